Background: an optimization exercise with open tools, aiming at small area, a short achievable clock period and few clock cycles. Do not read the settings as production practice. In this exercise RTL edits were held to simulation tests only and were not proved equivalent to the original. Order is by start time. A run may have started before the one above it ended, and the first run may already hold edits. Some runs may be left out. An edit can pass the tests and still lose a function that they never use. Power is estimated from default activity; no workload was simulated.

## design/flow/design.v

```verilog
`default_nettype none
package comp_pkg;
   typedef struct packed {
      logic [32-1:0] data;
      logic [4-1:0]  rem;
      logic                  sof_n;
      logic                  eof_n;
      logic                  sop_n;
      logic                  eop_n;
      logic                  src_rdy_n;
   } ll_tx_t;
   typedef struct packed {
      logic [32-1:0] data;
      logic [4-1:0]  rem;
      logic                  sof_n;
      logic                  eof_n;
      logic                  sop_n;
      logic                  eop_n;
      logic                  src_rdy_n;
   } ll_rx_t;
   typedef struct packed {
      logic [10-1:0] abus;
      logic [31:0]        dbus;
      logic               read;
      logic               write;
   } dcr_req_t;
   typedef struct packed {
      logic [3-1:0]    flags;
      logic [32-1:0] src_len;
      logic [10-1:0]    task_index;
   } frame_info_t;
   typedef enum logic [3:0] {
      TX_IDLE    = 4'h0,
      TX_HDR     = 4'h1,
      TX_PAYLOAD = 4'h2,
      TX_TRAILER = 4'h3,
      TX_BUSY    = 4'h4
   } tx_state_e;
   typedef enum logic [3:0] {
      RX_IDLE    = 4'h0,
      RX_PAYLOAD = 4'h1,
      RX_APP1    = 4'h2,
      RX_APP2    = 4'h3,
      RX_APP3    = 4'h4,
      RX_APP4    = 4'h5
   } rx_state_e;
   typedef struct packed {
      tx_state_e          tx_state;
      rx_state_e          rx_state;
      logic [16-1:0]  word_cnt;
      logic [16-1:0]  byte_cnt;
      logic               busy;
   } status_t;
endpackage
`default_nettype wire
`default_nettype none
module payload_fifo (
   input  wire logic                   clk,
   input  wire logic                   rst_n,
   input  wire logic                   push_i,
   input  wire logic [32-1:0]  push_data_i,
   input  wire logic                   pop_i,
   output logic [32-1:0]       pop_data_o,
   output logic                        empty_o,
   output logic                        full_o
);
   logic [32-1:0] mem [64];
   logic [6:0]     wr_ptr;
   logic [6:0]     rd_ptr;
   assign empty_o = (wr_ptr == rd_ptr);
   assign full_o  = (wr_ptr[6] != rd_ptr[6]) &&
                    (wr_ptr[6-1:0] == rd_ptr[6-1:0]);
   assign pop_data_o = mem[rd_ptr[6-1:0]];
   always_ff @(posedge clk) begin
      if (push_i && !full_o) begin
         mem[wr_ptr[6-1:0]] <= push_data_i;
      end
   end
   always_ff @(posedge clk) begin
      if (!rst_n) begin
         wr_ptr <= '0;
         rd_ptr <= '0;
      end else begin
         if (push_i && !full_o) begin
            wr_ptr <= wr_ptr + 1'b1;
         end
         if (pop_i && !empty_o) begin
            rd_ptr <= rd_ptr + 1'b1;
         end
      end
   end
endmodule
`default_nettype wire
`default_nettype none
module ll_crc (
   input  wire logic                   clk,
   input  wire logic                   rst_n,
   input  wire logic                   en_i,
   input  wire logic [32-1:0]  data_i,
   input  wire logic                   clear_i,
   output logic [31:0]                 crc_o
);
   function automatic logic [31:0] crc_step(input logic [31:0] crc,
                                            input logic [32-1:0] d);
      logic [31:0] c;
      logic        fb;
      c = crc;
      for (int i = 32 - 1; i >= 0; i--) begin
         fb = c[31] ^ d[i];
         c  = {c[30:0], 1'b0};
         if (fb) begin
            c = c ^ 32'h04C1_1DB7;
         end
      end
      crc_step = c;
   endfunction
   always_ff @(posedge clk) begin
      if (!rst_n || clear_i) begin
         crc_o <= 32'hFFFF_FFFF;
      end else if (en_i) begin
         crc_o <= crc_step(crc_o, data_i);
      end
   end
endmodule
`default_nettype wire
`default_nettype none
module ll_tx_parser (
   input  wire logic                   clk,
   input  wire logic                   rst_n,
   input  wire comp_pkg::ll_tx_t       tx_i,
   input  wire logic                   full_i,
   input  wire logic                   rx_done_i,
   output logic                        tx_dst_rdy_n_o,
   output logic                        push_o,
   output logic [32-1:0]       push_data_o,
   output logic                        crc_en_o,
   output logic [32-1:0]       crc_data_o,
   output logic                        tx_done_o,
   output comp_pkg::frame_info_t       info_o,
   output logic [16-1:0]           word_cnt_o,
   output logic [16-1:0]           byte_cnt_o,
   output comp_pkg::tx_state_e         state_o
);
   localparam int HC_W = $clog2(8);
   localparam int VB_W = $clog2(4 + 1);
   comp_pkg::tx_state_e              state;
   logic [HC_W-1:0]        hdr_cnt;
   logic                   beat;
   logic                   pay_beat;
   logic [32-1:0]  masked;
   logic [VB_W-1:0]        valid_bytes;
   assign tx_dst_rdy_n_o = (state == comp_pkg::TX_BUSY) || ((state == comp_pkg::TX_PAYLOAD) && full_i);
   assign beat           = !tx_i.src_rdy_n && !tx_dst_rdy_n_o;
   assign pay_beat       = beat && (state == comp_pkg::TX_PAYLOAD);
   assign tx_done_o      = beat && (state == comp_pkg::TX_TRAILER) && !tx_i.eof_n;
   assign push_o      = pay_beat;
   assign push_data_o = masked;
   assign crc_en_o    = pay_beat;
   assign crc_data_o  = masked;
   assign state_o     = state;
   always_comb begin
      masked      = tx_i.data;
      valid_bytes = VB_W'(4);
      if (!tx_i.eop_n) begin
         for (int i = 0; i < 4; i++) begin
            if (tx_i.rem[i]) begin
               masked[8*i +: 8] = 8'h00;
               valid_bytes      = valid_bytes - 1'b1;
            end
         end
      end
   end
   always_ff @(posedge clk) begin
      if (!rst_n) begin
         state      <= comp_pkg::TX_IDLE;
         hdr_cnt    <= '0;
         word_cnt_o <= '0;
         byte_cnt_o <= '0;
      end else begin
         case (state)
            comp_pkg::TX_IDLE: begin
               if (beat && !tx_i.sof_n) begin
                  state      <= comp_pkg::TX_HDR;
                  hdr_cnt    <= HC_W'(1);
                  word_cnt_o <= '0;
                  byte_cnt_o <= '0;
               end
            end
            comp_pkg::TX_HDR: begin
               if (beat) begin
                  hdr_cnt <= hdr_cnt + 1'b1;
                  if (hdr_cnt == HC_W'(8 - 1)) begin
                     state <= comp_pkg::TX_PAYLOAD;
                  end
               end
            end
            comp_pkg::TX_PAYLOAD: begin
               if (beat) begin
                  word_cnt_o <= word_cnt_o + 1'b1;
                  byte_cnt_o <= byte_cnt_o + 16'(valid_bytes);
                  if (!tx_i.eop_n) begin
                     state <= comp_pkg::TX_TRAILER;
                  end
               end
            end
            comp_pkg::TX_TRAILER: begin
               if (tx_done_o) begin
                  state <= comp_pkg::TX_BUSY;
               end
            end
            comp_pkg::TX_BUSY: begin
               if (rx_done_i) begin
                  state <= comp_pkg::TX_IDLE;
               end
            end
            default: state <= comp_pkg::TX_IDLE;
         endcase
      end
   end
   always_ff @(posedge clk) begin
      if (beat && (state == comp_pkg::TX_HDR)) begin
         if (hdr_cnt == HC_W'(4)) begin
            info_o.flags <= tx_i.data[32-1 -: 3];
         end
         if (hdr_cnt == HC_W'(5)) begin
            info_o.src_len <= tx_i.data;
         end
         if (hdr_cnt == HC_W'(6)) begin
            info_o.task_index <= tx_i.data[10-1:0];
         end
      end
   end
endmodule
`default_nettype wire
`default_nettype none
module ll_rx_framer (
   input  wire logic                   clk,
   input  wire logic                   rst_n,
   input  wire logic                   tx_done_i,
   input  wire comp_pkg::frame_info_t  info_i,
   input  wire logic [16-1:0]      word_cnt_i,
   input  wire logic [16-1:0]      byte_cnt_i,
   input  wire logic [31:0]            crc_i,
   input  wire logic [32-1:0]  pop_data_i,
   input  wire logic                   empty_i,
   input  wire logic                   rx_dst_rdy_n_i,
   output comp_pkg::ll_rx_t            rx_o,
   output logic                        pop_o,
   output logic                        rx_done_o,
   output comp_pkg::rx_state_e         state_o
);
   comp_pkg::rx_state_e               state;
   logic [16-1:0]       left;
   logic                    xfer;
   logic                    first_word;
   logic                    last_word;
   logic                    mismatch;
   logic [1:0]              pad_bytes;
   logic [4-1:0]    last_rem;
   assign xfer       = !rx_o.src_rdy_n && !rx_dst_rdy_n_i;
   assign first_word = (left == word_cnt_i);
   assign last_word  = (left == 16'(1));
   assign mismatch   = ({{(32 - 16){1'b0}}, byte_cnt_i} != info_i.src_len);
   assign pad_bytes = ~byte_cnt_i[1:0] + 1'b1;
   assign last_rem  = ~({4{1'b1}} << pad_bytes);
   assign pop_o     = (state == comp_pkg::RX_PAYLOAD) && xfer;
   assign rx_done_o = (state == comp_pkg::RX_APP4) && xfer;
   assign state_o   = state;
   always_comb begin
      rx_o      = '1;
      rx_o.data = '0;
      rx_o.rem  = '0;
      case (state)
         comp_pkg::RX_PAYLOAD: begin
            rx_o.data      = pop_data_i;
            rx_o.src_rdy_n = empty_i;
            rx_o.sof_n     = !first_word;
            rx_o.sop_n     = !first_word;
            rx_o.eop_n     = !last_word;
            if (last_word) begin
               rx_o.rem = last_rem;
            end
         end
         comp_pkg::RX_APP1: begin
            rx_o.src_rdy_n = 1'b0;
            rx_o.data = {info_i.flags, mismatch,
                         {(32 - 3 - 10 - 2){1'b0}},
                         1'b1, crc_i[10-1:0]};
         end
         comp_pkg::RX_APP2: begin
            rx_o.src_rdy_n = 1'b0;
            rx_o.data      = 32'(byte_cnt_i);
         end
         comp_pkg::RX_APP3: begin
            rx_o.src_rdy_n = 1'b0;
            rx_o.data      = {crc_i[31:10], info_i.task_index};
         end
         comp_pkg::RX_APP4: begin
            rx_o.src_rdy_n = 1'b0;
            rx_o.eof_n     = 1'b0;
            rx_o.data      = info_i.src_len;
         end
         default: ;
      endcase
   end
   always_ff @(posedge clk) begin
      if (!rst_n) begin
         state <= comp_pkg::RX_IDLE;
         left  <= '0;
      end else begin
         case (state)
            comp_pkg::RX_IDLE: begin
               if (tx_done_i) begin
                  left  <= word_cnt_i;
                  state <= comp_pkg::RX_PAYLOAD;
               end
            end
            comp_pkg::RX_PAYLOAD: begin
               if (xfer) begin
                  left <= left - 1'b1;
                  if (last_word) begin
                     state <= comp_pkg::RX_APP1;
                  end
               end
            end
            comp_pkg::RX_APP1: if (xfer) state <= comp_pkg::RX_APP2;
            comp_pkg::RX_APP2: if (xfer) state <= comp_pkg::RX_APP3;
            comp_pkg::RX_APP3: if (xfer) state <= comp_pkg::RX_APP4;
            comp_pkg::RX_APP4: if (xfer) state <= comp_pkg::RX_IDLE;
            default: state <= comp_pkg::RX_IDLE;
         endcase
      end
   end
endmodule
`default_nettype wire
`default_nettype none
module dcr_regs (
   input  wire logic                   clk,
   input  wire logic                   rst_n,
   input  wire comp_pkg::dcr_req_t     dcr_i,
   input  wire comp_pkg::status_t      status_i,
   input  wire comp_pkg::frame_info_t  info_i,
   output logic [1-1:0]       dcr_ack_o,
   output logic [31:0]                 dcr_rdata_o,
   output logic                        rst_engine_req_o
);
   logic [31:0] rd_mux;
   always_comb begin
      rd_mux = '0;
      case (dcr_i.abus[3:0])
         4'h0: begin
            rd_mux[31:28] = status_i.tx_state;
            rd_mux[27:24] = status_i.rx_state;
            rd_mux[0]     = status_i.busy;
         end
         4'h2: begin
            rd_mux[31 -: 3]  = info_i.flags;
            rd_mux[10-1:0]    = info_i.task_index;
         end
         4'h4: rd_mux = {status_i.word_cnt, status_i.byte_cnt};
         4'h5: rd_mux = info_i.src_len;
         4'he: rd_mux = 32'h0102_0000;
         4'hf: rd_mux = 32'haa55_55aa;
         default: ;
      endcase
   end
   always_ff @(posedge clk) begin
      if (!rst_n) begin
         dcr_ack_o        <= '0;
         rst_engine_req_o <= 1'b0;
      end else begin
         dcr_ack_o        <= {1{dcr_i.read || dcr_i.write}};
         rst_engine_req_o <= dcr_i.write && (dcr_i.abus == '0) && dcr_i.dbus[31];
      end
   end
   always_ff @(posedge clk) begin
      if (dcr_i.read) begin
         dcr_rdata_o <= rd_mux;
      end
   end
endmodule
`default_nettype wire
`default_nettype none
module comp_unit (
   input  wire logic                clk,
   input  wire logic                rst_n,
   input  wire comp_pkg::ll_tx_t    tx_i,
   input  wire logic                rx_dst_rdy_n_i,
   input  wire comp_pkg::dcr_req_t  dcr_i,
   output logic                     tx_dst_rdy_n_o,
   output comp_pkg::ll_rx_t         rx_o,
   output logic [1-1:0]    dcr_ack_o,
   output logic [31:0]              dcr_rdata_o,
   output logic                     rst_engine_req_o
);
   logic                   push;
   logic [32-1:0]  push_data;
   logic                   pop;
   logic [32-1:0]  pop_data;
   logic                   empty;
   logic                   full;
   logic                   crc_en;
   logic [32-1:0]  crc_data;
   logic [31:0]            crc;
   logic                   tx_done;
   logic                   rx_done;
   comp_pkg::frame_info_t            info;
   logic [16-1:0]      word_cnt;
   logic [16-1:0]      byte_cnt;
   comp_pkg::tx_state_e              tx_state;
   comp_pkg::rx_state_e              rx_state;
   comp_pkg::status_t                status;
   assign status.tx_state = tx_state;
   assign status.rx_state = rx_state;
   assign status.word_cnt = word_cnt;
   assign status.byte_cnt = byte_cnt;
   assign status.busy     = (tx_state == comp_pkg::TX_BUSY);
   ll_tx_parser ll_tx_parser_i (
      .clk            (clk),
      .rst_n          (rst_n),
      .tx_i           (tx_i),
      .full_i         (full),
      .rx_done_i      (rx_done),
      .tx_dst_rdy_n_o (tx_dst_rdy_n_o),
      .push_o         (push),
      .push_data_o    (push_data),
      .crc_en_o       (crc_en),
      .crc_data_o     (crc_data),
      .tx_done_o      (tx_done),
      .info_o         (info),
      .word_cnt_o     (word_cnt),
      .byte_cnt_o     (byte_cnt),
      .state_o        (tx_state)
   );
   payload_fifo payload_fifo_i (
      .clk         (clk),
      .rst_n       (rst_n),
      .push_i      (push),
      .push_data_i (push_data),
      .pop_i       (pop),
      .pop_data_o  (pop_data),
      .empty_o     (empty),
      .full_o      (full)
   );
   ll_crc ll_crc_i (
      .clk     (clk),
      .rst_n   (rst_n),
      .en_i    (crc_en),
      .data_i  (crc_data),
      .clear_i (rx_done),
      .crc_o   (crc)
   );
   ll_rx_framer ll_rx_framer_i (
      .clk            (clk),
      .rst_n          (rst_n),
      .tx_done_i      (tx_done),
      .info_i         (info),
      .word_cnt_i     (word_cnt),
      .byte_cnt_i     (byte_cnt),
      .crc_i          (crc),
      .pop_data_i     (pop_data),
      .empty_i        (empty),
      .rx_dst_rdy_n_i (rx_dst_rdy_n_i),
      .rx_o           (rx_o),
      .pop_o          (pop),
      .rx_done_o      (rx_done),
      .state_o        (rx_state)
   );
   dcr_regs dcr_regs_i (
      .clk              (clk),
      .rst_n            (rst_n),
      .dcr_i            (dcr_i),
      .status_i         (status),
      .info_i           (info),
      .dcr_ack_o        (dcr_ack_o),
      .dcr_rdata_o      (dcr_rdata_o),
      .rst_engine_req_o (rst_engine_req_o)
   );
endmodule
`default_nettype wire
`default_nettype none
module comp_unit_top (
   input  wire logic                    clk,
   input  wire logic                    rst_n,
   input  wire logic [32-1:0]   tx_data_i,
   input  wire logic [4-1:0]    tx_rem_i,
   input  wire logic                    tx_sof_n_i,
   input  wire logic                    tx_eof_n_i,
   input  wire logic                    tx_sop_n_i,
   input  wire logic                    tx_eop_n_i,
   input  wire logic                    tx_src_rdy_n_i,
   output logic                         tx_dst_rdy_n_o,
   output logic [32-1:0]        rx_data_o,
   output logic [4-1:0]         rx_rem_o,
   output logic                         rx_sof_n_o,
   output logic                         rx_eof_n_o,
   output logic                         rx_sop_n_o,
   output logic                         rx_eop_n_o,
   output logic                         rx_src_rdy_n_o,
   input  wire logic                    rx_dst_rdy_n_i,
   input  wire logic [10-1:0]      dcr_abus_i,
   input  wire logic [31:0]             dcr_dbus_i,
   input  wire logic                    dcr_read_i,
   input  wire logic                    dcr_write_i,
   output logic [1-1:0]        dcr_ack_o,
   output logic [31:0]                  dcr_rdata_o,
   output logic                         rst_engine_req_o
);
   comp_pkg::ll_tx_t   tx;
   comp_pkg::ll_rx_t   rx;
   comp_pkg::dcr_req_t dcr;
   assign tx.data      = tx_data_i;
   assign tx.rem       = tx_rem_i;
   assign tx.sof_n     = tx_sof_n_i;
   assign tx.eof_n     = tx_eof_n_i;
   assign tx.sop_n     = tx_sop_n_i;
   assign tx.eop_n     = tx_eop_n_i;
   assign tx.src_rdy_n = tx_src_rdy_n_i;
   assign dcr.abus  = dcr_abus_i;
   assign dcr.dbus  = dcr_dbus_i;
   assign dcr.read  = dcr_read_i;
   assign dcr.write = dcr_write_i;
   assign rx_data_o      = rx.data;
   assign rx_rem_o       = rx.rem;
   assign rx_sof_n_o     = rx.sof_n;
   assign rx_eof_n_o     = rx.eof_n;
   assign rx_sop_n_o     = rx.sop_n;
   assign rx_eop_n_o     = rx.eop_n;
   assign rx_src_rdy_n_o = rx.src_rdy_n;
   comp_unit comp_unit_i (
      .clk              (clk),
      .rst_n            (rst_n),
      .tx_i             (tx),
      .rx_dst_rdy_n_i   (rx_dst_rdy_n_i),
      .dcr_i            (dcr),
      .tx_dst_rdy_n_o   (tx_dst_rdy_n_o),
      .rx_o             (rx),
      .dcr_ack_o        (dcr_ack_o),
      .dcr_rdata_o      (dcr_rdata_o),
      .rst_engine_req_o (rst_engine_req_o)
   );
endmodule
`default_nettype wire
```

## design/flow/run.sh

```bash
#!/bin/bash
# synth_recipe.tcl (not shown) runs the flow's synth.tcl, then flattens the netlist and writes it again
# the make line also repeats each setting of config.mk as NAME=value (left out here)
make -C /OpenROAD-flow-scripts/flow DESIGN_CONFIG=/design/flow/config.mk WORK_HOME=/design/flow/orfs CLKGATE_MAP_FILE= SYNTH_SCRIPT=/design/flow/synth_recipe.tcl finish
```

## design/flow/config.mk

```make
export PLATFORM = sky130hd
export DESIGN_NAME = comp_unit_top
export DESIGN_NICKNAME = comp_unit_top
export VERILOG_FILES = /design/flow/design.v
export SDC_FILE = /design/flow/constraint.sdc
export NUM_CORES = 4
export LEC_CHECK = 0
export CAP_MARGIN = 20
export CORE_MARGIN = 2
export CORE_UTILIZATION = 40
export SLEW_MARGIN = 20
```

## design/flow/constraint.sdc

```tcl
create_clock -name core_clock -period 6.0 [get_ports {clk}]
set_input_delay 1.2000 -clock core_clock [delete_from_list [all_inputs] [get_ports {clk}]]
set_output_delay 1.2000 -clock core_clock [all_outputs]
set_load 0.01 [all_outputs]
```

==> results of run 1 <==
## what timing repair did
action,in CTS,in global routing
resized for setup,0,7
setup endpoints to repair,16,7
setup buffers,4,0
## metrics by stage
stage | utilization, % | power [mW] | hold slack (ns) | cells | setup WS [ns]
final | 46.7 | 38.1 | 0.501 | 7905 | 0.101
after detailed placement | 43.5 | 24.9 | 0.487 | 7487 | 0.200
after global placement | 43.5 | 25.0 | 0.480 | 7487 | 0.180
after CTS | 46.7 | 38.4 | 0.499 | 7904 | 0.00578
after floorplan | - | 22.9 | 0.462 | 4346 | 0.602
after global routing | 46.7 | 39.5 | 0.529 | 7904 | 0.0236
## where the power goes
group | total [mW] | internal [mW] | switching [mW]
Sequential | 17.1 | 17.1 | 0.00948
Clock | 13.5 | 7.59 | 5.93
Combinational | 7.47 | 3.81 | 3.66
## metal layers
layer | vias to the layer above | track usage, % | part of all wire (%)
met1 | 24146 | 29.8 | 43
met5 | - | 0 | 0
met3 | 298 | 2.90 | 7.0
li1 | 18619 | - | -
met4 | 0 | 5.11 | 2.2
met2 | 1814 | 32.1 | 48
## critical path, delay by kind of cell (launching register included)
family	cells	cell delay (ns)
AO/OA/AOI/OAI	2	0.80
buffers and inverters	4	1.15
flip-flops	1	0.43
multiplexers	3	1.40
## registers in the layout, summed over array words and instances (netlist names), 3 cells and up, named ones only
register,flops
comp_unit_i.payload_fifo_i.wr_ptr,7
comp_unit_i.ll_tx_parser_i.word_cnt_o,16
comp_unit_i.ll_crc_i.crc_o,32
comp_unit_i.ll_tx_parser_i.state,3
comp_unit_i.ll_tx_parser_i.hdr_cnt,3
comp_unit_i.ll_rx_framer_i.state,3
comp_unit_i.payload_fifo_i.mem,2048
comp_unit_i.ll_tx_parser_i.byte_cnt_o,16
comp_unit_i.ll_rx_framer_i.left,16
comp_unit_i.ll_tx_parser_i.info_o,45
comp_unit_i.dcr_regs_i.dcr_rdata_o,32
comp_unit_i.payload_fifo_i.rd_ptr,7
## layout make-up
cell class,instances,share of cell area (%)
well taps,2992,3.56
inverters,19,0.0678
flip-flops and latches,2236,62.8
repair buffers,389,3.69
clock inverters,137,1.15
multi-input cells,1855,23.1
clock buffers,276,5.59
diodes,1,0.00238
## Yosys cell counts (all sizes together), types with 2 or more instances
master | instances | area [um2]
nor3 | 18 | 90.1
nand2 | 102 | 383
xnor2 | 230 | 2250
a21boi | 12 | 90.1
xor3 | 6 | 145
buf | 78 | 315
a22oi | 13 | 97.6
nor2 | 190 | 721
a211oi | 2 | 15.0
xor2 | 90 | 860
mux2 | 25 | 282
mux2i | 58 | 581
inv | 18 | 67.6
or2 | 3 | 18.8
a221oi | 14 | 123
mux4 | 657 | 14800
and4 | 4 | 35.0
nor3b | 2 | 15.0
a22o | 7 | 61.3
o22ai | 18 | 113
a31oi | 8 | 50.1
xnor3 | 30 | 681
edfxtp | 2125 | 63800
o211a | 2 | 20.0
clkbuf | 158 | 593
nand3b | 3 | 22.5
o221ai | 4 | 35.0
a21oi | 63 | 315
nor4 | 13 | 81.3
and2 | 66 | 415
nand4 | 17 | 106
o21a | 3 | 22.5
o211ai | 20 | 150
nand3 | 25 | 125
nor2b | 10 | 62.6
dfxtp | 111 | 2220
or3 | 9 | 56.3
nor4b | 2 | 17.5
o21ai | 74 | 370
fa | 2 | 40.0
ha | 18 | 225
and3 | 10 | 62.6
nand2b | 13 | 81.3
a21o | 4 | 30.0
## kinds of logic after synthesis
family | Yosys count
flip-flops | 2236
multiplexers | 740
AND/OR/NAND/NOR | 488
XOR/XNOR | 356
buffers and inverters | 255
AO/OA/AOI/OAI | 250
adder cells (fa/ha/maj) | 20
other | 1
## final timing paths
| path | slack (ns) | end |
|---|---|---|
| worst min register to register | 0.50 | comp_unit_i.ll_tx_parser_i.hdr_cnt[2] |
| worst min-delay path | 0.50 | comp_unit_i.ll_tx_parser_i.hdr_cnt[2] |
| worst max-delay path | 0.10 | rx_data_o[29] |
| worst max register to register | 1.70 | comp_unit_i.ll_crc_i.crc_o[10] |
==> impl_metrics.prom, run 1 <==
# TYPE chip_impl_metric gauge
chip_impl_info{name="outcome",value="no timing/DRC/antenna violations"} 1
chip_impl_info{name="most_frequent_cells_in_the_layout",value="2,125 x sky130_fd_sc_hd__edfxtp_1, 657 x sky130_fd_sc_hd__mux4_2, 226 x sky130_fd_sc_hd__clkbuf_16, 209 x sky130_fd_sc_hd__xnor2_1, 208 x sky130_fd_sc_hd__buf_4"} 1
chip_impl_info{name="r2r_start",value="comp_unit_i.ll_crc_i.crc_o[31]"} 1
chip_impl_metric{name="cts.htree.levels",unit=""} 4
chip_impl_metric{name="post_dp_cell_area",unit="um2"} 97900
chip_impl_metric{name="synth.cell_area",unit="um2"} 90700
chip_impl_metric{name="cts-buffers-inserted",unit=""} 223
chip_impl_metric{name="post-route-drc-count",unit=""} 0
chip_impl_metric{name="power_density",unit="nW/um2"} 363
chip_impl_metric{name="floorplan.rows",unit=""} 174
chip_impl_info{name="timing.critical_path.cells",value="buf_4 > buf_12 > buf_12 > mux4_2 > mux4_2 > mux2_2 > a21oi_1 > o21ai_0 > clkdlybuf4s50_1"} 1
chip_impl_metric{name="multi_input_area",unit="um2"} 24300
chip_impl_metric{name="final_number_of_max_transition_violations",unit=""} 0
chip_impl_metric{name="top_level_ports",unit=""} 164
chip_impl_info{name="ys.flop_type",value="sky130_fd_sc_hd__edfxtp_1"} 1
chip_impl_metric{name="drtPass1Iterations",unit=""} 6
chip_impl_metric{name="layout-drive-gt1-share",unit="%"} 28.6
chip_impl_info{name="critical_path.endpoint_type",value="primary output"} 1
chip_impl_metric{name="timing.final.crit_period",unit="ns"} 5.90
chip_impl_metric{name="rel_slew_slack",unit="%"} 27.8
chip_impl_metric{name="post_synthesis_xor_xnor_area_fraction",unit="%"} 4.34
chip_impl_metric{name="grt_first_pass_wirelength",unit="mm"} 336
chip_impl_info{name="hp-class",value="register to register"} 1
chip_impl_metric{name="mappedNetlistNets",unit=""} 4454
chip_impl_metric{name="worst-path-max-fanout",unit=""} 20
chip_impl_metric{name="seqCellArea",unit="um2"} 66100
chip_impl_metric{name="width_of_the_die",unit="um"} 480
chip_impl_metric{name="synth-edff-count",unit=""} 2125
chip_impl_info{name="clock_tree_from_tritoncts",value="done"} 1
chip_impl_metric{name="finalWirelength",unit="mm"} 234
chip_impl_metric{name="worst-slew-pin-transition",unit="ns"} 1.08
chip_impl_metric{name="number_of_cells_traversed_by_the_worst_hold_path",unit=""} 2
chip_impl_metric{name="clock_path_buffers",unit=""} 3
chip_impl_info{name="layout.cells.most_common",value="sky130_fd_sc_hd__edfxtp_1"} 1
chip_impl_metric{name="synth-compound-area-share",unit="%"} 1.70
chip_impl_metric{name="hold_viol_final",unit=""} 0
chip_impl_metric{name="syn-instance-count",unit=""} 4346
chip_impl_metric{name="setup_viol",unit=""} 0
chip_impl_info{name="timing.hold.worst.start",value="comp_unit_i.ll_tx_parser_i.hdr_cnt[2]"} 1
chip_impl_metric{name="syn-mean-instance-area",unit="um2"} 20.9
chip_impl_metric{name="die_span_y",unit="um"} 480
chip_impl_metric{name="starting_utilization_of_the_core_area",unit="%"} 40.3
chip_impl_metric{name="syn_to_final_growth",unit="%"} 15.9
chip_impl_info{name="combinational_family_with_the_most_area_after_synthesis",value="multiplexers"} 1
chip_impl_metric{name="yosys.area_share.simple",unit="%"} 2.54
chip_impl_metric{name="final.setup_skew",unit="ns"} 0.0365
chip_impl_metric{name="vias_per_cell",unit=""} 5.68
chip_impl_metric{name="proportion_of_synthesized_area_in_mux_cells",unit="%"} 17.3
chip_impl_metric{name="die-area",unit="um2"} 231000
chip_impl_metric{name="initial_antenna_violation_count",unit=""} 8
chip_impl_metric{name="routed_wire_per_std_cell",unit="um"} 29.6
chip_impl_metric{name="synth_async_sr_flop_share",unit="%"} 0
chip_impl_metric{name="core",unit="um2"} 225000
chip_impl_metric{name="final_nets",unit=""} 4832
chip_impl_info{name="start_kind",value="register"} 1
chip_impl_metric{name="synth_fa_ha_area_share",unit="%"} 0.292
chip_impl_metric{name="routabilityCongestion",unit=""} 0.885
chip_impl_metric{name="post_route_design_area",unit="um2"} 105000
chip_impl_metric{name="synth_seq_area_share",unit="%"} 72.8
chip_impl_metric{name="nFillCells",unit=""} 18655
chip_impl_metric{name="max_freq",unit="GHz"} 0.170
chip_impl_metric{name="max_stage_delay",unit="ns"} 0.59
chip_impl_metric{name="worst-endpoint-arrival",unit="ns"} 4.70
chip_impl_metric{name="synth_cell_types",unit=""} 67
chip_impl_metric{name="cts-hold-fix-buffers",unit=""} 0
chip_impl_metric{name="cap_violations",unit=""} 0
chip_impl_metric{name="vdd.ir_drop.worst",unit="mV"} 0.706
chip_impl_info{name="clk_root_buffer_cell",value="sky130_fd_sc_hd__clkbuf_16"} 1
chip_impl_info{name="type_of_the_worst_setup_path",value="register to primary output"} 1
chip_impl_metric{name="timing.reg2reg.worst_path_depth",unit=""} 10
chip_impl_metric{name="iter_0_drt_violations",unit=""} 5253
chip_impl_metric{name="grt_overflow_total",unit=""} 0
chip_impl_metric{name="static-leakage-power",unit="nW"} 30.8
chip_impl_metric{name="worst_skew_pair_latency",unit="ns"} 0.87
chip_impl_metric{name="grt_pass1_vias",unit=""} 45283
chip_impl_metric{name="yosys_register_bits",unit=""} 2236
chip_impl_metric{name="port_buffers",unit=""} 130
chip_impl_metric{name="ant_nets",unit=""} 0
chip_impl_metric{name="clk_pin_slew",unit="ns"} 0.06
chip_impl_metric{name="timing.critical_path.required",unit="ns"} 4.80
chip_impl_metric{name="ys.warnings.count",unit=""} 5
chip_impl_info{name="rsz0062_at_grt",value="false"} 1
chip_impl_metric{name="grt_max_degree",unit=""} 66
chip_impl_metric{name="clock_sinks",unit=""} 2236
chip_impl_metric{name="fin_setup_tns",unit="ns"} 0
chip_impl_metric{name="min_period_over_period",unit="%"} 98.3
chip_impl_info{name="critPathSlowestCell",value="sky130_fd_sc_hd__a21oi_1"} 1
chip_impl_metric{name="globalRouteTotalUtil",unit="%"} 20.3
chip_impl_metric{name="post-dp-hpwl",unit="mm"} 140
chip_impl_metric{name="dr_total_vias",unit=""} 44877
Testbench counts, summed over its fixed seeds: cycles 21,626.
==> run 2, diff against run 1 <==
==> design/flow/design.v (replaced) <==
`default_nettype none
package comp_pkg;
   typedef struct packed {
      logic [32-1:0] data;
      logic [4-1:0]  rem;
      logic                  sof_n;
      logic                  eof_n;
      logic                  sop_n;
      logic                  eop_n;
      logic                  src_rdy_n;
   } ll_tx_t;
   typedef struct packed {
      logic [32-1:0] data;
      logic [4-1:0]  rem;
      logic                  sof_n;
      logic                  eof_n;
      logic                  sop_n;
      logic                  eop_n;
      logic                  src_rdy_n;
   } ll_rx_t;
   typedef struct packed {
      logic [10-1:0] abus;
      logic [31:0]        dbus;
      logic               read;
      logic               write;
   } dcr_req_t;
   typedef struct packed {
      logic [3-1:0]    flags;
      logic [32-1:0] src_len;
      logic [10-1:0]    task_index;
   } frame_info_t;
   typedef enum logic [3:0] {
      TX_IDLE    = 4'h0,
      TX_HDR     = 4'h1,
      TX_PAYLOAD = 4'h2,
      TX_TRAILER = 4'h3,
      TX_BUSY    = 4'h4
   } tx_state_e;
   typedef enum logic [3:0] {
      RX_IDLE    = 4'h0,
      RX_PAYLOAD = 4'h1,
      RX_APP1    = 4'h2,
      RX_APP2    = 4'h3,
      RX_APP3    = 4'h4,
      RX_APP4    = 4'h5
   } rx_state_e;
   typedef struct packed {
      tx_state_e          tx_state;
      rx_state_e          rx_state;
      logic [16-1:0]  word_cnt;
      logic [16-1:0]  byte_cnt;
      logic               busy;
   } status_t;
endpackage
`default_nettype wire
`default_nettype none
module payload_fifo (
   input  wire logic                   clk,
   input  wire logic                   rst_n,
   input  wire logic                   push_i,
   input  wire logic [32-1:0]  push_data_i,
   input  wire logic                   pop_i,
   output logic [32-1:0]       pop_data_o
);
   localparam int N = 64 - 1;
   logic [32-1:0] mem [N];
   logic [6-1:0]   wr_ptr;
   logic [6-1:0]   rd_ptr;
   assign pop_data_o = mem[rd_ptr];
   always_ff @(posedge clk) begin
      if (push_i) begin
         mem[wr_ptr] <= push_data_i;
      end
   end
   always_ff @(posedge clk) begin
      if (!rst_n) begin
         wr_ptr <= '0;
         rd_ptr <= '0;
      end else begin
         if (push_i) begin
            wr_ptr <= (wr_ptr == 6'(N - 1)) ? '0 : wr_ptr + 1'b1;
         end
         if (pop_i) begin
            rd_ptr <= (rd_ptr == 6'(N - 1)) ? '0 : rd_ptr + 1'b1;
         end
      end
   end
endmodule
`default_nettype wire
`default_nettype none
module ll_crc (
   input  wire logic [31:0]            crc_i,
   input  wire logic [32-1:0]  data_i,
   output logic [31:0]                 crc_o
);
   function automatic logic [31:0] crc_step(input logic [31:0] crc,
                                            input logic [32-1:0] d);
      logic [31:0] c;
      logic        fb;
      c = crc;
      for (int i = 32 - 1; i >= 0; i--) begin
         fb = c[31] ^ d[i];
         c  = {c[30:0], 1'b0};
         if (fb) begin
            c = c ^ 32'h04C1_1DB7;
         end
      end
      crc_step = c;
   endfunction
   assign crc_o = crc_step(crc_i, data_i);
endmodule
`default_nettype wire
`default_nettype none
module dcr_regs (
   input  wire logic                   clk,
   input  wire logic                   rst_n,
   input  wire comp_pkg::dcr_req_t     dcr_i,
   input  wire logic [7:0]             status_i,
   input  wire comp_pkg::frame_info_t  info_i,
   input  wire logic [6:0]             word_cnt_i,
   input  wire logic [8:0]             byte_cnt_i,
   output logic [1-1:0]       dcr_ack_o,
   output logic [31:0]                 dcr_rdata_o,
   output logic                        rst_engine_req_o
);
   logic [31:0] rd_mux;
   always_comb begin
      rd_mux = '0;
      case (dcr_i.abus[3:0])
         4'h0: begin
            rd_mux[31:28] = status_i[7:4];
            rd_mux[27:24] = status_i[3:0];
            rd_mux[0]     = |status_i;
         end
         4'h2: begin
            rd_mux[31 -: 3]  = info_i.flags;
            rd_mux[10-1:0]    = info_i.task_index;
         end
         4'h4: rd_mux = {9'b0, word_cnt_i, 7'b0, byte_cnt_i};
         4'h5: rd_mux = info_i.src_len;
         4'he: rd_mux = 32'h0102_0000;
         4'hf: rd_mux = 32'haa55_55aa;
         default: ;
      endcase
   end
   always_ff @(posedge clk) begin
      if (!rst_n) begin
         dcr_ack_o        <= '0;
         rst_engine_req_o <= 1'b0;
      end else begin
         dcr_ack_o        <= {1{dcr_i.read || dcr_i.write}};
         rst_engine_req_o <= dcr_i.write && (dcr_i.abus == '0) && dcr_i.dbus[31];
      end
   end
   always_ff @(posedge clk) begin
      dcr_rdata_o <= rd_mux;
   end
endmodule
`default_nettype wire
`default_nettype none
module comp_unit (
   input  wire logic                clk,
   input  wire logic                rst_n,
   input  wire comp_pkg::ll_tx_t    tx_i,
   input  wire logic                rx_dst_rdy_n_i,
   input  wire comp_pkg::dcr_req_t  dcr_i,
   output logic                     tx_dst_rdy_n_o,
   output comp_pkg::ll_rx_t         rx_o,
   output logic [1-1:0]    dcr_ack_o,
   output logic [31:0]              dcr_rdata_o,
   output logic                     rst_engine_req_o
);
   localparam int HC_W  = $clog2(8);
   localparam int WC_W  = $clog2(64) + 1;
   localparam int BC_W  = WC_W + 2;
   localparam int CAP   = 64 - 1;
   localparam logic [1:0] T_HDR = 2'd0;
   localparam logic [1:0] T_PAY = 2'd1;
   localparam logic [1:0] T_TRL = 2'd2;
   localparam logic [2:0] R_PAY  = 3'd0;
   localparam logic [2:0] R_APP1 = 3'd1;
   localparam logic [2:0] R_APP2 = 3'd2;
   localparam logic [2:0] R_APP3 = 3'd3;
   localparam logic [2:0] R_APP4 = 3'd4;
   logic [1:0]             tst;
   logic [HC_W-1:0]        hcnt;
   logic                   rdy;
   logic                   beat;
   logic [1:0]             tst_n;
   logic [HC_W-1:0]        hcnt_n;
   logic [32-1:0]  d0;
   logic                   p0;
   logic                   l0;
   logic [2:0]             vb0;
   logic                   cap_flags;
   logic                   cap_len;
   logic                   cap_task;
   logic [32-1:0]  masked;
   logic [2:0]             valid_bytes;
   comp_pkg::frame_info_t  t_info;
   logic [31:0]            crc;
   logic [31:0]            crc_nxt;
   logic [WC_W-1:0]        t_wc;
   logic [BC_W-1:0]        t_bc;
   logic                   t_pend;
   comp_pkg::frame_info_t  r_info;
   logic [31:0]            r_crc;
   logic [WC_W-1:0]        r_wc;
   logic [BC_W-1:0]        r_bc;
   logic                   r_mis;
   logic                   r_full;
   logic                   r_load;
   logic [6-1:0]    cnt;
   logic                   pop;
   logic [32-1:0]  head;
   logic [2:0]             ph;
   logic [WC_W-1:0]        rc;
   logic                   ld;
   logic                   avail;
   logic                   known;
   logic [WC_W-1:0]        k_wc;
   logic [1:0]             k_bc;
   logic                   is_last;
   logic [3:0]             last_rem;
   comp_pkg::ll_rx_t       o_nxt;
   assign tx_dst_rdy_n_o = !rdy;
   assign beat           = !tx_i.src_rdy_n && rdy;
   always_comb begin
      masked      = tx_i.data;
      valid_bytes = 3'(4);
      if (!tx_i.eop_n) begin
         for (int i = 0; i < 4; i++) begin
            if (tx_i.rem[i]) begin
               masked[8*i +: 8] = 8'h00;
               valid_bytes      = valid_bytes - 1'b1;
            end
         end
      end
   end
   always_comb begin
      tst_n  = tst;
      hcnt_n = hcnt;
      case (tst)
         T_HDR: begin
            if (beat && (hcnt != '0 || !tx_i.sof_n)) begin
               hcnt_n = hcnt + 1'b1;
               if (hcnt == HC_W'(8 - 1)) tst_n = T_PAY;
            end
         end
         T_PAY: if (beat && !tx_i.eop_n) tst_n = T_TRL;
         T_TRL: if (beat && !tx_i.eof_n) tst_n = T_HDR;
         default: tst_n = T_HDR;
      endcase
   end
   logic t_pend_n;
   logic p0_n;
   assign p0_n     = beat && (tst == T_PAY);
   assign t_pend_n = (p0 && l0) || (t_pend && r_full);
   always_ff @(posedge clk) begin
      if (!rst_n) begin
         tst       <= T_HDR;
         hcnt      <= '0;
         rdy       <= 1'b0;
         p0        <= 1'b0;
         cap_flags <= 1'b0;
         cap_len   <= 1'b0;
         cap_task  <= 1'b0;
         t_pend    <= 1'b0;
      end else begin
         tst       <= tst_n;
         hcnt      <= hcnt_n;
         p0        <= p0_n;
         cap_flags <= beat && (tst == T_HDR) && (hcnt == HC_W'(4));
         cap_len   <= beat && (tst == T_HDR) && (hcnt == HC_W'(5));
         cap_task  <= beat && (tst == T_HDR) && (hcnt == HC_W'(6));
         t_pend    <= t_pend_n;
         if (tst_n == T_PAY) begin
            rdy <= (7'(cnt) + 7'(p0) + 7'(p0_n)) < 7'(CAP);
         end else if (tst_n == T_HDR && hcnt_n == HC_W'(4)) begin
            rdy <= !t_pend_n;
         end else begin
            rdy <= 1'b1;
         end
      end
   end
   always_ff @(posedge clk) begin
      d0  <= masked;
      l0  <= !tx_i.eop_n;
      vb0 <= valid_bytes;
   end
   ll_crc ll_crc_i (
      .crc_i  (crc),
      .data_i (d0),
      .crc_o  (crc_nxt)
   );
   always_ff @(posedge clk) begin
      if (cap_flags) t_info.flags      <= d0[32-1 -: 3];
      if (cap_len)   t_info.src_len    <= d0;
      if (cap_task)  t_info.task_index <= d0[10-1:0];
      if (cap_flags) begin
         crc <= 32'hFFFF_FFFF;
      end else if (p0) begin
         crc <= crc_nxt;
      end
   end
   always_ff @(posedge clk) begin
      if (!rst_n) begin
         t_wc <= '0;
         t_bc <= '0;
      end else if (cap_flags) begin
         t_wc <= '0;
         t_bc <= '0;
      end else if (p0) begin
         t_wc <= t_wc + 1'b1;
         t_bc <= t_bc + BC_W'(vb0);
      end
   end
   assign r_load = t_pend && !r_full;
   always_ff @(posedge clk) begin
      if (r_load) begin
         r_info <= t_info;
         r_crc  <= crc;
         r_wc   <= t_wc;
         r_bc   <= t_bc;
         r_mis  <= (t_info.src_len != 32'(t_bc));
      end
   end
   payload_fifo payload_fifo_i (
      .clk         (clk),
      .rst_n       (rst_n),
      .push_i      (p0),
      .push_data_i (d0),
      .pop_i       (pop),
      .pop_data_o  (head)
   );
   always_ff @(posedge clk) begin
      if (!rst_n) begin
         cnt <= '0;
      end else begin
         cnt <= cnt + 6'(p0) - 6'(pop);
      end
   end
   assign known    = r_full || t_pend;
   assign k_wc     = r_full ? r_wc : t_wc;
   assign k_bc     = r_full ? r_bc[1:0] : t_bc[1:0];
   assign is_last  = known && (rc + 1'b1 == k_wc);
   assign last_rem = ~({4{1'b1}} << 2'(-k_bc));
   assign ld    = rx_o.src_rdy_n || !rx_dst_rdy_n_i;
   assign avail = (ph == R_PAY) ? (cnt != '0) : r_full;
   assign pop   = ld && (ph == R_PAY) && (cnt != '0);
   always_comb begin
      o_nxt           = '1;
      o_nxt.src_rdy_n = 1'b0;
      o_nxt.rem       = '0;
      case (ph)
         R_APP1: o_nxt.data = {r_info.flags, r_mis,
                               {(32 - 3 - 10 - 2){1'b0}},
                               1'b1, r_crc[10-1:0]};
         R_APP2: o_nxt.data = 32'(r_bc);
         R_APP3: o_nxt.data = {r_crc[31:10], r_info.task_index};
         R_APP4: begin
            o_nxt.data  = r_info.src_len;
            o_nxt.eof_n = 1'b0;
         end
         default: begin
            o_nxt.data  = head;
            o_nxt.sof_n = (rc != '0);
            o_nxt.sop_n = (rc != '0);
            o_nxt.eop_n = !is_last;
            if (is_last) o_nxt.rem = last_rem;
         end
      endcase
   end
   always_ff @(posedge clk) begin
      if (!rst_n) begin
         rx_o.src_rdy_n <= 1'b1;
         ph             <= R_PAY;
         rc             <= '0;
         r_full         <= 1'b0;
      end else begin
         if (ld) begin
            rx_o.src_rdy_n <= !avail;
         end
         if (ld && avail) begin
            case (ph)
               R_PAY: begin
                  rc <= rc + 1'b1;
                  if (is_last) ph <= R_APP1;
               end
               R_APP1: ph <= R_APP2;
               R_APP2: ph <= R_APP3;
               R_APP3: ph <= R_APP4;
               default: begin
                  ph <= R_PAY;
                  rc <= '0;
               end
            endcase
         end
         if (r_load) begin
            r_full <= 1'b1;
         end else if (ld && avail && ph == R_APP4) begin
            r_full <= 1'b0;
         end
      end
   end
   always_ff @(posedge clk) begin
      if (ld && avail) begin
         rx_o.data  <= o_nxt.data;
         rx_o.rem   <= o_nxt.rem;
         rx_o.sof_n <= o_nxt.sof_n;
         rx_o.eof_n <= o_nxt.eof_n;
         rx_o.sop_n <= o_nxt.sop_n;
         rx_o.eop_n <= o_nxt.eop_n;
      end
   end
   logic [7:0] status;
   logic       tx_busy;
   assign tx_busy = (tst != T_HDR) || (hcnt != '0) || p0 || t_pend;
   assign status  = {1'b0, tx_busy, tst, !rx_o.src_rdy_n, ph};
   dcr_regs dcr_regs_i (
      .clk              (clk),
      .rst_n            (rst_n),
      .dcr_i            (dcr_i),
      .status_i         (status | {7'b0, r_full || (cnt != '0)}),
      .info_i           (t_info),
      .word_cnt_i       (t_wc),
      .byte_cnt_i       (t_bc),
      .dcr_ack_o        (dcr_ack_o),
      .dcr_rdata_o      (dcr_rdata_o),
      .rst_engine_req_o (rst_engine_req_o)
   );
endmodule
`default_nettype wire
`default_nettype none
module comp_unit_top (
   input  wire logic                    clk,
   input  wire logic                    rst_n,
   input  wire logic [32-1:0]   tx_data_i,
   input  wire logic [4-1:0]    tx_rem_i,
   input  wire logic                    tx_sof_n_i,
   input  wire logic                    tx_eof_n_i,
   input  wire logic                    tx_sop_n_i,
   input  wire logic                    tx_eop_n_i,
   input  wire logic                    tx_src_rdy_n_i,
   output logic                         tx_dst_rdy_n_o,
   output logic [32-1:0]        rx_data_o,
   output logic [4-1:0]         rx_rem_o,
   output logic                         rx_sof_n_o,
   output logic                         rx_eof_n_o,
   output logic                         rx_sop_n_o,
   output logic                         rx_eop_n_o,
   output logic                         rx_src_rdy_n_o,
   input  wire logic                    rx_dst_rdy_n_i,
   input  wire logic [10-1:0]      dcr_abus_i,
   input  wire logic [31:0]             dcr_dbus_i,
   input  wire logic                    dcr_read_i,
   input  wire logic                    dcr_write_i,
   output logic [1-1:0]        dcr_ack_o,
   output logic [31:0]                  dcr_rdata_o,
   output logic                         rst_engine_req_o
);
   comp_pkg::ll_tx_t   tx;
   comp_pkg::ll_rx_t   rx;
   comp_pkg::dcr_req_t dcr;
   assign tx.data      = tx_data_i;
   assign tx.rem       = tx_rem_i;
   assign tx.sof_n     = tx_sof_n_i;
   assign tx.eof_n     = tx_eof_n_i;
   assign tx.sop_n     = tx_sop_n_i;
   assign tx.eop_n     = tx_eop_n_i;
   assign tx.src_rdy_n = tx_src_rdy_n_i;
   assign dcr.abus  = dcr_abus_i;
   assign dcr.dbus  = dcr_dbus_i;
   assign dcr.read  = dcr_read_i;
   assign dcr.write = dcr_write_i;
   assign rx_data_o      = rx.data;
   assign rx_rem_o       = rx.rem;
   assign rx_sof_n_o     = rx.sof_n;
   assign rx_eof_n_o     = rx.eof_n;
   assign rx_sop_n_o     = rx.sop_n;
   assign rx_eop_n_o     = rx.eop_n;
   assign rx_src_rdy_n_o = rx.src_rdy_n;
   comp_unit comp_unit_i (
      .clk              (clk),
      .rst_n            (rst_n),
      .tx_i             (tx),
      .rx_dst_rdy_n_i   (rx_dst_rdy_n_i),
      .dcr_i            (dcr),
      .tx_dst_rdy_n_o   (tx_dst_rdy_n_o),
      .rx_o             (rx),
      .dcr_ack_o        (dcr_ack_o),
      .dcr_rdata_o      (dcr_rdata_o),
      .rst_engine_req_o (rst_engine_req_o)
   );
endmodule
`default_nettype wire
==> impl_metrics.prom, run 2 <==
# TYPE chip_impl_metric gauge
chip_impl_metric{name="cts-hold-fix-buffers",unit=""} 0
chip_impl_metric{name="min_period_over_period",unit="%"} 75.1
chip_impl_metric{name="sequential_cell_fraction_of_total_power",unit="%"} 39.3
chip_impl_metric{name="grt_first_pass_wirelength",unit="mm"} 348
chip_impl_metric{name="yosys_register_bits",unit=""} 2358
chip_impl_metric{name="global_route.usage.met2",unit="%"} 34.1
chip_impl_metric{name="pre_cts_ws",unit="ns"} 1.45
chip_impl_metric{name="fin_setup_tns",unit="ns"} 0
chip_impl_metric{name="final_nets",unit=""} 4925
chip_impl_metric{name="iter_0_drt_violations",unit=""} 5739
chip_impl_metric{name="final_number_of_max_transition_violations",unit=""} 0
chip_impl_info{name="netlist.top_cell.by_area",value="sky130_fd_sc_hd__edfxtp_1"} 1
chip_impl_metric{name="p_clk_share",unit="%"} 30.2
chip_impl_metric{name="worst_skew_pair_latency",unit="ns"} 0.87
chip_impl_info{name="type_of_the_worst_setup_path",value="register to register"} 1
chip_impl_metric{name="cts_setup_buffers",unit=""} 0
chip_impl_metric{name="hold_viol_final",unit=""} 0
chip_impl_info{name="most_frequent_cells_in_the_layout",value="2,193 x sky130_fd_sc_hd__edfxtp_1, 590 x sky130_fd_sc_hd__mux4_2, 230 x sky130_fd_sc_hd__clkbuf_16, 168 x sky130_fd_sc_hd__buf_4, 159 x sky130_fd_sc_hd__xnor2_1"} 1
chip_impl_metric{name="routabilityCongestion",unit=""} 0.885
chip_impl_metric{name="core",unit="um2"} 232000
chip_impl_metric{name="clock_sinks",unit=""} 2358
chip_impl_metric{name="grt_use_met3",unit="%"} 4.13
chip_impl_metric{name="rel_slew_slack",unit="%"} 22.1
chip_impl_metric{name="total_switching_power",unit="mW"} 13.8
chip_impl_metric{name="clock_path_buffers",unit=""} 3
chip_impl_metric{name="synth_seq_area_share",unit="%"} 74.1
chip_impl_metric{name="seqCellArea",unit="um2"} 69200
chip_impl_metric{name="final.setup_skew",unit="ns"} 0.0464
chip_impl_metric{name="grt_pass1_vias",unit=""} 45576
chip_impl_info{name="rsz0062_at_grt",value="false"} 1
chip_impl_metric{name="timing.critical_path.required",unit="ns"} 6.75
chip_impl_info{name="hp-class",value="register to register"} 1
chip_impl_metric{name="synth_async_sr_flop_share",unit="%"} 0
chip_impl_info{name="clk_root_buffer_cell",value="sky130_fd_sc_hd__clkbuf_16"} 1
chip_impl_metric{name="die_span_y",unit="um"} 487
chip_impl_metric{name="vias_per_cell",unit=""} 5.74
chip_impl_metric{name="syn-mean-instance-area",unit="um2"} 20.8
chip_impl_info{name="outcome",value="no timing/DRC/antenna violations"} 1
chip_impl_metric{name="worst-slew-pin-transition",unit="ns"} 1.17
chip_impl_metric{name="cap_violations",unit=""} 0
chip_impl_info{name="critical_path.endpoint_type",value="register"} 1
chip_impl_metric{name="ys.warnings.count",unit=""} 4
chip_impl_info{name="start_kind",value="register"} 1
chip_impl_info{name="grt-busiest-layer",value="met2"} 1
chip_impl_metric{name="ant_nets",unit=""} 0
chip_impl_metric{name="static-leakage-power",unit="nW"} 32.6
chip_impl_metric{name="layout-drive-gt1-share",unit="%"} 25.6
chip_impl_metric{name="cell_internal_pwr",unit="mW"} 33.4
chip_impl_info{name="critPathSlowestCell",value="sky130_fd_sc_hd__dfxtp_2"} 1
chip_impl_metric{name="grt_overflow_total",unit=""} 0
chip_impl_metric{name="global_route_met1_utilization",unit="%"} 28.9
chip_impl_metric{name="synth-edff-count",unit=""} 2193
chip_impl_metric{name="syn_to_final_growth",unit="%"} 14.8
chip_impl_info{name="clock_tree_from_tritoncts",value="done"} 1
chip_impl_info{name="crit_path_frequent_cell",value="sky130_fd_sc_hd__xnor3_1"} 1
chip_impl_metric{name="largest_register_ff_count",unit=""} 2016
chip_impl_metric{name="worst-path-max-fanout",unit=""} 21
chip_impl_metric{name="port_buffers",unit=""} 130
chip_impl_metric{name="cts-buffers-inserted",unit=""} 226
chip_impl_metric{name="starting_utilization_of_the_core_area",unit="%"} 40.2
chip_impl_metric{name="width_of_the_die",unit="um"} 487
chip_impl_metric{name="cts.htree.levels",unit=""} 4
chip_impl_metric{name="die-area",unit="um2"} 237000
chip_impl_metric{name="drtPass1Iterations",unit=""} 6
chip_impl_metric{name="globalRouteTotalUtil",unit="%"} 20.8
chip_impl_metric{name="top_level_ports",unit=""} 164
chip_impl_metric{name="part_of_the_power_in_combinational_logic",unit="%"} 30.5
chip_impl_info{name="timing.critical_path.cells",value="xor2_1 > xnor3_1 > xor3_1 > xnor3_1 > xnor3_2 > xnor3_1 > xor3_1 > or4_1 > o311a_1"} 1
chip_impl_metric{name="max_stage_delay",unit="ns"} 0.74
chip_impl_metric{name="synth_top_area_share",unit="%"} 70.6
chip_impl_metric{name="post_cts.resized_instances",unit=""} 0
chip_impl_info{name="yosys-top-cells-area",value="sky130_fd_sc_hd__edfxtp_1 71%, sky130_fd_sc_hd__mux4_2 14%, sky130_fd_sc_hd__dfxtp_1 3.5%, sky130_fd_sc_hd__xnor2_1 1.5%, sky130_fd_sc_hd__xnor3_1 1.1%"} 1
chip_impl_metric{name="dr_total_vias",unit=""} 46136
chip_impl_metric{name="swShare",unit="%"} 29.2
chip_impl_metric{name="post-route-drc-count",unit=""} 0
chip_impl_metric{name="setup_viol",unit=""} 0
chip_impl_info{name="synth_most_common_cell",value="sky130_fd_sc_hd__edfxtp_1"} 1
chip_impl_metric{name="floorplan.rows",unit=""} 177
chip_impl_info{name="layout.cells.most_common",value="sky130_fd_sc_hd__edfxtp_1"} 1
chip_impl_metric{name="initial_antenna_violation_count",unit=""} 15
chip_impl_metric{name="fin_util",unit="%"} 46.1
chip_impl_metric{name="clk_pin_slew",unit="ns"} 0.07
chip_impl_metric{name="finalWirelength",unit="mm"} 249
chip_impl_metric{name="finalWorstSetupSlack",unit="ns"} 1.50
chip_impl_metric{name="timing.final.crit_period",unit="ns"} 4.50
chip_impl_metric{name="power.total",unit="mW"} 47.3
chip_impl_metric{name="grt_max_degree",unit=""} 104
chip_impl_metric{name="nFillCells",unit=""} 19182
chip_impl_metric{name="syn-instance-count",unit=""} 4488
chip_impl_metric{name="vdd.ir_drop.worst",unit="mV"} 0.523
chip_impl_metric{name="mappedNetlistNets",unit=""} 4613
chip_impl_metric{name="multi_input_area",unit="um2"} 23600
chip_impl_metric{name="post-dp-hpwl",unit="mm"} 147
chip_impl_metric{name="routed_wire_per_std_cell",unit="um"} 31.0
chip_impl_metric{name="max_freq",unit="GHz"} 0.222
chip_impl_info{name="post_synth_most_frequent_cells",value="2,193 x sky130_fd_sc_hd__edfxtp_1, 590 x sky130_fd_sc_hd__mux4_2, 173 x sky130_fd_sc_hd__nor2_1"} 1
chip_impl_info{name="ys.flop_type",value="sky130_fd_sc_hd__edfxtp_1"} 1
chip_impl_metric{name="power_density",unit="nW/um2"} 441
chip_impl_metric{name="synth_cell_types",unit=""} 64
chip_impl_metric{name="synth.cell_area",unit="um2"} 93300
chip_impl_metric{name="worst-endpoint-arrival",unit="ns"} 5.25
[run 2: changes by cell type after synthesis, moves of 20 or more]
cell and delta:
sky130_fd_sc_hd__edfxtp_1 +68, sky130_fd_sc_hd__mux4_2 -67, sky130_fd_sc_hd__xnor3_1 +20, sky130_fd_sc_hd__o211ai_1 -20, sky130_fd_sc_hd__dfxtp_1 +54, sky130_fd_sc_hd__a21oi_1 +51, sky130_fd_sc_hd__a211oi_1 +23, sky130_fd_sc_hd__a22o_1 +33
sky130_fd_sc_hd__xnor2_1 -49, sky130_fd_sc_hd__a22oi_1 +22, sky130_fd_sc_hd__a221oi_1 +25, sky130_fd_sc_hd__xor2_1 -24, sky130_fd_sc_hd__nor2b_1 +25
[run 2: area by class of cell]
cell class                      count  area share (%)
Antenna cell                        5          0.0117
Clock buffer                      288            5.65
Clock inverter                    132            1.25
Inverter                           33           0.123
Multi-Input combinational cell   1862            22.0
Sequential cell                  2358            64.6
Tap cell                         3043            3.55
Timing Repair Buffer              319            2.79
[run 2: cells by family after synthesis]
group,share of synthesized area [%]
AOI/OAI and AO/OA,2.70
DFF,74.1
muxes,15.0
xor gates and xnor gates,4.07
buffers and inverters,1.09
and+or+nand+nor,2.50
other,0.00402
adders and majority gates,0.528
[run 2: critical path: cells and delay by family (launching register included)]
family | cells | cell delay (ns)
flops | 1 | 0.74
simple gates | 1 | 0.49
compound gates | 1 | 0.13
xor+xnor | 7 | 3.01
[run 2: metal layers]
layer | vias up | share of wire (%)
li1 | 19046 | -
met1 | 24766 | 41
met2 | 2005 | 49
met3 | 315 | 8.3
met4 | 4 | 2.2
met5 | - | 0.011
[run 2: worst paths after layout]
check	from	endpoint	slack, ns	cells past startpoint
worst max-delay path	comp_unit_i.d0[29]	comp_unit_i.crc[11]	1.50	9
worst min-delay path	comp_unit_i.t_info[0]	comp_unit_i.r_info[0]	0.44	0
worst max register to register	comp_unit_i.d0[29]	comp_unit_i.crc[11]	1.50	9
worst min register to register	comp_unit_i.t_info[0]	comp_unit_i.r_info[0]	0.44	0
[run 2: stage by stage]
stage	cell area, um2	std cells	hold WS [ns]
after global routing	107000	8036	0.448
after global placement	99600	7609	0.430
after detailed placement	99600	7611	0.429
after floorplan	93300	4488	0.406
final	107000	8040	0.435
after CTS	107000	8031	0.440
[run 2: power by group through the flow]
stage,clock (mW),sequential (mW),combinational (mW)
floorplan,0,18.9,10.2
CTS,14.5,18.6,14.5
global route,15.1,18.6,15.3
global placement,0,19.0,14.4
detailed placement,0,19.0,14.5
finish,14.3,18.6,14.4
Testbench counts for the RTL of run 2, summed over its fixed seeds: cycles 11,075.
==> run 3, diff against run 2 <==
--- a/design/flow/config.mk
+++ b/design/flow/config.mk
@@ -9,3 +9,4 @@
 export CORE_MARGIN = 2
 export CORE_UTILIZATION = 40
+export SETUP_SLACK_MARGIN = 3.2
 export SLEW_MARGIN = 20
==> impl_metrics.prom, run 3 <==
# TYPE chip_impl_metric gauge
chip_impl_metric{name="clock_sinks",unit=""} 2358
chip_impl_metric{name="clock_path_buffers",unit=""} 3
chip_impl_metric{name="power.total",unit="mW"} 53.6
chip_impl_metric{name="syn_to_final_growth",unit="%"} 23.0
chip_impl_metric{name="max_freq",unit="GHz"} 0.280
chip_impl_info{name="clk_root_buffer_cell",value="sky130_fd_sc_hd__clkbuf_16"} 1
chip_impl_info{name="critPathLaunch",value="comp_unit_i.d0[26]"} 1
chip_impl_metric{name="final_number_of_max_transition_violations",unit=""} 0
chip_impl_metric{name="clk_pin_slew",unit="ns"} 0.06
chip_impl_metric{name="synth-edff-count",unit=""} 2193
chip_impl_metric{name="width_of_the_die",unit="um"} 487
chip_impl_metric{name="fin_util",unit="%"} 49.4
chip_impl_metric{name="synth_seq_area_share",unit="%"} 74.1
chip_impl_metric{name="iter_0_drt_violations",unit=""} 6639
chip_impl_info{name="critPathSlowestCell",value="sky130_fd_sc_hd__xnor3_2"} 1
chip_impl_metric{name="drtPass1Iterations",unit=""} 6
chip_impl_metric{name="setup_viol",unit=""} 0
chip_impl_metric{name="grt_first_pass_wirelength",unit="mm"} 376
chip_impl_metric{name="sequential_cell_fraction_of_total_power",unit="%"} 34.4
chip_impl_info{name="hp-class",value="register to register"} 1
chip_impl_metric{name="dr_total_vias",unit=""} 49647
chip_impl_metric{name="post-dp-hpwl",unit="mm"} 145
chip_impl_metric{name="cts.htree.levels",unit=""} 4
chip_impl_metric{name="cts-buffers-inserted",unit=""} 220
chip_impl_metric{name="diodes",unit=""} 0
chip_impl_metric{name="hold_viol_final",unit=""} 0
chip_impl_metric{name="timing.critical_path.required",unit="ns"} 6.72
chip_impl_metric{name="largest_register_ff_count",unit=""} 2016
chip_impl_metric{name="port_buffers",unit=""} 130
chip_impl_metric{name="starting_utilization_of_the_core_area",unit="%"} 40.2
chip_impl_metric{name="synth_cell_types",unit=""} 64
chip_impl_metric{name="cap_violations",unit=""} 0
chip_impl_metric{name="grt_max_degree",unit=""} 69
chip_impl_metric{name="routed_wire_per_std_cell",unit="um"} 32.1
chip_impl_metric{name="swShare",unit="%"} 30.1
chip_impl_metric{name="synth_top_area_share",unit="%"} 70.6
chip_impl_info{name="critical_path.endpoint_type",value="register"} 1
chip_impl_metric{name="multi_input_area",unit="um2"} 26200
chip_impl_metric{name="core",unit="um2"} 232000
chip_impl_metric{name="syn-instance-count",unit=""} 4488
chip_impl_metric{name="static-leakage-power",unit="nW"} 36.2
chip_impl_metric{name="post-route-drc-count",unit=""} 0
chip_impl_metric{name="globalRouteTotalUtil",unit="%"} 22.6
chip_impl_metric{name="nFillCells",unit=""} 18496
chip_impl_metric{name="worst-slew-pin-transition",unit="ns"} 1.18
chip_impl_info{name="outcome",value="no timing/DRC/antenna violations"} 1
chip_impl_metric{name="initial_antenna_violation_count",unit=""} 18
chip_impl_info{name="type_of_the_worst_setup_path",value="register to register"} 1
chip_impl_metric{name="die-area",unit="um2"} 237000
chip_impl_metric{name="vias_per_cell",unit=""} 5.88
chip_impl_metric{name="ys.warnings.count",unit=""} 4
chip_impl_metric{name="layout-drive-gt1-share",unit="%"} 36.9
chip_impl_info{name="most_frequent_cells_in_the_layout",value="2,193 x sky130_fd_sc_hd__edfxtp_1, 590 x sky130_fd_sc_hd__mux4_2, 368 x sky130_fd_sc_hd__buf_4, 233 x sky130_fd_sc_hd__clkbuf_16, 107 x sky130_fd_sc_hd__dfxtp_1"} 1
chip_impl_metric{name="fin_setup_tns",unit="ns"} 0
chip_impl_metric{name="hold_ws",unit="ns"} 0.451
chip_impl_metric{name="final_nets",unit=""} 5336
chip_impl_metric{name="timing.final.crit_period",unit="ns"} 3.58
chip_impl_metric{name="yosys_register_bits",unit=""} 2358
chip_impl_info{name="synth_most_common_cell",value="sky130_fd_sc_hd__edfxtp_1"} 1
chip_impl_info{name="ys.flop_type",value="sky130_fd_sc_hd__edfxtp_1"} 1
chip_impl_metric{name="grt_overflow_total",unit=""} 0
chip_impl_metric{name="seqCellArea",unit="um2"} 69300
chip_impl_metric{name="p_clk_share",unit="%"} 25.5
chip_impl_info{name="start_kind",value="register"} 1
chip_impl_info{name="rsz0062_at_grt",value="true"} 1
chip_impl_info{name="timing.hold.worst.start",value="comp_unit_i.t_info[3]"} 1
chip_impl_metric{name="part_of_the_power_in_combinational_logic",unit="%"} 40.1
chip_impl_metric{name="total_switching_power",unit="mW"} 16.1
chip_impl_metric{name="final.setup_skew",unit="ns"} 0.0250
chip_impl_metric{name="mappedNetlistNets",unit=""} 4613
chip_impl_metric{name="synth.cell_area",unit="um2"} 93300
chip_impl_metric{name="routabilityCongestion",unit=""} 0.906
chip_impl_metric{name="power_density",unit="nW/um2"} 467
chip_impl_info{name="timing.critical_path.cells",value="xnor2_4 > xnor3_2 > xor3_2 > xnor3_2 > buf_4 > xor3_2 > xnor3_2 > xor2_4 > nor2_2 > a211o_1"} 1
chip_impl_info{name="clock_tree_from_tritoncts",value="done"} 1
chip_impl_info{name="yosys-top-cells-area",value="sky130_fd_sc_hd__edfxtp_1 71%, sky130_fd_sc_hd__mux4_2 14%, sky130_fd_sc_hd__dfxtp_1 3.5%, sky130_fd_sc_hd__xnor2_1 1.5%, sky130_fd_sc_hd__xnor3_1 1.1%"} 1
chip_impl_metric{name="max_stage_delay",unit="ns"} 0.53
chip_impl_metric{name="cts-hold-fix-buffers",unit=""} 0
chip_impl_metric{name="rel_slew_slack",unit="%"} 20.9
chip_impl_metric{name="floorplan.rows",unit=""} 177
chip_impl_metric{name="grt_pass1_vias",unit=""} 48265
chip_impl_metric{name="min_period_over_period",unit="%"} 59.6
chip_impl_metric{name="top_level_ports",unit=""} 164
chip_impl_metric{name="worst-path-max-fanout",unit=""} 5
chip_impl_metric{name="finalWirelength",unit="mm"} 271
chip_impl_metric{name="synth_async_sr_flop_share",unit="%"} 0
chip_impl_info{name="post_synth_most_frequent_cells",value="2,193 x sky130_fd_sc_hd__edfxtp_1, 590 x sky130_fd_sc_hd__mux4_2, 173 x sky130_fd_sc_hd__nor2_1"} 1
chip_impl_metric{name="ff2ff_setup_slack",unit="ns"} 2.42
chip_impl_info{name="layout.cells.most_common",value="sky130_fd_sc_hd__edfxtp_1"} 1
chip_impl_info{name="netlist.top_cell.by_area",value="sky130_fd_sc_hd__edfxtp_1"} 1
chip_impl_metric{name="die_span_y",unit="um"} 487
chip_impl_metric{name="vdd.ir_drop.worst",unit="mV"} 0.829
chip_impl_metric{name="worst_skew_pair_latency",unit="ns"} 0.85
chip_impl_metric{name="syn-mean-instance-area",unit="um2"} 20.8
chip_impl_info{name="r2r_start",value="comp_unit_i.d0[26]"} 1
chip_impl_metric{name="cell_internal_pwr",unit="mW"} 37.5
chip_impl_metric{name="ant_nets",unit=""} 0
chip_impl_info{name="crit_path_frequent_cell",value="sky130_fd_sc_hd__xnor3_2"} 1
chip_impl_metric{name="worst-endpoint-arrival",unit="ns"} 4.30
[run 3: timing repair]
action / CTS / global route
pin swaps: 178 / 110
setup endpoints to repair: 1735 / 434
gates resized for setup: 484 / 171
setup buffers: 325 / 69
cloned: 26 / 5
[run 3: logic make-up (layout without fill, tap and decap cells)]
kind of cell | count (synthesis) | count (layout) | synth area share [%]
flops | 2358 | 2358 | 74.1
mux | 656 | 656 | 15.0
simple gates | 485 | 490 | 2.50
buf+inv | 268 | 1170 | 1.09
xor+xnor | 306 | 306 | 4.07
compound gates | 377 | 377 | 2.70
other cells | 1 | 1 | 0.00402
fa+ha+maj | 37 | 37 | 0.528
[run 3: layout make-up]
cell class / count / area share (%)
Sequential cell: 2358 / 60.4
Multi-Input combinational cell: 1867 / 22.9
Timing Repair Buffer: 729 / 7.16
Clock buffer: 292 / 5.25
Tap cell: 3043 / 3.32
Clock inverter: 114 / 0.865
Inverter: 33 / 0.134
Timing Repair inverter: 2 / 0.0153
[run 3: power by group through the flow]
stage          Clock, mW  Sequential [mW]  Combinational (mW)
6_report            13.7             18.5                21.5
5_1_grt             14.5             18.5                22.4
3_3_place_gp           0             19.1                14.8
4_1_cts             13.9             18.5                19.8
2_1_floorplan          0             18.9                10.9
3_5_place_dp           0             19.1                14.8
[run 3: routing by layer]
metal / global-route usage, % / vias up / part of all wire, %
met2: 34.8 / 2618 / 46
li1: - / 19887 / -
met5: 0 / - / 0.014
met4: 5.04 / 6 / 2.3
met3: 4.10 / 376 / 9.9
met1: 33.6 / 26760 / 41
[run 3: worst max-delay path: cells and delay by family (launching register included)]
| family | cells | cell delay, ns |
|---|---|---|
| XOR/XNOR | 7 | 2.64 |
| flip-flops | 1 | 0.38 |
| AO/OA/AOI/OAI | 1 | 0.23 |
| buffers and inverters | 1 | 0.16 |
| AND/OR/NAND/NOR | 1 | 0.06 |
[run 3: final timing paths]
check / cells after the start / end
max: 10 / comp_unit_i.crc[1]
min: 0 / comp_unit_i.r_info[3]
max reg2reg: 10 / comp_unit_i.crc[1]
min reg2reg: 0 / comp_unit_i.r_info[3]
[run 3: stage by stage]
stage,cells,cell area (um2),worst slack [ns]
after floorplan,4488,94400,2.30
after global placement,7604,100000,1.58
after detailed placement,7607,100000,1.62
after CTS,8364,113000,2.32
after global routing,8438,115000,2.32
final,8438,115000,2.42
==> run 4, diff against run 3 <==
--- a/design/flow/design.v
+++ b/design/flow/design.v
@@ -66,6 +66,11 @@
    logic [32-1:0] mem [N];
    logic [6-1:0]   wr_ptr;
-   logic [6-1:0]   rd_ptr;
-   assign pop_data_o = mem[rd_ptr];
+   logic [N-1:0]          rd_sel;
+   always_comb begin
+      pop_data_o = '0;
+      for (int i = 0; i < N; i++) begin
+         pop_data_o = pop_data_o | (mem[i] & {32{rd_sel[i]}});
+      end
+   end
    always_ff @(posedge clk) begin
       if (push_i) begin
@@ -76,5 +81,5 @@
       if (!rst_n) begin
          wr_ptr <= '0;
-         rd_ptr <= '0;
+         rd_sel <= N'(1);
       end else begin
          if (push_i) begin
@@ -82,5 +87,5 @@
          end
          if (pop_i) begin
-            rd_ptr <= (rd_ptr == 6'(N - 1)) ? '0 : rd_ptr + 1'b1;
+            rd_sel <= {rd_sel[N-2:0], rd_sel[N-1]};
          end
       end
@@ -94,19 +99,38 @@
    output logic [31:0]                 crc_o
 );
-   function automatic logic [31:0] crc_step(input logic [31:0] crc,
-                                            input logic [32-1:0] d);
-      logic [31:0] c;
-      logic        fb;
-      c = crc;
-      for (int i = 32 - 1; i >= 0; i--) begin
-         fb = c[31] ^ d[i];
-         c  = {c[30:0], 1'b0};
-         if (fb) begin
-            c = c ^ 32'h04C1_1DB7;
-         end
-      end
-      crc_step = c;
-   endfunction
-   assign crc_o = crc_step(crc_i, data_i);
+   logic [31:0] x;
+   assign x = crc_i ^ data_i;
+   assign crc_o[0] = ^(x & 32'hf7011641);
+   assign crc_o[1] = ^(x & 32'h19033ac3);
+   assign crc_o[2] = ^(x & 32'hc50763c7);
+   assign crc_o[3] = ^(x & 32'h8a0ec78e);
+   assign crc_o[4] = ^(x & 32'he31c995d);
+   assign crc_o[5] = ^(x & 32'h313824fb);
+   assign crc_o[6] = ^(x & 32'h627049f6);
+   assign crc_o[7] = ^(x & 32'h33e185ad);
+   assign crc_o[8] = ^(x & 32'h90c21d1b);
+   assign crc_o[9] = ^(x & 32'h21843a36);
+   assign crc_o[10] = ^(x & 32'hb409622d);
+   assign crc_o[11] = ^(x & 32'h9f13d21b);
+   assign crc_o[12] = ^(x & 32'hc926b277);
+   assign crc_o[13] = ^(x & 32'h924d64ee);
+   assign crc_o[14] = ^(x & 32'h249ac9dc);
+   assign crc_o[15] = ^(x & 32'h493593b8);
+   assign crc_o[16] = ^(x & 32'h656a3131);
+   assign crc_o[17] = ^(x & 32'hcad46262);
+   assign crc_o[18] = ^(x & 32'h95a8c4c4);
+   assign crc_o[19] = ^(x & 32'h2b518988);
+   assign crc_o[20] = ^(x & 32'h56a31310);
+   assign crc_o[21] = ^(x & 32'had462620);
+   assign crc_o[22] = ^(x & 32'had8d5a01);
+   assign crc_o[23] = ^(x & 32'hac1ba243);
+   assign crc_o[24] = ^(x & 32'h58374486);
+   assign crc_o[25] = ^(x & 32'hb06e890c);
+   assign crc_o[26] = ^(x & 32'h97dc0459);
+   assign crc_o[27] = ^(x & 32'h2fb808b2);
+   assign crc_o[28] = ^(x & 32'h5f701164);
+   assign crc_o[29] = ^(x & 32'hbee022c8);
+   assign crc_o[30] = ^(x & 32'h7dc04590);
+   assign crc_o[31] = ^(x & 32'hfb808b20);
 endmodule
 `default_nettype wire
--- a/design/flow/config.mk
+++ b/design/flow/config.mk
@@ -9,4 +9,4 @@
 export CORE_MARGIN = 2
 export CORE_UTILIZATION = 40
-export SETUP_SLACK_MARGIN = 3.2
+export SETUP_SLACK_MARGIN = 3.5
 export SLEW_MARGIN = 20
==> impl_metrics.prom, run 4 <==
# TYPE chip_impl_metric gauge
chip_impl_metric{name="die-area",unit="um2"} 227000
chip_impl_metric{name="syn-mean-instance-area",unit="um2"} 17.2
chip_impl_metric{name="mappedNetlistNets",unit=""} 5322
chip_impl_info{name="critical_path.endpoint_type",value="primary output"} 1
chip_impl_metric{name="ant_nets",unit=""} 0
chip_impl_info{name="clock_tree_from_tritoncts",value="done"} 1
chip_impl_info{name="start_kind",value="register"} 1
chip_impl_metric{name="ys.warnings.count",unit=""} 3
chip_impl_metric{name="finalWirelength",unit="mm"} 379
chip_impl_metric{name="vdd.ir_drop.worst",unit="mV"} 0.336
chip_impl_metric{name="core",unit="um2"} 222000
chip_impl_metric{name="floorplan.rows",unit=""} 173
chip_impl_metric{name="clock_sinks",unit=""} 2409
chip_impl_metric{name="fin_util",unit="%"} 48.1
chip_impl_metric{name="routed_wire_per_std_cell",unit="um"} 43.2
chip_impl_metric{name="seqCellArea",unit="um2"} 70400
chip_impl_metric{name="iter_0_drt_violations",unit=""} 13258
chip_impl_metric{name="synth_cell_types",unit=""} 68
chip_impl_metric{name="initial_antenna_violation_count",unit=""} 23
chip_impl_metric{name="final.setup_skew",unit="ns"} 0.0902
chip_impl_metric{name="post-route-drc-count",unit=""} 0
chip_impl_metric{name="synth-edff-count",unit=""} 2193
chip_impl_metric{name="static-leakage-power",unit="nW"} 33.0
chip_impl_metric{name="syn-instance-count",unit=""} 5199
chip_impl_metric{name="synth.cell_area",unit="um2"} 89300
chip_impl_info{name="worst_path_dominant_cell_family",value="flip-flops"} 1
chip_impl_metric{name="cap_violations",unit=""} 0
chip_impl_metric{name="drtPass1Iterations",unit=""} 10
chip_impl_info{name="rsz0062_at_grt",value="true"} 1
chip_impl_metric{name="cts.htree.levels",unit=""} 4
chip_impl_metric{name="port_buffers",unit=""} 130
chip_impl_metric{name="cts-hold-fix-buffers",unit=""} 0
chip_impl_metric{name="synth_seq_area_share",unit="%"} 78.6
chip_impl_metric{name="max_stage_delay",unit="ns"} 0.53
chip_impl_info{name="hp-class",value="register to register"} 1
chip_impl_metric{name="final_nets",unit=""} 5720
chip_impl_metric{name="worst_skew_pair_latency",unit="ns"} 0.91
chip_impl_metric{name="synth_top_area_share",unit="%"} 73.8
chip_impl_metric{name="synth_async_sr_flop_share",unit="%"} 0
chip_impl_metric{name="grt_pass1_vias",unit=""} 54525
chip_impl_metric{name="grt_max_degree",unit=""} 81
chip_impl_metric{name="routabilityCongestion",unit=""} 0.888
chip_impl_info{name="synth_most_common_cell",value="sky130_fd_sc_hd__edfxtp_1"} 1
chip_impl_info{name="outcome",value="no timing/DRC/antenna violations"} 1
chip_impl_metric{name="top_level_ports",unit=""} 164
chip_impl_metric{name="power.total",unit="mW"} 40.4
chip_impl_metric{name="worst-endpoint-arrival",unit="ns"} 1.63
chip_impl_metric{name="worst-slew-pin-transition",unit="ns"} 1.30
chip_impl_metric{name="width_of_the_die",unit="um"} 476
chip_impl_info{name="critPathSlowestCell",value="sky130_fd_sc_hd__edfxtp_1"} 1
chip_impl_metric{name="timing.final.crit_period",unit="ns"} 2.83
chip_impl_info{name="most_frequent_cells_in_the_layout",value="2,193 x sky130_fd_sc_hd__edfxtp_1, 646 x sky130_fd_sc_hd__a22oi_1, 232 x sky130_fd_sc_hd__clkbuf_16, 215 x sky130_fd_sc_hd__buf_4, 207 x sky130_fd_sc_hd__nand2_1"} 1
chip_impl_metric{name="layout-drive-gt1-share",unit="%"} 20.6
chip_impl_info{name="yosys-top-cells-area",value="sky130_fd_sc_hd__edfxtp_1 74%, sky130_fd_sc_hd__a22oi_1 5.4%, sky130_fd_sc_hd__dfxtp_1 4.8%, sky130_fd_sc_hd__xnor2_1 1.9%, sky130_fd_sc_hd__a22o_1 1.7%"} 1
chip_impl_metric{name="setup_viol",unit=""} 0
chip_impl_metric{name="hold_viol_final",unit=""} 0
chip_impl_info{name="ys.flop_type",value="sky130_fd_sc_hd__edfxtp_1"} 1
chip_impl_info{name="type_of_the_worst_setup_path",value="register to primary output"} 1
chip_impl_metric{name="grt_overflow_total",unit=""} 0
chip_impl_info{name="netlist.top_cell.by_area",value="sky130_fd_sc_hd__edfxtp_1"} 1
chip_impl_metric{name="post-dp-hpwl",unit="mm"} 205
chip_impl_metric{name="rel_slew_slack",unit="%"} 13.6
chip_impl_metric{name="cts-buffers-inserted",unit=""} 223
chip_impl_info{name="post_synth_most_frequent_cells",value="2,193 x sky130_fd_sc_hd__edfxtp_1, 646 x sky130_fd_sc_hd__a22oi_1, 303 x sky130_fd_sc_hd__clkbuf_1"} 1
chip_impl_metric{name="starting_utilization_of_the_core_area",unit="%"} 40.2
chip_impl_metric{name="max_freq",unit="GHz"} 0.353
chip_impl_metric{name="grt_first_pass_wirelength",unit="mm"} 493
chip_impl_metric{name="die_span_y",unit="um"} 476
chip_impl_metric{name="worst-path-max-fanout",unit=""} 1
chip_impl_info{name="clk_root_buffer_cell",value="sky130_fd_sc_hd__clkbuf_16"} 1
chip_impl_metric{name="dr_total_vias",unit=""} 59446
chip_impl_metric{name="min_period_over_period",unit="%"} 47.2
chip_impl_metric{name="power_density",unit="nW/um2"} 379
chip_impl_metric{name="fin_setup_tns",unit="ns"} 0
chip_impl_metric{name="clk_pin_slew",unit="ns"} 0.07
chip_impl_metric{name="syn_to_final_growth",unit="%"} 19.6
chip_impl_metric{name="nFillCells",unit=""} 18559
chip_impl_metric{name="clock_path_buffers",unit=""} 3
chip_impl_metric{name="largest_register_ff_count",unit=""} 2016
chip_impl_metric{name="globalRouteTotalUtil",unit="%"} 32.3
chip_impl_metric{name="multi_input_area",unit="um2"} 19700
chip_impl_metric{name="vias_per_cell",unit=""} 6.77
chip_impl_info{name="timing.critical_path.cells",value="buf_6"} 1
chip_impl_metric{name="timing.critical_path.required",unit="ns"} 4.80
chip_impl_info{name="layout.cells.most_common",value="sky130_fd_sc_hd__edfxtp_1"} 1
chip_impl_metric{name="final_number_of_max_transition_violations",unit=""} 0
chip_impl_metric{name="crit_buf_inv",unit=""} 1
chip_impl_metric{name="yosys_register_bits",unit=""} 2409
[run 4: cell types whose count changed after synthesis, moves of 69 or more]
cell	delta
sky130_fd_sc_hd__a221oi_1	+126
sky130_fd_sc_hd__a22o_1	+130
sky130_fd_sc_hd__a22oi_1	+611
sky130_fd_sc_hd__clkbuf_1	+137
sky130_fd_sc_hd__mux4_2	-590
sky130_fd_sc_hd__nand2_1	+118
sky130_fd_sc_hd__nand4_1	+181
sky130_fd_sc_hd__nor2_1	-69
[run 4: cell type report]
type / count / share of cell area [%]
Sequential cell: 2409 / 65.9
Multi-Input combinational cell: 2415 / 18.4
Clock buffer: 326 / 5.97
Timing Repair Buffer: 509 / 5.03
Tap cell: 2975 / 3.49
Clock inverter: 95 / 0.950
Inverter: 39 / 0.157
Antenna cell: 11 / 0.0258
[run 4: final timing paths]
check | slack [ns] | depth (start not counted) | startpoint | end
max | 3.17 | 1 | comp_unit_i.rx_o[9] | rx_data_o[0]
min | 0.45 | 0 | comp_unit_i.t_info[9] | comp_unit_i.r_info[9]
max reg2reg | 3.40 | 7 | comp_unit_i.payload_fifo_i.rd_sel[33] | comp_unit_i.rx_o[34]
min reg2reg | 0.45 | 0 | comp_unit_i.t_info[9] | comp_unit_i.r_info[9]
[run 4: cell families (layout without fill, tap and decap cells)]
| group | count (synthesis) | after routing | share of synthesized area [%] |
|---|---|---|---|
| other cells | 1 | 12 | 0.00420 |
| compound gates | 1266 | 1266 | 10.9 |
| fa+ha+maj | 35 | 35 | 0.524 |
| xor+xnor | 287 | 287 | 3.46 |
| flops | 2409 | 2409 | 78.6 |
| mux | 25 | 25 | 0.296 |
| buf+inv | 375 | 969 | 1.59 |
| simple gates | 801 | 801 | 4.60 |
[run 4: timing repair]
| item | CTS | global route |
|---|---|---|
| gates cloned | 5 | 6 |
| setup buffers | 102 | 49 |
| setup endpoints to repair | 2067 | 1188 |
| resized for setup | 745 | 124 |
| pin swaps | 75 | 42 |
| endpoints found under the hold margin | 0 | 0 |
[run 4: power breakdown]
part | total (mW) | switching (mW) | internal, mW
registers | 19.0 | 0.332 | 18.7
logic | 6.96 | 3.75 | 3.21
clock network | 14.5 | 6.41 | 8.06
[run 4: stage by stage]
stage          cell area, um2  worst slack, ns  hold slack [ns]  std cells
2_1_floorplan           89500             2.76            0.406       5199
3_3_place_gp            95400             2.14            0.432       8180
3_5_place_dp            95500             2.08            0.435       8185
4_1_cts                106000             3.17            0.448       8713
5_1_grt                107000             3.15            0.456       8770
6_report               107000             3.17            0.448       8779
[run 4: routing by layer]
metal / track usage (%) / part of all wire, %
met5: 0.567 / 0.085
met4: 18.2 / 7.2
met1: 41.3 / 33
met3: 12.8 / 18
met2: 46.8 / 42
Testbench counts for the RTL of run 4, summed over its fixed seeds: cycles 11,075.
==> run 5, diff against run 4 <==
--- a/design/flow/config.mk
+++ b/design/flow/config.mk
@@ -8,5 +8,7 @@
 export CAP_MARGIN = 20
 export CORE_MARGIN = 2
-export CORE_UTILIZATION = 40
+export CORE_UTILIZATION = 60
+export CTS_CLUSTER_DIAMETER = 80
+export CTS_CLUSTER_SIZE = 30
 export SETUP_SLACK_MARGIN = 3.5
 export SLEW_MARGIN = 20
==> impl_metrics.prom, run 5 <==
# TYPE chip_impl_metric gauge
chip_impl_metric{name="syn-mean-instance-area",unit="um2"} 17.2
chip_impl_metric{name="post-dp-hpwl",unit="mm"} 206
chip_impl_info{name="critical_path.endpoint_type",value="primary output"} 1
chip_impl_info{name="worstSetupEndpoint",value="rx_data_o[17]"} 1
chip_impl_info{name="r2r_start",value="comp_unit_i.d0[29]"} 1
chip_impl_metric{name="finalWirelength",unit="mm"} 364
chip_impl_metric{name="static-leakage-power",unit="nW"} 31.2
chip_impl_metric{name="grt_overflow_total",unit=""} 0
chip_impl_metric{name="grt_first_pass_wirelength",unit="mm"} 471
chip_impl_metric{name="timing.final.crit_period",unit="ns"} 3.06
chip_impl_metric{name="drtPass1Iterations",unit=""} 7
chip_impl_metric{name="min_period_over_period",unit="%"} 50.9
chip_impl_metric{name="final_nets",unit=""} 5634
chip_impl_metric{name="worst-path-max-fanout",unit=""} 1
chip_impl_metric{name="worst-endpoint-arrival",unit="ns"} 1.86
chip_impl_metric{name="layout-drive-gt1-share",unit="%"} 18.6
chip_impl_metric{name="port_buffers",unit=""} 130
chip_impl_info{name="outcome",value="no timing/DRC/antenna violations"} 1
chip_impl_info{name="hp-class",value="register to register"} 1
chip_impl_metric{name="synth.cell_area",unit="um2"} 89300
chip_impl_metric{name="mappedNetlistNets",unit=""} 5322
chip_impl_metric{name="grt_max_degree",unit=""} 68
chip_impl_metric{name="multi_input_area",unit="um2"} 19600
chip_impl_metric{name="routed_wire_per_std_cell",unit="um"} 48.2
chip_impl_metric{name="width_of_the_die",unit="um"} 390
chip_impl_metric{name="nFillCells",unit=""} 9818
chip_impl_metric{name="ff2ff_setup_slack",unit="ns"} 3.40
chip_impl_metric{name="synth-edff-count",unit=""} 2193
chip_impl_metric{name="globalRouteTotalUtil",unit="%"} 47.2
chip_impl_metric{name="final.setup_skew",unit="ns"} 0.0543
chip_impl_metric{name="vdd.ir_drop.worst",unit="mV"} 0.659
chip_impl_metric{name="clock_path_buffers",unit=""} 3
chip_impl_metric{name="worst_skew_pair_latency",unit="ns"} 0.81
chip_impl_metric{name="worst-slew-pin-transition",unit="ns"} 0.984
chip_impl_metric{name="synth_seq_area_share",unit="%"} 78.6
chip_impl_metric{name="core",unit="um2"} 148000
chip_impl_info{name="ys.flop_type",value="sky130_fd_sc_hd__edfxtp_1"} 1
chip_impl_metric{name="vias_per_cell",unit=""} 7.75
chip_impl_metric{name="crit_buf_inv",unit=""} 1
chip_impl_info{name="yosys-top-cells-area",value="sky130_fd_sc_hd__edfxtp_1 74%, sky130_fd_sc_hd__a22oi_1 5.4%, sky130_fd_sc_hd__dfxtp_1 4.8%, sky130_fd_sc_hd__xnor2_1 1.9%, sky130_fd_sc_hd__a22o_1 1.7%"} 1
chip_impl_metric{name="syn_to_final_growth",unit="%"} 13.9
chip_impl_metric{name="final_cell_count_no_fill",unit=""} 7540
chip_impl_info{name="layout.cells.most_common",value="sky130_fd_sc_hd__edfxtp_1"} 1
chip_impl_metric{name="pre_cts_ws",unit="ns"} 2.17
chip_impl_info{name="type_of_the_worst_setup_path",value="register to primary output"} 1
chip_impl_metric{name="initial_antenna_violation_count",unit=""} 22
chip_impl_metric{name="cap_violations",unit=""} 0
chip_impl_metric{name="ys.warnings.count",unit=""} 3
chip_impl_metric{name="synth_async_sr_flop_share",unit="%"} 0
chip_impl_metric{name="floorplan.rows",unit=""} 141
chip_impl_metric{name="power_density",unit="nW/um2"} 346
chip_impl_info{name="critPathLaunch",value="comp_unit_i.rx_o[26]"} 1
chip_impl_metric{name="syn-instance-count",unit=""} 5199
chip_impl_metric{name="cp.depth",unit=""} 1
chip_impl_metric{name="ant_nets",unit=""} 0
chip_impl_metric{name="fin_setup_tns",unit="ns"} 0
chip_impl_metric{name="numPlacedInstances",unit=""} 7161
chip_impl_metric{name="seqCellArea",unit="um2"} 70500
chip_impl_info{name="critical_path.reg2reg.endpoint",value="comp_unit_i.crc[30]"} 1
chip_impl_metric{name="timing.reg2reg.worst_path_depth",unit=""} 7
chip_impl_metric{name="clock_sinks",unit=""} 2409
chip_impl_info{name="critPathSlowestCell",value="sky130_fd_sc_hd__edfxtp_1"} 1
chip_impl_info{name="clock_tree_from_tritoncts",value="done"} 1
chip_impl_info{name="timing.critical_path.cells",value="buf_6"} 1
chip_impl_info{name="most_frequent_cells_in_the_layout",value="2,193 x sky130_fd_sc_hd__edfxtp_1, 646 x sky130_fd_sc_hd__a22oi_1, 275 x sky130_fd_sc_hd__buf_4, 207 x sky130_fd_sc_hd__nand2_1, 195 x sky130_fd_sc_hd__nand4_1"} 1
chip_impl_metric{name="max_freq",unit="GHz"} 0.327
chip_impl_metric{name="die-area",unit="um2"} 152000
chip_impl_metric{name="yosys_register_bits",unit=""} 2409
chip_impl_metric{name="grt_pass1_vias",unit=""} 52508
chip_impl_metric{name="cts.htree.levels",unit=""} 3
chip_impl_metric{name="clk_pin_slew",unit="ns"} 0.11
chip_impl_info{name="worst_path_dominant_cell_family",value="flip-flops"} 1
chip_impl_metric{name="hold_viol_final",unit=""} 0
chip_impl_metric{name="power.total",unit="mW"} 35.2
chip_impl_metric{name="top_level_ports",unit=""} 164
chip_impl_metric{name="cts-hold-fix-buffers",unit=""} 0
chip_impl_metric{name="routabilityCongestion",unit=""} 0.908
chip_impl_metric{name="post-route-drc-count",unit=""} 0
chip_impl_metric{name="synth_cell_types",unit=""} 68
chip_impl_info{name="post_synth_most_frequent_cells",value="2,193 x sky130_fd_sc_hd__edfxtp_1, 646 x sky130_fd_sc_hd__a22oi_1, 303 x sky130_fd_sc_hd__clkbuf_1"} 1
chip_impl_info{name="netlist.top_cell.by_area",value="sky130_fd_sc_hd__edfxtp_1"} 1
chip_impl_metric{name="timing.critical_path.required",unit="ns"} 4.80
chip_impl_metric{name="finalWorstSetupSlack",unit="ns"} 2.94
chip_impl_metric{name="max_stage_delay",unit="ns"} 0.84
chip_impl_metric{name="iter_0_drt_violations",unit=""} 13001
chip_impl_metric{name="setup_viol",unit=""} 0
chip_impl_metric{name="rel_slew_slack",unit="%"} 34.4
chip_impl_info{name="clk_root_buffer_cell",value="sky130_fd_sc_hd__clkbuf_16"} 1
chip_impl_metric{name="dr_total_vias",unit=""} 58424
chip_impl_metric{name="final_number_of_max_transition_violations",unit=""} 0
chip_impl_metric{name="cts-buffers-inserted",unit=""} 105
chip_impl_metric{name="largest_register_ff_count",unit=""} 2016
chip_impl_metric{name="starting_utilization_of_the_core_area",unit="%"} 60.5
chip_impl_metric{name="die_span_y",unit="um"} 390
chip_impl_metric{name="synth_top_area_share",unit="%"} 73.8
chip_impl_info{name="start_kind",value="register"} 1
chip_impl_info{name="rsz0062_at_grt",value="true"} 1
chip_impl_info{name="synth_most_common_cell",value="sky130_fd_sc_hd__edfxtp_1"} 1
run 5: cell counts after synthesis:
Identical to the previous run, type by type.
run 5: worst min path at each step:
| stage | start | cells past startpoint | end |
|---|---|---|---|
| floorplan | comp_unit_i.t_bc[3] | 0 | comp_unit_i.r_bc[3] |
| global route | comp_unit_i.t_info[4] | 0 | comp_unit_i.r_info[4] |
| finish | comp_unit_i.t_info[9] | 0 | comp_unit_i.r_info[9] |
| CTS | comp_unit_i.t_info[9] | 0 | comp_unit_i.r_info[9] |
| global placement | comp_unit_i.t_info[5] | 0 | comp_unit_i.r_info[5] |
| detailed placement | comp_unit_i.t_info[1] | 0 | comp_unit_i.r_info[1] |
run 5: cell type report:
cell class,instances,share of cell area [%]
sequential,2409,69.3
multi-input combinational,2415,19.3
timing repair buffer,540,5.32
clock buffer,136,2.82
tap,1930,2.37
clock inverter,54,0.676
inverter,39,0.172
antenna,16,0.0394
timing repair inverter,1,0.00615
run 5: cell families (layout without fill, tap and decap cells):
family                   count (synthesis)  count (layout)  share of synthesized area, %
AO/OA/AOI/OAI                         1266            1266                          10.9
XOR/XNOR                               287             287                          3.46
adder cells (fa/ha/maj)                 35              35                         0.524
buffers and inverters                  375             770                          1.59
flip-flops                            2409            2409                          78.6
multiplexers                            25              25                         0.296
other                                    1              17                       0.00420
AND/OR/NAND/NOR                        801             801                          4.60
run 5: per-stage QoR:
step | area [um2] | utilization [%] | hold WS [ns]
4_1_cts | 100000 | 68.0 | 0.445
3_5_place_dp | 94400 | 63.9 | 0.437
3_3_place_gp | 94300 | 63.8 | 0.429
2_1_floorplan | 89500 | - | 0.406
5_1_grt | 102000 | 68.8 | 0.463
6_report | 102000 | 68.9 | 0.445
run 5: power breakdown:
| group | total [mW] | leakage (nW) | switching [mW] | internal (mW) |
|---|---|---|---|---|
| Combinational | 7.01 | 9.02 | 3.81 | 3.20 |
| Sequential | 19.0 | 20.5 | 0.404 | 18.6 |
| Clock | 9.17 | 1.72 | 5.46 | 3.71 |
run 5: per-layer routing:
layer | track usage, % | wire [um] | share of wire, % | vias up
met1 | 61.8 | 116000 | 32 | 29240
met3 | 16.9 | 63900 | 18 | 1444
met2 | 68.9 | 155000 | 43 | 6086
met4 | 27.1 | 28800 | 7.9 | 14
li1 | - | - | - | 21640
met5 | 0 | 92 | 0.025 | -
run 5: repair_timing:
action / in CTS / in global routing
gates resized for setup: 685 / 137
endpoints found under the setup margin: 1930 / 720
gates cloned: 5 / 6
pin swaps: 76 / 50
setup buffers: 106 / 56
==> run 6, diff against run 5 <==
--- a/design/flow/design.v
+++ b/design/flow/design.v
@@ -66,6 +66,12 @@
    logic [32-1:0] mem [N];
    logic [6-1:0]   wr_ptr;
+   logic [6-1:0]   rd_ptr;
    logic [N-1:0]          rd_sel;
    always_comb begin
+      for (int i = 0; i < N; i++) begin
+         rd_sel[i] = (rd_ptr == 6'(i));
+      end
+   end
+   always_comb begin
       pop_data_o = '0;
       for (int i = 0; i < N; i++) begin
@@ -81,5 +87,5 @@
       if (!rst_n) begin
          wr_ptr <= '0;
-         rd_sel <= N'(1);
+         rd_ptr <= '0;
       end else begin
          if (push_i) begin
@@ -87,5 +93,5 @@
          end
          if (pop_i) begin
-            rd_sel <= {rd_sel[N-2:0], rd_sel[N-1]};
+            rd_ptr <= (rd_ptr == 6'(N - 1)) ? '0 : rd_ptr + 1'b1;
          end
       end
@@ -213,8 +219,5 @@
    logic [1:0]             tst_n;
    logic [HC_W-1:0]        hcnt_n;
-   logic [32-1:0]  d0;
-   logic                   p0;
-   logic                   l0;
-   logic [2:0]             vb0;
+   logic                   push;
    logic                   cap_flags;
    logic                   cap_len;
@@ -278,7 +281,9 @@
    end
    logic t_pend_n;
-   logic p0_n;
-   assign p0_n     = beat && (tst == T_PAY);
-   assign t_pend_n = (p0 && l0) || (t_pend && r_full);
+   assign push      = beat && (tst == T_PAY);
+   assign cap_flags = beat && (tst == T_HDR) && (hcnt == HC_W'(4));
+   assign cap_len   = beat && (tst == T_HDR) && (hcnt == HC_W'(5));
+   assign cap_task  = beat && (tst == T_HDR) && (hcnt == HC_W'(6));
+   assign t_pend_n  = (push && !tx_i.eop_n) || (t_pend && r_full);
    always_ff @(posedge clk) begin
       if (!rst_n) begin
@@ -286,19 +291,11 @@
          hcnt      <= '0;
          rdy       <= 1'b0;
-         p0        <= 1'b0;
-         cap_flags <= 1'b0;
-         cap_len   <= 1'b0;
-         cap_task  <= 1'b0;
          t_pend    <= 1'b0;
       end else begin
          tst       <= tst_n;
          hcnt      <= hcnt_n;
-         p0        <= p0_n;
-         cap_flags <= beat && (tst == T_HDR) && (hcnt == HC_W'(4));
-         cap_len   <= beat && (tst == T_HDR) && (hcnt == HC_W'(5));
-         cap_task  <= beat && (tst == T_HDR) && (hcnt == HC_W'(6));
          t_pend    <= t_pend_n;
          if (tst_n == T_PAY) begin
-            rdy <= (7'(cnt) + 7'(p0) + 7'(p0_n)) < 7'(CAP);
+            rdy <= (7'(cnt) + 7'(push)) < 7'(CAP);
          end else if (tst_n == T_HDR && hcnt_n == HC_W'(4)) begin
             rdy <= !t_pend_n;
@@ -308,21 +305,16 @@
       end
    end
-   always_ff @(posedge clk) begin
-      d0  <= masked;
-      l0  <= !tx_i.eop_n;
-      vb0 <= valid_bytes;
-   end
    ll_crc ll_crc_i (
       .crc_i  (crc),
-      .data_i (d0),
+      .data_i (masked),
       .crc_o  (crc_nxt)
    );
    always_ff @(posedge clk) begin
-      if (cap_flags) t_info.flags      <= d0[32-1 -: 3];
-      if (cap_len)   t_info.src_len    <= d0;
-      if (cap_task)  t_info.task_index <= d0[10-1:0];
+      if (cap_flags) t_info.flags      <= tx_i.data[32-1 -: 3];
+      if (cap_len)   t_info.src_len    <= tx_i.data;
+      if (cap_task)  t_info.task_index <= tx_i.data[10-1:0];
       if (cap_flags) begin
          crc <= 32'hFFFF_FFFF;
-      end else if (p0) begin
+      end else if (push) begin
          crc <= crc_nxt;
       end
@@ -335,7 +327,7 @@
          t_wc <= '0;
          t_bc <= '0;
-      end else if (p0) begin
+      end else if (push) begin
          t_wc <= t_wc + 1'b1;
-         t_bc <= t_bc + BC_W'(vb0);
+         t_bc <= t_bc + BC_W'(valid_bytes);
       end
    end
@@ -353,6 +345,6 @@
       .clk         (clk),
       .rst_n       (rst_n),
-      .push_i      (p0),
-      .push_data_i (d0),
+      .push_i      (push),
+      .push_data_i (masked),
       .pop_i       (pop),
       .pop_data_o  (head)
@@ -362,5 +354,5 @@
          cnt <= '0;
       end else begin
-         cnt <= cnt + 6'(p0) - 6'(pop);
+         cnt <= cnt + 6'(push) - 6'(pop);
       end
    end
@@ -440,5 +432,5 @@
    logic [7:0] status;
    logic       tx_busy;
-   assign tx_busy = (tst != T_HDR) || (hcnt != '0) || p0 || t_pend;
+   assign tx_busy = (tst != T_HDR) || (hcnt != '0) || t_pend;
    assign status  = {1'b0, tx_busy, tst, !rx_o.src_rdy_n, ph};
    dcr_regs dcr_regs_i (
--- a/design/flow/config.mk
+++ b/design/flow/config.mk
@@ -8,7 +8,7 @@
 export CAP_MARGIN = 20
 export CORE_MARGIN = 2
-export CORE_UTILIZATION = 60
-export CTS_CLUSTER_DIAMETER = 80
-export CTS_CLUSTER_SIZE = 30
+export CORE_UTILIZATION = 45
+export CTS_CLUSTER_DIAMETER = 60
+export CTS_CLUSTER_SIZE = 20
 export SETUP_SLACK_MARGIN = 3.5
 export SLEW_MARGIN = 20
==> impl_metrics.prom, run 6 <==
# TYPE chip_impl_metric gauge
chip_impl_metric{name="synth.cell_area",unit="um2"} 88200
chip_impl_metric{name="p_clk_share",unit="%"} 28.6
chip_impl_metric{name="yosys_register_bits",unit=""} 2312
chip_impl_metric{name="ant_nets",unit=""} 0
chip_impl_info{name="critPathSlowestCell",value="sky130_fd_sc_hd__nor2_4"} 1
chip_impl_info{name="netlist.top_cell.by_area",value="sky130_fd_sc_hd__edfxtp_1"} 1
chip_impl_metric{name="power_density",unit="nW/um2"} 369
chip_impl_metric{name="layout-drive-gt1-share",unit="%"} 31.4
chip_impl_metric{name="core",unit="um2"} 195000
chip_impl_metric{name="crit_buf_inv",unit=""} 5
chip_impl_info{name="critical_path.reg2reg.endpoint",value="comp_unit_i.rx_o[36]"} 1
chip_impl_metric{name="power.total",unit="mW"} 41.1
chip_impl_info{name="timing.critical_path.cells",value="buf_16 > nand3b_1 > buf_12 > nor2_4 > buf_4 > buf_12 > a21oi_1 > o2111ai_1 > nor4_2 > a21oi_1 > buf_6 > a221o_1"} 1
chip_impl_metric{name="clock_sinks",unit=""} 2312
chip_impl_info{name="ys.flop_type",value="sky130_fd_sc_hd__edfxtp_1"} 1
chip_impl_metric{name="vdd.ir_drop.worst",unit="mV"} 0.417
chip_impl_metric{name="post_synthesis_xor_xnor_area_fraction",unit="%"} 4.10
chip_impl_info{name="worstHoldEndpoint",value="comp_unit_i.r_info[3]"} 1
chip_impl_metric{name="hold_viol_final",unit=""} 0
chip_impl_metric{name="static-leakage-power",unit="nW"} 35.5
chip_impl_metric{name="fin_setup_tns",unit="ns"} 0
chip_impl_metric{name="final_cell_count_no_fill",unit=""} 8932
chip_impl_metric{name="synth-edff-count",unit=""} 2193
chip_impl_info{name="timing.hold.worst.start",value="comp_unit_i.t_info[3]"} 1
chip_impl_metric{name="synth_seq_area_share",unit="%"} 77.4
chip_impl_metric{name="clk_pin_slew",unit="ns"} 0.08
chip_impl_metric{name="finalWirelength",unit="mm"} 415
chip_impl_metric{name="part_of_the_power_in_combinational_logic",unit="%"} 26.5
chip_impl_metric{name="cts.htree.levels",unit=""} 4
chip_impl_metric{name="rel_slew_slack",unit="%"} 25.9
chip_impl_metric{name="synth-compound-area-share",unit="%"} 10.8
chip_impl_metric{name="total_switching_power",unit="mW"} 12.4
chip_impl_metric{name="pre_cts_ws",unit="ns"} 1.43
chip_impl_metric{name="cap_violations",unit=""} 0
chip_impl_info{name="combinational_family_with_the_most_area_after_synthesis",value="compound AO/OA/AOI/OAI gates"} 1
chip_impl_metric{name="max_stage_delay",unit="ns"} 0.53
chip_impl_metric{name="routabilityCongestion",unit=""} 0.902
chip_impl_metric{name="worst-slew-pin-transition",unit="ns"} 1.10
chip_impl_metric{name="cts-buffers-inserted",unit=""} 160
chip_impl_metric{name="synth_fa_ha_area_share",unit="%"} 0.579
chip_impl_metric{name="grt_pass1_vias",unit=""} 57896
chip_impl_metric{name="ys.warnings.count",unit=""} 3
chip_impl_metric{name="mappedNetlistNets",unit=""} 5345
chip_impl_info{name="layout.cells.most_common",value="sky130_fd_sc_hd__edfxtp_1"} 1
chip_impl_metric{name="grt_max_degree",unit=""} 76
chip_impl_metric{name="post_route_design_area",unit="um2"} 111000
chip_impl_info{name="start_kind",value="register"} 1
chip_impl_metric{name="syn_to_final_growth",unit="%"} 26.3
chip_impl_info{name="r2r_start",value="comp_unit_i.payload_fifo_i.rd_ptr[4]"} 1
chip_impl_metric{name="globalRouteTotalUtil",unit="%"} 40.9
chip_impl_metric{name="final_number_of_max_transition_violations",unit=""} 0
chip_impl_metric{name="die-area",unit="um2"} 200000
chip_impl_metric{name="top_level_ports",unit=""} 164
chip_impl_metric{name="width_of_the_die",unit="um"} 447
chip_impl_metric{name="grt_overflow_total",unit=""} 0
chip_impl_metric{name="syn-instance-count",unit=""} 5218
chip_impl_metric{name="final.setup_skew",unit="ns"} 0.0429
chip_impl_metric{name="grt_first_pass_wirelength",unit="mm"} 535
chip_impl_metric{name="worst-endpoint-arrival",unit="ns"} 4.01
chip_impl_metric{name="die_span_y",unit="um"} 447
chip_impl_info{name="type_of_the_worst_setup_path",value="register to register"} 1
chip_impl_info{name="post_synth_most_frequent_cells",value="2,193 x sky130_fd_sc_hd__edfxtp_1, 642 x sky130_fd_sc_hd__a22oi_1, 242 x sky130_fd_sc_hd__xnor2_1"} 1
chip_impl_metric{name="worst-path-max-fanout",unit=""} 16
chip_impl_metric{name="synth_async_sr_flop_share",unit="%"} 0
chip_impl_info{name="most_frequent_cells_in_the_layout",value="2,193 x sky130_fd_sc_hd__edfxtp_1, 605 x sky130_fd_sc_hd__a22oi_1, 549 x sky130_fd_sc_hd__buf_4, 174 x sky130_fd_sc_hd__xnor2_1"} 1
chip_impl_metric{name="floorplan.rows",unit=""} 162
chip_impl_info{name="clock_tree_from_tritoncts",value="done"} 1
chip_impl_metric{name="synth_cell_types",unit=""} 79
chip_impl_metric{name="clock_path_buffers",unit=""} 3
chip_impl_metric{name="final_nets",unit=""} 6277
chip_impl_metric{name="vias_per_cell",unit=""} 7.17
chip_impl_info{name="synth_most_common_cell",value="sky130_fd_sc_hd__edfxtp_1"} 1
chip_impl_metric{name="timing.critical_path.required",unit="ns"} 6.70
chip_impl_metric{name="setup_viol",unit=""} 0
chip_impl_info{name="hp-class",value="register to register"} 1
chip_impl_metric{name="hold_ws",unit="ns"} 0.461
chip_impl_info{name="worst_path_dominant_cell_family",value="buffers and inverters"} 1
chip_impl_metric{name="sequential_cell_fraction_of_total_power",unit="%"} 44.9
chip_impl_metric{name="proportion_of_synthesized_area_in_mux_cells",unit="%"} 0.692
chip_impl_metric{name="post-dp-hpwl",unit="mm"} 219
chip_impl_metric{name="timing.final.crit_period",unit="ns"} 3.31
chip_impl_metric{name="routed_wire_per_std_cell",unit="um"} 46.5
chip_impl_info{name="critical_path.endpoint_type",value="register"} 1
chip_impl_metric{name="cts-hold-fix-buffers",unit=""} 0
chip_impl_metric{name="synth_top_area_share",unit="%"} 74.7
chip_impl_metric{name="syn-mean-instance-area",unit="um2"} 16.9
chip_impl_metric{name="drtPass1Iterations",unit=""} 10
chip_impl_metric{name="post-route-drc-count",unit=""} 0
chip_impl_metric{name="post_dp_cell_area",unit="um2"} 95600
chip_impl_metric{name="timing.reg2reg.worst_path_depth",unit=""} 12
chip_impl_metric{name="finalWorstSetupSlack",unit="ns"} 2.69
chip_impl_metric{name="iter_0_drt_violations",unit=""} 13961
chip_impl_info{name="rsz0062_at_grt",value="true"} 1
chip_impl_info{name="outcome",value="no timing/DRC/antenna violations"} 1
chip_impl_metric{name="port_buffers",unit=""} 130
chip_impl_info{name="critPathLaunch",value="comp_unit_i.payload_fifo_i.rd_ptr[4]"} 1
chip_impl_metric{name="yosys.area_share.simple",unit="%"} 4.95
chip_impl_metric{name="cell_internal_pwr",unit="mW"} 28.7
chip_impl_metric{name="dr_total_vias",unit=""} 64042
chip_impl_metric{name="ff2ff_setup_slack",unit="ns"} 2.69
chip_impl_metric{name="fin_util",unit="%"} 57.2
chip_impl_info{name="clk_root_buffer_cell",value="sky130_fd_sc_hd__clkbuf_16"} 1
chip_impl_metric{name="worst_skew_pair_latency",unit="ns"} 0.87
chip_impl_metric{name="swShare",unit="%"} 30.2
chip_impl_metric{name="number_of_cells_traversed_by_the_worst_hold_path",unit=""} 0
chip_impl_metric{name="starting_utilization_of_the_core_area",unit="%"} 45.3
chip_impl_metric{name="min_period_over_period",unit="%"} 55.1
chip_impl_metric{name="largest_register_ff_count",unit=""} 2016
chip_impl_info{name="yosys-top-cells-area",value="sky130_fd_sc_hd__edfxtp_1 75%, sky130_fd_sc_hd__a22oi_1 5.5%, sky130_fd_sc_hd__dfxtp_1 2.7%, sky130_fd_sc_hd__xnor2_1 2.4%, sky130_fd_sc_hd__a221oi_1 1.5%"} 1
chip_impl_metric{name="max_freq",unit="GHz"} 0.302
chip_impl_metric{name="initial_antenna_violation_count",unit=""} 40
chip_impl_metric{name="numPlacedInstances",unit=""} 7941
-- run 6: cell count changes in the layout (fill, tap and decap cells not counted), moves of 70 or more --
cell,change
sky130_fd_sc_hd__buf_4,+274
sky130_fd_sc_hd__nand2_1,-74
sky130_fd_sc_hd__buf_6,+86
sky130_fd_sc_hd__a221oi_1,-90
sky130_fd_sc_hd__buf_12,+118
sky130_fd_sc_hd__nor2_4,+74
sky130_fd_sc_hd__a221oi_2,+70
sky130_fd_sc_hd__nand4_1,-77
-- run 6: worst reg2reg max path, delay by kind of cell (launching register included) --
kind	cells	cell delay, ns
AOI/OAI and AO/OA	4	0.79
buffers and inverters	5	1.02
DFF	1	0.52
and+or+nand+nor	3	0.83
-- run 6: how the worst max path moves through the flow --
| stage | end | slack [ns] | depth (start not counted) |
|---|---|---|---|
| 3_5_place_dp | comp_unit_i.crc[12] | 1.43 | 9 |
| 4_1_cts | comp_unit_i.rx_o[25] | 2.93 | 12 |
| 2_1_floorplan | comp_unit_i.t_bc[6] | 2.49 | 12 |
| 5_1_grt | comp_unit_i.rx_o[36] | 2.78 | 13 |
| 3_3_place_gp | comp_unit_i.rx_o[20] | 1.49 | 8 |
| 6_report | comp_unit_i.rx_o[36] | 2.69 | 12 |
-- run 6: cell families after synthesis --
family | count (synthesis)
AOI/OAI and AO/OA | 1246
xor gates and xnor gates | 366
adders and majority gates | 39
buffers and inverters | 327
DFF | 2312
muxes | 60
other | 1
and+or+nand+nor | 867
-- run 6: final cells by class --
type / instances / area (um2)
fillers: 14617 / 83400
flip-flops and latches: 2312 / 68300
multi-input cells: 2633 / 23400
repair buffers: 1001 / 10700
clock buffers: 175 / 4130
well taps: 2624 / 3280
clock inverters: 98 / 1210
inverters: 41 / 198
diodes: 47 / 118
repair inverters: 1 / 7.51
-- run 6: timing repair --
action	CTS	global route
setup endpoints to repair	2723	274
setup buffers	511	94
pin swaps	316	168
resized for setup	1082	274
gates cloned	63	3
-- run 6: metal layers --
metal,routed length (um),global-route usage (%),up-vias
li1,-,-,23101
met1,129000,49.2,31841
met2,170000,57.7,7042
met3,75000,18.5,2032
met4,40700,29.9,26
met5,378,0.269,-
-- run 6: power by group through the flow --
| stage | clock, mW | sequential, mW | combinational, mW |
|---|---|---|---|
| 6_report | 11.8 | 18.5 | 10.9 |
| 3_5_place_dp | 0 | 18.8 | 8.25 |
| 3_3_place_gp | 0 | 18.8 | 8.24 |
| 2_1_floorplan | 0 | 18.7 | 5.37 |
| 4_1_cts | 11.7 | 18.4 | 9.90 |
| 5_1_grt | 12.2 | 18.5 | 11.2 |
Testbench counts for the RTL of run 6, summed over its fixed seeds: cycles 11,063.
==> run 7, diff against run 6 <==
--- a/design/flow/design.v
+++ b/design/flow/design.v
@@ -66,12 +66,6 @@
    logic [32-1:0] mem [N];
    logic [6-1:0]   wr_ptr;
-   logic [6-1:0]   rd_ptr;
    logic [N-1:0]          rd_sel;
    always_comb begin
-      for (int i = 0; i < N; i++) begin
-         rd_sel[i] = (rd_ptr == 6'(i));
-      end
-   end
-   always_comb begin
       pop_data_o = '0;
       for (int i = 0; i < N; i++) begin
@@ -87,5 +81,5 @@
       if (!rst_n) begin
          wr_ptr <= '0;
-         rd_ptr <= '0;
+         rd_sel <= N'(1);
       end else begin
          if (push_i) begin
@@ -93,5 +87,5 @@
          end
          if (pop_i) begin
-            rd_ptr <= (rd_ptr == 6'(N - 1)) ? '0 : rd_ptr + 1'b1;
+            rd_sel <= {rd_sel[N-2:0], rd_sel[N-1]};
          end
       end
--- a/design/flow/config.mk
+++ b/design/flow/config.mk
@@ -8,5 +8,5 @@
 export CAP_MARGIN = 20
 export CORE_MARGIN = 2
-export CORE_UTILIZATION = 45
+export CORE_UTILIZATION = 40
 export CTS_CLUSTER_DIAMETER = 60
 export CTS_CLUSTER_SIZE = 20
==> impl_metrics.prom, run 7 <==
# TYPE chip_impl_metric gauge
chip_impl_metric{name="number_of_cells_traversed_by_the_worst_hold_path",unit=""} 0
chip_impl_metric{name="min_period_over_period",unit="%"} 47.8
chip_impl_metric{name="grt_pass1_vias",unit=""} 54167
chip_impl_metric{name="power.total",unit="mW"} 37.8
chip_impl_metric{name="worst-path-max-fanout",unit=""} 3
chip_impl_info{name="yosys-top-cells-area",value="sky130_fd_sc_hd__edfxtp_1 74%, sky130_fd_sc_hd__a221oi_1 4.0%, sky130_fd_sc_hd__dfxtp_1 3.9%, sky130_fd_sc_hd__a22o_1 3.9%, sky130_fd_sc_hd__xnor2_1 2.3%"} 1
chip_impl_info{name="most_frequent_cells_in_the_layout",value="2,193 x sky130_fd_sc_hd__edfxtp_1, 393 x sky130_fd_sc_hd__a22o_1, 374 x sky130_fd_sc_hd__buf_4, 325 x sky130_fd_sc_hd__a221oi_1, 211 x sky130_fd_sc_hd__a22oi_1"} 1
chip_impl_metric{name="worst-endpoint-arrival",unit="ns"} 3.55
chip_impl_metric{name="synth_top_area_share",unit="%"} 73.6
chip_impl_metric{name="die_span_y",unit="um"} 477
chip_impl_metric{name="initial_antenna_violation_count",unit=""} 19
chip_impl_metric{name="synth_cell_types",unit=""} 72
chip_impl_metric{name="starting_utilization_of_the_core_area",unit="%"} 40.3
chip_impl_metric{name="yosys_register_bits",unit=""} 2369
chip_impl_metric{name="ys.warnings.count",unit=""} 3
chip_impl_info{name="clock_tree_from_tritoncts",value="done"} 1
chip_impl_metric{name="cts-buffers-inserted",unit=""} 150
chip_impl_metric{name="timing.final.crit_period",unit="ns"} 2.87
chip_impl_metric{name="swShare",unit="%"} 27.6
chip_impl_metric{name="syn-mean-instance-area",unit="um2"} 17.2
chip_impl_info{name="synth_most_common_cell",value="sky130_fd_sc_hd__edfxtp_1"} 1
chip_impl_metric{name="ff2ff_setup_slack",unit="ns"} 3.17
chip_impl_metric{name="seqCellArea",unit="um2"} 69600
chip_impl_metric{name="nFillCells",unit=""} 18473
chip_impl_info{name="timing.hold.worst.start",value="comp_unit_i.t_info[8]"} 1
chip_impl_metric{name="core",unit="um2"} 222000
chip_impl_metric{name="mappedNetlistNets",unit=""} 5325
chip_impl_info{name="hp-class",value="register to register"} 1
chip_impl_metric{name="timing.reg2reg.worst_path_depth",unit=""} 7
chip_impl_metric{name="part_of_the_power_in_combinational_logic",unit="%"} 21.6
chip_impl_metric{name="cts-hold-fix-buffers",unit=""} 0
chip_impl_metric{name="total_switching_power",unit="mW"} 10.4
chip_impl_info{name="ys.flop_type",value="sky130_fd_sc_hd__edfxtp_1"} 1
chip_impl_metric{name="multi_input_area",unit="um2"} 21100
chip_impl_info{name="critical_path.endpoint_type",value="register"} 1
chip_impl_metric{name="largest_register_ff_count",unit=""} 2016
chip_impl_metric{name="grt_max_degree",unit=""} 93
chip_impl_metric{name="clock_path_buffers",unit=""} 3
chip_impl_metric{name="drtPass1Iterations",unit=""} 8
chip_impl_info{name="rsz0062_at_grt",value="true"} 1
chip_impl_metric{name="port_buffers",unit=""} 130
chip_impl_metric{name="pre_cts_ws",unit="ns"} 1.37
chip_impl_info{name="post_synth_most_frequent_cells",value="2,193 x sky130_fd_sc_hd__edfxtp_1, 407 x sky130_fd_sc_hd__a221oi_1, 395 x sky130_fd_sc_hd__a22o_1"} 1
chip_impl_metric{name="syn_to_final_growth",unit="%"} 19.6
chip_impl_metric{name="routabilityCongestion",unit=""} 0.897
chip_impl_info{name="netlist.top_cell.by_area",value="sky130_fd_sc_hd__edfxtp_1"} 1
chip_impl_metric{name="hold_viol_final",unit=""} 0
chip_impl_metric{name="final_nets",unit=""} 5837
chip_impl_info{name="start_kind",value="input pin"} 1
chip_impl_info{name="clk_root_buffer_cell",value="sky130_fd_sc_hd__clkbuf_16"} 1
chip_impl_metric{name="sequential_cell_fraction_of_total_power",unit="%"} 49.6
chip_impl_metric{name="power_density",unit="nW/um2"} 353
chip_impl_info{name="worstHoldEndpoint",value="comp_unit_i.r_info[8]"} 1
chip_impl_metric{name="vias_per_cell",unit=""} 6.81
chip_impl_metric{name="timing.critical_path.required",unit="ns"} 6.68
chip_impl_metric{name="synth.cell_area",unit="um2"} 89500
chip_impl_metric{name="worst_skew_pair_latency",unit="ns"} 0.87
chip_impl_metric{name="synth-edff-count",unit=""} 2193
chip_impl_metric{name="cts.htree.levels",unit=""} 4
chip_impl_metric{name="max_freq",unit="GHz"} 0.349
chip_impl_metric{name="final_number_of_max_transition_violations",unit=""} 0
chip_impl_metric{name="grt_overflow_total",unit=""} 0
chip_impl_metric{name="finalWirelength",unit="mm"} 384
chip_impl_metric{name="syn-instance-count",unit=""} 5202
chip_impl_info{name="layout.cells.most_common",value="sky130_fd_sc_hd__edfxtp_1"} 1
chip_impl_metric{name="ant_nets",unit=""} 0
chip_impl_metric{name="width_of_the_die",unit="um"} 477
chip_impl_metric{name="hold_ws",unit="ns"} 0.460
chip_impl_metric{name="layout-drive-gt1-share",unit="%"} 23.5
chip_impl_metric{name="iter_0_drt_violations",unit=""} 11989
chip_impl_metric{name="post-dp-hpwl",unit="mm"} 216
chip_impl_metric{name="synth_async_sr_flop_share",unit="%"} 0
chip_impl_metric{name="globalRouteTotalUtil",unit="%"} 32.6
chip_impl_metric{name="floorplan.rows",unit=""} 173
chip_impl_metric{name="static-leakage-power",unit="nW"} 33.4
chip_impl_metric{name="worst-slew-pin-transition",unit="ns"} 1.07
chip_impl_metric{name="routed_wire_per_std_cell",unit="um"} 43.7
chip_impl_metric{name="cell_internal_pwr",unit="mW"} 27.4
chip_impl_metric{name="vdd.ir_drop.worst",unit="mV"} 0.367
chip_impl_metric{name="die-area",unit="um2"} 228000
chip_impl_metric{name="fin_setup_tns",unit="ns"} 0
chip_impl_metric{name="cap_violations",unit=""} 0
chip_impl_metric{name="grt_first_pass_wirelength",unit="mm"} 499
chip_impl_metric{name="final.setup_skew",unit="ns"} 0.0539
chip_impl_metric{name="clk_pin_slew",unit="ns"} 0.08
chip_impl_metric{name="p_clk_share",unit="%"} 28.8
chip_impl_info{name="outcome",value="no timing/DRC/antenna violations"} 1
chip_impl_metric{name="rel_slew_slack",unit="%"} 28.2
chip_impl_metric{name="dr_total_vias",unit=""} 59926
chip_impl_metric{name="synth_seq_area_share",unit="%"} 77.5
chip_impl_metric{name="top_level_ports",unit=""} 164
chip_impl_metric{name="clock_sinks",unit=""} 2369
chip_impl_info{name="r2r_start",value="comp_unit_i.payload_fifo_i.rd_sel[2]"} 1
chip_impl_metric{name="setup_viol",unit=""} 0
chip_impl_metric{name="finalWorstSetupSlack",unit="ns"} 3.13
chip_impl_metric{name="post-route-drc-count",unit=""} 0
chip_impl_info{name="type_of_the_worst_setup_path",value="input pin to register"} 1
chip_impl_info{name="critical_path.reg2reg.endpoint",value="comp_unit_i.rx_o[20]"} 1
## run 7: cell count changes in the layout (fill, tap and decap cells not counted), sizes merged, moves of 43 or more
cell / before / now
buf: 950 / 653
mux2i: 52 / 9
a22o: 149 / 395
dfxtp: 119 / 176
nand3: 139 / 55
a221oi: 151 / 407
a21boi: 2 / 70
and2: 101 / 50
a22oi: 642 / 214
nor2: 213 / 151
## run 7: kinds of logic after synthesis
logic type	share of synthesized area (%)
fa+ha+maj	0.515
buf+inv	1.71
mux	0.101
compound gates	11.6
flops	77.5
xor+xnor	4.26
other cells	0.00419
simple gates	4.27
## run 7: cell type report
type,instances,area share (%)
Multi-Input combinational cell,2441,19.7
Tap cell,2975,3.48
Timing Repair Buffer,712,7.19
Clock inverter,47,0.544
Antenna cell,18,0.0421
Inverter,40,0.177
Clock buffer,201,3.83
Sequential cell,2369,65.1
## run 7: worst max-delay path, cell delays in order
cell and delay (ns):
sky130_fd_sc_hd__buf_12 0.08, sky130_fd_sc_hd__inv_4 0.03, sky130_fd_sc_hd__fa_2 0.62, sky130_fd_sc_hd__ha_4 0.15, sky130_fd_sc_hd__a21oi_2 0.05, sky130_fd_sc_hd__or3_4 0.40, sky130_fd_sc_hd__ha_4 0.25, sky130_fd_sc_hd__buf_6 0.11
sky130_fd_sc_hd__buf_6 0.11, sky130_fd_sc_hd__a21oi_4 0.13, sky130_fd_sc_hd__nor2_4 0.06, sky130_fd_sc_hd__nand3_1 0.12, sky130_fd_sc_hd__xor2_1 0.17, sky130_fd_sc_hd__nor2_1 0.06
## run 7: routing by layer
metal	track usage, %	vias up	share of wire [%]
met5	0.231	-	0.025
met1	42.8	30322	33
met2	47.5	6038	42
li1	-	22123	-
met4	21.1	6	8.4
met3	9.29	1437	16
## run 7: worst max-delay path by stage
stage              startpoint                                    end
4_1_cts           tx_rem_i[0]                    comp_unit_i.t_bc[6]
2_1_floorplan  tx_src_rdy_n_i  comp_unit_i.payload_fifo_i.mem[48][0]
3_3_place_gp      tx_rem_i[2]                    comp_unit_i.t_bc[6]
5_1_grt           tx_rem_i[0]                    comp_unit_i.t_bc[6]
3_5_place_dp      tx_rem_i[2]                    comp_unit_i.t_bc[6]
6_report          tx_rem_i[0]                    comp_unit_i.t_bc[5]
## run 7: what timing repair did
action | 4_1_cts | 5_1_grt
setup buffers | 218 | 83
pin swaps | 142 | 87
resized for setup | 897 | 181
setup endpoints to repair | 4365 | 908
gates cloned | 13 | 5
## run 7: through the flow
stage	util (%)	instance area, um2	cells
final	48.1	107000	8803
after global routing	48.1	107000	8789
after CTS	47.4	105000	8697
after detailed placement	43.3	96300	8218
after global placement	43.3	96300	8217
after floorplan	-	89700	5202
## run 7: power groups by stage
| stage | clock network (mW) | logic, mW | registers, mW |
|---|---|---|---|
| finish | 10.9 | 8.17 | 18.7 |
| global route | 11.4 | 8.53 | 18.8 |
| CTS | 10.8 | 7.64 | 18.7 |
| detailed placement | 0 | 6.96 | 19.1 |
| global placement | 0 | 6.96 | 19.1 |
| floorplan | 0 | 4.80 | 19.0 |
Testbench counts for the RTL of run 7, summed over its fixed seeds: cycles 11,063.
==> run 8, diff against run 7 <==
--- a/design/flow/config.mk
+++ b/design/flow/config.mk
@@ -11,4 +11,4 @@
 export CTS_CLUSTER_DIAMETER = 60
 export CTS_CLUSTER_SIZE = 20
-export SETUP_SLACK_MARGIN = 3.5
+export SETUP_SLACK_MARGIN = 3.15
 export SLEW_MARGIN = 20
==> impl_metrics.prom, run 8 <==
# TYPE chip_impl_metric gauge
chip_impl_metric{name="cts.htree.levels",unit=""} 4
chip_impl_metric{name="synth_seq_area_share",unit="%"} 77.5
chip_impl_metric{name="grt_overflow_total",unit=""} 0
chip_impl_metric{name="iter_0_drt_violations",unit=""} 11705
chip_impl_metric{name="synth_cell_types",unit=""} 72
chip_impl_metric{name="p_clk_share",unit="%"} 28.9
chip_impl_metric{name="clock_sinks",unit=""} 2369
chip_impl_info{name="most_frequent_cells_in_the_layout",value="2,193 x sky130_fd_sc_hd__edfxtp_1, 395 x sky130_fd_sc_hd__a22o_1, 392 x sky130_fd_sc_hd__a221oi_1, 243 x sky130_fd_sc_hd__buf_4, 214 x sky130_fd_sc_hd__a22oi_1"} 1
chip_impl_info{name="ys.flop_type",value="sky130_fd_sc_hd__edfxtp_1"} 1
chip_impl_metric{name="sequential_cell_fraction_of_total_power",unit="%"} 50.9
chip_impl_metric{name="post_dp_cell_area",unit="um2"} 96300
chip_impl_metric{name="drtPass1Iterations",unit=""} 8
chip_impl_metric{name="largest_register_ff_count",unit=""} 2016
chip_impl_metric{name="min_period_over_period",unit="%"} 52.4
chip_impl_info{name="type_of_the_worst_setup_path",value="register to register"} 1
chip_impl_metric{name="cell_internal_pwr",unit="mW"} 26.6
chip_impl_info{name="netlist.top_cell.by_area",value="sky130_fd_sc_hd__edfxtp_1"} 1
chip_impl_metric{name="ant_nets",unit=""} 0
chip_impl_metric{name="timing.final.crit_period",unit="ns"} 3.14
chip_impl_metric{name="clock_path_buffers",unit=""} 3
chip_impl_metric{name="part_of_the_power_in_combinational_logic",unit="%"} 20.1
chip_impl_metric{name="post_route_design_area",unit="um2"} 103000
chip_impl_metric{name="syn-instance-count",unit=""} 5202
chip_impl_metric{name="yosys_register_bits",unit=""} 2369
chip_impl_metric{name="core",unit="um2"} 222000
chip_impl_metric{name="finalWorstSetupSlack",unit="ns"} 2.86
chip_impl_metric{name="cts-buffers-inserted",unit=""} 150
chip_impl_metric{name="hold_viol_final",unit=""} 0
chip_impl_metric{name="dr_total_vias",unit=""} 58387
chip_impl_metric{name="syn-mean-instance-area",unit="um2"} 17.2
chip_impl_metric{name="port_buffers",unit=""} 130
chip_impl_metric{name="setup_viol",unit=""} 0
chip_impl_metric{name="worst-endpoint-arrival",unit="ns"} 3.66
chip_impl_metric{name="final.setup_skew",unit="ns"} 0.0360
chip_impl_info{name="critical_path.endpoint_type",value="register"} 1
chip_impl_metric{name="syn_to_final_growth",unit="%"} 15.3
chip_impl_metric{name="fin_util",unit="%"} 46.4
chip_impl_info{name="clock_tree_from_tritoncts",value="done"} 1
chip_impl_metric{name="grt_first_pass_wirelength",unit="mm"} 487
chip_impl_metric{name="cap_violations",unit=""} 0
chip_impl_info{name="critPathSlowestCell",value="sky130_fd_sc_hd__nor4_4"} 1
chip_impl_info{name="clk_root_buffer_cell",value="sky130_fd_sc_hd__clkbuf_16"} 1
chip_impl_info{name="hp-class",value="register to register"} 1
chip_impl_metric{name="grt_pass1_vias",unit=""} 53352
chip_impl_metric{name="swShare",unit="%"} 27.8
chip_impl_metric{name="synth-edff-count",unit=""} 2193
chip_impl_metric{name="static-leakage-power",unit="nW"} 31.7
chip_impl_metric{name="vias_per_cell",unit=""} 6.81
chip_impl_metric{name="synth.cell_area",unit="um2"} 89500
chip_impl_info{name="yosys-top-cells-area",value="sky130_fd_sc_hd__edfxtp_1 74%, sky130_fd_sc_hd__a221oi_1 4.0%, sky130_fd_sc_hd__dfxtp_1 3.9%, sky130_fd_sc_hd__a22o_1 3.9%, sky130_fd_sc_hd__xnor2_1 2.3%"} 1
chip_impl_metric{name="worst-slew-pin-transition",unit="ns"} 1.18
chip_impl_info{name="synth_most_common_cell",value="sky130_fd_sc_hd__edfxtp_1"} 1
chip_impl_metric{name="post-route-drc-count",unit=""} 0
chip_impl_info{name="start_kind",value="register"} 1
chip_impl_metric{name="globalRouteTotalUtil",unit="%"} 31.7
chip_impl_info{name="rsz0062_at_grt",value="true"} 1
chip_impl_metric{name="starting_utilization_of_the_core_area",unit="%"} 40.3
chip_impl_metric{name="post-dp-hpwl",unit="mm"} 207
chip_impl_metric{name="vdd.ir_drop.worst",unit="mV"} 0.328
chip_impl_metric{name="total_switching_power",unit="mW"} 10.2
chip_impl_metric{name="final_cell_count_no_fill",unit=""} 8572
chip_impl_metric{name="ys.warnings.count",unit=""} 3
chip_impl_metric{name="numPlacedInstances",unit=""} 8203
chip_impl_info{name="layout.cells.most_common",value="sky130_fd_sc_hd__edfxtp_1"} 1
chip_impl_metric{name="max_stage_delay",unit="ns"} 0.80
chip_impl_metric{name="max_freq",unit="GHz"} 0.318
chip_impl_metric{name="die-area",unit="um2"} 228000
chip_impl_metric{name="clk_pin_slew",unit="ns"} 0.08
chip_impl_info{name="timing.critical_path.cells",value="buf_6 > a22o_1 > a221oi_1 > nand4_1 > nor4_4 > o21ai_2"} 1
chip_impl_metric{name="die_span_y",unit="um"} 477
chip_impl_metric{name="rel_slew_slack",unit="%"} 21.3
chip_impl_info{name="outcome",value="no timing/DRC/antenna violations"} 1
chip_impl_metric{name="power_density",unit="nW/um2"} 357
chip_impl_metric{name="finalWirelength",unit="mm"} 371
chip_impl_metric{name="grt_max_degree",unit=""} 65
chip_impl_metric{name="timing.critical_path.required",unit="ns"} 6.51
chip_impl_metric{name="fin_setup_tns",unit="ns"} 0
chip_impl_metric{name="top_level_ports",unit=""} 164
chip_impl_metric{name="initial_antenna_violation_count",unit=""} 17
chip_impl_info{name="post_synth_most_frequent_cells",value="2,193 x sky130_fd_sc_hd__edfxtp_1, 407 x sky130_fd_sc_hd__a221oi_1, 395 x sky130_fd_sc_hd__a22o_1"} 1
chip_impl_metric{name="routabilityCongestion",unit=""} 0.898
chip_impl_metric{name="routed_wire_per_std_cell",unit="um"} 43.3
chip_impl_metric{name="final_nets",unit=""} 5612
chip_impl_metric{name="synth_top_area_share",unit="%"} 73.6
chip_impl_metric{name="width_of_the_die",unit="um"} 477
chip_impl_metric{name="synth_async_sr_flop_share",unit="%"} 0
chip_impl_metric{name="pre_cts_ws",unit="ns"} 1.27
chip_impl_metric{name="worst_skew_pair_latency",unit="ns"} 0.87
chip_impl_metric{name="floorplan.rows",unit=""} 173
chip_impl_metric{name="worst-path-max-fanout",unit=""} 24
chip_impl_metric{name="final_number_of_max_transition_violations",unit=""} 0
chip_impl_metric{name="mappedNetlistNets",unit=""} 5325
chip_impl_metric{name="layout-drive-gt1-share",unit="%"} 16.1
run 8: cell types whose count changed in the layout (fill, tap and decap cells not counted), sizes merged:
| cell | delta |
|---|---|
| clkdlybuf4s50 | +26 |
| and2b | -1 |
| dlymetal6s2s | +3 |
| nor2b | -1 |
| clkinvlp | -1 |
| clkdlybuf4s15 | -2 |
| buf | -292 |
| clkinv | +19 |
| clkbuf | -17 |
| bufbuf | -6 |
| diode | -7 |
| bufinv | -5 |
| dlygate4sd2 | +53 |
run 8: final timing paths:
path	start	endpoint	slack, ns	depth (start not counted)
hold reg to reg	comp_unit_i.t_info[42]	comp_unit_i.r_info[42]	0.46	0
setup reg to reg	comp_unit_i.payload_fifo_i.rd_sel[18]	comp_unit_i.rx_o[20]	2.86	6
hold / removal	comp_unit_i.t_info[42]	comp_unit_i.r_info[42]	0.46	0
setup / recovery	comp_unit_i.payload_fifo_i.rd_sel[18]	comp_unit_i.rx_o[20]	2.86	6
run 8: cell type report:
class	count	area [um2]
inverter	40	183
tap	2975	3720
sequential	2369	69500
clock inverter	60	604
clock buffer	189	4000
fill	18796	119000
antenna	11	27.5
timing repair buffer	489	5050
multi-input combinational	2439	20000
run 8: cells by family (layout without fill, tap and decap cells):
kind of cell | after synthesis | count (layout) | share of synthesized area, %
flops | 2369 | 2369 | 77.5
buf+inv | 396 | 778 | 1.71
other cells | 1 | 12 | 0.00419
xor+xnor | 367 | 367 | 4.26
fa+ha+maj | 35 | 35 | 0.515
simple gates | 747 | 749 | 4.27
mux | 9 | 9 | 0.101
compound gates | 1278 | 1278 | 11.6
run 8: power by group through the flow:
stage          logic (mW)  registers (mW)  clock network, mW
2_1_floorplan        4.80            19.0                  0
3_3_place_gp         6.99            19.1                  0
3_5_place_dp         6.98            19.1                  0
4_1_cts              7.11            18.7               10.6
5_1_grt              7.75            18.8               11.2
6_report             7.41            18.7               10.7
run 8: timing repair:
item	in CTS	in global routing
hold buffers	0	0
gates cloned	3	4
setup buffers	62	40
setup endpoints to repair	2034	205
gates resized for setup	262	124
pin swaps	43	34
run 8: routing by layer:
| layer | track usage (%) | wire, um |
|---|---|---|
| met4 | 18.9 | 28400 |
| met5 | 0 | 244 |
| met3 | 7.94 | 55100 |
| met2 | 46.5 | 158000 |
| met1 | 42.7 | 130000 |
run 8: critical path: cells and delay by family, from the launching register on:
kind	cells	cell delay (ns)
AOI/OAI and AO/OA	3	0.87
buffers and inverters	1	0.35
DFF	1	0.47
and+or+nand+nor	2	1.07
run 8: stage by stage:
step                      hold WS, ns  total power [mW]
after global routing            0.474              37.7
after floorplan                 0.403              23.8
after global placement          0.439              26.1
final                           0.458              36.8
after detailed placement        0.436              26.1
after CTS                       0.454              36.5
==> run 9, diff against run 8 <==
--- a/design/flow/design.v
+++ b/design/flow/design.v
@@ -61,32 +61,50 @@
    input  wire logic [32-1:0]  push_data_i,
    input  wire logic                   pop_i,
-   output logic [32-1:0]       pop_data_o
+   output logic [32-1:0]       pop_data_o,
+   output logic                        valid_o,
+   output logic [6-1:0]         count_o
 );
-   localparam int N = 64 - 1;
+   localparam int N = 64 - 2;
    logic [32-1:0] mem [N];
    logic [6-1:0]   wr_ptr;
    logic [N-1:0]          rd_sel;
+   logic [6-1:0]   fill;
+   logic [32-1:0] rd_data;
+   logic                  refill;
    always_comb begin
-      pop_data_o = '0;
+      rd_data = '0;
       for (int i = 0; i < N; i++) begin
-         pop_data_o = pop_data_o | (mem[i] & {32{rd_sel[i]}});
+         rd_data = rd_data | (mem[i] & {32{rd_sel[i]}});
       end
    end
+   assign refill  = (fill != '0) && (!valid_o || pop_i);
+   assign count_o = fill + 6'(valid_o);
    always_ff @(posedge clk) begin
       if (push_i) begin
          mem[wr_ptr] <= push_data_i;
       end
+      if (refill) begin
+         pop_data_o <= rd_data;
+      end
    end
    always_ff @(posedge clk) begin
       if (!rst_n) begin
-         wr_ptr <= '0;
-         rd_sel <= N'(1);
+         wr_ptr  <= '0;
+         rd_sel  <= N'(1);
+         fill    <= '0;
+         valid_o <= 1'b0;
       end else begin
          if (push_i) begin
             wr_ptr <= (wr_ptr == 6'(N - 1)) ? '0 : wr_ptr + 1'b1;
          end
-         if (pop_i) begin
+         if (refill) begin
             rd_sel <= {rd_sel[N-2:0], rd_sel[N-1]};
          end
+         fill <= fill + 6'(push_i) - 6'(refill);
+         if (refill) begin
+            valid_o <= 1'b1;
+         end else if (pop_i) begin
+            valid_o <= 1'b0;
+         end
       end
    end
@@ -218,9 +236,10 @@
    logic                   cap_task;
    logic [32-1:0]  masked;
-   logic [2:0]             valid_bytes;
+   logic [1:0]             pad;
    comp_pkg::frame_info_t  t_info;
    logic [31:0]            crc;
    logic [31:0]            crc_nxt;
    logic [WC_W-1:0]        t_wc;
+   logic [1:0]             t_pad;
    logic [BC_W-1:0]        t_bc;
    logic                   t_pend;
@@ -228,4 +247,5 @@
    logic [31:0]            r_crc;
    logic [WC_W-1:0]        r_wc;
+   logic [1:0]             r_pad;
    logic [BC_W-1:0]        r_bc;
    logic                   r_mis;
@@ -241,5 +261,5 @@
    logic                   known;
    logic [WC_W-1:0]        k_wc;
-   logic [1:0]             k_bc;
+   logic [1:0]             k_pad;
    logic                   is_last;
    logic [3:0]             last_rem;
@@ -248,15 +268,12 @@
    assign beat           = !tx_i.src_rdy_n && rdy;
    always_comb begin
-      masked      = tx_i.data;
-      valid_bytes = 3'(4);
+      masked = tx_i.data;
       if (!tx_i.eop_n) begin
          for (int i = 0; i < 4; i++) begin
-            if (tx_i.rem[i]) begin
-               masked[8*i +: 8] = 8'h00;
-               valid_bytes      = valid_bytes - 1'b1;
-            end
+            if (tx_i.rem[i]) masked[8*i +: 8] = 8'h00;
          end
       end
    end
+   assign pad = {tx_i.rem[1], tx_i.rem[0] ^ tx_i.rem[1] ^ tx_i.rem[2]};
    always_comb begin
       tst_n  = tst;
@@ -314,14 +331,15 @@
       end
    end
+   assign t_bc = {t_wc, 2'b00} - BC_W'(t_pad);
    always_ff @(posedge clk) begin
       if (!rst_n) begin
-         t_wc <= '0;
-         t_bc <= '0;
+         t_wc  <= '0;
+         t_pad <= '0;
       end else if (cap_flags) begin
-         t_wc <= '0;
-         t_bc <= '0;
+         t_wc  <= '0;
+         t_pad <= '0;
       end else if (push) begin
-         t_wc <= t_wc + 1'b1;
-         t_bc <= t_bc + BC_W'(valid_bytes);
+         t_wc  <= t_wc + 1'b1;
+         if (!tx_i.eop_n) t_pad <= pad;
       end
    end
@@ -332,8 +350,9 @@
          r_crc  <= crc;
          r_wc   <= t_wc;
-         r_bc   <= t_bc;
+         r_pad  <= t_pad;
          r_mis  <= (t_info.src_len != 32'(t_bc));
       end
    end
+   logic head_v;
    payload_fifo payload_fifo_i (
       .clk         (clk),
@@ -342,21 +361,17 @@
       .push_data_i (masked),
       .pop_i       (pop),
-      .pop_data_o  (head)
+      .pop_data_o  (head),
+      .valid_o     (head_v),
+      .count_o     (cnt)
    );
-   always_ff @(posedge clk) begin
-      if (!rst_n) begin
-         cnt <= '0;
-      end else begin
-         cnt <= cnt + 6'(push) - 6'(pop);
-      end
-   end
    assign known    = r_full || t_pend;
    assign k_wc     = r_full ? r_wc : t_wc;
-   assign k_bc     = r_full ? r_bc[1:0] : t_bc[1:0];
+   assign k_pad    = r_full ? r_pad : t_pad;
    assign is_last  = known && (rc + 1'b1 == k_wc);
-   assign last_rem = ~({4{1'b1}} << 2'(-k_bc));
+   assign last_rem = ~({4{1'b1}} << k_pad);
+   assign r_bc     = {r_wc, 2'b00} - BC_W'(r_pad);
    assign ld    = rx_o.src_rdy_n || !rx_dst_rdy_n_i;
-   assign avail = (ph == R_PAY) ? (cnt != '0) : r_full;
-   assign pop   = ld && (ph == R_PAY) && (cnt != '0);
+   assign avail = (ph == R_PAY) ? head_v : r_full;
+   assign pop   = ld && (ph == R_PAY) && head_v;
    always_comb begin
       o_nxt           = '1;
@@ -414,14 +429,15 @@
       end
    end
+   localparam int OW = 32 + 4 + 4;
+   logic [OW-1:0] o_word;
+   logic [OW-1:0] o_out;
+   logic [OW-1:0] o_keep;
+   assign o_word = {o_nxt.data, o_nxt.rem, o_nxt.sof_n, o_nxt.eof_n,
+                    o_nxt.sop_n, o_nxt.eop_n};
    always_ff @(posedge clk) begin
-      if (ld && avail) begin
-         rx_o.data  <= o_nxt.data;
-         rx_o.rem   <= o_nxt.rem;
-         rx_o.sof_n <= o_nxt.sof_n;
-         rx_o.eof_n <= o_nxt.eof_n;
-         rx_o.sop_n <= o_nxt.sop_n;
-         rx_o.eop_n <= o_nxt.eop_n;
-      end
+      o_out  <= (ld && avail) ? o_word : o_keep;
+      o_keep <= (ld && avail) ? o_word : o_out;
    end
+   assign {rx_o.data, rx_o.rem, rx_o.sof_n, rx_o.eof_n, rx_o.sop_n, rx_o.eop_n} = o_out;
    logic [7:0] status;
    logic       tx_busy;
--- a/design/flow/config.mk
+++ b/design/flow/config.mk
@@ -11,4 +11,4 @@
 export CTS_CLUSTER_DIAMETER = 60
 export CTS_CLUSTER_SIZE = 20
-export SETUP_SLACK_MARGIN = 3.15
+export SETUP_SLACK_MARGIN = 3.5
 export SLEW_MARGIN = 20
==> impl_metrics.prom, run 9 <==
# TYPE chip_impl_metric gauge
chip_impl_metric{name="yosys_register_bits",unit=""} 2397
chip_impl_metric{name="final.setup_skew",unit="ns"} 0.0531
chip_impl_metric{name="clk_pin_slew",unit="ns"} 0.08
chip_impl_metric{name="syn-mean-instance-area",unit="um2"} 16.8
chip_impl_metric{name="routabilityCongestion",unit=""} 0.911
chip_impl_metric{name="finalWirelength",unit="mm"} 402
chip_impl_metric{name="cts-buffers-inserted",unit=""} 155
chip_impl_info{name="rsz0062_at_grt",value="true"} 1
chip_impl_metric{name="top_level_ports",unit=""} 164
chip_impl_metric{name="synth.cell_area",unit="um2"} 90400
chip_impl_metric{name="synth_cell_types",unit=""} 71
chip_impl_metric{name="power_density",unit="nW/um2"} 366
chip_impl_info{name="critPathSlowestCell",value="sky130_fd_sc_hd__or4_4"} 1
chip_impl_info{name="worst_path_dominant_cell_family",value="simple AND/OR/NAND/NOR gates"} 1
chip_impl_metric{name="width_of_the_die",unit="um"} 479
chip_impl_metric{name="number_of_cells_traversed_by_the_worst_hold_path",unit=""} 2
chip_impl_metric{name="ff2ff_setup_slack",unit="ns"} 3.41
chip_impl_metric{name="routed_wire_per_std_cell",unit="um"} 44.7
chip_impl_info{name="layout.cells.most_common",value="sky130_fd_sc_hd__edfxtp_1"} 1
chip_impl_metric{name="synth-edff-count",unit=""} 2148
chip_impl_metric{name="synth_async_sr_flop_share",unit="%"} 0
chip_impl_info{name="post_synth_most_frequent_cells",value="2,148 x sky130_fd_sc_hd__edfxtp_1, 504 x sky130_fd_sc_hd__a22o_1, 482 x sky130_fd_sc_hd__a221oi_1"} 1
chip_impl_metric{name="worst-endpoint-arrival",unit="ns"} 3.14
chip_impl_metric{name="timing.final.crit_period",unit="ns"} 2.59
chip_impl_info{name="outcome",value="no timing/DRC/antenna violations"} 1
chip_impl_metric{name="vdd.ir_drop.worst",unit="mV"} 0.365
chip_impl_info{name="most_frequent_cells_in_the_layout",value="2,148 x sky130_fd_sc_hd__edfxtp_1, 504 x sky130_fd_sc_hd__a22o_1, 431 x sky130_fd_sc_hd__a221oi_1, 305 x sky130_fd_sc_hd__buf_4, 234 x sky130_fd_sc_hd__nand2_1"} 1
chip_impl_info{name="worstHoldEndpoint",value="comp_unit_i.o_out[15]"} 1
chip_impl_info{name="critical_path.endpoint_type",value="register"} 1
chip_impl_metric{name="crit_buf_inv",unit=""} 1
chip_impl_metric{name="worst-path-max-fanout",unit=""} 18
chip_impl_metric{name="drtPass1Iterations",unit=""} 6
chip_impl_metric{name="post-route-drc-count",unit=""} 0
chip_impl_info{name="netlist.top_cell.by_area",value="sky130_fd_sc_hd__edfxtp_1"} 1
chip_impl_metric{name="syn-instance-count",unit=""} 5374
chip_impl_metric{name="floorplan.rows",unit=""} 174
chip_impl_info{name="type_of_the_worst_setup_path",value="register to register"} 1
chip_impl_metric{name="vias_per_cell",unit=""} 6.93
chip_impl_metric{name="static-leakage-power",unit="nW"} 33.7
chip_impl_metric{name="worst-slew-pin-transition",unit="ns"} 0.986
chip_impl_metric{name="globalRouteTotalUtil",unit="%"} 34.0
chip_impl_metric{name="mappedNetlistNets",unit=""} 5491
chip_impl_metric{name="grt_overflow_total",unit=""} 0
chip_impl_info{name="hp-class",value="register to register"} 1
chip_impl_metric{name="fin_setup_tns",unit="ns"} 0
chip_impl_metric{name="initial_antenna_violation_count",unit=""} 46
chip_impl_metric{name="dr_total_vias",unit=""} 62380
chip_impl_metric{name="worst_skew_pair_latency",unit="ns"} 0.87
chip_impl_info{name="clk_root_buffer_cell",value="sky130_fd_sc_hd__clkbuf_16"} 1
chip_impl_info{name="timing.hold.worst.start",value="comp_unit_i.o_keep[15]"} 1
chip_impl_metric{name="grt_first_pass_wirelength",unit="mm"} 522
chip_impl_metric{name="cap_violations",unit=""} 0
chip_impl_metric{name="hold_viol_final",unit=""} 0
chip_impl_metric{name="power.total",unit="mW"} 39.6
chip_impl_metric{name="cp.depth",unit=""} 5
chip_impl_info{name="start_kind",value="register"} 1
chip_impl_info{name="clock_tree_from_tritoncts",value="done"} 1
chip_impl_metric{name="min_period_over_period",unit="%"} 43.2
chip_impl_info{name="timing.critical_path.cells",value="buf_12 > a22o_1 > a221oi_1 > nand4_1 > or4_4"} 1
chip_impl_metric{name="ant_nets",unit=""} 0
chip_impl_metric{name="core",unit="um2"} 225000
chip_impl_metric{name="grt_max_degree",unit=""} 70
chip_impl_metric{name="post-dp-hpwl",unit="mm"} 210
chip_impl_metric{name="layout-drive-gt1-share",unit="%"} 22.7
chip_impl_metric{name="timing.reg2reg.worst_path_depth",unit=""} 5
chip_impl_metric{name="starting_utilization_of_the_core_area",unit="%"} 40.2
chip_impl_metric{name="clock_sinks",unit=""} 2397
chip_impl_metric{name="grt_pass1_vias",unit=""} 55939
chip_impl_metric{name="die-area",unit="um2"} 230000
chip_impl_info{name="r2r_start",value="comp_unit_i.payload_fifo_i.rd_sel[1]"} 1
chip_impl_metric{name="clock_path_buffers",unit=""} 3
chip_impl_metric{name="die_span_y",unit="um"} 479
chip_impl_metric{name="cts.htree.levels",unit=""} 4
chip_impl_metric{name="largest_register_ff_count",unit=""} 1984
chip_impl_metric{name="cts-hold-fix-buffers",unit=""} 0
chip_impl_metric{name="synth_top_area_share",unit="%"} 71.3
chip_impl_metric{name="max_freq",unit="GHz"} 0.386
chip_impl_metric{name="syn_to_final_growth",unit="%"} 19.6
chip_impl_metric{name="hold_ws",unit="ns"} 0.423
chip_impl_metric{name="iter_0_drt_violations",unit=""} 13152
chip_impl_metric{name="max_stage_delay",unit="ns"} 0.66
chip_impl_metric{name="rel_slew_slack",unit="%"} 34.3
chip_impl_metric{name="final_number_of_max_transition_violations",unit=""} 0
chip_impl_metric{name="timing.critical_path.required",unit="ns"} 6.55
chip_impl_info{name="critical_path.reg2reg.endpoint",value="comp_unit_i.payload_fifo_i.pop_data_o[15]"} 1
chip_impl_info{name="synth_most_common_cell",value="sky130_fd_sc_hd__edfxtp_1"} 1
chip_impl_metric{name="setup_viol",unit=""} 0
chip_impl_metric{name="ys.warnings.count",unit=""} 3
chip_impl_info{name="ys.flop_type",value="sky130_fd_sc_hd__edfxtp_1"} 1
chip_impl_metric{name="port_buffers",unit=""} 131
chip_impl_info{name="yosys-top-cells-area",value="sky130_fd_sc_hd__edfxtp_1 71%, sky130_fd_sc_hd__dfxtp_1 5.5%, sky130_fd_sc_hd__a22o_1 4.9%, sky130_fd_sc_hd__a221oi_1 4.7%, sky130_fd_sc_hd__xnor2_1 2.3%"} 1
chip_impl_metric{name="final_nets",unit=""} 5991
chip_impl_metric{name="synth_seq_area_share",unit="%"} 76.8
-- run 9: cell types whose count changed in the layout (fill, tap and decap cells not counted), moves of 39 or more --
cell	delta
sky130_fd_sc_hd__a221oi_1	+39
sky130_fd_sc_hd__buf_4	+62
sky130_fd_sc_hd__a22oi_1	-164
sky130_fd_sc_hd__a22o_1	+109
sky130_fd_sc_hd__nand2_1	+46
sky130_fd_sc_hd__buf_6	+57
sky130_fd_sc_hd__buf_12	+57
sky130_fd_sc_hd__edfxtp_1	-45
sky130_fd_sc_hd__dlygate4sd2_1	-63
sky130_fd_sc_hd__nor2_1	+64
-- run 9: repair_timing --
action	4_1_cts	5_1_grt
setup buffers	223	69
cloned	58	6
pin swaps	105	53
endpoints found under the setup margin	3666	552
gates resized for setup	858	173
-- run 9: power breakdown --
group | internal [mW] | switching, mW
sequential | 18.8 | 0.695
clock | 5.52 | 6.08
combinational | 3.82 | 4.69
total | 28.1 | 11.5
-- run 9: final cells by class --
class / count / area [um2]
clock inverters: 67 / 967
well taps: 2992 / 3740
multi-input cells: 2631 / 21800
flip-flops and latches: 2397 / 69800
clock buffers: 198 / 4160
diodes: 29 / 72.6
repair inverters: 6 / 50.0
fillers: 18657 / 117000
repair buffers: 648 / 7390
inverters: 35 / 175
-- run 9: per-stage QoR --
stage	cell area, um2	util, %	worst slack (ns)	instances
global route	108000	48.0	3.39	8976
detailed placement	97300	43.3	1.34	8353
finish	108000	48.1	3.41	9003
CTS	107000	47.4	3.37	8899
global placement	97200	43.2	1.38	8351
floorplan	91500	-	2.77	5374
-- run 9: worst max-delay path by stage --
stage / startpoint / to / slack, ns
after floorplan: rx_dst_rdy_n_i / comp_unit_i.payload_fifo_i.fill[4] / 2.77
after global placement: tx_eop_n_i / comp_unit_i.crc[4] / 1.38
after detailed placement: tx_eop_n_i / comp_unit_i.crc[8] / 1.34
after CTS: comp_unit_i.rdy / tx_dst_rdy_n_o / 3.37
after global routing: comp_unit_i.payload_fifo_i.fill[2] / comp_unit_i.payload_fifo_i.fill[4] / 3.39
final: comp_unit_i.payload_fifo_i.rd_sel[1] / comp_unit_i.payload_fifo_i.pop_data_o[15] / 3.41
-- run 9: per-layer routing --
metal / part of all wire [%] / up-vias / global-route usage [%]
li1: - / 22724 / -
met3: 17 / 1612 / 13.4
met4: 7.7 / 41 / 19.8
met1: 34 / 31495 / 43.7
met5: 0.11 / - / 0.621
met2: 41 / 6508 / 48.6
-- run 9: cell families (layout without fill, tap and decap cells) --
kind of cell | Yosys count | after routing | share of synthesized area [%]
flip-flops | 2397 | 2397 | 76.8
AO/OA/AOI/OAI | 1337 | 1337 | 12.1
AND/OR/NAND/NOR | 809 | 854 | 4.38
buffers and inverters | 391 | 954 | 1.67
XOR/XNOR | 371 | 371 | 4.13
multiplexers | 39 | 39 | 0.439
adder cells (fa/ha/maj) | 30 | 30 | 0.421
other | 0 | 29 | 0
-- run 9: worst min-delay path, cell delays in order (launching register included) --
cell and delay (ns):
sky130_fd_sc_hd__dfxtp_1 0.30, sky130_fd_sc_hd__nand2_1 0.05, sky130_fd_sc_hd__nand2_1 0.04
Testbench counts for the RTL of run 9, summed over its fixed seeds: cycles 11,075.
==> run 10, diff against run 9 <==
--- a/design/flow/design.v
+++ b/design/flow/design.v
@@ -265,5 +265,5 @@
    logic [3:0]             last_rem;
    comp_pkg::ll_rx_t       o_nxt;
-   assign tx_dst_rdy_n_o = !rdy;
+   assign rdy            = !tx_dst_rdy_n_o;
    assign beat           = !tx_i.src_rdy_n && rdy;
    always_comb begin
@@ -301,5 +301,5 @@
          tst       <= T_HDR;
          hcnt      <= '0;
-         rdy       <= 1'b0;
+         tx_dst_rdy_n_o <= 1'b1;
          t_pend    <= 1'b0;
       end else begin
@@ -308,9 +308,9 @@
          t_pend    <= t_pend_n;
          if (tst_n == T_PAY) begin
-            rdy <= (7'(cnt) + 7'(push)) < 7'(CAP);
+            tx_dst_rdy_n_o <= (7'(cnt) + 7'(push)) >= 7'(CAP);
          end else if (tst_n == T_HDR && hcnt_n == HC_W'(4)) begin
-            rdy <= !t_pend_n;
+            tx_dst_rdy_n_o <= t_pend_n;
          end else begin
-            rdy <= 1'b1;
+            tx_dst_rdy_n_o <= 1'b0;
          end
       end
--- a/design/flow/config.mk
+++ b/design/flow/config.mk
@@ -9,6 +9,6 @@
 export CORE_MARGIN = 2
 export CORE_UTILIZATION = 40
-export CTS_CLUSTER_DIAMETER = 60
-export CTS_CLUSTER_SIZE = 20
+export CTS_CLUSTER_DIAMETER = 80
+export CTS_CLUSTER_SIZE = 30
 export SETUP_SLACK_MARGIN = 3.5
 export SLEW_MARGIN = 20
==> impl_metrics.prom, run 10 <==
# TYPE chip_impl_metric gauge
chip_impl_metric{name="finalWirelength",unit="mm"} 407
chip_impl_info{name="type_of_the_worst_setup_path",value="input pin to register"} 1
chip_impl_metric{name="seqCellArea",unit="um2"} 69800
chip_impl_metric{name="width_of_the_die",unit="um"} 481
chip_impl_info{name="clk_root_buffer_cell",value="sky130_fd_sc_hd__clkbuf_16"} 1
chip_impl_metric{name="multi_input_area",unit="um2"} 22600
chip_impl_metric{name="grt_first_pass_wirelength",unit="mm"} 514
chip_impl_info{name="grt-busiest-layer",value="met2"} 1
chip_impl_info{name="post_synth_most_frequent_cells",value="2,148 x sky130_fd_sc_hd__edfxtp_1, 504 x sky130_fd_sc_hd__a22o_1, 480 x sky130_fd_sc_hd__a221oi_1"} 1
chip_impl_metric{name="syn-instance-count",unit=""} 5397
chip_impl_metric{name="globalRouteTotalUtil",unit="%"} 33.3
chip_impl_metric{name="cts-buffers-inserted",unit=""} 113
chip_impl_metric{name="crit_buf_inv",unit=""} 7
chip_impl_metric{name="floorplan.rows",unit=""} 175
chip_impl_metric{name="syn-mean-instance-area",unit="um2"} 16.9
chip_impl_metric{name="clock_sinks",unit=""} 2397
chip_impl_info{name="timing.critical_path.cells",value="buf_8 > nor3_4 > buf_12 > nand2_8 > buf_4 > buf_6 > nor2_4 > buf_12 > nand3_4 > buf_4 > nor2_4 > buf_4"} 1
chip_impl_metric{name="final_cell_count_no_fill",unit=""} 9106
chip_impl_info{name="most_frequent_cells_in_the_layout",value="2,148 x sky130_fd_sc_hd__edfxtp_1, 504 x sky130_fd_sc_hd__a22o_1, 428 x sky130_fd_sc_hd__a221oi_1, 374 x sky130_fd_sc_hd__buf_4, 254 x sky130_fd_sc_hd__nand2_1"} 1
chip_impl_metric{name="cap_violations",unit=""} 0
chip_impl_metric{name="grt_pass1_vias",unit=""} 55345
chip_impl_metric{name="drtPass1Iterations",unit=""} 9
chip_impl_metric{name="power_density",unit="nW/um2"} 349
chip_impl_metric{name="final_nets",unit=""} 6077
chip_impl_metric{name="static-leakage-power",unit="nW"} 34.5
chip_impl_metric{name="grt_max_degree",unit=""} 68
chip_impl_metric{name="yosys_register_bits",unit=""} 2397
chip_impl_metric{name="post-dp-hpwl",unit="mm"} 215
chip_impl_metric{name="routed_wire_per_std_cell",unit="um"} 44.7
chip_impl_metric{name="vdd.ir_drop.worst",unit="mV"} 0.297
chip_impl_metric{name="iter_0_drt_violations",unit=""} 13356
chip_impl_info{name="yosys-top-cells-area",value="sky130_fd_sc_hd__edfxtp_1 71%, sky130_fd_sc_hd__dfxtp_1 5.5%, sky130_fd_sc_hd__a22o_1 4.9%, sky130_fd_sc_hd__a221oi_1 4.6%, sky130_fd_sc_hd__xnor2_1 1.9%"} 1
chip_impl_metric{name="synth_seq_area_share",unit="%"} 76.4
chip_impl_metric{name="die_span_y",unit="um"} 481
chip_impl_metric{name="max_freq",unit="GHz"} 0.365
chip_impl_metric{name="ant_nets",unit=""} 0
chip_impl_metric{name="synth_async_sr_flop_share",unit="%"} 0
chip_impl_metric{name="vias_per_cell",unit=""} 6.92
chip_impl_metric{name="layout-drive-gt1-share",unit="%"} 25.0
chip_impl_metric{name="largest_register_ff_count",unit=""} 1984
chip_impl_info{name="layout.cells.most_common",value="sky130_fd_sc_hd__edfxtp_1"} 1
chip_impl_metric{name="rel_slew_slack",unit="%"} 39.8
chip_impl_metric{name="syn_to_final_growth",unit="%"} 20.4
chip_impl_metric{name="max_stage_delay",unit="ns"} 0.40
chip_impl_metric{name="initial_antenna_violation_count",unit=""} 45
chip_impl_metric{name="setup_viol",unit=""} 0
chip_impl_metric{name="numPlacedInstances",unit=""} 8405
chip_impl_metric{name="worst-path-max-fanout",unit=""} 12
chip_impl_metric{name="die-area",unit="um2"} 231000
chip_impl_metric{name="timing.final.crit_period",unit="ns"} 2.74
chip_impl_metric{name="core",unit="um2"} 227000
chip_impl_metric{name="synth_cell_types",unit=""} 83
chip_impl_info{name="clock_tree_from_tritoncts",value="done"} 1
chip_impl_info{name="rsz0062_at_grt",value="true"} 1
chip_impl_metric{name="timing.critical_path.required",unit="ns"} 6.49
chip_impl_metric{name="final.setup_skew",unit="ns"} 0.0806
chip_impl_metric{name="grt_use_met3",unit="%"} 12.3
chip_impl_info{name="synth_most_common_cell",value="sky130_fd_sc_hd__edfxtp_1"} 1
chip_impl_metric{name="dr_total_vias",unit=""} 62972
chip_impl_metric{name="clk_pin_slew",unit="ns"} 0.11
chip_impl_metric{name="top_level_ports",unit=""} 164
chip_impl_metric{name="post-route-drc-count",unit=""} 0
chip_impl_metric{name="hold_viol_final",unit=""} 0
chip_impl_metric{name="fin_setup_tns",unit="ns"} 0
chip_impl_info{name="critical_path.endpoint_type",value="register"} 1
chip_impl_metric{name="cts.htree.levels",unit=""} 3
chip_impl_metric{name="global_route.usage.met2",unit="%"} 47.8
chip_impl_metric{name="min_period_over_period",unit="%"} 45.6
chip_impl_metric{name="nFillCells",unit=""} 18832
chip_impl_metric{name="global_route_met1_utilization",unit="%"} 43.2
chip_impl_metric{name="worst-endpoint-arrival",unit="ns"} 3.23
chip_impl_info{name="start_kind",value="input pin"} 1
chip_impl_metric{name="ys.warnings.count",unit=""} 3
chip_impl_info{name="critPathSlowestCell",value="sky130_fd_sc_hd__buf_4"} 1
chip_impl_metric{name="final_number_of_max_transition_violations",unit=""} 0
chip_impl_metric{name="mappedNetlistNets",unit=""} 5514
chip_impl_info{name="worst_path_dominant_cell_family",value="buffers and inverters"} 1
chip_impl_info{name="netlist.top_cell.by_area",value="sky130_fd_sc_hd__edfxtp_1"} 1
chip_impl_metric{name="worst-slew-pin-transition",unit="ns"} 0.903
chip_impl_metric{name="port_buffers",unit=""} 131
chip_impl_metric{name="worst_skew_pair_latency",unit="ns"} 0.86
chip_impl_metric{name="synth_top_area_share",unit="%"} 70.9
chip_impl_info{name="ys.flop_type",value="sky130_fd_sc_hd__edfxtp_1"} 1
chip_impl_metric{name="grt_overflow_total",unit=""} 0
chip_impl_metric{name="clock_path_buffers",unit=""} 3
chip_impl_info{name="hp-class",value="register to register"} 1
chip_impl_metric{name="routabilityCongestion",unit=""} 0.932
chip_impl_info{name="crit_path_frequent_cell",value="sky130_fd_sc_hd__buf_4"} 1
chip_impl_metric{name="starting_utilization_of_the_core_area",unit="%"} 40.1
chip_impl_metric{name="synth.cell_area",unit="um2"} 91000
chip_impl_metric{name="synth-edff-count",unit=""} 2148
chip_impl_info{name="outcome",value="no timing/DRC/antenna violations"} 1
==> run 10: cell count changes in the layout (fill, tap and decap cells not counted), moves of 15 or more <==
cell	before	now
sky130_fd_sc_hd__nand2_1	234	254
sky130_fd_sc_hd__a21oi_1	56	37
sky130_fd_sc_hd__buf_6	95	119
sky130_fd_sc_hd__o211ai_1	17	33
sky130_fd_sc_hd__xnor2_1	204	156
sky130_fd_sc_hd__clkbuf_16	166	147
sky130_fd_sc_hd__clkbuf_1	37	17
sky130_fd_sc_hd__dfxtp_1	121	98
sky130_fd_sc_hd__dfxtp_2	68	84
sky130_fd_sc_hd__xnor3_1	4	33
sky130_fd_sc_hd__buf_4	305	374
sky130_fd_sc_hd__diode_2	29	44
sky130_fd_sc_hd__xnor2_2	31	52
==> run 10: cell families (layout without fill, tap and decap cells) <==
logic type | count (synthesis) | after routing | share of synthesized area [%]
fa+ha+maj | 30 | 30 | 0.418
mux | 35 | 35 | 0.401
flops | 2397 | 2397 | 76.4
simple gates | 849 | 892 | 4.58
xor+xnor | 357 | 357 | 4.44
other cells | 0 | 44 | 0
compound gates | 1335 | 1335 | 12.1
buf+inv | 394 | 1007 | 1.68
==> run 10: metrics by stage <==
step                      cell area [um2]  total power [mW]  hold WS, ns  worst slack, ns  utilization (%)
after floorplan                     92100              24.7        0.392             2.73                -
after global placement              98100              27.0        0.407             1.01             43.2
after detailed placement            98100              27.1        0.404             1.20             43.3
after CTS                          107000              37.6        0.420             3.32             47.1
after global routing               110000              39.1        0.441             3.25             48.3
final                              110000              38.3        0.418             3.26             48.3
==> run 10: report_power, final <==
group	internal, mW	total, mW	switching [mW]
clock	4.10	10.0	5.93
sequential	18.8	19.4	0.642
combinational	4.23	8.84	4.61
total	27.1	38.3	11.2
==> run 10: repair_timing <==
action | 4_1_cts | 5_1_grt
pin swaps | 113 | 79
gates cloned | 53 | 37
setup buffers | 274 | 85
hold buffers | 0 | 0
setup endpoints to repair | 4220 | 736
hold endpoints to repair | 0 | 0
gates resized for setup | 932 | 273
==> run 10: layout make-up <==
type,count,share of cell area (%)
antenna,44,0.101
clock buffer,135,2.74
clock inverter,73,1.00
inverter,34,0.150
multi-input combinational,2649,20.6
sequential,2397,63.7
tap,3009,3.44
timing repair buffer,761,8.17
timing repair inverter,4,0.0286
==> run 10: path summary, 6_finish.rpt <==
kind / cells past startpoint / startpoint / slack, ns / end
setup / recovery: 12 / tx_src_rdy_n_i / 3.26 / comp_unit_i.payload_fifo_i.mem[11][10]
hold / removal: 2 / comp_unit_i.o_keep[5] / 0.42 / comp_unit_i.o_out[5]
setup reg to reg: 11 / comp_unit_i.tst[1] / 3.29 / comp_unit_i.payload_fifo_i.mem[11][10]
hold reg to reg: 2 / comp_unit_i.o_keep[5] / 0.42 / comp_unit_i.o_out[5]
==> run 10: routing by layer <==
metal  wire (um)  vias up  part of all wire, %
li1            -    22970                    -
met1      136000    31693                   33
met2      168000     6675                   41
met3       71400     1597                   18
met4       32100       37                  7.9
met5         512        -                 0.13
==> run 10: worst reg2reg max path: stages, from the launching register on <==
cell and delay (ns):
sky130_fd_sc_hd__dfxtp_4 0.37, sky130_fd_sc_hd__nor3_4 0.23, sky130_fd_sc_hd__buf_12 0.16, sky130_fd_sc_hd__nand2_8 0.09
sky130_fd_sc_hd__buf_4 0.17, sky130_fd_sc_hd__buf_6 0.12, sky130_fd_sc_hd__nor2_4 0.09, sky130_fd_sc_hd__buf_12 0.17
sky130_fd_sc_hd__nand3_4 0.18, sky130_fd_sc_hd__buf_4 0.22, sky130_fd_sc_hd__nor2_4 0.15, sky130_fd_sc_hd__buf_4 0.40
Testbench counts for the RTL of run 10, summed over its fixed seeds: cycles 11,075.
==> run 11, diff against run 10 <==
--- a/design/flow/design.v
+++ b/design/flow/design.v
@@ -81,5 +81,5 @@
    assign count_o = fill + 6'(valid_o);
    always_ff @(posedge clk) begin
-      if (push_i) begin
+      if (fill != 6'(N)) begin
          mem[wr_ptr] <= push_data_i;
       end
@@ -308,5 +308,5 @@
          t_pend    <= t_pend_n;
          if (tst_n == T_PAY) begin
-            tx_dst_rdy_n_o <= (7'(cnt) + 7'(push)) >= 7'(CAP);
+            tx_dst_rdy_n_o <= push ? (cnt >= 6'(CAP - 1)) : (cnt >= 6'(CAP));
          end else if (tst_n == T_HDR && hcnt_n == HC_W'(4)) begin
             tx_dst_rdy_n_o <= t_pend_n;
--- a/design/flow/config.mk
+++ b/design/flow/config.mk
@@ -9,6 +9,6 @@
 export CORE_MARGIN = 2
 export CORE_UTILIZATION = 40
-export CTS_CLUSTER_DIAMETER = 80
-export CTS_CLUSTER_SIZE = 30
+export CTS_CLUSTER_DIAMETER = 60
+export CTS_CLUSTER_SIZE = 20
 export SETUP_SLACK_MARGIN = 3.5
 export SLEW_MARGIN = 20
==> impl_metrics.prom, run 11 <==
# TYPE chip_impl_metric gauge
chip_impl_metric{name="grt_pass1_vias",unit=""} 55613
chip_impl_metric{name="rel_slew_slack",unit="%"} 36.7
chip_impl_metric{name="synth_top_area_share",unit="%"} 71.4
chip_impl_metric{name="static-leakage-power",unit="nW"} 35.7
chip_impl_metric{name="clock_sinks",unit=""} 2397
chip_impl_metric{name="grt_overflow_total",unit=""} 0
chip_impl_metric{name="yosys_register_bits",unit=""} 2397
chip_impl_info{name="critPathSlowestCell",value="sky130_fd_sc_hd__or4_4"} 1
chip_impl_metric{name="synth_seq_area_share",unit="%"} 76.9
chip_impl_info{name="start_kind",value="register"} 1
chip_impl_metric{name="iter_0_drt_violations",unit=""} 13889
chip_impl_metric{name="cts-buffers-inserted",unit=""} 154
chip_impl_info{name="type_of_the_worst_setup_path",value="register to register"} 1
chip_impl_metric{name="max_freq",unit="GHz"} 0.379
chip_impl_info{name="rsz0062_at_grt",value="true"} 1
chip_impl_metric{name="post-route-drc-count",unit=""} 0
chip_impl_metric{name="cts.htree.levels",unit=""} 4
chip_impl_metric{name="hold_viol_final",unit=""} 0
chip_impl_metric{name="core",unit="um2"} 225000
chip_impl_metric{name="crit_buf_inv",unit=""} 1
chip_impl_metric{name="top_level_ports",unit=""} 164
chip_impl_info{name="worst_path_dominant_cell_family",value="simple AND/OR/NAND/NOR gates"} 1
chip_impl_metric{name="vias_per_cell",unit=""} 6.99
chip_impl_metric{name="clock_path_buffers",unit=""} 3
chip_impl_metric{name="routed_wire_per_std_cell",unit="um"} 45.3
chip_impl_metric{name="routabilityCongestion",unit=""} 0.930
chip_impl_metric{name="synth_cell_types",unit=""} 67
chip_impl_metric{name="mappedNetlistNets",unit=""} 5504
chip_impl_metric{name="drtPass1Iterations",unit=""} 8
chip_impl_info{name="hp-class",value="register to register"} 1
chip_impl_metric{name="globalRouteTotalUtil",unit="%"} 34.2
chip_impl_info{name="timing.critical_path.cells",value="buf_12 > a221oi_1 > nand4_1 > or4_4"} 1
chip_impl_info{name="clock_tree_from_tritoncts",value="done"} 1
chip_impl_info{name="outcome",value="no timing/DRC/antenna violations"} 1
chip_impl_metric{name="die-area",unit="um2"} 230000
chip_impl_metric{name="worst-endpoint-arrival",unit="ns"} 3.20
chip_impl_metric{name="timing.critical_path.required",unit="ns"} 6.56
chip_impl_metric{name="nFillCells",unit=""} 18720
chip_impl_metric{name="starting_utilization_of_the_core_area",unit="%"} 40.2
chip_impl_metric{name="seqCellArea",unit="um2"} 69800
chip_impl_metric{name="syn-instance-count",unit=""} 5388
chip_impl_metric{name="synth_async_sr_flop_share",unit="%"} 0
chip_impl_metric{name="synth.cell_area",unit="um2"} 90400
chip_impl_metric{name="layout-drive-gt1-share",unit="%"} 22.9
chip_impl_metric{name="initial_antenna_violation_count",unit=""} 42
chip_impl_metric{name="power_density",unit="nW/um2"} 362
chip_impl_metric{name="final.setup_skew",unit="ns"} 0.0661
chip_impl_metric{name="final_nets",unit=""} 6022
chip_impl_metric{name="min_period_over_period",unit="%"} 44.0
chip_impl_metric{name="vdd.ir_drop.worst",unit="mV"} 0.317
chip_impl_metric{name="grt_max_degree",unit=""} 80
chip_impl_info{name="ys.flop_type",value="sky130_fd_sc_hd__edfxtp_1"} 1
chip_impl_info{name="clk_root_buffer_cell",value="sky130_fd_sc_hd__clkbuf_16"} 1
chip_impl_metric{name="syn_to_final_growth",unit="%"} 19.5
chip_impl_metric{name="setup_viol",unit=""} 0
chip_impl_metric{name="fin_util",unit="%"} 48.1
chip_impl_metric{name="largest_register_ff_count",unit=""} 1984
chip_impl_metric{name="finalWirelength",unit="mm"} 408
chip_impl_metric{name="ys.warnings.count",unit=""} 3
chip_impl_metric{name="hold_ws",unit="ns"} 0.420
chip_impl_info{name="layout.cells.most_common",value="sky130_fd_sc_hd__edfxtp_1"} 1
chip_impl_metric{name="multi_input_area",unit="um2"} 21700
chip_impl_metric{name="worst-path-max-fanout",unit=""} 25
chip_impl_metric{name="power.total",unit="mW"} 39.1
chip_impl_metric{name="die_span_y",unit="um"} 479
chip_impl_info{name="critical_path.endpoint_type",value="register"} 1
chip_impl_metric{name="dr_total_vias",unit=""} 63025
chip_impl_metric{name="cap_violations",unit=""} 0
chip_impl_info{name="netlist.top_cell.by_area",value="sky130_fd_sc_hd__edfxtp_1"} 1
chip_impl_info{name="post_synth_most_frequent_cells",value="2,148 x sky130_fd_sc_hd__edfxtp_1, 502 x sky130_fd_sc_hd__a22o_1, 481 x sky130_fd_sc_hd__a221oi_1"} 1
chip_impl_metric{name="timing.final.crit_period",unit="ns"} 2.64
chip_impl_metric{name="post-dp-hpwl",unit="mm"} 213
chip_impl_metric{name="worst-slew-pin-transition",unit="ns"} 0.950
chip_impl_metric{name="synth-edff-count",unit=""} 2148
chip_impl_metric{name="cts-hold-fix-buffers",unit=""} 0
chip_impl_metric{name="final_number_of_max_transition_violations",unit=""} 0
chip_impl_metric{name="grt_first_pass_wirelength",unit="mm"} 523
chip_impl_metric{name="fin_setup_tns",unit="ns"} 0
chip_impl_metric{name="worst_skew_pair_latency",unit="ns"} 0.88
chip_impl_info{name="most_frequent_cells_in_the_layout",value="2,148 x sky130_fd_sc_hd__edfxtp_1, 502 x sky130_fd_sc_hd__a22o_1, 441 x sky130_fd_sc_hd__a221oi_1, 345 x sky130_fd_sc_hd__buf_4, 265 x sky130_fd_sc_hd__nand2_1"} 1
chip_impl_metric{name="ant_nets",unit=""} 0
chip_impl_info{name="synth_most_common_cell",value="sky130_fd_sc_hd__edfxtp_1"} 1
chip_impl_metric{name="width_of_the_die",unit="um"} 479
chip_impl_metric{name="syn-mean-instance-area",unit="um2"} 16.8
chip_impl_metric{name="max_stage_delay",unit="ns"} 0.78
chip_impl_metric{name="floorplan.rows",unit=""} 174
chip_impl_metric{name="clk_pin_slew",unit="ns"} 0.09
chip_impl_metric{name="port_buffers",unit=""} 131
chip_impl_info{name="yosys-top-cells-area",value="sky130_fd_sc_hd__edfxtp_1 71%, sky130_fd_sc_hd__dfxtp_1 5.5%, sky130_fd_sc_hd__a22o_1 4.9%, sky130_fd_sc_hd__a221oi_1 4.7%, sky130_fd_sc_hd__xnor2_1 2.2%"} 1
run 11: changes by cell type after synthesis, moves of 11 or more:
cell,before,now
sky130_fd_sc_hd__a21boi_0,66,0
sky130_fd_sc_hd__xnor2_2,30,13
sky130_fd_sc_hd__clkbuf_1,315,336
sky130_fd_sc_hd__xnor2_1,200,226
sky130_fd_sc_hd__a21oi_1,41,111
sky130_fd_sc_hd__nand2_1,264,275
run 11: logic make-up (layout without fill, tap and decap cells):
family,after synthesis,in the layout,share of synthesized area (%)
flip-flops,2397,2397,76.9
AO/OA/AOI/OAI,1317,1317,11.8
AND/OR/NAND/NOR,842,892,4.45
buffers and inverters,402,960,1.70
XOR/XNOR,361,361,4.28
multiplexers,40,40,0.460
adder cells (fa/ha/maj),29,29,0.407
other,0,28,0
run 11: report_power, final:
part	switching, mW	internal [mW]	leakage, nW
Clock	5.86	5.37	2.37
Sequential	0.687	18.8	22.0
Combinational	4.37	4.00	11.4
run 11: timing repair:
action	CTS	global route
setup buffers	252	71
endpoints found under the setup margin	3356	815
resized for setup	958	170
gates cloned	57	10
pin swaps	112	47
run 11: area by class of cell:
class | instances | share of cell area (%)
Clock buffer | 191 | 3.79
Timing Repair Buffer | 680 | 7.05
Clock inverter | 55 | 0.699
Antenna cell | 28 | 0.0649
Sequential cell | 2397 | 64.7
Multi-Input combinational cell | 2639 | 20.1
Tap cell | 2992 | 3.47
Timing Repair inverter | 3 | 0.0243
Inverter | 31 | 0.131
run 11: through the flow:
step / cell area (um2) / cells / worst slack, ns
after floorplan: 91000 / 5388 / 2.79
final: 108000 / 9016 / 3.36
after global routing: 108000 / 8991 / 3.37
after CTS: 106000 / 8906 / 3.43
after global placement: 96700 / 8337 / 1.51
after detailed placement: 97100 / 8351 / 1.47
run 11: path summary, 6_finish.rpt:
kind | startpoint | end | slack [ns] | depth (start not counted)
setup / recovery | comp_unit_i.payload_fifo_i.rd_sel[40] | comp_unit_i.payload_fifo_i.pop_data_o[23] | 3.36 | 4
hold / removal | comp_unit_i.o_keep[5] | comp_unit_i.o_out[5] | 0.42 | 2
setup reg to reg | comp_unit_i.payload_fifo_i.rd_sel[40] | comp_unit_i.payload_fifo_i.pop_data_o[23] | 3.36 | 4
hold reg to reg | comp_unit_i.o_keep[5] | comp_unit_i.o_out[5] | 0.42 | 2
run 11: worst reg2reg max path: cells and delay by family, from the launching register on:
| family | cells | cell delay, ns |
|---|---|---|
| buffers and inverters | 1 | 0.34 |
| AOI/OAI and AO/OA | 1 | 0.39 |
| DFF | 1 | 0.49 |
| and+or+nand+nor | 2 | 1.10 |
run 11: metal layers:
layer / vias to the layer above / global-route usage [%] / share of wire (%)
li1: 22793 / - / -
met1: 31767 / 43.6 / 33
met2: 6781 / 47.6 / 40
met3: 1644 / 15.9 / 19
met4: 40 / 20.0 / 8.0
met5: - / 0 / 0.088
Testbench counts for the RTL of run 11, summed over its fixed seeds: cycles 11,075.
==> run 12, diff against run 11 <==
--- a/design/flow/config.mk
+++ b/design/flow/config.mk
@@ -9,6 +9,4 @@
 export CORE_MARGIN = 2
 export CORE_UTILIZATION = 40
-export CTS_CLUSTER_DIAMETER = 60
-export CTS_CLUSTER_SIZE = 20
 export SETUP_SLACK_MARGIN = 3.5
 export SLEW_MARGIN = 20
==> impl_metrics.prom, run 12 <==
# TYPE chip_impl_metric gauge
chip_impl_metric{name="synth_async_sr_flop_share",unit="%"} 0
chip_impl_metric{name="power.total",unit="mW"} 42.3
chip_impl_metric{name="min_period_over_period",unit="%"} 44.1
chip_impl_info{name="hp-class",value="register to register"} 1
chip_impl_metric{name="clk_pin_slew",unit="ns"} 0.06
chip_impl_metric{name="top_level_ports",unit=""} 164
chip_impl_metric{name="timing.critical_path.required",unit="ns"} 6.58
chip_impl_metric{name="worst-endpoint-arrival",unit="ns"} 3.22
chip_impl_metric{name="ant_nets",unit=""} 0
chip_impl_metric{name="routed_wire_per_std_cell",unit="um"} 44.7
chip_impl_metric{name="port_buffers",unit=""} 131
chip_impl_info{name="rsz0062_at_grt",value="true"} 1
chip_impl_metric{name="dr_total_vias",unit=""} 64361
chip_impl_metric{name="clock_sinks",unit=""} 2397
chip_impl_info{name="post_synth_most_frequent_cells",value="2,148 x sky130_fd_sc_hd__edfxtp_1, 502 x sky130_fd_sc_hd__a22o_1, 481 x sky130_fd_sc_hd__a221oi_1"} 1
chip_impl_info{name="timing.critical_path.cells",value="buf_16 > a22o_1 > a221oi_2 > nand4_1 > or4_4"} 1
chip_impl_info{name="clk_root_buffer_cell",value="sky130_fd_sc_hd__clkbuf_16"} 1
chip_impl_metric{name="grt_first_pass_wirelength",unit="mm"} 526
chip_impl_metric{name="clock_path_buffers",unit=""} 3
chip_impl_metric{name="grt_overflow_total",unit=""} 0
chip_impl_metric{name="crit_buf_inv",unit=""} 1
chip_impl_metric{name="setup_viol",unit=""} 0
chip_impl_metric{name="syn-mean-instance-area",unit="um2"} 16.8
chip_impl_metric{name="globalRouteTotalUtil",unit="%"} 34.4
chip_impl_metric{name="timing.final.crit_period",unit="ns"} 2.64
chip_impl_metric{name="routabilityCongestion",unit=""} 0.930
chip_impl_metric{name="mappedNetlistNets",unit=""} 5504
chip_impl_metric{name="nFillCells",unit=""} 18462
chip_impl_metric{name="die_span_y",unit="um"} 479
chip_impl_info{name="most_frequent_cells_in_the_layout",value="2,148 x sky130_fd_sc_hd__edfxtp_1, 502 x sky130_fd_sc_hd__a22o_1, 446 x sky130_fd_sc_hd__a221oi_1, 365 x sky130_fd_sc_hd__buf_4, 265 x sky130_fd_sc_hd__nand2_1"} 1
chip_impl_metric{name="synth.cell_area",unit="um2"} 90400
chip_impl_info{name="type_of_the_worst_setup_path",value="register to register"} 1
chip_impl_info{name="ys.flop_type",value="sky130_fd_sc_hd__edfxtp_1"} 1
chip_impl_info{name="clock_tree_from_tritoncts",value="done"} 1
chip_impl_metric{name="max_freq",unit="GHz"} 0.378
chip_impl_metric{name="vias_per_cell",unit=""} 6.97
chip_impl_metric{name="synth_top_area_share",unit="%"} 71.4
chip_impl_metric{name="post-route-drc-count",unit=""} 0
chip_impl_metric{name="synth-edff-count",unit=""} 2148
chip_impl_metric{name="static-leakage-power",unit="nW"} 37.1
chip_impl_info{name="critPathSlowestCell",value="sky130_fd_sc_hd__or4_4"} 1
chip_impl_metric{name="final_nets",unit=""} 6123
chip_impl_metric{name="pre_cts_ws",unit="ns"} 1.47
chip_impl_metric{name="post_dp_cell_area",unit="um2"} 97100
chip_impl_metric{name="yosys_register_bits",unit=""} 2397
chip_impl_metric{name="worst-slew-pin-transition",unit="ns"} 0.983
chip_impl_metric{name="largest_register_ff_count",unit=""} 1984
chip_impl_metric{name="initial_antenna_violation_count",unit=""} 41
chip_impl_metric{name="drtPass1Iterations",unit=""} 6
chip_impl_metric{name="core",unit="um2"} 225000
chip_impl_info{name="outcome",value="no timing/DRC/antenna violations"} 1
chip_impl_metric{name="fin_setup_tns",unit="ns"} 0
chip_impl_info{name="synth_most_common_cell",value="sky130_fd_sc_hd__edfxtp_1"} 1
chip_impl_metric{name="final.setup_skew",unit="ns"} 0.109
chip_impl_metric{name="grt_max_degree",unit=""} 80
chip_impl_metric{name="post_route_design_area",unit="um2"} 111000
chip_impl_metric{name="layout-drive-gt1-share",unit="%"} 24.3
chip_impl_metric{name="starting_utilization_of_the_core_area",unit="%"} 40.2
chip_impl_info{name="start_kind",value="register"} 1
chip_impl_metric{name="cts-hold-fix-buffers",unit=""} 0
chip_impl_info{name="worst_path_dominant_cell_family",value="simple AND/OR/NAND/NOR gates"} 1
chip_impl_info{name="netlist.top_cell.by_area",value="sky130_fd_sc_hd__edfxtp_1"} 1
chip_impl_metric{name="syn-instance-count",unit=""} 5388
chip_impl_metric{name="floorplan.rows",unit=""} 174
chip_impl_metric{name="final_cell_count_no_fill",unit=""} 9229
chip_impl_metric{name="worst-path-max-fanout",unit=""} 15
chip_impl_metric{name="finalWirelength",unit="mm"} 413
chip_impl_metric{name="die-area",unit="um2"} 230000
chip_impl_metric{name="rel_slew_slack",unit="%"} 34.5
chip_impl_info{name="layout.cells.most_common",value="sky130_fd_sc_hd__edfxtp_1"} 1
chip_impl_metric{name="max_stage_delay",unit="ns"} 0.80
chip_impl_metric{name="width_of_the_die",unit="um"} 479
chip_impl_metric{name="cts-buffers-inserted",unit=""} 224
chip_impl_metric{name="synth_cell_types",unit=""} 67
chip_impl_metric{name="vdd.ir_drop.worst",unit="mV"} 0.293
chip_impl_info{name="yosys-top-cells-area",value="sky130_fd_sc_hd__edfxtp_1 71%, sky130_fd_sc_hd__dfxtp_1 5.5%, sky130_fd_sc_hd__a22o_1 4.9%, sky130_fd_sc_hd__a221oi_1 4.7%, sky130_fd_sc_hd__xnor2_1 2.2%"} 1
chip_impl_metric{name="cap_violations",unit=""} 0
chip_impl_metric{name="finalWorstSetupSlack",unit="ns"} 3.36
chip_impl_metric{name="final_number_of_max_transition_violations",unit=""} 0
chip_impl_metric{name="hold_viol_final",unit=""} 0
chip_impl_metric{name="syn_to_final_growth",unit="%"} 22.6
chip_impl_metric{name="cts.htree.levels",unit=""} 4
chip_impl_metric{name="ys.warnings.count",unit=""} 3
chip_impl_metric{name="grt_pass1_vias",unit=""} 56783
chip_impl_metric{name="worst_skew_pair_latency",unit="ns"} 0.94
chip_impl_info{name="critical_path.endpoint_type",value="register"} 1
chip_impl_metric{name="synth_seq_area_share",unit="%"} 76.9
chip_impl_metric{name="post-dp-hpwl",unit="mm"} 213
chip_impl_metric{name="numPlacedInstances",unit=""} 8351
chip_impl_metric{name="power_density",unit="nW/um2"} 382
chip_impl_metric{name="iter_0_drt_violations",unit=""} 13865
-- run 12: layer usage --
layer	share of wire (%)	track usage (%)
met3	19	15.6
met2	40	47.6
met1	33	43.8
met5	0.22	0
met4	8.2	21.0
-- run 12: cells by family after synthesis --
| logic type | after synthesis | synth area share (%) |
|---|---|---|
| buffers and inverters | 402 | 1.70 |
| adder cells (fa/ha/maj) | 29 | 0.407 |
| AND/OR/NAND/NOR | 842 | 4.45 |
| multiplexers | 40 | 0.460 |
| flip-flops | 2397 | 76.9 |
| XOR/XNOR | 361 | 4.28 |
| AO/OA/AOI/OAI | 1317 | 11.8 |
-- run 12: worst paths after layout --
kind	startpoint	to	slack, ns	cells past startpoint
worst max register to register	comp_unit_i.payload_fifo_i.rd_sel[26]	comp_unit_i.payload_fifo_i.pop_data_o[18]	3.36	5
worst max-delay path	comp_unit_i.payload_fifo_i.rd_sel[26]	comp_unit_i.payload_fifo_i.pop_data_o[18]	3.36	5
worst min-delay path	comp_unit_i.o_keep[5]	comp_unit_i.o_out[5]	0.42	2
worst min register to register	comp_unit_i.o_keep[5]	comp_unit_i.o_out[5]	0.42	2
-- run 12: report_power, final --
part,internal [mW],leakage (nW),total (mW),switching [mW]
registers,18.8,22.0,19.5,0.689
logic,4.07,11.6,8.48,4.42
clock network,7.85,3.53,14.3,6.47
-- run 12: what timing repair did --
action,in CTS,in global routing
endpoints found under the setup margin,3044,802
gates resized for setup,943,200
cloned,55,16
pin swaps,123,53
setup buffers,265,86
-- run 12: cell type report --
class | count | area (um2) | area share (%)
Multi-Input combinational cell | 2640 | 21700 | 19.6
Clock buffer | 306 | 6090 | 5.50
Sequential cell | 2397 | 69800 | 63.0
Antenna cell | 41 | 103 | 0.0926
Timing Repair inverter | 3 | 26.3 | 0.0237
Inverter | 31 | 146 | 0.132
Timing Repair Buffer | 710 | 7970 | 7.19
Tap cell | 2992 | 3740 | 3.38
Clock inverter | 109 | 1160 | 1.04
-- run 12: metrics by stage --
step,utilization (%),hold WS (ns)
2_1_floorplan,-,0.399
3_3_place_gp,43.1,0.408
3_5_place_dp,43.2,0.413
4_1_cts,48.5,0.421
5_1_grt,49.3,0.451
6_report,49.3,0.417
-- run 12: worst reg2reg max path: stages (launching register included) --
cell	delay, ns
sky130_fd_sc_hd__dfxtp_2	0.39
sky130_fd_sc_hd__buf_16	0.23
sky130_fd_sc_hd__a22o_1	0.33
sky130_fd_sc_hd__a221oi_2	0.19
sky130_fd_sc_hd__nand4_1	0.41
sky130_fd_sc_hd__or4_4	0.80
==> run 13, diff against run 12 <==
--- a/design/flow/design.v
+++ b/design/flow/design.v
@@ -296,5 +296,5 @@
    assign cap_len   = beat && (tst == T_HDR) && (hcnt == HC_W'(5));
    assign cap_task  = beat && (tst == T_HDR) && (hcnt == HC_W'(6));
-   assign t_pend_n  = (push && !tx_i.eop_n) || (t_pend && r_full);
+   assign t_pend_n  = (push && !tx_i.eop_n) || (t_pend && !r_load);
    always_ff @(posedge clk) begin
       if (!rst_n) begin
@@ -316,7 +316,19 @@
       end
    end
+   logic [32-1:0]  crc_d;
+   logic                   crc_v;
+   always_ff @(posedge clk) begin
+      crc_d <= masked;
+   end
+   always_ff @(posedge clk) begin
+      if (!rst_n) begin
+         crc_v <= 1'b0;
+      end else begin
+         crc_v <= push;
+      end
+   end
    ll_crc ll_crc_i (
       .crc_i  (crc),
-      .data_i (masked),
+      .data_i (crc_d),
       .crc_o  (crc_nxt)
    );
@@ -327,5 +339,5 @@
       if (cap_flags) begin
          crc <= 32'hFFFF_FFFF;
-      end else if (push) begin
+      end else if (crc_v) begin
          crc <= crc_nxt;
       end
@@ -344,5 +356,5 @@
       end
    end
-   assign r_load = t_pend && !r_full;
+   assign r_load = t_pend && !r_full && !crc_v;
    always_ff @(posedge clk) begin
       if (r_load) begin
--- a/design/flow/config.mk
+++ b/design/flow/config.mk
@@ -9,4 +9,6 @@
 export CORE_MARGIN = 2
 export CORE_UTILIZATION = 40
+export CTS_CLUSTER_DIAMETER = 60
+export CTS_CLUSTER_SIZE = 20
 export SETUP_SLACK_MARGIN = 3.5
 export SLEW_MARGIN = 20
==> impl_metrics.prom, run 13 <==
# TYPE chip_impl_metric gauge
chip_impl_metric{name="min_period_over_period",unit="%"} 43.6
chip_impl_metric{name="core",unit="um2"} 224000
chip_impl_info{name="yosys-top-cells-area",value="sky130_fd_sc_hd__edfxtp_1 72%, sky130_fd_sc_hd__dfxtp_1 6.3%, sky130_fd_sc_hd__a22o_1 4.9%, sky130_fd_sc_hd__a221oi_1 4.7%, sky130_fd_sc_hd__xnor2_1 1.7%"} 1
chip_impl_metric{name="largest_register_ff_count",unit=""} 1984
chip_impl_metric{name="grt_pass1_vias",unit=""} 54170
chip_impl_metric{name="ff2ff_setup_slack",unit="ns"} 3.39
chip_impl_info{name="timing.critical_path.cells",value="buf_8 > buf_16 > a22o_1 > a221oi_2 > nand4_1 > or4_4"} 1
chip_impl_info{name="critical_path.reg2reg.endpoint",value="comp_unit_i.payload_fifo_i.pop_data_o[30]"} 1
chip_impl_info{name="netlist.top_cell.by_area",value="sky130_fd_sc_hd__edfxtp_1"} 1
chip_impl_info{name="outcome",value="no timing/DRC/antenna violations"} 1
chip_impl_metric{name="ant_nets",unit=""} 0
chip_impl_info{name="critical_path.endpoint_type",value="register"} 1
chip_impl_metric{name="initial_antenna_violation_count",unit=""} 29
chip_impl_metric{name="synth_top_area_share",unit="%"} 71.5
chip_impl_metric{name="floorplan.rows",unit=""} 174
chip_impl_info{name="hp-class",value="register to register"} 1
chip_impl_metric{name="max_freq",unit="GHz"} 0.383
chip_impl_metric{name="worst_skew_pair_latency",unit="ns"} 0.89
chip_impl_metric{name="cap_violations",unit=""} 0
chip_impl_metric{name="routabilityCongestion",unit=""} 0.903
chip_impl_metric{name="width_of_the_die",unit="um"} 479
chip_impl_info{name="most_frequent_cells_in_the_layout",value="2,148 x sky130_fd_sc_hd__edfxtp_1, 501 x sky130_fd_sc_hd__a22o_1, 443 x sky130_fd_sc_hd__a221oi_1, 258 x sky130_fd_sc_hd__buf_4, 231 x sky130_fd_sc_hd__nand2_1"} 1
chip_impl_info{name="critPathSlowestCell",value="sky130_fd_sc_hd__or4_4"} 1
chip_impl_info{name="type_of_the_worst_setup_path",value="register to register"} 1
chip_impl_metric{name="ys.warnings.count",unit=""} 3
chip_impl_metric{name="synth-edff-count",unit=""} 2148
chip_impl_metric{name="syn-instance-count",unit=""} 5298
chip_impl_metric{name="vdd.ir_drop.worst",unit="mV"} 0.285
chip_impl_metric{name="cts.htree.levels",unit=""} 4
chip_impl_metric{name="die_span_y",unit="um"} 479
chip_impl_metric{name="synth_seq_area_share",unit="%"} 77.8
chip_impl_metric{name="setup_viol",unit=""} 0
chip_impl_metric{name="iter_0_drt_violations",unit=""} 11962
chip_impl_metric{name="synth_async_sr_flop_share",unit="%"} 0
chip_impl_metric{name="static-leakage-power",unit="nW"} 34.8
chip_impl_metric{name="die-area",unit="um2"} 229000
chip_impl_info{name="clock_tree_from_tritoncts",value="done"} 1
chip_impl_metric{name="clock_sinks",unit=""} 2430
chip_impl_metric{name="rel_slew_slack",unit="%"} 31.3
chip_impl_metric{name="grt_first_pass_wirelength",unit="mm"} 492
chip_impl_info{name="worstHoldEndpoint",value="comp_unit_i.o_out[14]"} 1
chip_impl_metric{name="final.setup_skew",unit="ns"} 0.0616
chip_impl_info{name="clk_root_buffer_cell",value="sky130_fd_sc_hd__clkbuf_16"} 1
chip_impl_metric{name="final_nets",unit=""} 5816
chip_impl_metric{name="power.total",unit="mW"} 36.1
chip_impl_info{name="start_kind",value="register"} 1
chip_impl_metric{name="timing.final.crit_period",unit="ns"} 2.61
chip_impl_metric{name="drtPass1Iterations",unit=""} 6
chip_impl_metric{name="globalRouteTotalUtil",unit="%"} 31.8
chip_impl_metric{name="cts-buffers-inserted",unit=""} 164
chip_impl_metric{name="mappedNetlistNets",unit=""} 5414
chip_impl_metric{name="power_density",unit="nW/um2"} 339
chip_impl_metric{name="port_buffers",unit=""} 131
chip_impl_metric{name="dr_total_vias",unit=""} 60675
chip_impl_info{name="ys.flop_type",value="sky130_fd_sc_hd__edfxtp_1"} 1
chip_impl_info{name="r2r_start",value="comp_unit_i.payload_fifo_i.rd_sel[26]"} 1
chip_impl_metric{name="clock_path_buffers",unit=""} 3
chip_impl_info{name="timing.hold.worst.start",value="comp_unit_i.o_keep[14]"} 1
chip_impl_info{name="synth_most_common_cell",value="sky130_fd_sc_hd__edfxtp_1"} 1
chip_impl_metric{name="max_stage_delay",unit="ns"} 0.63
chip_impl_metric{name="worst-slew-pin-transition",unit="ns"} 1.03
chip_impl_metric{name="grt_overflow_total",unit=""} 0
chip_impl_info{name="critPathLaunch",value="comp_unit_i.payload_fifo_i.rd_sel[26]"} 1
chip_impl_metric{name="synth_cell_types",unit=""} 65
chip_impl_info{name="post_synth_most_frequent_cells",value="2,148 x sky130_fd_sc_hd__edfxtp_1, 501 x sky130_fd_sc_hd__a22o_1, 480 x sky130_fd_sc_hd__a221oi_1"} 1
chip_impl_metric{name="grt_max_degree",unit=""} 81
chip_impl_metric{name="timing.critical_path.required",unit="ns"} 6.59
chip_impl_metric{name="starting_utilization_of_the_core_area",unit="%"} 40.2
chip_impl_metric{name="timing.reg2reg.worst_path_depth",unit=""} 6
chip_impl_metric{name="worst-path-max-fanout",unit=""} 22
chip_impl_metric{name="number_of_cells_traversed_by_the_worst_hold_path",unit=""} 2
chip_impl_metric{name="post-route-drc-count",unit=""} 0
chip_impl_metric{name="fin_setup_tns",unit="ns"} 0
chip_impl_metric{name="syn-mean-instance-area",unit="um2"} 17.0
chip_impl_metric{name="worst-endpoint-arrival",unit="ns"} 3.20
chip_impl_metric{name="yosys_register_bits",unit=""} 2430
chip_impl_metric{name="post-dp-hpwl",unit="mm"} 206
chip_impl_metric{name="vias_per_cell",unit=""} 6.87
chip_impl_metric{name="layout-drive-gt1-share",unit="%"} 20.5
chip_impl_metric{name="finalWirelength",unit="mm"} 381
chip_impl_info{name="rsz0062_at_grt",value="true"} 1
chip_impl_metric{name="final_number_of_max_transition_violations",unit=""} 0
chip_impl_metric{name="routed_wire_per_std_cell",unit="um"} 43.1
chip_impl_metric{name="syn_to_final_growth",unit="%"} 18.0
chip_impl_info{name="layout.cells.most_common",value="sky130_fd_sc_hd__edfxtp_1"} 1
chip_impl_metric{name="top_level_ports",unit=""} 164
chip_impl_metric{name="hold_viol_final",unit=""} 0
chip_impl_metric{name="clk_pin_slew",unit="ns"} 0.08
chip_impl_metric{name="synth.cell_area",unit="um2"} 90200
run 13: changes by cell type after synthesis, moves of 14 or more:
| cell | delta |
|---|---|
| sky130_fd_sc_hd__xnor2_1 | -52 |
| sky130_fd_sc_hd__dfxtp_1 | +33 |
| sky130_fd_sc_hd__nand2_1 | -31 |
| sky130_fd_sc_hd__xor2_1 | -20 |
| sky130_fd_sc_hd__o211ai_1 | -18 |
| sky130_fd_sc_hd__nor2_1 | -14 |
run 13: timing repair:
item / 4_1_cts / 5_1_grt
setup buffers: 153 / 65
hold buffers: 0 / 0
gates cloned: 7 / 9
pin swaps: 73 / 43
resized for setup: 815 / 142
endpoints found under the setup margin: 4214 / 1128
run 13: routing by layer:
| metal | GRT usage [%] | vias to the layer above | part of all wire (%) |
|---|---|---|---|
| li1 | - | 22331 | - |
| met1 | 41.6 | 30906 | 34 |
| met2 | 47.0 | 6028 | 42 |
| met3 | 10.7 | 1396 | 17 |
| met4 | 17.0 | 14 | 6.9 |
| met5 | 0 | - | 0.024 |
run 13: cell families (layout without fill, tap and decap cells):
kind of cell    Yosys count  count (layout)  share of synthesized area (%)
flops                  2430            2430                           77.8
fa+ha+maj                29              29                          0.408
mux                      35              35                          0.393
xor+xnor                293             293                           3.63
compound gates         1330            1330                           11.9
simple gates            810             816                           4.33
buf+inv                 371             881                           1.55
other cells               0              22                              0
run 13: how the worst max path moves through the flow:
stage,endpoint,slack (ns),depth (start not counted)
4_1_cts,comp_unit_i.payload_fifo_i.fill[5],3.20,14
6_report,comp_unit_i.payload_fifo_i.pop_data_o[30],3.39,6
5_1_grt,comp_unit_i.payload_fifo_i.fill[4],3.35,16
2_1_floorplan,comp_unit_i.payload_fifo_i.fill[4],2.79,17
3_3_place_gp,comp_unit_i.payload_fifo_i.fill[4],1.71,16
3_5_place_dp,comp_unit_i.payload_fifo_i.fill[5],1.82,14
run 13: per-stage QoR:
step,utilization [%],hold slack (ns),std cells,setup slack [ns],cell area (um2)
detailed placement,43.0,0.408,8292,1.82,96400
global route,47.4,0.430,8807,3.35,106000
finish,47.4,0.419,8828,3.39,106000
CTS,46.8,0.422,8732,3.20,105000
global placement,42.9,0.408,8287,1.71,96300
floorplan,-,0.399,5298,2.79,90600
run 13: power breakdown:
part / internal [mW] / switching (mW)
clock: 5.73 / 6.06
sequential: 18.9 / 0.455
combinational: 2.01 / 2.90
total: 26.7 / 9.42
run 13: critical path, delay by kind of cell (launching register included):
kind | cells | cell delay [ns]
AO/OA/AOI/OAI | 2 | 0.47
buffers and inverters | 2 | 0.49
AND/OR/NAND/NOR | 2 | 1.00
flip-flops | 1 | 0.33
run 13: final cells by class:
class                           count  area (um2)
Antenna cell                       22        55.1
Clock buffer                      196        4370
Clock inverter                     84         947
Fill cell                       18633      118000
Inverter                           30         140
Multi-Input combinational cell   2503       20300
Sequential cell                  2430       70500
Tap cell                         2992        3740
Timing Repair Buffer              568        6340
Timing Repair inverter              3        26.3
Testbench counts for the RTL of run 13, summed over its fixed seeds: cycles 11,075.
==> run 14, diff against run 13 <==
--- a/design/flow/design.v
+++ b/design/flow/design.v
@@ -80,4 +80,8 @@
    assign refill  = (fill != '0) && (!valid_o || pop_i);
    assign count_o = fill + 6'(valid_o);
+   logic [6-1:0]   fill_up;
+   logic [6-1:0]   fill_down;
+   assign fill_up   = fill + 1'b1;
+   assign fill_down = fill - 1'b1;
    always_ff @(posedge clk) begin
       if (fill != 6'(N)) begin
@@ -101,5 +105,9 @@
             rd_sel <= {rd_sel[N-2:0], rd_sel[N-1]};
          end
-         fill <= fill + 6'(push_i) - 6'(refill);
+         if (push_i && !refill) begin
+            fill <= fill_up;
+         end else if (!push_i && refill) begin
+            fill <= fill_down;
+         end
          if (refill) begin
             valid_o <= 1'b1;
==> impl_metrics.prom, run 14 <==
# TYPE chip_impl_metric gauge
chip_impl_info{name="outcome",value="no timing/DRC/antenna violations"} 1
chip_impl_metric{name="p_clk_share",unit="%"} 31.4
chip_impl_metric{name="synth-edff-count",unit=""} 2148
chip_impl_metric{name="routabilityCongestion",unit=""} 0.908
chip_impl_info{name="netlist.top_cell.by_area",value="sky130_fd_sc_hd__edfxtp_1"} 1
chip_impl_metric{name="synth_cell_types",unit=""} 64
chip_impl_metric{name="worst-slew-pin-transition",unit="ns"} 0.983
chip_impl_info{name="ys.flop_type",value="sky130_fd_sc_hd__edfxtp_1"} 1
chip_impl_metric{name="static-leakage-power",unit="nW"} 34.4
chip_impl_metric{name="yosys_register_bits",unit=""} 2430
chip_impl_metric{name="power_density",unit="nW/um2"} 348
chip_impl_info{name="critical_path.endpoint_type",value="register"} 1
chip_impl_metric{name="cell_internal_pwr",unit="mW"} 26.9
chip_impl_metric{name="cts.htree.levels",unit=""} 4
chip_impl_metric{name="fin_setup_tns",unit="ns"} 0
chip_impl_metric{name="vias_per_cell",unit=""} 6.86
chip_impl_metric{name="layout-drive-gt1-share",unit="%"} 19.6
chip_impl_metric{name="worst_skew_pair_latency",unit="ns"} 0.87
chip_impl_metric{name="pre_cts_ws",unit="ns"} 1.90
chip_impl_info{name="rsz0062_at_grt",value="true"} 1
chip_impl_metric{name="largest_register_ff_count",unit=""} 1984
chip_impl_metric{name="power.total",unit="mW"} 36.7
chip_impl_metric{name="globalRouteTotalUtil",unit="%"} 31.4
chip_impl_metric{name="ant_nets",unit=""} 0
chip_impl_info{name="type_of_the_worst_setup_path",value="register to register"} 1
chip_impl_metric{name="cap_violations",unit=""} 0
chip_impl_metric{name="finalWorstSetupSlack",unit="ns"} 3.22
chip_impl_metric{name="floorplan.rows",unit=""} 174
chip_impl_metric{name="rel_slew_slack",unit="%"} 34.4
chip_impl_metric{name="grt_overflow_total",unit=""} 0
chip_impl_metric{name="synth_async_sr_flop_share",unit="%"} 0
chip_impl_metric{name="initial_antenna_violation_count",unit=""} 20
chip_impl_metric{name="post_route_design_area",unit="um2"} 106000
chip_impl_metric{name="die_span_y",unit="um"} 479
chip_impl_metric{name="synth_seq_area_share",unit="%"} 77.8
chip_impl_metric{name="cts-buffers-inserted",unit=""} 158
chip_impl_metric{name="final_cell_count_no_fill",unit=""} 8797
chip_impl_metric{name="vdd.ir_drop.worst",unit="mV"} 0.266
chip_impl_info{name="clock_tree_from_tritoncts",value="done"} 1
chip_impl_info{name="yosys-top-cells-area",value="sky130_fd_sc_hd__edfxtp_1 72%, sky130_fd_sc_hd__dfxtp_1 6.3%, sky130_fd_sc_hd__a22o_1 4.9%, sky130_fd_sc_hd__a221oi_1 4.7%, sky130_fd_sc_hd__xnor2_1 1.8%"} 1
chip_impl_metric{name="max_freq",unit="GHz"} 0.360
chip_impl_metric{name="clock_sinks",unit=""} 2430
chip_impl_metric{name="post-route-drc-count",unit=""} 0
chip_impl_metric{name="routed_wire_per_std_cell",unit="um"} 42.9
chip_impl_metric{name="finalWirelength",unit="mm"} 378
chip_impl_metric{name="post-dp-hpwl",unit="mm"} 206
chip_impl_metric{name="post_dp_cell_area",unit="um2"} 96400
chip_impl_metric{name="core",unit="um2"} 224000
chip_impl_metric{name="worst-path-max-fanout",unit=""} 15
chip_impl_info{name="hp-class",value="register to register"} 1
chip_impl_metric{name="clk_pin_slew",unit="ns"} 0.08
chip_impl_metric{name="iter_0_drt_violations",unit=""} 11848
chip_impl_metric{name="grt_first_pass_wirelength",unit="mm"} 486
chip_impl_info{name="post_synth_most_frequent_cells",value="2,148 x sky130_fd_sc_hd__edfxtp_1, 501 x sky130_fd_sc_hd__a22o_1, 480 x sky130_fd_sc_hd__a221oi_1"} 1
chip_impl_metric{name="worst-endpoint-arrival",unit="ns"} 3.56
chip_impl_metric{name="syn-mean-instance-area",unit="um2"} 16.9
chip_impl_metric{name="port_buffers",unit=""} 131
chip_impl_metric{name="clock_path_buffers",unit=""} 3
chip_impl_metric{name="synth_top_area_share",unit="%"} 71.6
chip_impl_metric{name="drtPass1Iterations",unit=""} 6
chip_impl_metric{name="sequential_cell_fraction_of_total_power",unit="%"} 53.0
chip_impl_info{name="most_frequent_cells_in_the_layout",value="2,148 x sky130_fd_sc_hd__edfxtp_1, 501 x sky130_fd_sc_hd__a22o_1, 444 x sky130_fd_sc_hd__a221oi_1, 255 x sky130_fd_sc_hd__buf_4, 248 x sky130_fd_sc_hd__nand2_1"} 1
chip_impl_metric{name="grt_pass1_vias",unit=""} 53676
chip_impl_info{name="layout.cells.most_common",value="sky130_fd_sc_hd__edfxtp_1"} 1
chip_impl_metric{name="dr_total_vias",unit=""} 60376
chip_impl_metric{name="timing.critical_path.required",unit="ns"} 6.78
chip_impl_metric{name="final_nets",unit=""} 5791
chip_impl_metric{name="numPlacedInstances",unit=""} 8306
chip_impl_metric{name="die-area",unit="um2"} 229000
chip_impl_metric{name="synth.cell_area",unit="um2"} 90100
chip_impl_metric{name="syn_to_final_growth",unit="%"} 17.2
chip_impl_metric{name="fin_util",unit="%"} 47.1
chip_impl_metric{name="hold_viol_final",unit=""} 0
chip_impl_metric{name="ys.warnings.count",unit=""} 3
chip_impl_info{name="synth_most_common_cell",value="sky130_fd_sc_hd__edfxtp_1"} 1
chip_impl_metric{name="setup_viol",unit=""} 0
chip_impl_metric{name="part_of_the_power_in_combinational_logic",unit="%"} 15.6
chip_impl_metric{name="final_number_of_max_transition_violations",unit=""} 0
chip_impl_metric{name="mappedNetlistNets",unit=""} 5431
chip_impl_metric{name="hold_ws",unit="ns"} 0.417
chip_impl_metric{name="min_period_over_period",unit="%"} 46.3
chip_impl_metric{name="starting_utilization_of_the_core_area",unit="%"} 40.2
chip_impl_metric{name="timing.final.crit_period",unit="ns"} 2.78
chip_impl_metric{name="swShare",unit="%"} 26.7
chip_impl_metric{name="total_switching_power",unit="mW"} 9.82
chip_impl_metric{name="width_of_the_die",unit="um"} 479
chip_impl_metric{name="syn-instance-count",unit=""} 5322
chip_impl_metric{name="grt_max_degree",unit=""} 71
chip_impl_info{name="clk_root_buffer_cell",value="sky130_fd_sc_hd__clkbuf_16"} 1
chip_impl_info{name="start_kind",value="register"} 1
chip_impl_metric{name="top_level_ports",unit=""} 164
chip_impl_metric{name="final.setup_skew",unit="ns"} 0.0599
run 14: cell types whose count changed in the layout (fill, tap and decap cells not counted), sizes merged, moves of 13 or more:
| cell | change |
|---|---|
| o21ai | +15 |
| buf | -35 |
| nand2 | +14 |
| nor2 | +44 |
| nor3 | -18 |
| xnor2 | +18 |
| inv | -13 |
run 14: logic make-up (layout without fill, tap and decap cells):
logic type | count (synthesis) | in the layout | synth area share [%]
multiplexers | 34 | 34 | 0.378
buffers and inverters | 366 | 825 | 1.53
AND/OR/NAND/NOR | 849 | 859 | 4.45
XOR/XNOR | 294 | 294 | 3.61
other | 0 | 14 | 0
adder cells (fa/ha/maj) | 22 | 22 | 0.311
AO/OA/AOI/OAI | 1327 | 1327 | 11.9
flip-flops | 2430 | 2430 | 77.8
run 14: layout make-up:
| class | instances | area, um2 |
|---|---|---|
| Timing Repair Buffer | 532 | 5750 |
| Antenna cell | 14 | 35.0 |
| Sequential cell | 2430 | 70400 |
| Clock inverter | 71 | 916 |
| Fill cell | 18776 | 119000 |
| Tap cell | 2992 | 3740 |
| Inverter | 24 | 135 |
| Multi-Input combinational cell | 2536 | 20300 |
| Clock buffer | 198 | 4250 |
run 14: worst max-delay path, stage by stage, from the launching register on:
cell,delay [ns]
sky130_fd_sc_hd__dfxtp_4,0.36
sky130_fd_sc_hd__buf_12,0.15
sky130_fd_sc_hd__or2_4,0.26
sky130_fd_sc_hd__nor2_4,0.14
sky130_fd_sc_hd__nand2_2,0.10
sky130_fd_sc_hd__nand2_4,0.08
sky130_fd_sc_hd__nand2b_4,0.07
sky130_fd_sc_hd__ha_4,0.18
sky130_fd_sc_hd__inv_6,0.07
sky130_fd_sc_hd__ha_4,0.19
sky130_fd_sc_hd__a21o_1,0.16
sky130_fd_sc_hd__a21oi_2,0.17
sky130_fd_sc_hd__o21bai_1,0.08
sky130_fd_sc_hd__a21oi_1,0.18
sky130_fd_sc_hd__xnor2_1,0.09
sky130_fd_sc_hd__or3_1,0.33
sky130_fd_sc_hd__a21oi_2,0.12
run 14: routing by layer:
layer	GRT usage, %	part of all wire, %
met1	41.3	34
met2	45.5	41
met3	11.8	17
met4	16.0	6.8
met5	0.435	0.15
run 14: final timing paths:
kind,from,slack (ns),to,cells after the start
setup / recovery,comp_unit_i.ph[1],3.22,comp_unit_i.payload_fifo_i.fill[5],16
hold / removal,comp_unit_i.o_keep[13],0.42,comp_unit_i.o_out[13],2
setup reg to reg,comp_unit_i.ph[1],3.22,comp_unit_i.payload_fifo_i.fill[5],16
hold reg to reg,comp_unit_i.o_keep[13],0.42,comp_unit_i.o_out[13],2
run 14: power by group through the flow:
stage                     Sequential (mW)  Combinational, mW  Clock [mW]
after floorplan                      19.6               3.31           0
after global placement               19.8               5.08           0
after detailed placement             19.8               5.09           0
after CTS                            19.5               5.40        11.5
after global routing                 19.5               5.98        12.1
final                                19.5               5.74        11.5
run 14: repair_timing:
item,in CTS,in global routing
hold buffers,0,0
gates resized for setup,766,148
pin swaps,67,42
gates cloned,3,12
setup buffers,148,45
setup endpoints to repair,4266,1305
Testbench counts for the RTL of run 14, summed over its fixed seeds: cycles 11,075.

==> static timing again, ports no longer ideal <==
In the flow no input, the clock included, has a driving cell. The finished layouts below were timed again as built, in two steps.
Step 1, drivers: a clkbuf_16 drives clk and a buf_2 each remaining input, both assumed.
Step 2, shift: input delay + t, output delay - t, t = (earliest + latest rising clock arrival at the registers) / 2. This alone moves slack from input paths to output paths.
Three values: ideal, step 1, step 2; two values: the first two.
run	shift t [ns]	slack for setup (ns)	worst hold slack (ns)
run 1	0.949	0.101 / 0.008 / 0.111	0.501 / 0.501 / 0.501
run 2	0.926	1.495 / 1.495 / 1.495	0.435 / 0.435 / 0.435
run 3	0.918	2.422 / 2.422 / 2.407	0.451 / 0.451 / 0.451
run 4	0.950	3.165 / 3.080 / 2.618	0.448 / 0.448 / 0.448
run 5	0.863	2.945 / 2.861 / 2.736	0.445 / 0.445 / 0.445
run 6	0.940	2.691 / 2.691 / 2.316	0.461 / 0.461 / 0.461
run 7	0.945	3.133 / 3.146 / 2.222	0.460 / 0.460 / 0.460
run 8	0.940	2.857 / 2.857 / 2.175	0.458 / 0.458 / 0.458
run 9	0.938	3.409 / 3.348 / 2.525	0.423 / 0.423 / 0.423
run 10	0.916	3.261 / 3.286 / 2.392	0.418 / 0.418 / 0.418
run 11	0.944	3.360 / 3.336 / 2.525	0.420 / 0.420 / 0.420
run 12	0.978	3.356 / 3.329 / 2.512	0.417 / 0.417 / 0.417
run 13	0.947	3.387 / 3.374 / 2.507	0.419 / 0.419 / 0.419
run 14	0.929	3.219 / 3.219 / 2.427	0.417 / 0.417 / 0.417
After both steps setup and hold are still met in every run listed. For run 7, which loses most, drivers alone change the setup slack by +0.013 ns; drivers and shift together by -0.911 ns.
